This is an optimization exercise on Yosys and OpenROAD, whose aim is small area, a short achievable clock period and few clock cycles, not a production implementation. Only simulation tests tie the RTL to the original design; equivalence was not proved. The runs stand in the order in which they began. Some may have run side by side, so a run need not build on the results above it, and the first need not be the original design. The series may have gaps, and a smaller design here may also do less where the tests do not look.

==> constraint.sdc <==
create_clock -name core_clock -period 10.0 [get_ports {i_clk}]
set_input_delay 2.0000 -clock core_clock [delete_from_list [all_inputs] [get_ports {i_clk}]]
set_output_delay 2.0000 -clock core_clock [all_outputs]
set_load 0.01 [all_outputs]
==> design.v <==
package otem_pkg;
    localparam logic [1:0] CMD_TICK  = 2'd0;
    localparam logic [1:0] CMD_START = 2'd1;
    localparam logic [1:0] CMD_STOP  = 2'd2;
    localparam logic [1:0] CMD_SETP  = 2'd3;
    localparam int unsigned SLOT_W   = 4;
    localparam int unsigned DELAY_W  = 32;
    localparam int unsigned EXP_W    = 64;
    localparam int unsigned IN_DW    = 40;
    localparam int unsigned OUT_DW   = 72;
    localparam int unsigned MAX_EVENTS = 32;
    localparam int unsigned EVCNT_W    = 5;
endpackage
import otem_pkg::*;
module otem_slot_mem
#(
    parameter int NUM_SLOTS = 16
) (
    input  logic                         i_clk,
    input  logic [$clog2(NUM_SLOTS)-1:0] i_rd_addr,
    output logic [EXP_W-1:0]             o_rd_exp,
    output logic [DELAY_W-1:0]           o_rd_per,
    input  logic [1:0]                   i_we,       
    input  logic [$clog2(NUM_SLOTS)-1:0] i_wr_addr,
    input  logic [EXP_W-1:0]             i_wr_exp,
    input  logic [DELAY_W-1:0]           i_wr_per
);
    logic [EXP_W-1:0]   r_exp_mem [NUM_SLOTS];
    logic [DELAY_W-1:0] r_per_mem [NUM_SLOTS];
    always_ff @(posedge i_clk) begin
        if (i_we[1]) begin
            r_exp_mem[i_wr_addr] <= i_wr_exp;
        end
        o_rd_exp <= r_exp_mem[i_rd_addr];
    end
    always_ff @(posedge i_clk) begin
        if (i_we[0]) begin
            r_per_mem[i_wr_addr] <= i_wr_per;
        end
        o_rd_per <= r_per_mem[i_rd_addr];
    end
endmodule
import otem_pkg::*;
module ordered_timer_expiry_manager_top
#(
    parameter int NUM_SLOTS = 16
) (
    input  logic              i_clk,
    input  logic              i_rst_n,
    input  logic              i_s_tvalid,
    output logic              o_s_tready,
    input  logic [IN_DW-1:0]  i_s_tdata,    
    input  logic [1:0]        i_s_tuser,    
    output logic              o_m_tvalid,
    input  logic              i_m_tready,
    output logic [OUT_DW-1:0] o_m_tdata,    
    output logic              o_m_tlast     
);
    localparam int IW = $clog2(NUM_SLOTS);
    localparam logic [IW-1:0] LAST_SLOT = IW'(NUM_SLOTS - 1);
    localparam logic [EVCNT_W-1:0] LAST_EV = EVCNT_W'(MAX_EVENTS - 1);
    localparam logic [1:0] ST_IDLE   = 2'd0;
    localparam logic [1:0] ST_SCAN   = 2'd1;
    localparam logic [1:0] ST_DECIDE = 2'd2;
    localparam logic [1:0] ST_FLUSH  = 2'd3;
    logic [1:0]          r_state, n_state;
    logic [EXP_W-1:0]    r_tick;
    logic [NUM_SLOTS-1:0] r_active;
    logic [IW-1:0]       r_addr;
    logic                r_issue_last;
    logic                r_cmp_vld;
    logic [IW-1:0]       r_cmp_idx;
    logic                r_best_found;
    logic [IW-1:0]       r_best_idx;
    logic [EXP_W-1:0]    r_best_exp;
    logic [DELAY_W-1:0]  r_best_per;
    logic [EVCNT_W-1:0]  r_cnt;
    logic                r_pend;
    logic [IW-1:0]       r_pend_idx;
    logic [EXP_W-1:0]    r_pend_exp;
    logic                r_out_vld;
    logic [SLOT_W-1:0]   r_out_slot;
    logic [EXP_W-1:0]    r_out_exp;
    logic                r_out_last;
    logic [EXP_W-1:0]    rd_exp;
    logic [DELAY_W-1:0]  rd_per;
    logic                we_exp;
    logic                we_per;
    logic [IW-1:0]       wr_addr;
    logic [EXP_W-1:0]    wr_exp;
    logic [DELAY_W-1:0]  wr_per;
    logic [SLOT_W-1:0]   in_slot;
    logic [DELAY_W-1:0]  in_delay;
    logic                in_per;
    logic                in_acc;
    logic                in_range;
    logic [IW-1:0]       in_idx;
    logic                out_free;
    logic                due;
    logic                better;
    logic                dec_go;
    logic                load_out;
    logic                load_last;
    assign in_slot  = i_s_tdata[3:0];
    assign in_delay = i_s_tdata[35:4];
    assign in_per   = i_s_tdata[36];
    assign in_idx   = IW'(in_slot);
    assign in_range = (32'(in_slot) < 32'(NUM_SLOTS));
    assign o_s_tready = (r_state == ST_IDLE);
    assign in_acc     = i_s_tvalid && o_s_tready;
    assign out_free   = !r_out_vld || i_m_tready;
    assign o_m_tvalid = r_out_vld;
    assign o_m_tdata  = {4'b0, r_out_exp, r_out_slot};
    assign o_m_tlast  = r_out_last;
    assign due    = r_active[r_cmp_idx] && (rd_exp <= r_tick);
    assign better = !r_best_found || (rd_exp < r_best_exp);
    assign dec_go    = (r_state == ST_DECIDE) && r_best_found && (!r_pend || out_free);
    assign load_out  = (dec_go && r_pend) || load_last;
    assign load_last = (r_state == ST_FLUSH) && r_pend && out_free;
    otem_slot_mem #(
        .NUM_SLOTS(NUM_SLOTS)
    ) u_mem (
        .i_clk     (i_clk),
        .i_rd_addr (r_addr),
        .o_rd_exp  (rd_exp),
        .o_rd_per  (rd_per),
        .i_we      ({we_exp, we_per}),
        .i_wr_addr (wr_addr),
        .i_wr_exp  (wr_exp),
        .i_wr_per  (wr_per)
    );
    always_comb begin
        we_exp  = 1'b0;
        we_per  = 1'b0;
        wr_addr = in_idx;
        wr_exp  = r_tick + EXP_W'(in_delay);
        wr_per  = in_per ? in_delay : '0;
        if (dec_go) begin
            wr_addr = r_best_idx;
            wr_exp  = r_best_exp + EXP_W'(r_best_per);
            we_exp  = (r_best_per != '0);
        end else if (in_acc && in_range) begin
            unique case (i_s_tuser)
                CMD_START: begin
                    we_exp = 1'b1;
                    we_per = 1'b1;
                end
                CMD_SETP: begin
                    wr_per = in_delay;
                    we_per = 1'b1;
                end
                default: begin
                    we_exp = 1'b0;
                    we_per = 1'b0;
                end
            endcase
        end
    end
    always_comb begin
        n_state = r_state;
        unique case (r_state)
            ST_IDLE: begin
                if (in_acc && i_s_tuser == CMD_TICK) n_state = ST_SCAN;
            end
            ST_SCAN: begin
                if (r_issue_last) n_state = ST_DECIDE;
            end
            ST_DECIDE: begin
                if (!r_best_found) begin
                    n_state = ST_FLUSH;
                end else if (dec_go) begin
                    n_state = (r_cnt == LAST_EV) ? ST_FLUSH : ST_SCAN;
                end
            end
            ST_FLUSH: begin
                if (!r_pend || out_free) n_state = ST_IDLE;
            end
            default: n_state = ST_IDLE;
        endcase
    end
    always_ff @(posedge i_clk) begin
        if (!i_rst_n) begin
            r_state      <= ST_IDLE;
            r_tick       <= '0;
            r_active     <= '0;
            r_addr       <= '0;
            r_issue_last <= 1'b0;
            r_cmp_vld    <= 1'b0;
            r_best_found <= 1'b0;
            r_cnt        <= '0;
            r_pend       <= 1'b0;
            r_out_vld    <= 1'b0;
        end else begin
            r_state <= n_state;
            if (in_acc) begin
                if (i_s_tuser == CMD_TICK) begin
                    r_tick       <= r_tick + 1'b1;
                    r_cnt        <= '0;
                    r_addr       <= '0;
                    r_issue_last <= 1'b0;
                    r_best_found <= 1'b0;
                end else if (in_range && i_s_tuser == CMD_START) begin
                    r_active[in_idx] <= 1'b1;
                end else if (in_range && i_s_tuser == CMD_STOP) begin
                    r_active[in_idx] <= 1'b0;
                end
            end
            if (r_state == ST_SCAN && !r_issue_last) begin
                r_addr       <= r_addr + 1'b1;
                r_issue_last <= (r_addr == LAST_SLOT);
            end
            r_cmp_vld <= (r_state == ST_SCAN) && !r_issue_last;
            if (r_cmp_vld && due && better) begin
                r_best_found <= 1'b1;
            end
            if (dec_go) begin
                r_pend       <= 1'b1;
                r_cnt        <= r_cnt + 1'b1;
                r_addr       <= '0;
                r_issue_last <= 1'b0;
                r_best_found <= 1'b0;
                if (r_best_per == '0) r_active[r_best_idx] <= 1'b0;
            end
            if (load_last) r_pend <= 1'b0;
            if (load_out) begin
                r_out_vld <= 1'b1;
            end else if (i_m_tready) begin
                r_out_vld <= 1'b0;
            end
        end
    end
    always_ff @(posedge i_clk) begin
        if (r_cmp_vld && due && better) begin
            r_best_idx <= r_cmp_idx;
            r_best_exp <= rd_exp;
            r_best_per <= rd_per;
        end
        r_cmp_idx <= r_addr;
        if (dec_go) begin
            r_pend_idx <= r_best_idx;
            r_pend_exp <= r_best_exp;
        end
        if (load_out) begin
            r_out_slot <= SLOT_W'(r_pend_idx);
            r_out_exp  <= r_pend_exp;
            r_out_last <= load_last;
        end
    end
endmodule
==> config.mk <==
export PLATFORM = sky130hd
export DESIGN_NAME = ordered_timer_expiry_manager_top
export DESIGN_NICKNAME = ordered_timer_expiry_manager_top
export VERILOG_FILES = /design/flow/design.v
export SDC_FILE = /design/flow/constraint.sdc
export NUM_CORES = 4
export LEC_CHECK = 0
export CAP_MARGIN = 20
export CORE_MARGIN = 2
export CORE_UTILIZATION = 40
export SLEW_MARGIN = 20
==> run.sh <==
#!/bin/bash
# synth_recipe.tcl (not shown) runs the flow's synth.tcl, then flattens the netlist and writes it again
# the make line also repeats each setting of config.mk as NAME=value (left out here)
make -C /OpenROAD-flow-scripts/flow DESIGN_CONFIG=/design/flow/config.mk WORK_HOME=/design/flow/orfs CLKGATE_MAP_FILE= SYNTH_SCRIPT=/design/flow/synth_recipe.tcl finish
==> flow_summary_export.csv, run 1 <==
group,metric,value,unit
floorplan,fp.dieW,452,um
route,wl_per_cell,27.3,um
grt,gr-usage-all-layers,19.9,%
synthesis,synth-compound-area-share,3.68,%
placement,place_area,85300,um2
clocking,clkSlewWorstSetupHoldPaths,60,ps
worst_setup_path,start_kind,"input port",
sta,slew_viol_final,0,
grt,overflow,0,
clocking,cts_resized,0,
route,drtPass1Iterations,5,
route,highest_layer,"met4",
final_layout,syn_to_final_growth,14.7,%
worst_setup_path,crit_family,"compound AO/OA/AOI/OAI gates",
sta,setup_viol,0,
final_layout,n_fill_cell,16751,
synthesis,yosysUniqueCellTypes,72,
clocking,cts_buffer_depth,3,
run_status,status,"complete, no violations",
route,postRouteWirelength,204000,um
worst_setup_path,critPathArrivalTime,6530,ps
worst_setup_path,cp_common_cell,"a21oi_1",
floorplan,die_h,452,um
sta,rsz0062_at_grt,"false",
placement,place_ws,2870,ps
clocking,cts_root_buf,"clkbuf_16",
sta,report.final.hold_viol_count,0,
route,initialDrtViolationCount,4079,
placement,port_buffers,113,
sta,maxSlewHeadroom,23.8,%
sta,fin_skew,95.9,ps
route,drc,0,
route,vias_per_cell,5.58,
clocking,clk-insertion-delay-late,880,ps
synthesis,synth_seq_cells,1969,
placement,gp_congestion,0.907,
final_layout,final_area,92200,um2
sta,holdWs,391,ps
worst_setup_path,cp_max_fo,25,
synthesis,synth_top_flop_cell,"edfxtp_1",
synthesis,ys_warn_count,2,
worst_setup_path,cp-startpoint,"i_s_tdata[4]",
floorplan,rows,164,
route,ant_nets,0,
sta,tns,0,ps
floorplan,core_area,200000,um2
synthesis,synthMuxAreaShare,13.8,%
grt,grt_max_degree,136,
synthesis,yosysSeqAreaShare,71.1,%
route,wl_met1,86000,um
route,dr_wl_met3,10000,um
sta,period_needed,6010,ps
route,met2_length,102000,um
clocking,htree_num_levels,4,
sta,worstMarginPinSlew,1140,ps
floorplan,initial_core_util,40.3,%
clocking,cts_buffers,196,
hold_path,hp-start,"r_pend_exp[29]",
worst_setup_path,slowest_stage,"a21oi_1",
synthesis,syn_inst,4404,
synthesis,synth_xor_area_share,1.74,%
worst_setup_path,path_cells,"clkdlybuf4s50_1 > ha_1 > inv_1 > fa_1 > nand2b_1 > a21oi_1 > o2111ai_1 > o211ai_1 > a21oi_1 > o211ai_1 > buf_4 > and3_1 > nor3_1 > a21oi_1",
synthesis,synthAdderAreaFrac,3.21,%
grt,grt_pass1_wl,295000,um
sta,setup_slack,3990,ps
floorplan,io-pin-count,121,
hold_path,hp-class,"register to register",
worst_setup_path,rr_startpoint,"r_best_exp[53]",
grt,grt_pass1_vias,41981,
synthesis,synth_edf_count,1773,
worst_setup_path,max_stage_delay,830,ps
sta,finalCritPeriodShare,60.1,%
synthesis,avgSynthCellArea,18.2,um2
synthesis,yosys.area_share.simple,4.81,%
clocking,cts_tree,"built",
synthesis,syn_area,80400,um2
worst_setup_path,end_kind,"register",
clocking,cts.sinks,1969,
grt,antenna_found_initial,2,
sta,fmax,166,MHz
worst_setup_path,worstPathRequired,10520,ps
run,max_cap_violations,0,
synthesis,async_reset_ff_share,0,%
synthesis,synth_comb_area_leader,"multiplexers",
clocking,cts_hold_buf,0,
final_layout,final_nets,4892,
clocking,cts_setup_buffers,0,
route,vias,41688,
worst_setup_path,critPathKind,"input port to register",
final_layout,drive_gt1_share,20.9,%
worst_setup_path,timing.critical_path.buf_inv,3,
floorplan,dieArea,205000,um2
placement,dp_hpwl,121000,um
## state kept, by name, summed over array words and instances, names as in the netlist, 5 cells and up
register	cells
u_mem.o_rd_per	32
r_cnt	5
r_best_per	32
r_tick	64
u_mem.o_rd_exp	64
r_out_exp	64
r_pend_exp	64
u_mem.r_per_mem	512
r_active	16
u_mem.r_exp_mem	1024
r_best_exp	64
## worst paths after layout
| kind | end | cells after the start | slack [ps] |
|---|---|---|---|
| worst max register to register | r_best_exp[2] | 12 | 4580 |
| worst min register to register | r_out_exp[29] | 0 | 390 |
| worst min-delay path | r_out_exp[29] | 0 | 390 |
| worst max-delay path | u_mem.r_exp_mem[3][46] | 14 | 3990 |
## final cells by class
type	count	area, um2	area share [%]
clock inverter	110	1360	1.47
multi-input combinational	2103	22400	24.3
inverter	163	617	0.669
sequential	1969	57200	62.0
tap	2656	3320	3.60
clock buffer	263	5400	5.85
antenna	4	10.0	0.0109
timing repair buffer	208	1930	2.09
## cells in the mapped netlist, drive strengths merged (13+ instances only)
library cell,instances,area share (%)
buf,44,0.23
clkbuf,128,0.60
inv,163,0.76
nand2,160,0.75
a31oi,19,0.15
and2,64,0.50
a21oi,167,1.0
nand4,60,0.50
and3,28,0.22
o211ai,18,0.17
dfxtp,196,4.9
o21a,13,0.12
o21ai,97,0.60
mux4,485,14
ha,203,3.2
a21boi,20,0.19
nor4,22,0.17
edfxtp,1773,66
or3,22,0.17
a21o,54,0.50
xnor2,131,1.4
a211oi,15,0.14
nand3,73,0.45
nor2,165,0.77
nor2b,43,0.33
nor3,63,0.42
nand2b,21,0.16
xor2,29,0.32
mux2i,19,0.24
## stage by stage
| stage | std cells | util (%) |
|---|---|---|
| after floorplan | 4407 | - |
| after detailed placement | 7099 | 42.7 |
| after global placement | 7099 | 42.7 |
| after CTS | 7472 | 46.1 |
| final | 7476 | 46.2 |
| after global routing | 7473 | 46.2 |
## logic make-up after synthesis
family,Yosys count
DFF,1969
adders and majority gates,205
muxes,504
xor gates and xnor gates,160
other,1
buffers and inverters,335
AOI/OAI and AO/OA,475
and+or+nand+nor,755
## metal layers
layer  vias to the layer above  GRT usage (%)
met4                         0           6.25
li1                      18173              -
met1                     21897           26.9
met2                      1290           33.4
met5                         -              0
met3                       328           2.79
## cell usage in the layout (no fill, tap or decap), types with 10 or more instances in the layout
cell | netlist | final
bufinv_16 | 0 | 20
dfxtp_1 | 196 | 192
clkbuf_1 | 128 | 43
clkinv_2 | 0 | 35
a211oi_1 | 15 | 15
a21oi_1 | 167 | 141
clkinv_1 | 0 | 22
o21bai_1 | 11 | 11
clkbuf_8 | 0 | 24
edfxtp_1 | 1773 | 1773
and4_1 | 10 | 10
a21boi_0 | 15 | 15
clkbuf_16 | 0 | 196
and2_1 | 63 | 62
a21oi_2 | 0 | 25
nand4_1 | 58 | 58
o211ai_1 | 18 | 18
mux2i_2 | 0 | 12
nor3_1 | 60 | 60
or3_1 | 22 | 22
clkinvlp_4 | 0 | 11
nand2b_1 | 21 | 21
nor2_1 | 165 | 132
o21a_1 | 13 | 13
nor4_1 | 22 | 22
xor2_1 | 29 | 29
xnor2_1 | 131 | 131
and3_1 | 28 | 28
nor2b_1 | 43 | 38
a31oi_1 | 19 | 14
nand3_1 | 73 | 73
ha_1 | 203 | 203
mux4_2 | 485 | 485
buf_4 | 4 | 88
nand2_1 | 159 | 159
inv_1 | 162 | 161
nor2_4 | 0 | 33
o21ai_0 | 97 | 95
clkdlybuf4s50_1 | 0 | 112
a21o_1 | 54 | 54
Testbench counts, summed over its fixed seeds: cycles 91,258.
Power of run 1 is not shown: the default activity estimate is doubtful for this run.
==> run 2, diff against run 1 <==
==> design.v (replaced) <==
package otem_pkg;
    localparam logic [1:0] CMD_TICK  = 2'd0;
    localparam logic [1:0] CMD_START = 2'd1;
    localparam logic [1:0] CMD_STOP  = 2'd2;
    localparam logic [1:0] CMD_SETP  = 2'd3;
    localparam int unsigned SLOT_W   = 4;
    localparam int unsigned DELAY_W  = 32;
    localparam int unsigned EXP_W    = 64;
    localparam int unsigned IN_DW    = 40;
    localparam int unsigned OUT_DW   = 72;
    localparam int unsigned MAX_EVENTS = 32;
    localparam int unsigned EVCNT_W    = 5;
endpackage
import otem_pkg::*;
module ordered_timer_expiry_manager_top
#(
    parameter int NUM_SLOTS = 16
) (
    input  logic              i_clk,
    input  logic              i_rst_n,
    input  logic              i_s_tvalid,
    output logic              o_s_tready,
    input  logic [IN_DW-1:0]  i_s_tdata,    
    input  logic [1:0]        i_s_tuser,    
    output logic              o_m_tvalid,
    input  logic              i_m_tready,
    output logic [OUT_DW-1:0] o_m_tdata,    
    output logic              o_m_tlast     
);
    localparam int N  = NUM_SLOTS;
    localparam int KW = DELAY_W + 1;            
    localparam int CW = KW + SLOT_W;            
    logic                r_in_vld;
    logic [1:0]          r_in_cmd;
    logic [SLOT_W-1:0]   r_in_slot;
    logic [DELAY_W-1:0]  r_in_d;
    logic                r_in_per;
    logic [EXP_W-1:0]    r_tick;        
    logic                r_open;        
    logic [EVCNT_W-1:0]  r_cnt;         
    logic [N-1:0]        r_v;
    logic [KW-1:0]       r_k [N];
    logic [SLOT_W-1:0]   r_s [N];
    logic [DELAY_W-1:0]  r_p [N];
    logic                r_out_vld;
    logic [SLOT_W-1:0]   r_out_slot;
    logic [EXP_W-1:0]    r_out_exp;
    logic                r_out_last;
    logic                out_free;
    logic                take;
    logic                cmd_go;
    logic                is_tick, is_start, is_stop, is_setp;
    logic                open_now;
    logic [EXP_W-1:0]    tick_inc;
    logic [KW-1:0]       d0;
    logic                due0, due1, due_k;
    logic                want, fire, more, close;
    logic [KW-1:0]       add_a, add_b, new_k;
    logic [SLOT_W-1:0]   new_s;
    logic [DELAY_W-1:0]  new_p;
    logic                ins;
    logic [N-1:0]        rm;            
    logic [N-1:0]        setp_hit;
    logic [N:0]          lt;            
    logic [N-1:0]        rb;            
    logic [N-1:0]        lo;            
    assign out_free   = !r_out_vld || i_m_tready;
    assign o_s_tready = !(r_in_vld && r_open);
    assign take       = i_s_tvalid && o_s_tready;
    assign o_m_tvalid = r_out_vld;
    assign o_m_tdata  = {4'b0, r_out_exp, r_out_slot};
    assign o_m_tlast  = r_out_last;
    assign cmd_go   = r_in_vld && !r_open;
    assign is_tick  = cmd_go && (r_in_cmd == CMD_TICK);
    assign is_start = cmd_go && (r_in_cmd == CMD_START);
    assign is_stop  = cmd_go && (r_in_cmd == CMD_STOP);
    assign is_setp  = cmd_go && (r_in_cmd == CMD_SETP);
    assign open_now = r_open || is_tick;
    assign tick_inc = r_tick + 1'b1;
    function automatic logic is_due(input logic [KW-1:0] k, input logic [KW-1:0] t);
        logic [KW-1:0] d;
        d = k - t;
        is_due = (d[KW-1:1] == '0);
    endfunction
    assign due0 = r_v[0] && is_due(r_k[0], r_tick[KW-1:0]);
    assign due1 = r_v[1] && is_due(r_k[1], r_tick[KW-1:0]);
    assign due_k = (r_k[0][0] == r_tick[0]) && (r_p[0] == DELAY_W'(1));
    assign want  = open_now && due0;
    assign fire  = want && out_free;
    assign more  = (r_cnt != EVCNT_W'(MAX_EVENTS - 1)) && (due1 || due_k);
    assign close = open_now && (!want || (fire && !more));
    assign add_a = fire ? r_k[0] : r_tick[KW-1:0];
    assign add_b = fire ? KW'(r_p[0]) : KW'(r_in_d);
    assign new_k = add_a + add_b;
    assign new_s = fire ? r_s[0] : r_in_slot;
    assign new_p = fire ? r_p[0] : ((is_start && !r_in_per) ? '0 : r_in_d);
    assign ins   = fire ? (r_p[0] != '0) : is_start;
    always_comb begin
        for (int j = 0; j < N; j++) begin
            logic [CW-1:0] diff;
            diff = {new_k, new_s} - {r_k[j], r_s[j]};
            lt[j]       = !r_v[j] || diff[CW-1];
            rm[j]       = fire ? (j == 0) : ((is_start || is_stop) && r_v[j] && (r_s[j] == r_in_slot));
            setp_hit[j] = is_setp && r_v[j] && (r_s[j] == r_in_slot);
        end
        lt[N] = 1'b1;
        for (int j = 0; j < N; j++) begin
            rb[j] = (j == 0) ? rm[0] : (rb[j-1] || rm[j]);
            lo[j] = ins && (rb[j] ? lt[j+1] : lt[j]);
        end
    end
    always_ff @(posedge i_clk) begin
        for (int i = 0; i < N; i++) begin
            logic first;
            first = (i == 0) || !lo[i > 0 ? i - 1 : 0];
            if (!lo[i]) begin
                if (rb[i]) begin
                    if (i == N - 1) begin
                        r_v[i] <= 1'b0;
                    end else begin
                        r_v[i] <= r_v[i+1];
                        r_k[i] <= r_k[i+1];
                        r_s[i] <= r_s[i+1];
                        r_p[i] <= r_p[i+1];
                    end
                end else if (setp_hit[i]) begin
                    r_p[i] <= r_in_d;
                end
            end else if (first) begin
                r_v[i] <= 1'b1;
                r_k[i] <= new_k;
                r_s[i] <= new_s;
                r_p[i] <= new_p;
            end else if (!rb[i > 0 ? i - 1 : 0]) begin
                r_v[i] <= r_v[i > 0 ? i - 1 : 0];
                r_k[i] <= r_k[i > 0 ? i - 1 : 0];
                r_s[i] <= r_s[i > 0 ? i - 1 : 0];
                r_p[i] <= r_p[i > 0 ? i - 1 : 0];
            end
        end
        if (!i_rst_n) r_v <= '0;
    end
    always_ff @(posedge i_clk) begin
        if (!i_rst_n) begin
            r_in_vld  <= 1'b0;
            r_tick    <= '0;
            r_open    <= 1'b0;
            r_cnt     <= '0;
            r_out_vld <= 1'b0;
        end else begin
            if (take)        r_in_vld <= 1'b1;
            else if (cmd_go) r_in_vld <= 1'b0;
            r_open <= open_now && !close;
            if (close) begin
                r_tick <= tick_inc;
                r_cnt  <= '0;
            end else if (fire) begin
                r_cnt  <= r_cnt + 1'b1;
            end
            if (fire)            r_out_vld <= 1'b1;
            else if (i_m_tready) r_out_vld <= 1'b0;
        end
    end
    always_ff @(posedge i_clk) begin
        if (take) begin
            r_in_cmd  <= i_s_tuser;
            r_in_slot <= i_s_tdata[3:0];
            r_in_d    <= i_s_tdata[35:4];
            r_in_per  <= i_s_tdata[36];
        end
        if (fire) begin
            r_out_slot <= r_s[0];
            r_out_exp  <= (r_k[0][0] == r_tick[0]) ? r_tick : tick_inc;
            r_out_last <= !more;
        end
    end
endmodule
==> run 2 against run 1 <==
Highest routed layer is now met5; cell count is 98% higher; area after synthesis rose by 16%; design area rose by 26%; now fails the layout checks on setup timing.
==> flow_summary_export.csv, run 2 <==
group,metric,value,unit
grt,antenna_found_initial,15,
clocking,cts.sinks,1300,
grt,grt_pass1_vias,86080,
final_layout,top_register,"r_k",
worst_setup_path,cp-startpoint,"r_k[0][0]",
sta,setup_slack,-1190,ps
placement,place_ws,-2220,ps
synthesis,async_reset_ff_share,0,%
clocking,cts_buffers,158,
synthesis,yosysUniqueCellTypes,103,
clocking,cts_hold_buf,0,
floorplan,dieArea,237000,um2
route,vias_per_cell,5.97,
final_layout,reg.largest.list,"r_k x528, r_p x512",
run_status,status,"finished with violations",
synthesis,synth_top_flop_cell,"edfxtp_1",
route,dr_wl_met3,32500,um
synthesis,synth_edf_count,657,
floorplan,io-pin-count,121,
final_layout,n_fill_cell,21617,
sta,rsz0062_at_grt,"true",
synthesis,syn_inst,10691,
worst_setup_path,crit_family,"compound AO/OA/AOI/OAI gates",
placement,gp_congestion,1.02,
worst_setup_path,cp_max_fo,8,
final_layout,final_cell_mix,"buf_4, nand2_1, mux2i_1, a21oi_1, nor2_1",
final_layout,final_nets,12302,
sta,report.final.hold_viol_count,0,
floorplan,fp.dieW,487,um
synthesis,synth.most_common_cell,"nand2_1",
clocking,cts_root_buf,"clkbuf_16",
route,wl_per_cell,25.5,um
hold_path,hp-class,"register to register",
synthesis,synth_seq_cells,1300,
floorplan,die_h,487,um
route,initialDrtViolationCount,9080,
sta,slew_viol_final,0,
synthesis,yosysSeqAreaShare,35.0,%
worst_setup_path,end_kind,"register",
sta,maxSlewHeadroom,23.2,%
floorplan,rows,177,
synthesis,yosysTopAreaCell,"edfxtp_1",
worst_setup_path,rr_startpoint,"r_k[0][0]",
final_layout,final_area,116000,um2
synthesis,avgSynthCellArea,8.72,um2
synthesis,yosys-top-cells-count,"nand2_1, mux2i_1, a21oi_1",
floorplan,core_area,232000,um2
sta,fmax,89.4,MHz
synthesis,syn_area,93200,um2
sta,fin_skew,58.5,ps
placement,port_buffers,113,
worst_setup_path,worstPathRequired,10610,ps
synthesis,synth_top_area_share,21.2,%
worst_setup_path,critPathKind,"register to register",
placement,dp_hpwl,278000,um
sta,finalCritPeriodShare,112,%
synthesis,synth_area_leaders,"edfxtp_1, dfxtp_1, mux2i_1",
run_status,so.violations,"setup timing",
sta,worstMarginPinSlew,1150,ps
clocking,htree_num_levels,4,
route,ant_nets,0,
worst_setup_path,timing.critical_path.buf_inv,11,
synthesis,ys_warn_count,4,
final_layout,drive_gt1_share,21.1,%
worst_setup_path,max_stage_delay,540,ps
final_layout,final_util,50.0,%
placement,place_area,107000,um2
final_layout,largest_register_ffs,528,
worst_setup_path,slowest_stage,"fa_2",
run,max_cap_violations,0,
grt,grt_max_degree,97,
route,vias,88271,
final_layout,syn_to_final_growth,24.5,%
clocking,cts_tree,"built",
grt,overflow,0,
route,met2_length,168000,um
floorplan,initial_core_util,40.2,%
clocking,clk-insertion-delay-late,880,ps
grt,gr-usage-all-layers,30.3,%
worst_setup_path,start_kind,"register",
route,postRouteWirelength,377000,um
route,highest_layer,"met5",
hold_path,hp-start,"r_cnt[4]",
final_layout,final_common_cell,"buf_4",
clocking,clkSlewWorstSetupHoldPaths,60,ps
route,drtPass1Iterations,6,
route,wl_met1,155000,um
sta,period_needed,11190,ps
grt,grt_pass1_wl,550000,um
route,drc,0,
worst_setup_path,critPathArrivalTime,11800,ps
sta,setup_viol,1667,
clocking,cts_buffer_depth,3,
run 2: cell count changes in the layout (fill, tap and decap cells not counted), moves of 457 or more:
cell,delta
o21ai_0,+457
edfxtp_1,-1116
nor2_1,+660
mux2i_1,+1075
mux4_2,-485
a21oi_1,+746
nand2_1,+925
inv_1,+536
buf_4,+1119
run 2: worst paths after layout:
kind / cells after the start / to / slack, ps
hold / removal: 2 / r_cnt[4] / 470
hold reg to reg: 2 / r_cnt[4] / 470
setup / recovery: 51 / r_p[4][5] / -1190
setup reg to reg: 51 / r_p[4][5] / -1190
run 2: layer usage:
metal  vias to the layer above  track usage, %
met2                      3978            47.7
met5                         -               0
met4                        18            14.8
met3                       929            5.74
li1                      40308               -
met1                     43038            39.9
run 2: logic make-up after synthesis:
| group | synth area share [%] |
|---|---|
| AOI/OAI and AO/OA | 17.3 |
| other | 0.00402 |
| xor gates and xnor gates | 2.33 |
| adders and majority gates | 8.89 |
| buffers and inverters | 6.59 |
| DFF | 35.0 |
| and+or+nand+nor | 14.0 |
| muxes | 15.9 |
run 2: area by class of cell:
class / instances / area, um2 / area share, %
multi-input combinational: 7871 / 57000 / 49.1
tap: 3043 / 3810 / 3.28
timing repair buffer: 1542 / 14500 / 12.5
inverter: 722 / 2720 / 2.34
antenna: 4 / 10.0 / 0.00862
sequential: 1300 / 32600 / 28.1
clock inverter: 88 / 1020 / 0.878
clock buffer: 206 / 4430 / 3.81
run 2: what timing repair did:
action / 4_1_cts / 5_1_grt
resized for setup: 233 / 176
pin swaps: 67 / 108
endpoints found under the setup margin: 1668 / 1668
cloned: 14 / 12
setup buffers: 45 / 48
run 2: tightest hold or removal path, stage by stage, from the launching register on:
cell     delay (ps)
dfxtp_1         320
nand2_1          50
a21oi_1          50
run 2: stage by stage:
| stage | setup TNS [ps] | instances | hold slack [ps] |
|---|---|---|---|
| 6_report | -1366920 | 14776 | 472 |
| 2_1_floorplan | -266630 | 10694 | 436 |
| 4_1_cts | -882580 | 14716 | 473 |
| 3_5_place_dp | -2733140 | 14366 | 465 |
| 5_1_grt | -1844650 | 14773 | 492 |
| 3_3_place_gp | -2715950 | 14366 | 445 |
Testbench counts for the RTL of run 2, summed over its fixed seeds: cycles 6,014.
Power of run 2 is not shown: the default activity estimate is doubtful for this run.
==> run 3, diff against run 2 <==
==> design.v (replaced) <==
package otem_pkg;
    localparam logic [1:0] CMD_TICK  = 2'd0;
    localparam logic [1:0] CMD_START = 2'd1;
    localparam logic [1:0] CMD_STOP  = 2'd2;
    localparam logic [1:0] CMD_SETP  = 2'd3;
    localparam int unsigned SLOT_W   = 4;
    localparam int unsigned DELAY_W  = 32;
    localparam int unsigned EXP_W    = 64;
    localparam int unsigned IN_DW    = 40;
    localparam int unsigned OUT_DW   = 72;
    localparam int unsigned MAX_EVENTS = 32;
    localparam int unsigned EVCNT_W    = 5;
endpackage
import otem_pkg::*;
module ordered_timer_expiry_manager_top
#(
    parameter int NUM_SLOTS = 16
) (
    input  logic              i_clk,
    input  logic              i_rst_n,
    input  logic              i_s_tvalid,
    output logic              o_s_tready,
    input  logic [IN_DW-1:0]  i_s_tdata,    
    input  logic [1:0]        i_s_tuser,    
    output logic              o_m_tvalid,
    input  logic              i_m_tready,
    output logic [OUT_DW-1:0] o_m_tdata,    
    output logic              o_m_tlast     
);
    localparam int N  = NUM_SLOTS;
    localparam int IW = $clog2(NUM_SLOTS);
    localparam int KW = DELAY_W + 1;            
    localparam int LW = 6;                      
    logic                r_in_vld;
    logic [1:0]          r_in_cmd;
    logic [IW-1:0]       r_in_slot;
    logic                r_in_range;
    logic [DELAY_W-1:0]  r_in_d;
    logic                r_in_per;
    logic [EXP_W-1:0]    r_t0;          
    logic [EXP_W-1:0]    r_t1;          
    logic [KW-1:0]       r_t2;          
    logic                r_open;        
    logic                r_closed;      
    logic                r_bub;         
    logic [EVCNT_W-1:0]  r_cnt;         
    logic [N-1:0]              r_arm;
    logic [N-1:0]              r_a;     
    logic [N-1:0]              r_u;     
    logic [N-1:0]              r_b1;    
    logic [N-1:0]              r_b2;    
    logic [N-1:0][KW-1:0]      r_k;
    logic [N-1:0][DELAY_W-1:0] r_p;
    logic [N-1:0]        r_w_hit;       
    logic                r_w_bp;        
    logic                r_w_x1, r_w_x2, r_w_x3;   
    logic                r_w_cf;        
    logic [KW-1:0]       r_w_base;
    logic [DELAY_W-1:0]  r_w_add;
    logic [N-1:0]        r_w2_hit;      
    logic                r_w2_bp;       
    logic                r_out_vld;
    logic [SLOT_W-1:0]   r_out_slot;
    logic [EXP_W-1:0]    r_out_exp;
    logic                r_out_last;
    logic                out_free, take, cmd_go;
    logic                is_tick, is_start, is_stop, is_setp;
    logic                open_now;
    logic [EXP_W-1:0]    t1_inc;        
    logic [EXP_W-1:0]    t0_now, t1_now;   
    logic [KW-1:0]       tn_now;        
    logic [KW-1:0]       t2_inc;        
    logic [LW-1:0]       tn2_lo;        
    logic [N-1:0]        b;             
    logic [N-1:0]        sel_a, sel_b, sel;
    logic                any_a, any_b, from_a;
    logic                two_a, two_b, more_raw;
    logic                want, fire, more, close, still;
    logic [DELAY_W-1:0]  p_sel;
    logic                p_0, p_1, p_2, p_3;
    logic [IW-1:0]       f_slot;
    logic [KW-1:0]       new_k;
    logic [DELAY_W-1:0]  new_p;
    logic [N-1:0]        hit;           
    logic [N-1:0]        is0, is1, is2, is3;   
    assign out_free   = !r_out_vld || i_m_tready;
    assign o_s_tready = !(r_in_vld && (r_open || r_bub));
    assign take       = i_s_tvalid && o_s_tready;
    assign o_m_tvalid = r_out_vld;
    assign o_m_tdata  = {4'b0, r_out_exp, r_out_slot};
    assign o_m_tlast  = r_out_last;
    assign cmd_go   = r_in_vld && !r_open && !r_bub;
    assign is_tick  = cmd_go && (r_in_cmd == CMD_TICK);
    assign is_start = cmd_go && (r_in_cmd == CMD_START) && r_in_range;
    assign is_stop  = cmd_go && (r_in_cmd == CMD_STOP) && r_in_range;
    assign is_setp  = cmd_go && (r_in_cmd == CMD_SETP) && r_in_range;
    assign open_now = r_open || is_tick;
    always_comb begin
        logic [EXP_W-1:0] pt;
        pt = r_t1;
        for (int s = 1; s < EXP_W; s = s * 2) begin
            for (int i = EXP_W - 1; i >= 0; i--) begin
                if ((i / s) % 2 == 1) pt[i] = pt[i] & pt[(i / s) * s - 1];
            end
        end
        t1_inc = r_t1 ^ {pt[EXP_W-2:0], 1'b1};
    end
    always_comb begin
        logic [KW-1:0] pt;
        pt = r_t2;
        for (int s = 1; s < KW; s = s * 2) begin
            for (int i = KW - 1; i >= 0; i--) begin
                if ((i / s) % 2 == 1) pt[i] = pt[i] & pt[(i / s) * s - 1];
            end
        end
        t2_inc = r_t2 ^ {pt[KW-2:0], 1'b1};
    end
    assign t0_now = r_closed ? r_t1 : r_t0;
    assign t1_now = r_closed ? t1_inc : r_t1;
    assign tn_now = r_closed ? r_t2 : r_t1[KW-1:0];
    assign tn2_lo = r_closed ? t2_inc[LW-1:0] : r_t2[LW-1:0];
    always_comb begin
        for (int i = 0; i < N; i++) begin
            b[i]   = r_arm[i] && (r_w_hit[i]  ? r_w_bp :
                                  r_w2_hit[i] ? r_w2_bp :
                                  r_closed    ? r_b2[i] : r_b1[i]);
            hit[i] = (r_in_slot == IW'(i));
            is0[i] = r_u[i] && (r_p[i][1:0] == 2'd0);
            is1[i] = r_u[i] && (r_p[i][1:0] == 2'd1);
            is2[i] = r_u[i] && (r_p[i][1:0] == 2'd2);
            is3[i] = r_u[i] && (r_p[i][1:0] == 2'd3);
        end
    end
    function automatic logic [N-1:0] first_set(input logic [N-1:0] v);
        logic [N-1:0] pre;
        pre = v;
        for (int s = 1; s < N; s = s * 2) begin
            for (int i = N - 1; i >= 0; i--) begin
                if ((i / s) % 2 == 1) pre[i] = pre[i] | pre[(i / s) * s - 1];
            end
        end
        first_set = v & ~{pre[N-2:0], 1'b0};
    endfunction
    assign sel_a = first_set(r_a);
    assign sel_b = first_set(b);
    assign any_a  = |r_a;
    assign any_b  = |b;
    assign from_a = any_a;
    assign sel    = any_a ? sel_a : sel_b;
    always_comb begin
        p_sel  = '0;
        f_slot = '0;
        for (int i = 0; i < N; i++) begin
            p_sel  = p_sel | ({DELAY_W{sel[i]}} & r_p[i]);
            f_slot = f_slot | ({IW{sel[i]}} & IW'(i));
        end
    end
    assign p_0 = |(sel & is0);
    assign p_1 = |(sel & is1);
    assign p_2 = |(sel & is2);
    assign p_3 = |(sel & is3);
    function automatic logic two_set(input logic [N-1:0] v);
        logic [N-1:0] an, tw;
        an = v;
        tw = '0;
        for (int w = N / 2; w >= 1; w = w / 2) begin
            for (int i = 0; i < w; i++) begin
                tw[i] = tw[2*i] || tw[2*i+1] || (an[2*i] && an[2*i+1]);
                an[i] = an[2*i] || an[2*i+1];
            end
        end
        two_set = tw[0];
    endfunction
    assign two_a    = two_set(r_a);
    assign two_b    = two_set(b);
    assign more_raw = any_a ? (two_a || any_b) : two_b;
    assign want  = open_now && (any_a || any_b);
    assign fire  = want && out_free;
    assign still = from_a && p_1;
    assign more  = (r_cnt != EVCNT_W'(MAX_EVENTS - 1)) && (more_raw || still);
    assign close = open_now && (!want || (fire && !more));
    assign new_p = r_in_per || is_setp ? r_in_d : '0;
    always_ff @(posedge i_clk) begin
        for (int i = 0; i < N; i++) begin
            if (r_w_hit[i]) r_k[i] <= new_k;
            if ((is_start || is_setp) && hit[i]) begin
                r_p[i] <= new_p;
                r_u[i] <= (new_p[DELAY_W-1:2] == '0);
            end
            r_b1[i] <= (r_k[i][KW-1:LW] == tn_now[KW-1:LW]) && (r_k[i][LW-1:0] == tn_now[LW-1:0]);
            r_b2[i] <= (r_k[i][KW-1:LW] == tn_now[KW-1:LW]) && (r_k[i][LW-1:0] == tn2_lo);
        end
    end
    always_ff @(posedge i_clk) begin
        if (!i_rst_n) begin
            r_arm    <= '0;
            r_a      <= '0;
        end else begin
            for (int i = 0; i < N; i++) begin
                if (fire && sel[i]) begin
                    if (p_0) r_arm[i] <= 1'b0;
                end else if (is_start && hit[i]) begin
                    r_arm[i] <= 1'b1;
                end else if (is_stop && hit[i]) begin
                    r_arm[i] <= 1'b0;
                end
            end
            if (close) begin
                r_a <= (b & ~(fire ? sel : '0)) | (fire && still ? sel : '0);
            end else if (fire) begin
                r_a <= r_a & ~sel;
            end else if (is_start) begin
                r_a <= (r_a & ~hit) | (r_in_d == '0 ? hit : '0);
            end else if (is_stop) begin
                r_a <= r_a & ~hit;
            end
        end
    end
    always_ff @(posedge i_clk) begin
        if (fire)          r_w_hit <= p_0 ? '0 : sel;
        else if (is_start) r_w_hit <= hit;
        else               r_w_hit <= '0;
        r_w2_hit <= r_w_hit;
    end
    always_ff @(posedge i_clk) begin
        if (open_now) begin
            r_w_base <= from_a ? t0_now[KW-1:0] : tn_now;
            r_w_add  <= p_sel;
            r_w_x1   <= from_a && p_1;
            r_w_x2   <= from_a ? p_2 : p_1;
            r_w_x3   <= from_a ? p_3 : p_2;
            r_w_cf   <= close;
            r_w_bp   <= close ? (from_a ? p_2 : p_1) : (from_a && p_1);
        end else begin
            r_w_base <= t0_now[KW-1:0];
            r_w_add  <= r_in_d;
            r_w_x1   <= (r_in_d == DELAY_W'(1));
            r_w_x2   <= (r_in_d == DELAY_W'(2));
            r_w_x3   <= (r_in_d == DELAY_W'(3));
            r_w_cf   <= 1'b0;
            r_w_bp   <= (r_in_d == DELAY_W'(1));
        end
        r_w2_bp <= close ? (r_w_cf ? r_w_x3 : r_w_x2) : (r_w_cf ? r_w_x2 : r_w_x1);
    end
    always_comb begin
        logic [KW-1:0] a, bb, g, p;
        a  = r_w_base;
        bb = KW'(r_w_add);
        g  = a & bb;
        p  = a ^ bb;
        for (int s = 1; s < KW; s = s * 2) begin
            for (int i = KW - 1; i >= 0; i--) begin
                if ((i / s) % 2 == 1) begin
                    g[i] = g[i] | (p[i] & g[(i / s) * s - 1]);
                    p[i] = p[i] & p[(i / s) * s - 1];
                end
            end
        end
        new_k = (a ^ bb) ^ {g[KW-2:0], 1'b0};
    end
    always_ff @(posedge i_clk) begin
        if (!i_rst_n) begin
            r_in_vld  <= 1'b0;
            r_t0      <= '0;
            r_t1      <= EXP_W'(1);
            r_t2      <= KW'(2);
            r_open    <= 1'b0;
            r_closed  <= 1'b0;
            r_bub     <= 1'b0;
            r_cnt     <= '0;
            r_out_vld <= 1'b0;
        end else begin
            if (take)        r_in_vld <= 1'b1;
            else if (cmd_go) r_in_vld <= 1'b0;
            r_open   <= open_now && !close;
            r_closed <= close;
            r_bub    <= close && (tn_now[LW-1:0] == '1);
            if (r_closed) begin
                r_t0 <= r_t1;
                r_t1 <= t1_inc;
                r_t2 <= t2_inc;
            end
            if (close) begin
                r_cnt  <= '0;
            end else if (fire) begin
                r_cnt  <= r_cnt + 1'b1;
            end
            if (fire)            r_out_vld <= 1'b1;
            else if (i_m_tready) r_out_vld <= 1'b0;
        end
    end
    always_ff @(posedge i_clk) begin
        if (take) begin
            r_in_cmd   <= i_s_tuser;
            r_in_slot  <= IW'(i_s_tdata[3:0]);
            r_in_range <= (32'(i_s_tdata[3:0]) < 32'(NUM_SLOTS));
            r_in_d     <= i_s_tdata[35:4];
            r_in_per   <= i_s_tdata[36];
        end
        if (fire) begin
            r_out_slot <= SLOT_W'(f_slot);
            r_out_exp  <= from_a ? t0_now : t1_now;
            r_out_last <= !more;
        end
    end
endmodule
==> flow/run.sh (new file) <==
#!/bin/bash
set -euo pipefail
bash standard.sh SETUP_SLACK_MARGIN=6.5 finish > standard_flow.log 2>&1
==> standard.sh (new file) <==
#!/bin/bash
# synth_recipe.tcl (not shown) runs the flow's synth.tcl, then flattens the netlist and writes it again
# the make line also repeats each setting of config.mk as NAME=value (left out here)
make -C /OpenROAD-flow-scripts/flow DESIGN_CONFIG=/design/flow/config.mk WORK_HOME=/design/flow/orfs CLKGATE_MAP_FILE= SYNTH_SCRIPT=/design/flow/synth_recipe.tcl "${@:-finish}"
--- a/config.mk
+++ b/config.mk
@@ -8,4 +8,6 @@
 export CAP_MARGIN = 20
 export CORE_MARGIN = 2
 export CORE_UTILIZATION = 40
+export CTS_CLUSTER_DIAMETER = 60
+export CTS_CLUSTER_SIZE = 25
 export SLEW_MARGIN = 20
removed: run.sh
==> run 3 against run 2 <==
The run now finishes clean; clock skew shrank 28 ps; worst hold slack lost 18 ps; maximum frequency grew to 2.9 times the previous value; area after synthesis shrank 32%; cell count shrank 52%; critical path depth shrank 37.
==> flow_summary_export.csv, run 3 <==
group,metric,value,unit
run_status,status,"complete, no violations",
clocking,cts_hold_buf,0,
sta,worstMarginPinSlew,1110,ps
final_layout,syn_to_final_growth,20.6,%
placement,gp_congestion,0.902,
synthesis,syn_inst,4712,
synthesis,synth.most_common_cell,"edfxtp_1",
route,initialDrtViolationCount,5070,
final_layout,n_fill_cell,13351,
floorplan,rows,145,
final_layout,drive_gt1_share,17.6,%
synthesis,ys_warn_count,1,
clocking,clk-insertion-delay-late,770,ps
sta,maxSlewHeadroom,24.1,%
sta,period_needed,3880,ps
clocking,cts_buffers,109,
synthesis,synth_area_leaders,"edfxtp_1, dfxtp_1, xnor2_1",
synthesis,yosys-top-cells-count,"edfxtp_1, xnor2_1, nor2_1",
synthesis,synth_seq_cells,1502,
route,wl_per_cell,27.8,um
floorplan,die_h,401,um
synthesis,synth_top_flop_cell,"edfxtp_1",
worst_setup_path,end_kind,"register",
final_layout,final_nets,5080,
floorplan,dieArea,161000,um2
grt,gr-usage-all-layers,23.7,%
hold_path,hold_depth,2,
worst_setup_path,cp_max_fo,8,
run,max_cap_violations,0,
grt,grt_pass1_vias,39959,
synthesis,async_reset_ff_share,0,%
placement,port_buffers,113,
sta,setup_viol,0,
grt,overflow,0,
final_layout,final_common_cell,"edfxtp_1",
sta,slew_viol_final,0,
route,drtPass1Iterations,9,
clocking,clkSlewWorstSetupHoldPaths,80,ps
route,vias,41938,
clocking,htree_num_levels,3,
synthesis,synth_edf_count,1164,
clocking,cts_buffer_depth,3,
final_layout,top_register,"r_k",
synthesis,yosysTopAreaCell,"edfxtp_1",
route,drc,0,
synthesis,avgSynthCellArea,13.4,um2
clocking,cts_tree,"built",
worst_setup_path,critPathKind,"register to register",
sta,setup_slack,6120,ps
final_layout,regArea,41800,um2
route,vias_per_cell,5.87,
sta,report.final.hold_viol_count,0,
sta,rsz0062_at_grt,"true",
sta,tns,0,ps
sta,finalCritPeriodShare,38.8,%
final_layout,multi_input_area,22800,um2
synthesis,yosysUniqueCellTypes,90,
synthesis,yosysSeqAreaShare,66.2,%
clocking,cts_root_buf,"clkbuf_16",
worst_setup_path,start_kind,"register",
placement,dp_hpwl,105000,um
grt,antenna_found_initial,13,
synthesis,synth_top_area_share,55.4,%
final_layout,final_cell_mix,"edfxtp_1, xnor2_1, nor2_1, xor2_1, dfxtp_1",
floorplan,io-pin-count,121,
clocking,cts.sinks,1502,
floorplan,core_area,156000,um2
floorplan,initial_core_util,40.3,%
placement,place_ws,3850,ps
placement,place_area,67500,um2
grt,grt_pass1_wl,281000,um
worst_setup_path,r2r_cells,14,
sta,fin_skew,31.0,ps
final_layout,largest_register_ffs,528,
hold_path,hp-class,"register to register",
route,postRouteWirelength,198000,um
route,ant_nets,0,
grt,grt_max_degree,105,
final_layout,final_area,76100,um2
floorplan,fp.dieW,401,um
synthesis,syn_area,63100,um2
worst_setup_path,critPathArrivalTime,4480,ps
worst_setup_path,worstPathRequired,10600,ps
sta,fmax,258,MHz
final_layout,reg.largest.list,"r_k x528, r_p x512",
run 3: what timing repair did:
item / CTS / global route
pin swaps: 101 / 122
setup buffers: 116 / 50
hold endpoints to repair: 0 / 0
gates cloned: 25 / 8
endpoints found under the setup margin: 651 / 395
resized for setup: 433 / 178
run 3: routing by layer:
layer  GRT usage, %  up-vias  routed length, um
met5              0        -                  7
met4           7.84        2               8070
met3           4.32      466              17600
met1           31.8    21161              80100
met2           38.9     2033              92500
li1               -    18276                  -
run 3: path summary, 6_finish.rpt:
kind                               start  endpoint  slack, ps
worst max register to register  register  register       6120
worst min-delay path              r_w_x2   r_w2_bp        450
worst max-delay path            register  register       6120
worst min register to register    r_w_x2   r_w2_bp        450
run 3: final cells by class:
class | count | share of cell area, %
Antenna cell | 2 | 0.00658
Clock inverter | 89 | 1.50
Tap cell | 2058 | 3.39
Multi-Input combinational cell | 2910 | 30.0
Inverter | 49 | 0.281
Timing Repair Buffer | 413 | 6.19
Sequential cell | 1502 | 55.0
Clock buffer | 116 | 3.68
run 3: logic make-up (layout without fill, tap and decap cells):
| family | count (synthesis) | in the layout | synth area share [%] |
|---|---|---|---|
| AND/OR/NAND/NOR | 1215 | 1221 | 9.77 |
| AO/OA/AOI/OAI | 725 | 727 | 8.11 |
| other | 1 | 6 | 0.00595 |
| adder cells (fa/ha/maj) | 50 | 50 | 1.05 |
| buffers and inverters | 311 | 667 | 1.98 |
| flip-flops | 1502 | 1502 | 66.2 |
| XOR/XNOR | 746 | 746 | 10.4 |
| multiplexers | 162 | 162 | 2.57 |
run 3: critical path: stages, from the launching register on:
cell	delay (ps)
dfxtp_2	400
or4_4	600
or3_4	460
or2_4	320
buf_4	180
o32ai_4	400
and4b_1	260
a221oi_1	50
nand4_1	120
nand4bb_4	160
or2_4	170
o21ai_4	70
buf_12	160
and2_4	220
o2bb2ai_2	130
run 3: metrics by stage:
step | utilization, % | hold slack [ps] | cells
2_1_floorplan | - | 435 | 4715
3_3_place_gp | 43.2 | 453 | 6733
3_5_place_dp | 43.2 | 452 | 6733
4_1_cts | 47.7 | 457 | 7079
5_1_grt | 48.6 | 490 | 7137
6_report | 48.6 | 454 | 7139
Testbench counts for the RTL of run 3, summed over its fixed seeds: cycles 6,040.
Power of run 3 is not shown: the default activity estimate is doubtful for this run.
==> run 4, diff against run 3 <==
--- a/design.v
+++ b/design.v
@@ -42,6 +42,7 @@
     logic [KW-1:0]       r_t2;          
     logic                r_open;        
     logic                r_closed;      
+    logic                r_rdy;         
     logic                r_bub;         
     logic [EVCNT_W-1:0]  r_cnt;         
     logic [N-1:0]              r_arm;
@@ -63,7 +64,7 @@
     logic [SLOT_W-1:0]   r_out_slot;
     logic [EXP_W-1:0]    r_out_exp;
     logic                r_out_last;
-    logic                out_free, take, cmd_go;
+    logic                out_free, take, cmd_go, due_cmd;
     logic                is_tick, is_start, is_stop, is_setp;
     logic                open_now;
     logic [EXP_W-1:0]    t1_inc;        
@@ -84,12 +85,14 @@
     logic [N-1:0]        hit;           
     logic [N-1:0]        is0, is1, is2, is3;   
     assign out_free   = !r_out_vld || i_m_tready;
-    assign o_s_tready = !(r_in_vld && (r_open || r_bub));
+    assign o_s_tready = r_rdy;
     assign take       = i_s_tvalid && o_s_tready;
     assign o_m_tvalid = r_out_vld;
     assign o_m_tdata  = {4'b0, r_out_exp, r_out_slot};
     assign o_m_tlast  = r_out_last;
-    assign cmd_go   = r_in_vld && !r_open && !r_bub;
+    assign due_cmd  = |(hit & (r_a | b));
+    assign cmd_go   = r_in_vld && !r_bub &&
+                      (!r_open || (r_in_cmd[1] && !due_cmd));
     assign is_tick  = cmd_go && (r_in_cmd == CMD_TICK);
     assign is_start = cmd_go && (r_in_cmd == CMD_START) && r_in_range;
     assign is_stop  = cmd_go && (r_in_cmd == CMD_STOP) && r_in_range;
@@ -261,6 +264,7 @@
     always_ff @(posedge i_clk) begin
         if (!i_rst_n) begin
             r_in_vld  <= 1'b0;
+            r_rdy     <= 1'b1;
             r_t0      <= '0;
             r_t1      <= EXP_W'(1);
             r_t2      <= KW'(2);
@@ -275,6 +279,8 @@
             r_open   <= open_now && !close;
             r_closed <= close;
             r_bub    <= close && (tn_now[LW-1:0] == '1);
+            r_rdy    <= !((take || (r_in_vld && !cmd_go)) &&
+                          ((open_now && !close) || (close && (tn_now[LW-1:0] == '1))));
             if (r_closed) begin
                 r_t0 <= r_t1;
                 r_t1 <= t1_inc;
==> run 4 against run 3 <==
Still clean; maximum frequency down 4.2%; wire length up 12%; clock skew up 18 ps; cell count up 4.1%; worst setup slack worse by 170 ps; utilization up 3.3 points; critical path type unchanged; largest cell class unchanged.
==> flow_summary_export.csv, run 4 <==
group,metric,value,unit
floorplan,die_h,403,um
grt,antenna_found_initial,13,
route,postRouteWirelength,223000,um
route,initialDrtViolationCount,5972,
grt,overflow,0,
synthesis,syn_area,63500,um2
floorplan,core_area,158000,um2
clocking,htree_num_levels,3,
synthesis,synth_area_leaders,"edfxtp_1, dfxtp_1, xnor2_1",
run,max_cap_violations,0,
final_layout,final_nets,5350,
final_layout,syn_to_final_growth,29.2,%
synthesis,yosysSeqAreaShare,65.7,%
synthesis,yosysUniqueCellTypes,94,
worst_setup_path,critPathArrivalTime,4730,ps
placement,port_buffers,113,
final_layout,regArea,41800,um2
worst_setup_path,critPathKind,"register to register",
synthesis,avgSynthCellArea,13.4,um2
synthesis,synth_edf_count,1164,
synthesis,ys_warn_count,1,
worst_setup_path,slowest_stage,"nor4_1",
sta,finalCritPeriodShare,40.5,%
final_layout,largest_register_ffs,528,
final_layout,top_register,"r_k",
route,ant_nets,0,
synthesis,synth.most_common_cell,"edfxtp_1",
sta,period_needed,4050,ps
worst_setup_path,end_kind,"register",
hold_path,hp-class,"register to register",
worst_setup_path,worstPathRequired,10680,ps
synthesis,synth_top_area_share,55.0,%
route,wl_per_cell,30.0,um
sta,fmax,247,MHz
worst_setup_path,start_kind,"register",
clocking,cts_tree,"built",
final_layout,n_fill_cell,12763,
clocking,clkSlewWorstSetupHoldPaths,90,ps
sta,worstMarginPinSlew,1250,ps
final_layout,multi_input_area,23900,um2
synthesis,async_reset_ff_share,0,%
run_status,status,"complete, no violations",
sta,fin_skew,48.8,ps
grt,gr-usage-all-layers,25.7,%
floorplan,fp.dieW,403,um
clocking,cts_hold_buf,0,
sta,tns,0,ps
clocking,cts_buffer_depth,3,
placement,gp_congestion,0.904,
clocking,cts.sinks,1503,
final_layout,final_cell_mix,"edfxtp_1, xnor2_1, nor2_1, xor2_1, dfxtp_1",
floorplan,initial_core_util,40.2,%
synthesis,yosysTopAreaCell,"edfxtp_1",
final_layout,drive_gt1_share,22.8,%
synthesis,synth_seq_cells,1503,
synthesis,synth_top_flop_cell,"edfxtp_1",
synthesis,yosys-top-cells-count,"edfxtp_1, xnor2_1, nor2_1",
route,drtPass1Iterations,9,
sta,report.final.hold_viol_count,0,
route,vias,44981,
clocking,cts_root_buf,"clkbuf_16",
synthesis,syn_inst,4733,
clocking,cts_buffers,113,
clocking,clk-insertion-delay-late,780,ps
worst_setup_path,path_cells,"nor4_1 > nand4_1 > nor2_1 > nor4b_4 > buf_6 > a22oi_1 > or4_1 > o211ai_1",
final_layout,reg.largest.list,"r_k x528, r_p x512",
sta,maxSlewHeadroom,16.0,%
sta,rsz0062_at_grt,"true",
floorplan,rows,146,
grt,grt_max_degree,88,
floorplan,dieArea,162000,um2
grt,grt_pass1_wl,303000,um
floorplan,io-pin-count,121,
grt,grt_pass1_vias,42118,
sta,setup_viol,0,
route,vias_per_cell,6.05,
worst_setup_path,cp_max_fo,7,
worst_setup_path,max_stage_delay,1080,ps
route,drc,0,
sta,slew_viol_final,0,
placement,dp_hpwl,110000,um
final_layout,final_common_cell,"edfxtp_1",
## run 4: changes by cell type in the layout (fill, tap and decap cells not counted), moves of 23 or more
cell,delta
clkbuf_16,+23
nor2b_1,-30
o21ai_0,-29
a22oi_1,-44
a22o_1,-24
buf_6,+48
buf_16,+55
buf_12,+87
a222oi_1,+56
buf_4,+26
nor2b_4,+34
## run 4: final timing paths
| path | startpoint | endpoint | slack [ps] | depth (start not counted) |
|---|---|---|---|---|
| setup / recovery | r_in_d[5] | register | 5950 | 8 |
| hold / removal | r_w_x2 | r_w2_bp | 450 | 2 |
| setup reg to reg | r_in_d[5] | register | 5950 | 8 |
| hold reg to reg | r_w_x2 | r_w2_bp | 450 | 2 |
## run 4: logic make-up (layout without fill, tap and decap cells)
kind of cell | Yosys count | after routing | share of synthesized area [%]
compound gates | 704 | 705 | 8.14
xor+xnor | 749 | 749 | 10.3
fa+ha+maj | 51 | 51 | 1.06
buf+inv | 313 | 925 | 2.02
flops | 1503 | 1503 | 65.7
mux | 158 | 158 | 2.49
other cells | 1 | 8 | 0.00590
simple gates | 1254 | 1258 | 10.3
## run 4: per-layer routing
| metal | up-vias | track usage [%] | share of wire (%) |
|---|---|---|---|
| met5 | - | 0.238 | 0.048 |
| li1 | 19037 | - | - |
| met4 | 10 | 11.2 | 6.3 |
| met1 | 22287 | 33.8 | 38 |
| met2 | 2850 | 41.2 | 45 |
| met3 | 797 | 5.16 | 11 |
## run 4: final cells by class
| type | count | share of cell area [%] |
|---|---|---|
| Sequential cell | 1503 | 51.0 |
| Clock inverter | 95 | 1.52 |
| Multi-Input combinational cell | 2925 | 29.1 |
| Clock buffer | 118 | 3.55 |
| Antenna cell | 4 | 0.0122 |
| Timing Repair Buffer | 663 | 11.4 |
| Tap cell | 2072 | 3.16 |
| Inverter | 49 | 0.259 |
## run 4: through the flow
step           area [um2]  hold slack, ps  worst slack, ps  utilization (%)  std cells
2_1_floorplan       63800             432             6450                -       4736
3_3_place_gp        68000             450             3930             43.1       6763
3_5_place_dp        68100             455             3850             43.1       6764
4_1_cts             79300             456             6190             50.2       7309
5_1_grt             82000             475             6040             51.9       7426
6_report            82100             451             5950             51.9       7429
## run 4: repair_timing
action	CTS	global route
pin swaps	93	138
gates cloned	72	27
setup buffers	260	87
gates resized for setup	672	246
endpoints found under the setup margin	1685	1539
## run 4: critical path, delay by kind of cell, from the launching register on
kind | cells | cell delay, ps
buffers and inverters | 1 | 210
AO/OA/AOI/OAI | 2 | 210
flip-flops | 1 | 500
AND/OR/NAND/NOR | 5 | 3040
Testbench counts for the RTL of run 4, summed over its fixed seeds: cycles 5,975.
Power of run 4 is not shown: the default activity estimate is doubtful for this run.
==> run 5, diff against run 4 <==
--- a/design.v
+++ b/design.v
@@ -42,7 +42,6 @@
     logic [KW-1:0]       r_t2;          
     logic                r_open;        
     logic                r_closed;      
-    logic                r_rdy;         
     logic                r_bub;         
     logic [EVCNT_W-1:0]  r_cnt;         
     logic [N-1:0]              r_arm;
@@ -64,7 +63,7 @@
     logic [SLOT_W-1:0]   r_out_slot;
     logic [EXP_W-1:0]    r_out_exp;
     logic                r_out_last;
-    logic                out_free, take, cmd_go, due_cmd;
+    logic                out_free, take, cmd_go;
     logic                is_tick, is_start, is_stop, is_setp;
     logic                open_now;
     logic [EXP_W-1:0]    t1_inc;        
@@ -85,14 +84,12 @@
     logic [N-1:0]        hit;           
     logic [N-1:0]        is0, is1, is2, is3;   
     assign out_free   = !r_out_vld || i_m_tready;
-    assign o_s_tready = r_rdy;
+    assign o_s_tready = !(r_in_vld && (r_open || r_bub));
     assign take       = i_s_tvalid && o_s_tready;
     assign o_m_tvalid = r_out_vld;
     assign o_m_tdata  = {4'b0, r_out_exp, r_out_slot};
     assign o_m_tlast  = r_out_last;
-    assign due_cmd  = |(hit & (r_a | b));
-    assign cmd_go   = r_in_vld && !r_bub &&
-                      (!r_open || (r_in_cmd[1] && !due_cmd));
+    assign cmd_go   = r_in_vld && !r_open && !r_bub;
     assign is_tick  = cmd_go && (r_in_cmd == CMD_TICK);
     assign is_start = cmd_go && (r_in_cmd == CMD_START) && r_in_range;
     assign is_stop  = cmd_go && (r_in_cmd == CMD_STOP) && r_in_range;
@@ -264,7 +261,6 @@
     always_ff @(posedge i_clk) begin
         if (!i_rst_n) begin
             r_in_vld  <= 1'b0;
-            r_rdy     <= 1'b1;
             r_t0      <= '0;
             r_t1      <= EXP_W'(1);
             r_t2      <= KW'(2);
@@ -279,8 +275,6 @@
             r_open   <= open_now && !close;
             r_closed <= close;
             r_bub    <= close && (tn_now[LW-1:0] == '1);
-            r_rdy    <= !((take || (r_in_vld && !cmd_go)) &&
-                          ((open_now && !close) || (close && (tn_now[LW-1:0] == '1))));
             if (r_closed) begin
                 r_t0 <= r_t1;
                 r_t1 <= t1_inc;
--- a/config.mk
+++ b/config.mk
@@ -5,6 +5,7 @@
 export SDC_FILE = /design/flow/constraint.sdc
 export NUM_CORES = 4
 export LEC_CHECK = 0
+export ABC_AREA = 1
 export CAP_MARGIN = 20
 export CORE_MARGIN = 2
 export CORE_UTILIZATION = 40
==> run 5 against run 4 <==
Clock skew is 2.9 ps lower; maximum frequency grew 15%; worst hold slack improved by 11 ps; wire length fell by 8.0%.
==> flow_summary_export.csv, run 5 <==
group,metric,value,unit
worst_setup_path,cp-startpoint,"r_open",
synthesis,syn_area,64200,um2
synthesis,async_reset_ff_share,0,%
sta,slew_viol_final,0,
floorplan,dieArea,164000,um2
synthesis,synth_seq_cells,1502,
sta,period_needed,3530,ps
floorplan,io-pin-count,121,
synthesis,yosysSeqAreaShare,65.0,%
synthesis,avgSynthCellArea,11.4,um2
synthesis,yosys-top-cells-count,"edfxtp_1, nand2_1, nor2_1",
placement,port_buffers,113,
synthesis,synth_edf_count,1164,
worst_setup_path,rrSetupSlack,6480,ps
final_layout,final_common_cell,"edfxtp_1",
grt,antenna_found_initial,10,
clocking,cts.sinks,1502,
worst_setup_path,critPathKind,"register to primary output",
final_layout,syn_to_final_growth,17.1,%
sta,worstMarginPinSlew,982,ps
placement,dp_hpwl,117000,um
route,initialDrtViolationCount,5037,
run,max_cap_violations,0,
route,vias_per_cell,5.53,
grt,grt_pass1_vias,41890,
final_layout,largest_register_ffs,528,
sta,fmax,284,MHz
final_layout,top_register,"r_k",
clocking,htree_num_levels,3,
floorplan,rows,147,
synthesis,syn_inst,5620,
grt,gr-usage-all-layers,24.1,%
clocking,cts_hold_buf,0,
route,drtPass1Iterations,6,
hold_path,hp-class,"register to register",
floorplan,initial_core_util,40.1,%
route,wl_per_cell,25.4,um
worst_setup_path,rr_startpoint,"r_closed",
synthesis,synth_top_flop_cell,"edfxtp_1",
floorplan,fp.dieW,405,um
synthesis,synth_area_leaders,"edfxtp_1, dfxtp_1, nand2_1",
worst_setup_path,r2r_cells,21,
final_layout,final_nets,5961,
sta,finalCritPeriodShare,35.3,%
sta,report.final.hold_viol_count,0,
clocking,cts_buffer_depth,3,
grt,overflow,0,
synthesis,yosysTopAreaCell,"edfxtp_1",
route,vias,44547,
sta,setup_viol,0,
clocking,cts_root_buf,"clkbuf_16",
worst_setup_path,cp_max_fo,3,
floorplan,die_h,405,um
worst_setup_path,start_kind,"register",
synthesis,ys_warn_count,1,
run_status,status,"complete, no violations",
clocking,clkSlewWorstSetupHoldPaths,70,ps
clocking,clk-insertion-delay-late,780,ps
worst_setup_path,crit_end,"o_s_tready",
worst_setup_path,r2r_end,"r_arm[12]",
clocking,cts_tree,"built",
synthesis,synth.most_common_cell,"edfxtp_1",
worst_setup_path,critPathArrivalTime,1530,ps
placement,gp_congestion,0.928,
clocking,cts_buffers,118,
sta,tns,0,ps
route,drc,0,
final_layout,reg.largest.list,"r_k x528, r_p x512",
grt,grt_max_degree,90,
sta,rsz0062_at_grt,"true",
worst_setup_path,end_kind,"primary output",
synthesis,synth_top_area_share,54.4,%
worst_setup_path,worstPathRequired,8000,ps
route,ant_nets,0,
synthesis,yosysUniqueCellTypes,69,
final_layout,drive_gt1_share,12.6,%
sta,maxSlewHeadroom,34.3,%
route,postRouteWirelength,205000,um
floorplan,core_area,160000,um2
hold_path,hold_depth,2,
final_layout,final_cell_mix,"edfxtp_1, nand2_1, inv_1, nor2_1, xnor2_1",
sta,fin_skew,45.8,ps
grt,grt_pass1_wl,286000,um
## run 5: cells by family after synthesis
family,count (synthesis),synth area share (%)
xor+xnor,620,8.46
simple gates,2133,15.0
buf+inv,682,4.31
fa+ha+maj,49,1.01
compound gates,603,5.77
mux,30,0.468
other cells,1,0.00584
flops,1502,65.0
## run 5: how the worst min path moves through the flow
| stage | from | end | slack [ps] |
|---|---|---|---|
| final | r_arm[4] | r_arm[4] | 460 |
| after global routing | r_arm[6] | r_arm[6] | 480 |
| after CTS | r_arm[10] | r_arm[10] | 460 |
| after detailed placement | r_arm[10] | r_arm[10] | 450 |
| after global placement | r_arm[5] | r_arm[5] | 440 |
| after floorplan | r_arm[1] | r_arm[1] | 440 |
## run 5: layout make-up
type | instances | area [um2]
antenna | 3 | 7.51
clock buffer | 126 | 3070
clock inverter | 98 | 1180
fill | 14296 | 84800
inverter | 474 | 1870
multi-input combinational | 3443 | 20900
sequential | 1502 | 41800
tap | 2086 | 2610
timing repair buffer | 325 | 3710
timing repair inverter | 2 | 20.0
## run 5: stage by stage
step	instances	setup slack (ps)	area (um2)	utilization [%]	hold slack, ps
after CTS	8004	6430	74100	46.3	459
after global routing	8056	6430	75200	47.0	479
after detailed placement	7716	4380	68100	42.6	449
final	8059	6470	75200	47.0	461
after global placement	7714	4360	68100	42.5	445
after floorplan	5623	6510	64200	-	435
## run 5: what timing repair did
action,4_1_cts,5_1_grt
pin swaps,20,26
setup buffers,46,39
setup endpoints to repair,657,370
cloned,18,13
gates resized for setup,357,106
## run 5: per-layer routing
layer	up-vias	part of all wire, %	track usage (%)	wire [um]
met5	-	0.0063	0	13
met4	2	4.2	8.83	8640
met3	411	8.6	3.93	17700
met2	2154	46	39.0	95200
met1	21937	41	32.7	83600
li1	20043	-	-	-
## run 5: worst max-delay path, cell delays in order (launching register included)
cell	delay [ps]
dfxtp_1	350
o21ai_2	180
buf_6	150
buf_6	100
Testbench counts for the RTL of run 5, summed over its fixed seeds: cycles 6,040.
Power of run 5 is not shown: the default activity estimate is doubtful for this run.
==> run 6, diff against run 5 <==
--- a/design.v
+++ b/design.v
@@ -42,6 +42,7 @@
     logic [KW-1:0]       r_t2;          
     logic                r_open;        
     logic                r_closed;      
+    logic                r_rdy;         
     logic                r_bub;         
     logic [EVCNT_W-1:0]  r_cnt;         
     logic [N-1:0]              r_arm;
@@ -63,7 +64,9 @@
     logic [SLOT_W-1:0]   r_out_slot;
     logic [EXP_W-1:0]    r_out_exp;
     logic                r_out_last;
-    logic                out_free, take, cmd_go;
+    logic                out_free, take, cmd_go, due_cmd;
+    logic [N-1:0]        due_now;       
+    logic                in_vld_nx, ok_nx;
     logic                is_tick, is_start, is_stop, is_setp;
     logic                open_now;
     logic [EXP_W-1:0]    t1_inc;        
@@ -84,12 +87,15 @@
     logic [N-1:0]        hit;           
     logic [N-1:0]        is0, is1, is2, is3;   
     assign out_free   = !r_out_vld || i_m_tready;
-    assign o_s_tready = !(r_in_vld && (r_open || r_bub));
+    assign o_s_tready = r_rdy;
     assign take       = i_s_tvalid && o_s_tready;
     assign o_m_tvalid = r_out_vld;
     assign o_m_tdata  = {4'b0, r_out_exp, r_out_slot};
     assign o_m_tlast  = r_out_last;
-    assign cmd_go   = r_in_vld && !r_open && !r_bub;
+    assign due_now  = r_a | b;
+    assign due_cmd  = |(hit & due_now);
+    assign cmd_go   = r_in_vld && !r_bub &&
+                      (!r_open || (r_in_cmd[1] && !due_cmd));
     assign is_tick  = cmd_go && (r_in_cmd == CMD_TICK);
     assign is_start = cmd_go && (r_in_cmd == CMD_START) && r_in_range;
     assign is_stop  = cmd_go && (r_in_cmd == CMD_STOP) && r_in_range;
@@ -180,6 +186,9 @@
     assign more  = (r_cnt != EVCNT_W'(MAX_EVENTS - 1)) && (more_raw || still);
     assign close = open_now && (!want || (fire && !more));
     assign new_p = r_in_per || is_setp ? r_in_d : '0;
+    assign in_vld_nx = take || (r_in_vld && !cmd_go);
+    assign ok_nx     = take ? (i_s_tuser[1] && !due_now[i_s_tdata[3:0]]) :
+                              (r_in_cmd[1] && !due_cmd);
     always_ff @(posedge i_clk) begin
         for (int i = 0; i < N; i++) begin
             if (r_w_hit[i]) r_k[i] <= new_k;
@@ -261,6 +270,7 @@
     always_ff @(posedge i_clk) begin
         if (!i_rst_n) begin
             r_in_vld  <= 1'b0;
+            r_rdy     <= 1'b1;
             r_t0      <= '0;
             r_t1      <= EXP_W'(1);
             r_t2      <= KW'(2);
@@ -275,6 +285,8 @@
             r_open   <= open_now && !close;
             r_closed <= close;
             r_bub    <= close && (tn_now[LW-1:0] == '1);
+            r_rdy    <= !in_vld_nx ||
+                        (!(close && (tn_now[LW-1:0] == '1)) && (!(open_now && !close) || ok_nx));
             if (r_closed) begin
                 r_t0 <= r_t1;
                 r_t1 <= t1_inc;
==> run 6 against run 5 <==
Still clean on timing, DRC and antenna; via count grew 0.75%; synthesized cell count grew 0.98%; design area grew 0.98%; area after synthesis grew 0.36%; register-to-register slack lost 50 ps; clock skew shrank 1.0 ps; sequential share of layout area shrank 0.50 points; global-route usage grew 0.30 points; utilization grew 0.41 points; cell count grew 1.9%; non-clock buffer count grew 34; flip-flop and latch count grew 1; critical endpoint is now r_b2[6].
==> flow_summary_export.csv, run 6 <==
group,metric,value,unit
synthesis,syn_inst,5675,
sta,maxSlewHeadroom,19.2,%
final_layout,final_nets,6041,
route,drtPass1Iterations,5,
synthesis,yosys-top-cells-count,"edfxtp_1, nand2_1, nor2_1",
synthesis,async_reset_ff_share,0,%
floorplan,core_area,160000,um2
grt,gr-usage-all-layers,24.4,%
grt,antenna_found_initial,16,
worst_setup_path,cp_max_fo,11,
synthesis,synth_seq_cells,1503,
run,max_cap_violations,0,
route,vias_per_cell,5.47,
worst_setup_path,cp-startpoint,"r_closed",
clocking,htree_num_levels,3,
clocking,cts_hold_buf,0,
final_layout,final_cell_mix,"edfxtp_1, nand2_1, inv_1, nor2_1, xnor2_1",
final_layout,largest_register_ffs,528,
grt,grt_pass1_wl,291000,um
final_layout,syn_to_final_growth,17.8,%
placement,port_buffers,113,
sta,fin_skew,44.8,ps
floorplan,io-pin-count,121,
hold_path,hp-class,"register to register",
clocking,cts_buffers,114,
worst_setup_path,start_kind,"register",
sta,worstMarginPinSlew,1210,ps
route,ant_nets,0,
worst_setup_path,max_stage_delay,490,ps
placement,dp_hpwl,114000,um
worst_setup_path,slowest_stage,"nor2_1",
worst_setup_path,path_cells,"buf_6 > clkbuf_16 > buf_4 > nor2_1 > a21oi_4 > buf_4 > xnor2_1 > or4_1 > nor4_1 > nand4_1 > nor4_1",
synthesis,synth_edf_count,1164,
route,initialDrtViolationCount,5428,
clocking,cts_tree,"built",
grt,overflow,0,
final_layout,final_util,47.4,%
final_layout,layout.cells.non_filler,8209,
final_layout,final_common_cell,"edfxtp_1",
clocking,clkSlewWorstSetupHoldPaths,80,ps
sta,slew_viol_final,0,
grt,grt_pass1_vias,42171,
route,drc,0,
clocking,clk-insertion-delay-late,780,ps
clocking,cts.sinks,1503,
placement,dp.cells,7839,
worst_setup_path,end_kind,"register",
synthesis,synth.most_common_cell,"edfxtp_1",
route,wl_per_cell,25.2,um
sta,rsz0062_at_grt,"true",
final_layout,drive_gt1_share,13.4,%
clocking,cts_buffer_depth,3,
placement,gp_congestion,0.920,
final_layout,top_register,"r_k",
sta,tns,0,ps
route,postRouteWirelength,207000,um
worst_setup_path,critPathKind,"register to register",
synthesis,syn_area,64400,um2
grt,grt_max_degree,88,
final_layout,n_fill_cell,14278,
synthesis,synth_top_area_share,54.2,%
synthesis,yosysUniqueCellTypes,72,
sta,fmax,280,MHz
worst_setup_path,worstPathRequired,10640,ps
floorplan,fp.dieW,405,um
synthesis,yosysSeqAreaShare,64.8,%
floorplan,dieArea,164000,um2
floorplan,die_h,405,um
route,vias,44882,
clocking,cts_root_buf,"clkbuf_16",
sta,report.final.hold_viol_count,0,
floorplan,rows,147,
run_status,status,"complete, no violations",
synthesis,yosysTopAreaCell,"edfxtp_1",
sta,period_needed,3570,ps
worst_setup_path,timing.critical_path.buf_inv,4,
worst_setup_path,crit_family,"simple AND/OR/NAND/NOR gates",
sta,finalCritPeriodShare,35.7,%
synthesis,ys_warn_count,1,
hold_path,hp-start,"r_arm[5]",
sta,setup_viol,0,
final_layout,reg.largest.list,"r_k x528, r_p x512",
worst_setup_path,critPathArrivalTime,4220,ps
synthesis,synth_area_leaders,"edfxtp_1, dfxtp_1, nand2_1",
synthesis,avgSynthCellArea,11.4,um2
worst_setup_path,rr_startpoint,"r_closed",
synthesis,synth_top_flop_cell,"edfxtp_1",
floorplan,initial_core_util,40.2,%
==> run 6: final timing paths <==
path | to | cells after the start | slack, ps
min reg2reg | r_arm[5] | 2 | 460
max reg2reg | r_b2[6] | 11 | 6430
min | r_arm[5] | 2 | 460
max | r_b2[6] | 11 | 6430
==> run 6: layout make-up <==
type	count	area (um2)	area share, %
clock buffers	124	3020	3.97
inverters	473	1860	2.45
clock inverters	93	1130	1.49
repair inverters	3	28.8	0.0379
well taps	2160	2700	3.56
repair buffers	359	4010	5.28
diodes	2	5.00	0.00659
multi-input cells	3492	21400	28.1
flip-flops and latches	1503	41800	55.1
==> run 6: cells by family after synthesis <==
kind of cell	count (synthesis)	share of synthesized area (%)
simple gates	2091	14.4
flops	1503	64.8
buf+inv	692	4.34
compound gates	680	6.48
xor+xnor	631	8.59
fa+ha+maj	49	1.01
mux	28	0.435
other cells	1	0.00582
==> run 6: layer usage <==
layer  up-vias  track usage (%)  part of all wire (%)
met5         -                0                     0
met4         0             7.42                   3.5
met3       390             3.49                   8.4
met2      2046             40.1                    47
met1     22185             33.5                    41
li1      20261                -                     -
==> run 6: tightest hold or removal path: cells and delay by family, from the launching register on <==
| kind | cells | cell delay, ps |
|---|---|---|
| and+or+nand+nor | 1 | 60 |
| DFF | 1 | 310 |
| AOI/OAI and AO/OA | 1 | 50 |
==> run 6: repair_timing <==
item                        CTS  global route
pin swaps                    40            47
setup endpoints to repair  1800          1434
gates cloned                 25             8
hold endpoints to repair      0             0
gates resized for setup     374           144
setup buffers                61            57
==> run 6: through the flow <==
stage                     setup WS (ps)  hold WS [ps]  instance area, um2
after detailed placement           3130           450               68500
after floorplan                    6160           435               64600
after global routing               6330           474               75900
after global placement             3150           444               68500
final                              6430           460               75900
after CTS                          6410           462               74700
Testbench counts for the RTL of run 6, summed over its fixed seeds: cycles 5,875.
Power of run 6 is not shown: the default activity estimate is doubtful for this run.
==> run 7, diff against run 6 <==
--- a/design.v
+++ b/design.v
@@ -37,7 +37,6 @@
     logic                r_in_range;
     logic [DELAY_W-1:0]  r_in_d;
     logic                r_in_per;
-    logic [EXP_W-1:0]    r_t0;          
     logic [EXP_W-1:0]    r_t1;          
     logic [KW-1:0]       r_t2;          
     logic                r_open;        
@@ -56,8 +55,8 @@
     logic                r_w_bp;        
     logic                r_w_x1, r_w_x2, r_w_x3;   
     logic                r_w_cf;        
-    logic [KW-1:0]       r_w_base;
-    logic [DELAY_W-1:0]  r_w_add;
+    logic [KW-1:0]       r_w_add;       
+    logic                r_w_cin;
     logic [N-1:0]        r_w2_hit;      
     logic                r_w2_bp;       
     logic                r_out_vld;
@@ -71,6 +70,8 @@
     logic                open_now;
     logic [EXP_W-1:0]    t1_inc;        
     logic [EXP_W-1:0]    t0_now, t1_now;   
+    logic [EXP_W-1:0]    t1_dec;        
+    logic [KW-1:0]       d_m1;          
     logic [KW-1:0]       tn_now;        
     logic [KW-1:0]       t2_inc;        
     logic [LW-1:0]       tn2_lo;        
@@ -121,7 +122,17 @@
         end
         t2_inc = r_t2 ^ {pt[KW-2:0], 1'b1};
     end
-    assign t0_now = r_closed ? r_t1 : r_t0;
+    always_comb begin
+        logic [EXP_W-1:0] pz;
+        pz = ~r_t1;
+        for (int s = 1; s < EXP_W; s = s * 2) begin
+            for (int i = EXP_W - 1; i >= 0; i--) begin
+                if ((i / s) % 2 == 1) pz[i] = pz[i] & pz[(i / s) * s - 1];
+            end
+        end
+        t1_dec = r_t1 ^ {pz[EXP_W-2:0], 1'b1};
+    end
+    assign t0_now = r_closed ? r_t1 : t1_dec;
     assign t1_now = r_closed ? t1_inc : r_t1;
     assign tn_now = r_closed ? r_t2 : r_t1[KW-1:0];
     assign tn2_lo = r_closed ? t2_inc[LW-1:0] : r_t2[LW-1:0];
@@ -131,10 +142,10 @@
                                   r_w2_hit[i] ? r_w2_bp :
                                   r_closed    ? r_b2[i] : r_b1[i]);
             hit[i] = (r_in_slot == IW'(i));
-            is0[i] = r_u[i] && (r_p[i][1:0] == 2'd0);
-            is1[i] = r_u[i] && (r_p[i][1:0] == 2'd1);
-            is2[i] = r_u[i] && (r_p[i][1:0] == 2'd2);
-            is3[i] = r_u[i] && (r_p[i][1:0] == 2'd3);
+            is0[i] = r_u[i] && (r_p[i][1:0] == 2'd3);
+            is1[i] = r_u[i] && (r_p[i][1:0] == 2'd0);
+            is2[i] = r_u[i] && (r_p[i][1:0] == 2'd1);
+            is3[i] = r_u[i] && (r_p[i][1:0] == 2'd2);
         end
     end
     function automatic logic [N-1:0] first_set(input logic [N-1:0] v);
@@ -185,7 +196,8 @@
     assign still = from_a && p_1;
     assign more  = (r_cnt != EVCNT_W'(MAX_EVENTS - 1)) && (more_raw || still);
     assign close = open_now && (!want || (fire && !more));
-    assign new_p = r_in_per || is_setp ? r_in_d : '0;
+    assign d_m1  = KW'(r_in_d) - 1'b1;
+    assign new_p = r_in_per || is_setp ? d_m1[DELAY_W-1:0] : '1;
     assign in_vld_nx = take || (r_in_vld && !cmd_go);
     assign ok_nx     = take ? (i_s_tuser[1] && !due_now[i_s_tdata[3:0]]) :
                               (r_in_cmd[1] && !due_cmd);
@@ -194,7 +206,7 @@
             if (r_w_hit[i]) r_k[i] <= new_k;
             if ((is_start || is_setp) && hit[i]) begin
                 r_p[i] <= new_p;
-                r_u[i] <= (new_p[DELAY_W-1:2] == '0);
+                r_u[i] <= !(r_in_per || is_setp) || (r_in_d[DELAY_W-1:2] == '0);
             end
             r_b1[i] <= (r_k[i][KW-1:LW] == tn_now[KW-1:LW]) && (r_k[i][LW-1:0] == tn_now[LW-1:0]);
             r_b2[i] <= (r_k[i][KW-1:LW] == tn_now[KW-1:LW]) && (r_k[i][LW-1:0] == tn2_lo);
@@ -233,16 +245,16 @@
     end
     always_ff @(posedge i_clk) begin
         if (open_now) begin
-            r_w_base <= from_a ? t0_now[KW-1:0] : tn_now;
-            r_w_add  <= p_sel;
+            r_w_add  <= KW'(p_sel);
+            r_w_cin  <= !from_a;
             r_w_x1   <= from_a && p_1;
             r_w_x2   <= from_a ? p_2 : p_1;
             r_w_x3   <= from_a ? p_3 : p_2;
             r_w_cf   <= close;
             r_w_bp   <= close ? (from_a ? p_2 : p_1) : (from_a && p_1);
         end else begin
-            r_w_base <= t0_now[KW-1:0];
-            r_w_add  <= r_in_d;
+            r_w_add  <= d_m1;
+            r_w_cin  <= 1'b0;
             r_w_x1   <= (r_in_d == DELAY_W'(1));
             r_w_x2   <= (r_in_d == DELAY_W'(2));
             r_w_x3   <= (r_in_d == DELAY_W'(3));
@@ -253,10 +265,11 @@
     end
     always_comb begin
         logic [KW-1:0] a, bb, g, p;
-        a  = r_w_base;
-        bb = KW'(r_w_add);
+        a  = r_t1[KW-1:0];
+        bb = r_w_add;
         g  = a & bb;
         p  = a ^ bb;
+        g[0] = g[0] | (p[0] & r_w_cin);
         for (int s = 1; s < KW; s = s * 2) begin
             for (int i = KW - 1; i >= 0; i--) begin
                 if ((i / s) % 2 == 1) begin
@@ -265,13 +278,12 @@
                 end
             end
         end
-        new_k = (a ^ bb) ^ {g[KW-2:0], 1'b0};
+        new_k = (a ^ bb) ^ {g[KW-2:0], r_w_cin};
     end
     always_ff @(posedge i_clk) begin
         if (!i_rst_n) begin
             r_in_vld  <= 1'b0;
             r_rdy     <= 1'b1;
-            r_t0      <= '0;
             r_t1      <= EXP_W'(1);
             r_t2      <= KW'(2);
             r_open    <= 1'b0;
@@ -288,7 +300,6 @@
             r_rdy    <= !in_vld_nx ||
                         (!(close && (tn_now[LW-1:0] == '1)) && (!(open_now && !close) || ok_nx));
             if (r_closed) begin
-                r_t0 <= r_t1;
                 r_t1 <= t1_inc;
                 r_t2 <= t2_inc;
             end
==> run 7 against run 6 <==
Highest routed layer unchanged; clock skew is 2.8 ps higher; area after synthesis is 1.5% lower; worst setup slack worse by 120 ps; register-to-register slack worse by 120 ps; still clean; critical path depth is 10 higher; sequential share of layout area is 2.1 points lower; count of clock-buffer cells in the layout is 11 lower.
==> flow_summary_export.csv, run 7 <==
group,metric,value,unit
run_status,status,"complete, no violations",
final_layout,top_register,"r_k",
clocking,clkSlewWorstSetupHoldPaths,80,ps
placement,dp_hpwl,118000,um
route,postRouteWirelength,208000,um
placement,port_buffers,113,
clocking,clk-insertion-delay-late,770,ps
synthesis,yosysSeqAreaShare,62.8,%
clocking,cts_buffers,110,
grt,overflow,0,
floorplan,fp.dieW,402,um
route,vias,44795,
synthesis,yosys-top-cells-count,"edfxtp_1, nand2_1, xor2_1",
floorplan,dieArea,162000,um2
placement,gp_congestion,0.919,
synthesis,yosysTopAreaCell,"edfxtp_1",
final_layout,multi_input_area,22700,um2
route,drc,0,
synthesis,syn_inst,5595,
clocking,htree_num_levels,3,
route,initialDrtViolationCount,5082,
sta,finalCritPeriodShare,37.0,%
final_layout,syn_to_final_growth,18.7,%
worst_setup_path,cp_max_fo,8,
route,vias_per_cell,5.55,
final_layout,final_nets,6005,
synthesis,synth_edf_count,1164,
synthesis,synth_top_flop_cell,"edfxtp_1",
sta,fmax,271,MHz
worst_setup_path,worstPathRequired,10520,ps
grt,grt_pass1_vias,41262,
synthesis,synth_top_area_share,55.1,%
synthesis,synth_seq_cells,1408,
final_layout,largest_register_ffs,528,
route,wl_per_cell,25.8,um
sta,maxSlewHeadroom,28.8,%
final_layout,final_common_cell,"edfxtp_1",
synthesis,synth.most_common_cell,"edfxtp_1",
final_layout,final_cell_mix,"edfxtp_1, nand2_1, xor2_1, inv_1, nor2_1",
sta,slew_viol_final,0,
sta,rsz0062_at_grt,"true",
route,drtPass1Iterations,6,
synthesis,yosysUniqueCellTypes,74,
synthesis,ys_warn_count,1,
synthesis,avgSynthCellArea,11.3,um2
grt,gr-usage-all-layers,24.3,%
grt,grt_max_degree,62,
grt,grt_pass1_wl,287000,um
final_layout,regArea,39900,um2
worst_setup_path,path_cells,"inv_2 > fa_2 > inv_2 > fa_2 > nand3_2 > nand2_2 > nand3_2 > nand2_2 > a21oi_2 > o21bai_2 > a21boi_2 > o21bai_1 > a21oi_2 > o21ai_2 > nand2_2 > nand2_4 > inv_2 > fa_2 > xnor2_4 > buf_12 > buf_12",
worst_setup_path,start_kind,"register",
grt,antenna_found_initial,9,
clocking,cts.sinks,1408,
synthesis,async_reset_ff_share,0,%
final_layout,n_fill_cell,14010,
worst_setup_path,end_kind,"register",
sta,period_needed,3700,ps
route,ant_nets,0,
run,max_cap_violations,0,
clocking,cts_root_buf,"clkbuf_16",
sta,worstMarginPinSlew,1070,ps
sta,fin_skew,47.6,ps
hold_path,hp-class,"register to register",
synthesis,syn_area,63500,um2
worst_setup_path,critPathArrivalTime,4210,ps
final_layout,drive_gt1_share,14.9,%
clocking,cts_buffer_depth,3,
worst_setup_path,max_stage_delay,420,ps
worst_setup_path,critPathKind,"register to register",
floorplan,rows,146,
clocking,cts_hold_buf,0,
synthesis,synth_area_leaders,"edfxtp_1, dfxtp_1, xor2_1",
sta,tns,0,ps
floorplan,core_area,158000,um2
sta,setup_viol,0,
final_layout,reg.largest.list,"r_k x528, r_p x512",
worst_setup_path,slowest_stage,"dfxtp_4",
clocking,cts_tree,"built",
floorplan,io-pin-count,121,
floorplan,die_h,402,um
sta,report.final.hold_viol_count,0,
floorplan,initial_core_util,40.2,%
==> run 7: changes by cell type in the layout (fill, tap and decap cells not counted), moves of 19 or more <==
| cell | previous run | this run |
|---|---|---|
| xor2_1 | 255 | 474 |
| nand2_1 | 899 | 740 |
| xnor2_1 | 363 | 227 |
| dfxtp_1 | 313 | 213 |
| a22o_1 | 34 | 77 |
| o21ai_0 | 209 | 170 |
| a22oi_1 | 3 | 27 |
| a31oi_1 | 7 | 31 |
| nand2_2 | 44 | 68 |
| nand4_1 | 127 | 151 |
| mux2i_1 | 26 | 3 |
| and2_1 | 11 | 30 |
| nand2_8 | 5 | 24 |
==> run 7: worst paths after layout <==
kind	from	end	slack (ps)	cells after the start
max reg2reg	r_w_add[0]	r_k[83]	6300	21
min reg2reg	r_arm[1]	r_arm[1]	460	2
min	r_arm[1]	r_arm[1]	460	2
max	r_w_add[0]	r_k[83]	6300	21
==> run 7: per-layer routing <==
metal / routed length (um) / GRT usage, % / up-vias
li1: - / - / 20254
met1: 86700 / 34.0 / 22060
met2: 95600 / 38.5 / 2103
met3: 17600 / 3.66 / 378
met4: 8240 / 8.33 / 0
met5: 0 / 0 / -
==> run 7: cells by family after synthesis <==
logic type	synth area share (%)
AND/OR/NAND/NOR	14.5
flip-flops	62.8
XOR/XNOR	9.80
AO/OA/AOI/OAI	7.13
buffers and inverters	4.50
adder cells (fa/ha/maj)	1.23
multiplexers	0.0946
other	0.00591
==> run 7: cell type report <==
type	instances	share of cell area, %
sequential	1408	53.0
timing repair inverter	5	0.0731
clock buffer	113	3.73
antenna	2	0.00665
clock inverter	95	1.73
tap	2072	3.44
timing repair buffer	368	5.20
inverter	496	2.62
multi-input combinational	3511	30.2
==> run 7: what timing repair did <==
action	CTS	global route
pin swaps	36	75
gates cloned	24	18
endpoints found under the hold margin	0	0
setup buffers	66	68
endpoints found under the setup margin	1710	1487
resized for setup	369	218
==> run 7: through the flow <==
stage / hold WS (ps) / cells / area, um2 / setup WS, ps / util (%)
detailed placement: 449 / 7684 / 67400 / 4030 / 42.6
floorplan: 435 / 5598 / 63600 / 6170 / -
global route: 477 / 8069 / 75300 / 6190 / 47.7
finish: 462 / 8070 / 75300 / 6300 / 47.7
CTS: 459 / 7982 / 73500 / 6390 / 46.5
global placement: 442 / 7684 / 67400 / 3990 / 42.6
==> run 7: critical path, delay by kind of cell (launching register included) <==
kind / cells / cell delay (ps)
xor+xnor: 1 / 170
compound gates: 6 / 950
buf+inv: 5 / 440
simple gates: 6 / 530
flops: 1 / 420
fa+ha+maj: 3 / 930
Testbench counts for the RTL of run 7, summed over its fixed seeds: cycles 5,875.
Power of run 7 is not shown: the default activity estimate is doubtful for this run.
==> run 8, diff against run 7 <==
--- a/design.v
+++ b/design.v
@@ -47,8 +47,8 @@
     logic [N-1:0]              r_arm;
     logic [N-1:0]              r_a;     
     logic [N-1:0]              r_u;     
-    logic [N-1:0]              r_b1;    
-    logic [N-1:0]              r_b2;    
+    logic [N-1:0]              r_b1;
+    logic [N-1:0]              r_b2;
     logic [N-1:0][KW-1:0]      r_k;
     logic [N-1:0][DELAY_W-1:0] r_p;
     logic [N-1:0]        r_w_hit;       
@@ -57,8 +57,6 @@
     logic                r_w_cf;        
     logic [KW-1:0]       r_w_add;       
     logic                r_w_cin;
-    logic [N-1:0]        r_w2_hit;      
-    logic                r_w2_bp;       
     logic                r_out_vld;
     logic [SLOT_W-1:0]   r_out_slot;
     logic [EXP_W-1:0]    r_out_exp;
@@ -139,7 +137,6 @@
     always_comb begin
         for (int i = 0; i < N; i++) begin
             b[i]   = r_arm[i] && (r_w_hit[i]  ? r_w_bp :
-                                  r_w2_hit[i] ? r_w2_bp :
                                   r_closed    ? r_b2[i] : r_b1[i]);
             hit[i] = (r_in_slot == IW'(i));
             is0[i] = r_u[i] && (r_p[i][1:0] == 2'd3);
@@ -208,8 +205,10 @@
                 r_p[i] <= new_p;
                 r_u[i] <= !(r_in_per || is_setp) || (r_in_d[DELAY_W-1:2] == '0);
             end
-            r_b1[i] <= (r_k[i][KW-1:LW] == tn_now[KW-1:LW]) && (r_k[i][LW-1:0] == tn_now[LW-1:0]);
-            r_b2[i] <= (r_k[i][KW-1:LW] == tn_now[KW-1:LW]) && (r_k[i][LW-1:0] == tn2_lo);
+            r_b1[i] <= r_w_hit[i] ? (r_w_cf ? r_w_x2 : r_w_x1) :
+                       (r_k[i][KW-1:LW] == tn_now[KW-1:LW]) && (r_k[i][LW-1:0] == tn_now[LW-1:0]);
+            r_b2[i] <= r_w_hit[i] ? (r_w_cf ? r_w_x3 : r_w_x2) :
+                       (r_k[i][KW-1:LW] == tn_now[KW-1:LW]) && (r_k[i][LW-1:0] == tn2_lo);
         end
     end
     always_ff @(posedge i_clk) begin
@@ -241,7 +240,6 @@
         if (fire)          r_w_hit <= p_0 ? '0 : sel;
         else if (is_start) r_w_hit <= hit;
         else               r_w_hit <= '0;
-        r_w2_hit <= r_w_hit;
     end
     always_ff @(posedge i_clk) begin
         if (open_now) begin
@@ -261,7 +259,6 @@
             r_w_cf   <= 1'b0;
             r_w_bp   <= (r_in_d == DELAY_W'(1));
         end
-        r_w2_bp <= close ? (r_w_cf ? r_w_x3 : r_w_x2) : (r_w_cf ? r_w_x2 : r_w_x1);
     end
     always_comb begin
         logic [KW-1:0] a, bb, g, p;
--- a/config.mk
+++ b/config.mk
@@ -9,6 +9,6 @@
 export CAP_MARGIN = 20
 export CORE_MARGIN = 2
 export CORE_UTILIZATION = 40
-export CTS_CLUSTER_DIAMETER = 60
-export CTS_CLUSTER_SIZE = 25
+export CTS_CLUSTER_DIAMETER = 70
+export CTS_CLUSTER_SIZE = 30
 export SLEW_MARGIN = 20
==> run 8 against run 7 <==
Still clean; maximum frequency grew 4.4%; design area shrank 2.7%; global-route usage grew 0.20 points; critical path depth shrank 20; count of clock-buffer cells in the layout shrank 19; area after synthesis shrank 0.91%; worst setup slack gained 160 ps; worst hold slack gained 2.5 ps; utilization shrank 0.73 points; critical endpoint is now o_m_tdata[32]; largest cell class unchanged.
==> flow_summary_export.csv, run 8 <==
group,metric,value,unit
synthesis,synth_seq_cells,1391,
final_layout,syn_to_final_growth,16.6,%
clocking,clk-insertion-delay-late,750,ps
sta,rsz0062_at_grt,"true",
synthesis,yosys-top-cells-count,"edfxtp_1, nand2_1, xor2_1",
route,ant_nets,0,
final_layout,top_register,"r_k",
synthesis,syn_inst,5516,
floorplan,dieArea,160000,um2
synthesis,synth_top_area_share,55.6,%
sta,fin_skew,43.2,ps
final_layout,drive_gt1_share,13.5,%
route,vias,45401,
final_layout,final_common_cell,"edfxtp_1",
sta,tns,0,ps
placement,gp_congestion,0.961,
floorplan,die_h,400,um
placement,dp_hpwl,118000,um
floorplan,rows,145,
synthesis,async_reset_ff_share,0,%
floorplan,initial_core_util,40.3,%
sta,finalCritPeriodShare,35.4,%
grt,grt_max_degree,97,
grt,antenna_found_initial,7,
hold_path,hp-class,"register to register",
run_status,status,"complete, no violations",
floorplan,core_area,156000,um2
sta,slew_viol_final,0,
route,initialDrtViolationCount,5534,
sta,report.final.hold_viol_count,0,
worst_setup_path,crit_family,"flip-flops",
route,drc,0,
worst_setup_path,end_kind,"primary output",
final_layout,reg.largest.list,"r_k x528, r_p x512",
route,wl_per_cell,26.0,um
floorplan,fp.dieW,400,um
worst_setup_path,cp_max_fo,1,
route,vias_per_cell,5.73,
placement,port_buffers,113,
final_layout,final_cell_mix,"edfxtp_1, nand2_1, xor2_1, inv_1, nor2_1",
worst_setup_path,path_cells,"buf_6",
clocking,cts_buffers,85,
route,postRouteWirelength,206000,um
sta,period_needed,3540,ps
worst_setup_path,timing.critical_path.buf_inv,1,
clocking,cts.sinks,1391,
synthesis,avgSynthCellArea,11.4,um2
grt,overflow,0,
floorplan,io-pin-count,121,
clocking,cts_tree,"built",
worst_setup_path,start_kind,"register",
worst_setup_path,worstPathRequired,8000,ps
grt,grt_pass1_vias,42083,
clocking,clkSlewWorstSetupHoldPaths,100,ps
sta,fmax,283,MHz
synthesis,yosysSeqAreaShare,62.8,%
worst_setup_path,slowest_stage,"edfxtp_1",
synthesis,synth_top_flop_cell,"edfxtp_1",
sta,worstMarginPinSlew,1090,ps
placement,place_ws,4010,ps
synthesis,synth.most_common_cell,"edfxtp_1",
final_layout,largest_register_ffs,528,
sta,maxSlewHeadroom,27.1,%
run,max_cap_violations,0,
sta,setup_slack,6460,ps
clocking,cts_buffer_depth,3,
synthesis,synth_edf_count,1164,
clocking,htree_num_levels,3,
synthesis,syn_area,62900,um2
route,drtPass1Iterations,6,
worst_setup_path,critPathKind,"register to primary output",
grt,gr-usage-all-layers,24.5,%
sta,setup_viol,0,
synthesis,synth_area_leaders,"edfxtp_1, dfxtp_1, xor2_1",
synthesis,ys_warn_count,1,
grt,grt_pass1_wl,289000,um
synthesis,yosysUniqueCellTypes,78,
clocking,cts_root_buf,"clkbuf_16",
worst_setup_path,critPathArrivalTime,1540,ps
synthesis,yosysTopAreaCell,"edfxtp_1",
worst_setup_path,max_stage_delay,580,ps
final_layout,final_nets,5896,
==> run 8: changes by cell type after synthesis, sizes merged, moves of 18 or more <==
cell,previous run,this run
xor2,480,458
nor2,448,403
clkbuf,82,110
xnor2,230,139
o21ai,210,238
or2,6,24
o32ai,0,27
a22o,77,108
buf,120,102
a211oi,20,55
o22ai,18,51
inv,487,464
nand3,288,247
==> run 8: worst register-to-register path, cell delays in order, from the launching register on <==
cell and delay (ps):
dfxtp_4 560, clkinv_8 170, nand2_2 120, nand3_4 120
nand2_8 150, nand2_8 90, o21ai_0 410, nand2_2 280
inv_1 150, clkbuf_8 390, nand2_1 110, nand4_1 120
a211oi_1 70, nand3_1 80, nor2_1 40, a31oi_1 510
==> run 8: layout make-up <==
class | count | area [um2]
timing repair inverter | 4 | 36.3
inverter | 468 | 1830
antenna | 2 | 5.00
tap | 2058 | 2570
clock inverter | 63 | 953
timing repair buffer | 378 | 3990
fill | 14006 | 82900
multi-input combinational | 3463 | 22100
sequential | 1391 | 39600
clock buffer | 94 | 2230
==> run 8: kinds of logic after synthesis <==
logic type | Yosys count | share of synthesized area (%)
flops | 1391 | 62.8
fa+ha+maj | 59 | 1.25
compound gates | 865 | 9.16
mux | 5 | 0.0796
simple gates | 1918 | 14.0
buf+inv | 680 | 4.40
xor+xnor | 597 | 8.32
other cells | 1 | 0.00596
==> run 8: path summary, 6_finish.rpt <==
kind / startpoint / to / slack [ps] / cells past startpoint
max: r_out_exp[28] / o_m_tdata[32] / 6460 / 1
min: r_arm[8] / r_arm[8] / 460 / 2
max reg2reg: r_closed / r_w_add[21] / 6470 / 15
min reg2reg: r_arm[8] / r_arm[8] / 460 / 2
==> run 8: what timing repair did <==
action | CTS | global route
endpoints found under the setup margin | 1603 | 1210
cloned | 16 | 18
hold buffers | 0 | 0
gates resized for setup | 308 | 211
pin swaps | 27 | 57
setup buffers | 58 | 74
==> run 8: routing by layer <==
layer / up-vias / GRT usage, % / part of all wire (%)
li1: 20214 / - / -
met1: 22409 / 33.6 / 41
met2: 2337 / 40.2 / 46
met3: 439 / 3.54 / 9.2
met4: 2 / 7.54 / 3.5
met5: - / 0 / 0.0063
==> run 8: stage by stage <==
| stage | util [%] | cell area (um2) | hold slack [ps] | cells |
|---|---|---|---|---|
| 2_1_floorplan | - | 63000 | 435 | 5519 |
| 3_3_place_gp | 42.7 | 66800 | 442 | 7595 |
| 3_5_place_dp | 42.7 | 66800 | 450 | 7595 |
| 4_1_cts | 45.8 | 71600 | 465 | 7826 |
| 5_1_grt | 46.9 | 73300 | 484 | 7919 |
| 6_report | 46.9 | 73300 | 464 | 7921 |
Testbench counts for the RTL of run 8, summed over its fixed seeds: cycles 5,875.
Power of run 8 is not shown: the default activity estimate is doubtful for this run.
==> run 9, diff against run 8 <==
--- a/config.mk
+++ b/config.mk
@@ -9,6 +9,6 @@
 export CAP_MARGIN = 20
 export CORE_MARGIN = 2
 export CORE_UTILIZATION = 40
-export CTS_CLUSTER_DIAMETER = 70
-export CTS_CLUSTER_SIZE = 30
+export CTS_CLUSTER_DIAMETER = 60
+export CTS_CLUSTER_SIZE = 25
 export SLEW_MARGIN = 20
==> run 9 against run 8 <==
Wire length grew 0.51%; cell count grew 0.57%; synthesized cell count did not move; critical path type is now register to register; critical endpoint is now r_arm[6]; largest cell class unchanged; highest routed layer is now met4.
==> flow_summary_export.csv, run 9 <==
group,metric,value,unit
grt,grt_max_degree,97,
synthesis,async_reset_ff_share,0,%
route,vias_per_cell,5.73,
synthesis,syn_area,62900,um2
floorplan,fp.dieW,400,um
route,drtPass1Iterations,6,
grt,gr-usage-all-layers,24.6,%
route,postRouteWirelength,207000,um
sta,maxSlewHeadroom,29.4,%
sta,tns,0,ps
floorplan,io-pin-count,121,
worst_setup_path,rrSetupSlack,6410,ps
synthesis,synth.most_common_cell,"edfxtp_1",
run,max_cap_violations,0,
grt,overflow,0,
placement,dp_hpwl,118000,um
worst_setup_path,worstPathRequired,10690,ps
route,ant_nets,0,
worst_setup_path,critPathArrivalTime,4280,ps
worst_setup_path,start_kind,"register",
clocking,cts_buffer_depth,3,
sta,slew_viol_final,0,
synthesis,synth_seq_cells,1391,
synthesis,yosysUniqueCellTypes,78,
final_layout,largest_register_ffs,528,
clocking,cts_root_buf,"clkbuf_16",
sta,fmax,278,MHz
route,initialDrtViolationCount,5580,
final_layout,final_common_cell,"edfxtp_1",
floorplan,dieArea,160000,um2
synthesis,yosysTopAreaCell,"edfxtp_1",
synthesis,synth_area_leaders,"edfxtp_1, dfxtp_1, xor2_1",
final_layout,reg.largest.list,"r_k x528, r_p x512",
clocking,htree_num_levels,3,
sta,worstMarginPinSlew,1060,ps
floorplan,die_h,400,um
synthesis,synth_top_flop_cell,"edfxtp_1",
final_layout,top_register,"r_k",
clocking,cts_buffers,110,
route,drc,0,
sta,holdWs,464,ps
sta,report.final.hold_viol_count,0,
final_layout,multi_input_area,22000,um2
clocking,cts.sinks,1391,
run_status,status,"complete, no violations",
synthesis,syn_inst,5516,
sta,period_needed,3590,ps
grt,grt_pass1_vias,42430,
synthesis,ys_warn_count,1,
final_layout,final_cell_mix,"edfxtp_1, nand2_1, xor2_1, inv_1, nor2_1",
final_layout,antenna_cells,0,
floorplan,core_area,156000,um2
synthesis,yosysSeqAreaShare,62.8,%
route,wl_per_cell,26.0,um
floorplan,initial_core_util,40.3,%
clocking,cts_hold_buf,0,
synthesis,yosys-top-cells-count,"edfxtp_1, nand2_1, xor2_1",
final_layout,final_nets,5915,
synthesis,synth_top_area_share,55.6,%
route,vias,45668,
final_layout,regArea,39600,um2
placement,gp_congestion,0.961,
clocking,clk-insertion-delay-late,780,ps
final_layout,drive_gt1_share,14.2,%
placement,port_buffers,113,
hold_path,hp-class,"register to register",
synthesis,avgSynthCellArea,11.4,um2
final_layout,n_fill_cell,13918,
sta,fin_skew,35.6,ps
sta,rsz0062_at_grt,"true",
clocking,cts_tree,"built",
floorplan,rows,145,
grt,grt_pass1_wl,290000,um
clocking,clkSlewWorstSetupHoldPaths,80,ps
grt,antenna_found_initial,4,
worst_setup_path,cp_max_fo,12,
worst_setup_path,end_kind,"register",
synthesis,synth_edf_count,1164,
sta,finalCritPeriodShare,35.9,%
final_layout,syn_to_final_growth,17.8,%
sta,setup_viol,0,
worst_setup_path,critPathKind,"register to register",
## run 9: cell count changes in the layout (fill, tap and decap cells not counted), sizes merged
| cell | before | now |
|---|---|---|
| clkinvlp | 6 | 15 |
| clkbuf | 104 | 127 |
| clkdlybuf4s15 | 18 | 30 |
| bufbuf | 5 | 3 |
| diode | 2 | 0 |
| inv | 490 | 508 |
| bufinv | 0 | 7 |
| clkinv | 39 | 38 |
| buf | 256 | 250 |
| dlygate4sd2 | 48 | 35 |
## run 9: through the flow
stage / area (um2) / utilization, % / worst slack, ps / cells
after floorplan: 63000 / - / 6380 / 5519
after global placement: 66800 / 42.7 / 4010 / 7595
after detailed placement: 66800 / 42.7 / 4010 / 7595
after CTS: 72500 / 46.4 / 6420 / 7891
after global routing: 74100 / 47.4 / 6350 / 7966
final: 74100 / 47.4 / 6410 / 7966
## run 9: worst max-delay path, cell delays in order, from the launching register on
cell	delay, ps
dfxtp_1	380
nor2_2	200
nand2_2	140
nor2_4	230
buf_4	150
buf_4	150
nand2_2	300
o21ai_0	620
o22ai_1	130
nor2_1	380
and3_4	410
nand2_1	120
nand2_1	130
nand2_1	60
a21oi_1	110
## run 9: layout make-up
type / instances / share of cell area [%]
clock buffers: 114 / 3.75
inverters: 468 / 2.46
repair inverters: 4 / 0.0490
repair buffers: 372 / 5.40
flip-flops and latches: 1391 / 53.4
well taps: 2058 / 3.48
clock inverters: 96 / 1.70
multi-input cells: 3463 / 29.8
## run 9: worst paths after layout
kind,start,to,cells past startpoint
hold / removal,r_arm[13],r_arm[13],2
hold reg to reg,r_arm[13],r_arm[13],2
setup / recovery,register,r_arm[6],14
setup reg to reg,register,r_arm[6],14
## run 9: logic make-up after synthesis
family          count (synthesis)  synth area share [%]
other cells                     1               0.00596
buf+inv                       680                  4.40
xor+xnor                      597                  8.32
compound gates                865                  9.16
mux                             5                0.0796
simple gates                 1918                  14.0
flops                        1391                  62.8
fa+ha+maj                      59                  1.25
## run 9: metal layers
metal | GRT usage [%] | vias up | share of wire (%)
met5 | 0 | - | 0
met3 | 3.74 | 441 | 9.3
li1 | - | 20276 | -
met1 | 33.7 | 22608 | 40
met4 | 7.81 | 0 | 3.8
met2 | 40.1 | 2343 | 46
## run 9: what timing repair did
item                                    4_1_cts  5_1_grt
cloned                                       15       18
setup buffers                                71       57
gates resized for setup                     321      198
pin swaps                                    30       53
hold endpoints to repair                      0        0
endpoints found under the setup margin     1603     1057
Power of run 9 is not shown: the default activity estimate is doubtful for this run.
==> run 10, diff against run 9 <==
--- a/design.v
+++ b/design.v
@@ -95,8 +95,8 @@
     assign due_cmd  = |(hit & due_now);
     assign cmd_go   = r_in_vld && !r_bub &&
                       (!r_open || (r_in_cmd[1] && !due_cmd));
-    assign is_tick  = cmd_go && (r_in_cmd == CMD_TICK);
-    assign is_start = cmd_go && (r_in_cmd == CMD_START) && r_in_range;
+    assign is_tick  = r_in_vld && !r_bub && !r_open && (r_in_cmd == CMD_TICK);
+    assign is_start = r_in_vld && !r_bub && !r_open && (r_in_cmd == CMD_START) && r_in_range;
     assign is_stop  = cmd_go && (r_in_cmd == CMD_STOP) && r_in_range;
     assign is_setp  = cmd_go && (r_in_cmd == CMD_SETP) && r_in_range;
     assign open_now = r_open || is_tick;
@@ -194,7 +194,7 @@
     assign more  = (r_cnt != EVCNT_W'(MAX_EVENTS - 1)) && (more_raw || still);
     assign close = open_now && (!want || (fire && !more));
     assign d_m1  = KW'(r_in_d) - 1'b1;
-    assign new_p = r_in_per || is_setp ? d_m1[DELAY_W-1:0] : '1;
+    assign new_p = r_in_per || (r_in_cmd == CMD_SETP) ? d_m1[DELAY_W-1:0] : '1;
     assign in_vld_nx = take || (r_in_vld && !cmd_go);
     assign ok_nx     = take ? (i_s_tuser[1] && !due_now[i_s_tdata[3:0]]) :
                               (r_in_cmd[1] && !due_cmd);
@@ -203,7 +203,7 @@
             if (r_w_hit[i]) r_k[i] <= new_k;
             if ((is_start || is_setp) && hit[i]) begin
                 r_p[i] <= new_p;
-                r_u[i] <= !(r_in_per || is_setp) || (r_in_d[DELAY_W-1:2] == '0);
+                r_u[i] <= !(r_in_per || (r_in_cmd == CMD_SETP)) || (r_in_d[DELAY_W-1:2] == '0);
             end
             r_b1[i] <= r_w_hit[i] ? (r_w_cf ? r_w_x2 : r_w_x1) :
                        (r_k[i][KW-1:LW] == tn_now[KW-1:LW]) && (r_k[i][LW-1:0] == tn_now[LW-1:0]);
@@ -231,7 +231,7 @@
                 r_a <= r_a & ~sel;
             end else if (is_start) begin
                 r_a <= (r_a & ~hit) | (r_in_d == '0 ? hit : '0);
-            end else if (is_stop) begin
+            end else if (r_in_vld && !r_bub && !r_open && (r_in_cmd == CMD_STOP)) begin
                 r_a <= r_a & ~hit;
             end
         end
--- a/config.mk
+++ b/config.mk
@@ -9,6 +9,6 @@
 export CAP_MARGIN = 20
 export CORE_MARGIN = 2
 export CORE_UTILIZATION = 40
-export CTS_CLUSTER_DIAMETER = 60
-export CTS_CLUSTER_SIZE = 25
+export CTS_CLUSTER_DIAMETER = 70
+export CTS_CLUSTER_SIZE = 30
 export SLEW_MARGIN = 20
==> run 10 against run 9 <==
Still clean on timing, DRC and antenna; critical path depth is 13 lower; sequential share of layout area up 0.055 points; clock skew grew 12 ps; first-iteration DRC count rose by 2.2%; die area down 0.13%; area after synthesis decreased by 0.14%; global-route usage decreased by 0.34 points; register-to-register slack better by 120 ps; via count decreased by 1.3%; largest cell class unchanged; highest routed layer is now met5.
==> flow_summary_export.csv, run 10 <==
group,metric,value,unit
sta,worstMarginPinSlew,1140,ps
clocking,cts_buffers,95,
synthesis,yosysSeqAreaShare,62.9,%
synthesis,syn_area,62800,um2
grt,grt_pass1_vias,41924,
worst_setup_path,crit_end,"o_m_tdata[11]",
floorplan,rows,145,
placement,dp_hpwl,116000,um
synthesis,yosys-top-cells-count,"edfxtp_1, nand2_1, xor2_1",
floorplan,fp.dieW,400,um
final_layout,final_nets,5964,
route,drc,0,
grt,overflow,0,
synthesis,avgSynthCellArea,11.3,um2
clocking,clk-insertion-delay-late,780,ps
worst_setup_path,r2r_end,"r_b2[6]",
run_status,status,"complete, no violations",
synthesis,synth_top_area_share,55.7,%
sta,slew_viol_final,0,
sta,setup_viol,0,
final_layout,reg.largest.list,"r_k x528, r_p x512",
synthesis,ys_warn_count,1,
floorplan,initial_core_util,40.2,%
worst_setup_path,timing.critical_path.buf_inv,1,
clocking,cts_tree,"built",
clocking,cts_buffer_depth,3,
synthesis,yosysUniqueCellTypes,77,
final_layout,final_common_cell,"edfxtp_1",
worst_setup_path,worstPathRequired,8000,ps
sta,period_needed,3540,ps
synthesis,async_reset_ff_share,0,%
final_layout,regArea,39600,um2
clocking,cts_root_buf,"clkbuf_16",
clocking,clkSlewWorstSetupHoldPaths,110,ps
synthesis,synth_edf_count,1164,
final_layout,top_register,"r_k",
grt,antenna_found_initial,8,
synthesis,synth.most_common_cell,"edfxtp_1",
placement,port_buffers,113,
final_layout,n_fill_cell,13878,
route,drtPass1Iterations,7,
run,max_cap_violations,0,
route,vias,45078,
synthesis,synth_seq_cells,1391,
floorplan,core_area,156000,um2
worst_setup_path,cp.depth,1,
clocking,htree_num_levels,3,
sta,tns,0,ps
final_layout,syn_to_final_growth,17.9,%
route,ant_nets,0,
route,postRouteWirelength,201000,um
hold_path,hp-class,"register to register",
worst_setup_path,r2r_cells,14,
sta,rsz0062_at_grt,"true",
synthesis,yosysTopAreaCell,"edfxtp_1",
route,vias_per_cell,5.63,
grt,grt_pass1_wl,285000,um
final_layout,drive_gt1_share,13.9,%
sta,fmax,282,MHz
floorplan,dieArea,160000,um2
worst_setup_path,rr_startpoint,"r_closed",
sta,finalCritPeriodShare,35.4,%
final_layout,multi_input_area,22000,um2
placement,gp_congestion,0.951,
synthesis,synth_top_flop_cell,"edfxtp_1",
worst_setup_path,slowest_stage,"edfxtp_1",
sta,report.final.hold_viol_count,0,
worst_setup_path,max_stage_delay,550,ps
worst_setup_path,rrSetupSlack,6530,ps
grt,grt_max_degree,87,
worst_setup_path,start_kind,"register",
worst_setup_path,critPathArrivalTime,1540,ps
synthesis,syn_inst,5576,
worst_setup_path,end_kind,"primary output",
sta,maxSlewHeadroom,23.9,%
floorplan,io-pin-count,121,
sta,fin_skew,48.1,ps
floorplan,die_h,400,um
synthesis,synth_area_leaders,"edfxtp_1, dfxtp_1, xor2_1",
worst_setup_path,crit_family,"flip-flops",
worst_setup_path,cp_max_fo,1,
grt,gr-usage-all-layers,24.2,%
final_layout,final_cell_mix,"edfxtp_1, nand2_1, xor2_1, inv_1, nor2_1",
route,initialDrtViolationCount,5703,
worst_setup_path,critPathKind,"register to primary output",
final_layout,largest_register_ffs,528,
worst_setup_path,cp-startpoint,"r_out_exp[7]",
clocking,cts.sinks,1391,
route,wl_per_cell,25.2,um
worst_setup_path,path_cells,"buf_2",
-- run 10: cell types whose count changed after synthesis, sizes merged, moves of 17 or more --
cell / before / now
a22oi: 31 / 5
a22o: 108 / 86
nand2: 842 / 937
o21ai: 238 / 255
nand4: 162 / 120
nor2: 403 / 471
xor2: 458 / 476
a221oi: 31 / 59
xnor2: 139 / 108
-- run 10: how the worst min path moves through the flow --
stage / from / endpoint / depth (start not counted)
after floorplan: r_arm[6] / r_arm[6] / 2
after global routing: r_cnt[4] / r_cnt[4] / 2
after CTS: r_arm[6] / r_arm[6] / 2
after detailed placement: r_arm[6] / r_arm[6] / 2
final: r_cnt[4] / r_cnt[4] / 2
after global placement: r_arm[6] / r_arm[6] / 2
-- run 10: kinds of logic (layout without fill, tap and decap cells) --
logic type      count (synthesis)  count (layout)  share of synthesized area, %
simple gates                 2014            2016                          14.3
flops                        1391            1391                          62.9
compound gates                851             851                          8.96
buf+inv                       669            1030                          4.31
xor+xnor                      584             584                          8.16
fa+ha+maj                      59              59                          1.25
mux                             7               7                         0.118
other cells                     1               6                       0.00597
-- run 10: repair_timing --
action | CTS | global route
pin swaps | 36 | 48
endpoints found under the setup margin | 1176 | 1079
setup buffers | 103 | 62
gates resized for setup | 368 | 179
gates cloned | 16 | 5
hold buffers | 0 | 0
-- run 10: layout make-up --
class | instances | area share [%]
clock buffer | 96 | 3.25
sequential | 1391 | 53.5
clock inverter | 84 | 1.76
multi-input combinational | 3521 | 29.8
antenna | 2 | 0.00676
inverter | 458 | 2.45
timing repair buffer | 389 | 5.80
timing repair inverter | 3 | 0.0473
tap | 2058 | 3.48
-- run 10: stage by stage --
stage	hold WS, ps	area (um2)	setup WS (ps)	utilization (%)	instances
detailed placement	454	66700	4470	42.8	7634
global placement	450	66700	4500	42.7	7633
floorplan	435	63000	6510	-	5579
finish	475	74000	6460	47.4	8002
CTS	467	72700	6410	46.6	7933
global route	499	74000	6430	47.4	8000
-- run 10: metal layers --
layer,routed length (um),global-route usage (%),share of wire [%]
met3,17300,3.43,8.6
met4,8770,9.04,4.4
met2,92700,39.1,46
met5,11,0,0.0055
met1,82600,33.2,41
Testbench counts for the RTL of run 10, summed over its fixed seeds: cycles 5,875.
Power of run 10 is not shown: the default activity estimate is doubtful for this run.
==> run 11, diff against run 10 <==
--- a/design.v
+++ b/design.v
@@ -95,8 +95,8 @@
     assign due_cmd  = |(hit & due_now);
     assign cmd_go   = r_in_vld && !r_bub &&
                       (!r_open || (r_in_cmd[1] && !due_cmd));
-    assign is_tick  = r_in_vld && !r_bub && !r_open && (r_in_cmd == CMD_TICK);
-    assign is_start = r_in_vld && !r_bub && !r_open && (r_in_cmd == CMD_START) && r_in_range;
+    assign is_tick  = cmd_go && (r_in_cmd == CMD_TICK);
+    assign is_start = cmd_go && (r_in_cmd == CMD_START) && r_in_range;
     assign is_stop  = cmd_go && (r_in_cmd == CMD_STOP) && r_in_range;
     assign is_setp  = cmd_go && (r_in_cmd == CMD_SETP) && r_in_range;
     assign open_now = r_open || is_tick;
@@ -194,7 +194,7 @@
     assign more  = (r_cnt != EVCNT_W'(MAX_EVENTS - 1)) && (more_raw || still);
     assign close = open_now && (!want || (fire && !more));
     assign d_m1  = KW'(r_in_d) - 1'b1;
-    assign new_p = r_in_per || (r_in_cmd == CMD_SETP) ? d_m1[DELAY_W-1:0] : '1;
+    assign new_p = r_in_per || is_setp ? d_m1[DELAY_W-1:0] : '1;
     assign in_vld_nx = take || (r_in_vld && !cmd_go);
     assign ok_nx     = take ? (i_s_tuser[1] && !due_now[i_s_tdata[3:0]]) :
                               (r_in_cmd[1] && !due_cmd);
@@ -203,7 +203,7 @@
             if (r_w_hit[i]) r_k[i] <= new_k;
             if ((is_start || is_setp) && hit[i]) begin
                 r_p[i] <= new_p;
-                r_u[i] <= !(r_in_per || (r_in_cmd == CMD_SETP)) || (r_in_d[DELAY_W-1:2] == '0);
+                r_u[i] <= !(r_in_per || is_setp) || (r_in_d[DELAY_W-1:2] == '0);
             end
             r_b1[i] <= r_w_hit[i] ? (r_w_cf ? r_w_x2 : r_w_x1) :
                        (r_k[i][KW-1:LW] == tn_now[KW-1:LW]) && (r_k[i][LW-1:0] == tn_now[LW-1:0]);
@@ -231,7 +231,7 @@
                 r_a <= r_a & ~sel;
             end else if (is_start) begin
                 r_a <= (r_a & ~hit) | (r_in_d == '0 ? hit : '0);
-            end else if (r_in_vld && !r_bub && !r_open && (r_in_cmd == CMD_STOP)) begin
+            end else if (is_stop) begin
                 r_a <= r_a & ~hit;
             end
         end
--- a/config.mk
+++ b/config.mk
@@ -8,7 +8,7 @@
 export ABC_AREA = 1
 export CAP_MARGIN = 20
 export CORE_MARGIN = 2
-export CORE_UTILIZATION = 40
+export CORE_UTILIZATION = 55
 export CTS_CLUSTER_DIAMETER = 70
 export CTS_CLUSTER_SIZE = 30
 export SLEW_MARGIN = 20
==> run 11 against run 10 <==
Utilization rose by 16 points; worst setup slack better by 98 ps; flip-flop and latch count stayed put; first-iteration DRC count fell by 2.8%; design area shrank 1.9%; register-to-register slack improved by 40 ps; maximum frequency grew 2.9%; wire length down 2.5%; highest routed layer unchanged.
==> flow_summary_export.csv, run 11 <==
group,metric,value,unit
run_status,status,"complete, no violations",
grt,grt_pass1_wl,277000,um
clocking,cts_tree,"built",
route,initialDrtViolationCount,5544,
sta,maxSlewHeadroom,28.6,%
sta,setup_viol,0,
final_layout,drive_gt1_share,13.1,%
worst_setup_path,critPathKind,"register to primary output",
clocking,cts_root_buf,"clkbuf_16",
final_layout,largest_register_ffs,528,
synthesis,synthMuxAreaShare,0.0796,%
floorplan,core_area,114000,um2
sta,period_needed,3450,ps
synthesis,synth_top_area_share,55.6,%
run,max_cap_violations,0,
final_layout,reg.largest.list,"r_k x528, r_p x512",
floorplan,rows,124,
clocking,clkSlewWorstSetupHoldPaths,90,ps
sta,fin_skew,43.3,ps
worst_setup_path,crit_family,"flip-flops",
placement,dp_hpwl,114000,um
synthesis,yosysTopAreaCell,"edfxtp_1",
worst_setup_path,start_kind,"register",
route,ant_nets,0,
synthesis,syn_inst,5516,
sta,worstMarginPinSlew,1070,ps
clocking,htree_num_levels,3,
synthesis,async_reset_ff_share,0,%
route,drtPass1Iterations,6,
route,drc,0,
route,postRouteWirelength,196000,um
clocking,cts_hold_buf,0,
synthesis,yosys-top-cells-count,"edfxtp_1, nand2_1, xor2_1",
synthesis,ys_warn_count,1,
synthesis,synthAdderAreaFrac,1.25,%
clocking,cts_buffers,88,
floorplan,io-pin-count,121,
sta,report.final.hold_viol_count,0,
synthesis,synth_xor_area_share,8.32,%
synthesis,synth_top_flop_cell,"edfxtp_1",
floorplan,initial_core_util,55.2,%
placement,gp_congestion,0.958,
sta,slew_viol_final,0,
grt,gr-usage-all-layers,32.4,%
synthesis,synth_seq_cells,1391,
grt,grt_pass1_vias,41313,
final_layout,syn_to_final_growth,15.5,%
floorplan,dieArea,117000,um2
final_layout,final_nets,5879,
sta,fmax,290,MHz
synthesis,synth_edf_count,1164,
synthesis,yosysUniqueCellTypes,78,
final_layout,final_common_cell,"edfxtp_1",
route,vias,44652,
synthesis,yosys.area_share.simple,14.0,%
hold_path,hp-class,"register to register",
synthesis,syn_area,62900,um2
placement,port_buffers,113,
worst_setup_path,path_cells,"dlygate4sd2_1",
clocking,clk-insertion-delay-late,730,ps
grt,grt_max_degree,99,
floorplan,fp.dieW,342,um
route,wl_per_cell,26.6,um
sta,rsz0062_at_grt,"true",
synthesis,synth_comb_area_leader,"simple AND/OR/NAND/NOR gates",
synthesis,synth.most_common_cell,"edfxtp_1",
worst_setup_path,slowest_stage,"edfxtp_1",
synthesis,avgSynthCellArea,11.4,um2
final_layout,multi_input_area,22000,um2
synthesis,synth-compound-area-share,9.16,%
grt,antenna_found_initial,5,
final_layout,final_cell_mix,"edfxtp_1, nand2_1, xor2_1, inv_1, nor2_1",
synthesis,yosysSeqAreaShare,62.8,%
grt,overflow,0,
floorplan,die_h,342,um
clocking,cts_buffer_depth,3,
sta,finalCritPeriodShare,34.5,%
worst_setup_path,end_kind,"primary output",
final_layout,n_fill_cell,9036,
final_layout,top_register,"r_k",
worst_setup_path,worstPathRequired,8000,ps
worst_setup_path,max_stage_delay,430,ps
worst_setup_path,critPathArrivalTime,1450,ps
clocking,cts.sinks,1391,
worst_setup_path,timing.critical_path.buf_inv,1,
synthesis,synth_area_leaders,"edfxtp_1, dfxtp_1, xor2_1",
final_layout,regArea,39600,um2
worst_setup_path,cp_max_fo,1,
route,vias_per_cell,6.06,
sta,tns,0,ps
run 11: cell types whose count changed after synthesis, moves of 16 or more:
cell	delta
a221oi_1	-28
xor2_1	-18
a22oi_1	+26
a22o_1	+22
nor2_1	-72
nand2_1	-94
nand4_1	+42
xnor2_1	+32
a211oi_1	+16
run 11: repair_timing:
item | in CTS | in global routing
gates cloned | 10 | 10
setup buffers | 59 | 74
pin swaps | 30 | 54
setup endpoints to repair | 1714 | 1337
resized for setup | 297 | 137
endpoints found under the hold margin | 0 | 0
run 11: per-stage QoR:
stage	setup slack [ps]	util, %	cells	hold slack (ps)	instance area, um2
final	6550	63.8	7365	460	72600
after global routing	6400	63.7	7362	477	72600
after CTS	6490	62.5	7278	461	71200
after detailed placement	4540	58.0	7043	449	66100
after global placement	4560	58.0	7043	447	66100
after floorplan	6380	-	5519	435	63000
run 11: area by class of cell:
cell class / instances / share of cell area [%]
flip-flops and latches: 1391 / 54.5
multi-input cells: 3456 / 30.3
repair buffers: 367 / 5.45
clock buffers: 96 / 3.19
well taps: 1512 / 2.61
inverters: 468 / 2.51
clock inverters: 70 / 1.45
repair inverters: 2 / 0.0224
diodes: 3 / 0.0103
run 11: kinds of logic after synthesis:
kind of cell,count (synthesis)
AND/OR/NAND/NOR,1918
flip-flops,1391
AO/OA/AOI/OAI,865
buffers and inverters,680
XOR/XNOR,597
adder cells (fa/ha/maj),59
multiplexers,5
other,1
run 11: worst paths after layout:
| kind | cells past startpoint | end | from | slack, ps |
|---|---|---|---|---|
| setup / recovery | 1 | o_m_tdata[22] | r_out_exp[18] | 6550 |
| hold / removal | 2 | r_arm[15] | r_arm[15] | 460 |
| hold reg to reg | 2 | r_arm[15] | r_arm[15] | 460 |
| setup reg to reg | 10 | r_b2[6] | r_closed | 6570 |
run 11: metal layers:
layer	routed length (um)	part of all wire, %	GRT usage, %
met2	93800	48	54.0
met4	6760	3.4	10.6
met3	16100	8.2	3.90
met1	79700	41	44.4
met5	14	0.0071	0
Testbench counts for the RTL of run 11, summed over its fixed seeds: cycles 5,875.
Power of run 11 is not shown: the default activity estimate is doubtful for this run.
==> run 12, diff against run 11 <==
--- a/design.v
+++ b/design.v
@@ -29,7 +29,7 @@
 );
     localparam int N  = NUM_SLOTS;
     localparam int IW = $clog2(NUM_SLOTS);
-    localparam int KW = DELAY_W + 1;            
+    localparam int KW = DELAY_W;                
     localparam int LW = 6;                      
     logic                r_in_vld;
     logic [1:0]          r_in_cmd;
@@ -95,8 +95,8 @@
     assign due_cmd  = |(hit & due_now);
     assign cmd_go   = r_in_vld && !r_bub &&
                       (!r_open || (r_in_cmd[1] && !due_cmd));
-    assign is_tick  = cmd_go && (r_in_cmd == CMD_TICK);
-    assign is_start = cmd_go && (r_in_cmd == CMD_START) && r_in_range;
+    assign is_tick  = r_in_vld && !r_bub && !r_open && (r_in_cmd == CMD_TICK);
+    assign is_start = r_in_vld && !r_bub && !r_open && (r_in_cmd == CMD_START) && r_in_range;
     assign is_stop  = cmd_go && (r_in_cmd == CMD_STOP) && r_in_range;
     assign is_setp  = cmd_go && (r_in_cmd == CMD_SETP) && r_in_range;
     assign open_now = r_open || is_tick;
@@ -194,7 +194,7 @@
     assign more  = (r_cnt != EVCNT_W'(MAX_EVENTS - 1)) && (more_raw || still);
     assign close = open_now && (!want || (fire && !more));
     assign d_m1  = KW'(r_in_d) - 1'b1;
-    assign new_p = r_in_per || is_setp ? d_m1[DELAY_W-1:0] : '1;
+    assign new_p = r_in_per || (r_in_cmd == CMD_SETP) ? d_m1[DELAY_W-1:0] : '1;
     assign in_vld_nx = take || (r_in_vld && !cmd_go);
     assign ok_nx     = take ? (i_s_tuser[1] && !due_now[i_s_tdata[3:0]]) :
                               (r_in_cmd[1] && !due_cmd);
@@ -203,7 +203,7 @@
             if (r_w_hit[i]) r_k[i] <= new_k;
             if ((is_start || is_setp) && hit[i]) begin
                 r_p[i] <= new_p;
-                r_u[i] <= !(r_in_per || is_setp) || (r_in_d[DELAY_W-1:2] == '0);
+                r_u[i] <= !(r_in_per || (r_in_cmd == CMD_SETP)) || (r_in_d[DELAY_W-1:2] == '0);
             end
             r_b1[i] <= r_w_hit[i] ? (r_w_cf ? r_w_x2 : r_w_x1) :
                        (r_k[i][KW-1:LW] == tn_now[KW-1:LW]) && (r_k[i][LW-1:0] == tn_now[LW-1:0]);
@@ -231,7 +231,7 @@
                 r_a <= r_a & ~sel;
             end else if (is_start) begin
                 r_a <= (r_a & ~hit) | (r_in_d == '0 ? hit : '0);
-            end else if (is_stop) begin
+            end else if (r_in_vld && !r_bub && !r_open && (r_in_cmd == CMD_STOP)) begin
                 r_a <= r_a & ~hit;
             end
         end
==> run 12 against run 11 <==
Still clean; cell count up 1.5%; area after synthesis down 1.5%; design area up 0.59%; critical path depth up 18; die area down 1.5%; critical endpoint is now r_u[7].
==> flow_summary_export.csv, run 12 <==
group,metric,value,unit
sta,report.final.hold_viol_count,0,
route,postRouteWirelength,213000,um
worst_setup_path,critPathKind,"register to register",
grt,gr-usage-all-layers,35.1,%
sta,rsz0062_at_grt,"true",
sta,setup_viol,0,
worst_setup_path,rrSetupSlack,6380,ps
clocking,clkSlewWorstSetupHoldPaths,90,ps
sta,fmax,276,MHz
worst_setup_path,path_cells,"inv_12 > buf_12 > nand2_1 > nand3_2 > nand2_4 > inv_1 > nor2_2 > o22ai_1 > a211oi_2 > nand3_1 > nor2_2 > nand2_2 > nand2_2 > a21oi_4 > buf_12 > buf_6 > nor2_4 > buf_12 > clkbuf_16",
synthesis,yosysTopAreaCell,"edfxtp_1",
worst_setup_path,cp_max_fo,8,
clocking,clk-insertion-delay-late,720,ps
synthesis,synth.most_common_cell,"edfxtp_1",
worst_setup_path,start_kind,"register",
final_layout,drive_gt1_share,14.3,%
synthesis,synth_seq_cells,1373,
route,vias,46297,
placement,port_buffers,113,
placement,dp_hpwl,116000,um
grt,overflow,0,
floorplan,io-pin-count,121,
final_layout,final_area,73000,um2
grt,antenna_found_initial,6,
sta,maxSlewHeadroom,22.5,%
clocking,cts_buffer_depth,3,
clocking,cts_buffers,85,
floorplan,rows,123,
worst_setup_path,crit_family,"simple AND/OR/NAND/NOR gates",
clocking,cts.sinks,1373,
sta,finalCritPeriodShare,36.2,%
final_layout,final_common_cell,"edfxtp_1",
synthesis,async_reset_ff_share,0,%
clocking,cts_root_buf,"clkbuf_16",
worst_setup_path,rr_startpoint,"r_closed",
floorplan,die_h,340,um
synthesis,yosysSeqAreaShare,63.0,%
worst_setup_path,critPathArrivalTime,4050,ps
worst_setup_path,end_kind,"register",
worst_setup_path,timing.critical_path.buf_inv,7,
sta,worstMarginPinSlew,1160,ps
clocking,cts_tree,"built",
worst_setup_path,cp_common_cell,"buf_12",
sta,slew_viol_final,0,
hold_path,hp-start,"r_t2[10]",
sta,fin_skew,37.1,ps
hold_path,hold_depth,1,
placement,place_area,65200,um2
floorplan,core_area,112000,um2
floorplan,initial_core_util,55.3,%
worst_setup_path,r2r_end,"r_u[7]",
sta,tns,0,ps
sta,period_needed,3620,ps
final_layout,final_nets,6006,
worst_setup_path,slowest_stage,"dfxtp_4",
synthesis,yosysUniqueCellTypes,73,
synthesis,syn_area,61900,um2
worst_setup_path,r2r_cells,19,
hold_path,hold_end,"r_t2[10]",
synthesis,avgSynthCellArea,11.1,um2
synthesis,yosys-top-cells-count,"edfxtp_1, nand2_1, inv_1",
final_layout,n_fill_cell,8732,
final_layout,reg.largest.list,"r_k x512, r_p x512",
grt,grt_max_degree,88,
grt,grt_pass1_vias,42114,
synthesis,ys_warn_count,1,
clocking,htree_num_levels,3,
worst_setup_path,max_stage_delay,490,ps
route,initialDrtViolationCount,6441,
route,ant_nets,0,
run,max_cap_violations,0,
floorplan,dieArea,115000,um2
placement,gp_congestion,0.959,
route,drc,0,
synthesis,syn_inst,5585,
grt,grt_pass1_wl,293000,um
route,vias_per_cell,6.19,
synthesis,synth_top_flop_cell,"edfxtp_1",
run_status,status,"complete, no violations",
worst_setup_path,worstPathRequired,10430,ps
synthesis,synth_top_area_share,55.7,%
synthesis,synth_edf_count,1148,
route,drtPass1Iterations,6,
final_layout,final_cell_mix,"edfxtp_1, nand2_1, inv_1, nor2_1, xor2_1",
floorplan,fp.dieW,340,um
route,wl_per_cell,28.5,um
hold_path,hp-class,"register to register",
final_layout,syn_to_final_growth,18.0,%
synthesis,synth_area_leaders,"edfxtp_1, dfxtp_1, nand2_1",
-- run 12: changes by cell type after synthesis, moves of 29 or more --
cell,change
a221oi_1,+89
inv_1,+47
nand2_1,+63
a22o_1,-58
o22ai_1,+33
a211oi_1,-42
nand3_1,+29
o21ai_0,+53
nor2_1,+77
xor2_1,-149
nor4_1,-42
-- run 12: kinds of logic (layout without fill, tap and decap cells) --
logic type / count (synthesis) / count (layout) / share of synthesized area (%)
buffers and inverters: 732 / 1112 / 4.70
flip-flops: 1373 / 1373 / 63.0
AND/OR/NAND/NOR: 2038 / 2043 / 14.7
AO/OA/AOI/OAI: 909 / 909 / 9.70
XOR/XNOR: 469 / 469 / 6.64
multiplexers: 4 / 4 / 0.0647
adder cells (fa/ha/maj): 59 / 59 / 1.27
other: 1 / 6 / 0.00606
-- run 12: worst max-delay path by stage --
stage / from / end / slack [ps] / depth (start not counted)
final: r_closed / r_u[7] / 6380 / 19
after global routing: r_t1[4] / r_out_exp[32] / 6340 / 17
after CTS: r_w_bp / register / 6440 / 26
after detailed placement: r_closed / r_cnt[0] / 4750 / 22
after global placement: r_closed / register / 4740 / 24
after floorplan: r_w_hit[0] / r_p[0] / 6510 / 13
-- run 12: final cells by class --
cell class                 instances  area, um2  share of cell area [%]
tap                             1500       1880                    2.57
inverter                         515       2020                    2.77
clock inverter                    66        883                    1.21
timing repair inverter             4       31.3                  0.0428
timing repair buffer             434       5170                    7.08
sequential                      1373      39100                    53.5
multi-input combinational       3488      21700                    29.8
clock buffer                      93       2230                    3.05
antenna                            2       5.00                 0.00685
-- run 12: stage by stage --
step	utilization, %	hold WS (ps)	cells	setup WS (ps)
after floorplan	-	422	5588	6510
after global placement	58.2	436	7088	4740
after detailed placement	58.2	454	7089	4750
after CTS	63.3	466	7361	6440
after global routing	65.2	494	7473	6340
final	65.2	464	7475	6380
-- run 12: metal layers --
layer  up-vias  global-route usage [%]  routed length, um
li1      20547                       -                  -
met1     22642                    49.1              84200
met2      2650                    55.6              97500
met3       456                    5.89              21500
met4         2                    13.0               9830
met5         -                       0                 13
-- run 12: timing repair --
action / in CTS / in global routing
pin swaps: 37 / 73
resized for setup: 363 / 224
setup endpoints to repair: 1267 / 1115
gates cloned: 24 / 22
setup buffers: 89 / 90
hold buffers: 0 / 0
Testbench counts for the RTL of run 12, summed over its fixed seeds: cycles 5,875.
Power of run 12 is not shown: the default activity estimate is doubtful for this run.
==> run 13, diff against run 12 <==
--- a/config.mk
+++ b/config.mk
@@ -8,7 +8,7 @@
 export ABC_AREA = 1
 export CAP_MARGIN = 20
 export CORE_MARGIN = 2
-export CORE_UTILIZATION = 55
+export CORE_UTILIZATION = 70
 export CTS_CLUSTER_DIAMETER = 70
 export CTS_CLUSTER_SIZE = 30
 export SLEW_MARGIN = 20
==> run 13 against run 12 <==
Worst hold slack improved by 4.3 ps; utilization increased by 16 points; global-route usage increased by 5.9 points; count of clock-buffer cells in the layout decreased by 14.
==> flow_summary_export.csv, run 13 <==
group,metric,value,unit
sta,fin_skew,41.7,ps
synthesis,synth.most_common_cell,"edfxtp_1",
clocking,clk-insertion-delay-late,710,ps
worst_setup_path,critPathArrivalTime,4170,ps
worst_setup_path,cp_common_cell,"nand2_2",
grt,grt_max_degree,100,
floorplan,initial_core_util,70.4,%
route,drtPass1Iterations,7,
worst_setup_path,crit_family,"adder cells",
sta,finalCritPeriodShare,37.3,%
worst_setup_path,slowest_stage,"fa_2",
final_layout,final_nets,5926,
grt,antenna_found_initial,2,
hold_path,hp-class,"register to register",
grt,gr-usage-all-layers,41.1,%
placement,gp_congestion,1.02,
final_layout,final_cell_mix,"edfxtp_1, nand2_1, inv_1, nor2_1, xor2_1",
floorplan,rows,109,
floorplan,die_h,301,um
clocking,clkSlewWorstSetupHoldPaths,110,ps
route,initialDrtViolationCount,7297,
sta,report.final.hold_viol_count,0,
worst_setup_path,start_kind,"register",
floorplan,dieArea,90800,um2
synthesis,ys_warn_count,1,
synthesis,yosysUniqueCellTypes,73,
final_layout,syn_to_final_growth,15.2,%
route,vias,47532,
sta,maxSlewHeadroom,23.3,%
worst_setup_path,end_kind,"register",
route,drc,0,
sta,slew_viol_final,0,
hold_path,hold_depth,1,
worst_setup_path,timing.critical_path.buf_inv,5,
route,wl_per_cell,28.4,um
final_layout,drive_gt1_share,13.0,%
synthesis,yosysSeqAreaShare,63.0,%
placement,port_buffers,113,
synthesis,syn_inst,5585,
worst_setup_path,r2r_end,"r_k[496]",
worst_setup_path,rr_startpoint,"r_t1[0]",
route,vias_per_cell,6.75,
clocking,cts_buffers,68,
worst_setup_path,path_cells,"inv_4 > fa_2 > inv_2 > fa_2 > nand3_2 > nand2_2 > nand3_2 > nand2_2 > nand2_1 > nand2_2 > a21o_1 > nand2_2 > nand2_2 > a21o_1 > a21oi_4 > o21ai_2 > nand2_2 > nand2_4 > inv_2 > fa_2 > clkinvlp_4 > clkbuf_16",
clocking,cts_root_buf,"clkbuf_16",
final_layout,final_common_cell,"edfxtp_1",
sta,fmax,268,MHz
synthesis,yosys-top-cells-count,"edfxtp_1, nand2_1, inv_1",
sta,rsz0062_at_grt,"true",
synthesis,async_reset_ff_share,0,%
grt,overflow,0,
placement,place_area,64600,um2
grt,grt_pass1_vias,43031,
final_layout,reg.largest.list,"r_k x512, r_p x512",
grt,grt_pass1_wl,271000,um
synthesis,yosysTopAreaCell,"edfxtp_1",
synthesis,synth_edf_count,1148,
worst_setup_path,critPathKind,"register to register",
hold_path,hold_end,"r_t2[10]",
placement,dp_hpwl,108000,um
worst_setup_path,cp_max_fo,8,
sta,setup_viol,0,
floorplan,fp.dieW,301,um
synthesis,synth_area_leaders,"edfxtp_1, dfxtp_1, nand2_1",
worst_setup_path,r2r_cells,22,
worst_setup_path,rrSetupSlack,6270,ps
synthesis,syn_area,61900,um2
worst_setup_path,worstPathRequired,10440,ps
route,postRouteWirelength,200000,um
clocking,cts.sinks,1373,
route,ant_nets,0,
sta,tns,0,ps
synthesis,synth_seq_cells,1373,
sta,period_needed,3730,ps
floorplan,io-pin-count,121,
final_layout,final_area,71300,um2
synthesis,synth_top_flop_cell,"edfxtp_1",
worst_setup_path,max_stage_delay,540,ps
hold_path,hp-start,"r_t2[10]",
final_layout,final_util,81.1,%
clocking,cts_tree,"built",
run,max_cap_violations,0,
synthesis,avgSynthCellArea,11.1,um2
clocking,htree_num_levels,3,
synthesis,synth_top_area_share,55.7,%
clocking,cts_buffer_depth,3,
floorplan,core_area,88000,um2
sta,worstMarginPinSlew,1150,ps
run_status,status,"complete, no violations",
[run 13: layout make-up]
| type | count | area, um2 |
|---|---|---|
| flip-flops and latches | 1373 | 39100 |
| multi-input cells | 3500 | 22200 |
| fillers | 5113 | 16700 |
| repair buffers | 361 | 4180 |
| inverters | 515 | 2020 |
| clock buffers | 79 | 1790 |
| well taps | 1165 | 1460 |
| clock inverters | 42 | 626 |
| repair inverters | 2 | 13.8 |
| diodes | 1 | 2.50 |
[run 13: logic make-up after synthesis]
kind of cell / share of synthesized area (%)
AOI/OAI and AO/OA: 9.70
xor gates and xnor gates: 6.64
adders and majority gates: 1.27
buffers and inverters: 4.70
DFF: 63.0
muxes: 0.0647
other: 0.00606
and+or+nand+nor: 14.7
[run 13: how the worst max path moves through the flow]
stage / startpoint / to / slack, ps / cells past startpoint
4_1_cts: r_t1[0] / r_k[240] / 6330 / 22
5_1_grt: r_t1[0] / r_k[368] / 6170 / 22
6_report: r_t1[0] / r_k[496] / 6270 / 22
2_1_floorplan: r_w_hit[0] / r_p[0] / 6510 / 13
3_5_place_dp: i_m_tready / register / 4470 / 11
3_3_place_gp: i_m_tready / register / 4490 / 11
[run 13: stage by stage]
stage / hold WS [ps] / setup WS (ps) / cells
after floorplan: 422 / 6510 / 5588
after detailed placement: 446 / 4470 / 6744
after global placement: 440 / 4490 / 6744
after CTS: 466 / 6330 / 6933
final: 468 / 6270 / 7038
after global routing: 494 / 6170 / 7037
[run 13: what timing repair did]
item,CTS,global route
setup buffers,54,78
cloned,14,26
gates resized for setup,309,295
hold endpoints to repair,0,0
pin swaps,29,80
endpoints found under the setup margin,1232,1062
hold buffers,0,0
[run 13: routing by layer]
layer  up-vias  part of all wire (%)  global-route usage, %
li1      20353                     -                      -
met1     22339                    33                   53.9
met2      3912                    45                   65.3
met3       928                    14                   8.54
met4         0                   8.0                   21.5
met5         -                     0                      0
Power of run 13 is not shown: the default activity estimate is doubtful for this run.
==> run 14, diff against run 13 <==
--- a/design.v
+++ b/design.v
@@ -29,7 +29,7 @@
 );
     localparam int N  = NUM_SLOTS;
     localparam int IW = $clog2(NUM_SLOTS);
-    localparam int KW = DELAY_W;                
+    localparam int KW = DELAY_W + 1;            
     localparam int LW = 6;                      
     logic                r_in_vld;
     logic [1:0]          r_in_cmd;
@@ -95,8 +95,8 @@
     assign due_cmd  = |(hit & due_now);
     assign cmd_go   = r_in_vld && !r_bub &&
                       (!r_open || (r_in_cmd[1] && !due_cmd));
-    assign is_tick  = r_in_vld && !r_bub && !r_open && (r_in_cmd == CMD_TICK);
-    assign is_start = r_in_vld && !r_bub && !r_open && (r_in_cmd == CMD_START) && r_in_range;
+    assign is_tick  = cmd_go && (r_in_cmd == CMD_TICK);
+    assign is_start = cmd_go && (r_in_cmd == CMD_START) && r_in_range;
     assign is_stop  = cmd_go && (r_in_cmd == CMD_STOP) && r_in_range;
     assign is_setp  = cmd_go && (r_in_cmd == CMD_SETP) && r_in_range;
     assign open_now = r_open || is_tick;
@@ -194,7 +194,7 @@
     assign more  = (r_cnt != EVCNT_W'(MAX_EVENTS - 1)) && (more_raw || still);
     assign close = open_now && (!want || (fire && !more));
     assign d_m1  = KW'(r_in_d) - 1'b1;
-    assign new_p = r_in_per || (r_in_cmd == CMD_SETP) ? d_m1[DELAY_W-1:0] : '1;
+    assign new_p = r_in_per || is_setp ? d_m1[DELAY_W-1:0] : '1;
     assign in_vld_nx = take || (r_in_vld && !cmd_go);
     assign ok_nx     = take ? (i_s_tuser[1] && !due_now[i_s_tdata[3:0]]) :
                               (r_in_cmd[1] && !due_cmd);
@@ -203,7 +203,7 @@
             if (r_w_hit[i]) r_k[i] <= new_k;
             if ((is_start || is_setp) && hit[i]) begin
                 r_p[i] <= new_p;
-                r_u[i] <= !(r_in_per || (r_in_cmd == CMD_SETP)) || (r_in_d[DELAY_W-1:2] == '0);
+                r_u[i] <= !(r_in_per || is_setp) || (r_in_d[DELAY_W-1:2] == '0);
             end
             r_b1[i] <= r_w_hit[i] ? (r_w_cf ? r_w_x2 : r_w_x1) :
                        (r_k[i][KW-1:LW] == tn_now[KW-1:LW]) && (r_k[i][LW-1:0] == tn_now[LW-1:0]);
@@ -231,7 +231,7 @@
                 r_a <= r_a & ~sel;
             end else if (is_start) begin
                 r_a <= (r_a & ~hit) | (r_in_d == '0 ? hit : '0);
-            end else if (r_in_vld && !r_bub && !r_open && (r_in_cmd == CMD_STOP)) begin
+            end else if (is_stop) begin
                 r_a <= r_a & ~hit;
             end
         end
==> flow/run.sh (replaced) <==
#!/bin/bash
set -euo pipefail
bash standard.sh SETUP_SLACK_MARGIN=6.5 "BUFFER_PORTS_ARGS=-buffer_cell sky130_fd_sc_hd__buf_4" finish > standard_flow.log 2>&1
--- a/config.mk
+++ b/config.mk
@@ -8,7 +8,7 @@
 export ABC_AREA = 1
 export CAP_MARGIN = 20
 export CORE_MARGIN = 2
-export CORE_UTILIZATION = 70
+export CORE_UTILIZATION = 55
 export CTS_CLUSTER_DIAMETER = 70
 export CTS_CLUSTER_SIZE = 30
 export SLEW_MARGIN = 20
==> run 14 against run 13 <==
Sequential share of layout area decreased by 0.51 points; cell count grew 5.1%; critical endpoint is now r_w_add[0]; highest routed layer is now met5; design area grew 2.2%; first-iteration DRC count decreased by 18%; critical path depth down 8; flip-flop and latch count grew 18; still clean on timing, DRC and antenna; worst setup slack improved by 160 ps; worst hold slack worse by 7.7 ps; die area increased by 29%; count of clock-buffer cells in the layout grew 20; global-route usage decreased by 8.1 points; via count shrank 5.1%.
==> flow_summary_export.csv, run 14 <==
group,metric,value,unit
synthesis,yosys-top-cells-count,"edfxtp_1, nand2_1, xor2_1",
clocking,cts_hold_buf,0,
worst_setup_path,r2r_cells,14,
run_status,status,"complete, no violations",
route,vias,45111,
sta,report.final.hold_viol_count,0,
clocking,clk-insertion-delay-late,720,ps
synthesis,synth_area_leaders,"edfxtp_1, dfxtp_1, xor2_1",
final_layout,final_nets,5916,
clocking,cts_tree,"built",
clocking,cts_buffers,93,
worst_setup_path,rrSetupSlack,6430,ps
sta,finalCritPeriodShare,35.7,%
grt,gr-usage-all-layers,33.0,%
route,drtPass1Iterations,7,
worst_setup_path,start_kind,"register",
synthesis,yosysTopAreaCell,"edfxtp_1",
hold_path,hp-start,"r_arm[8]",
synthesis,synth_seq_cells,1391,
sta,slew_viol_final,0,
synthesis,syn_area,62900,um2
hold_path,hold_end,"r_arm[8]",
worst_setup_path,end_kind,"register",
final_layout,top_register,"r_k",
clocking,htree_num_levels,3,
synthesis,syn_inst,5516,
synthesis,synth.most_common_cell,"edfxtp_1",
placement,gp_congestion,0.963,
worst_setup_path,r2r_end,"r_w_add[0]",
route,postRouteWirelength,202000,um
route,drc,0,
route,ant_nets,0,
synthesis,synth_top_flop_cell,"edfxtp_1",
grt,overflow,0,
worst_setup_path,critPathArrivalTime,4140,ps
placement,dp_hpwl,114000,um
worst_setup_path,path_cells,"inv_6 > buf_12 > nand2_1 > nand3_2 > nand2_4 > nand2_8 > nor2_4 > nand3_1 > nand2_2 > buf_4 > inv_1 > o21ai_0 > a211oi_1 > a41oi_1",
sta,fmax,280,MHz
floorplan,die_h,342,um
floorplan,initial_core_util,55.2,%
worst_setup_path,critPathKind,"register to register",
floorplan,rows,124,
route,initialDrtViolationCount,5994,
final_layout,syn_to_final_growth,15.9,%
worst_setup_path,worstPathRequired,10580,ps
worst_setup_path,max_stage_delay,600,ps
synthesis,avgSynthCellArea,11.4,um2
sta,rsz0062_at_grt,"true",
synthesis,synth_top_area_share,55.6,%
grt,antenna_found_initial,7,
floorplan,io-pin-count,121,
synthesis,yosysUniqueCellTypes,78,
final_layout,reg.largest.list,"r_k x528, r_p x512",
final_layout,final_common_cell,"edfxtp_1",
route,vias_per_cell,6.10,
clocking,cts_root_buf,"clkbuf_16",
grt,grt_pass1_wl,281000,um
synthesis,ys_warn_count,1,
floorplan,fp.dieW,342,um
sta,fin_skew,35.1,ps
route,wl_per_cell,27.3,um
floorplan,dieArea,117000,um2
clocking,clkSlewWorstSetupHoldPaths,90,ps
grt,grt_max_degree,99,
clocking,cts.sinks,1391,
synthesis,async_reset_ff_share,0,%
final_layout,drive_gt1_share,15.8,%
clocking,cts_buffer_depth,3,
floorplan,core_area,114000,um2
sta,maxSlewHeadroom,22.8,%
worst_setup_path,cp_max_fo,36,
grt,grt_pass1_vias,41654,
sta,period_needed,3570,ps
worst_setup_path,cp.depth,14,
synthesis,yosysSeqAreaShare,62.8,%
sta,worstMarginPinSlew,1160,ps
placement,dp.cells,7043,
final_layout,final_cell_mix,"edfxtp_1, nand2_1, xor2_1, inv_1, nor2_1",
final_layout,largest_register_ffs,528,
worst_setup_path,timing.critical_path.buf_inv,4,
sta,tns,0,ps
sta,setup_viol,0,
synthesis,synth_edf_count,1164,
hold_path,hold_depth,2,
hold_path,hp-class,"register to register",
worst_setup_path,crit_family,"buffers and inverters",
final_layout,layout.cells.non_filler,7400,
worst_setup_path,slowest_stage,"buf_4",
worst_setup_path,rr_startpoint,"r_closed",
placement,port_buffers,113,
run,max_cap_violations,0,
## run 14: cell count changes after synthesis, moves of 42 or more
cell      delta
nor2_1      -77
inv_1       -47
nor4_1      +42
a221oi_1    -89
nand2_1     -63
o21ai_0     -53
a211oi_1    +42
xor2_1     +149
a22o_1      +58
## run 14: repair_timing
action / 4_1_cts / 5_1_grt
cloned: 19 / 12
gates resized for setup: 217 / 174
endpoints found under the setup margin: 1580 / 1447
pin swaps: 33 / 44
setup buffers: 67 / 87
## run 14: kinds of logic after synthesis
group / after synthesis / share of synthesized area [%]
simple gates: 1918 / 14.0
flops: 1391 / 62.8
compound gates: 865 / 9.16
buf+inv: 680 / 4.40
xor+xnor: 597 / 8.32
fa+ha+maj: 59 / 1.25
mux: 5 / 0.0796
other cells: 1 / 0.00596
## run 14: cell type report
| class | instances | area (um2) |
|---|---|---|
| antenna | 3 | 7.51 |
| clock buffer | 99 | 2380 |
| clock inverter | 70 | 1060 |
| fill | 8940 | 41000 |
| inverter | 468 | 1820 |
| multi-input combinational | 3460 | 22100 |
| sequential | 1391 | 39600 |
| tap | 1512 | 1890 |
| timing repair buffer | 394 | 4030 |
| timing repair inverter | 3 | 25.0 |
## run 14: metal layers
layer  GRT usage, %  up-vias  wire (um)
li1               -    20277          -
met1           44.8    22200      81100
met5              0        -         16
met4           10.7        2       7700
met3           4.26      433      16800
met2           55.3     2199      96600
## run 14: worst register-to-register path, delay by kind of cell (launching register included)
kind | cells | cell delay [ps]
compound gates | 3 | 930
buf+inv | 4 | 1130
flops | 1 | 450
simple gates | 7 | 930
## run 14: worst max path at each step
stage | from | to | slack (ps)
2_1_floorplan | r_w_hit[10] | r_p[320] | 6380
3_5_place_dp | r_closed | r_cnt[2] | 4250
5_1_grt | r_t1[0] | r_out_exp[32] | 6390
4_1_cts | r_closed | r_p[471] | 6500
3_3_place_gp | r_closed | r_cnt[3] | 4250
6_report | r_closed | r_w_add[0] | 6430
## run 14: metrics by stage
stage | area (um2) | hold WS (ps) | setup slack (ps) | utilization [%]
floorplan | 63000 | 435 | 6380 | -
global placement | 65800 | 445 | 4250 | 57.8
detailed placement | 65800 | 449 | 4250 | 57.8
CTS | 71100 | 459 | 6500 | 62.5
global route | 72900 | 469 | 6390 | 64.0
finish | 72900 | 460 | 6430 | 64.0
Testbench counts for the RTL of run 14, summed over its fixed seeds: cycles 5,875.
Power of run 14 is not shown: the default activity estimate is doubtful for this run.
==> run 15, diff against run 14 <==
--- a/design.v
+++ b/design.v
@@ -29,7 +29,7 @@
 );
     localparam int N  = NUM_SLOTS;
     localparam int IW = $clog2(NUM_SLOTS);
-    localparam int KW = DELAY_W + 1;            
+    localparam int KW = DELAY_W;                
     localparam int LW = 6;                      
     logic                r_in_vld;
     logic [1:0]          r_in_cmd;
@@ -95,8 +95,8 @@
     assign due_cmd  = |(hit & due_now);
     assign cmd_go   = r_in_vld && !r_bub &&
                       (!r_open || (r_in_cmd[1] && !due_cmd));
-    assign is_tick  = cmd_go && (r_in_cmd == CMD_TICK);
-    assign is_start = cmd_go && (r_in_cmd == CMD_START) && r_in_range;
+    assign is_tick  = r_in_vld && !r_bub && !r_open && (r_in_cmd == CMD_TICK);
+    assign is_start = r_in_vld && !r_bub && !r_open && (r_in_cmd == CMD_START) && r_in_range;
     assign is_stop  = cmd_go && (r_in_cmd == CMD_STOP) && r_in_range;
     assign is_setp  = cmd_go && (r_in_cmd == CMD_SETP) && r_in_range;
     assign open_now = r_open || is_tick;
@@ -194,7 +194,7 @@
     assign more  = (r_cnt != EVCNT_W'(MAX_EVENTS - 1)) && (more_raw || still);
     assign close = open_now && (!want || (fire && !more));
     assign d_m1  = KW'(r_in_d) - 1'b1;
-    assign new_p = r_in_per || is_setp ? d_m1[DELAY_W-1:0] : '1;
+    assign new_p = r_in_per || (r_in_cmd == CMD_SETP) ? d_m1[DELAY_W-1:0] : '1;
     assign in_vld_nx = take || (r_in_vld && !cmd_go);
     assign ok_nx     = take ? (i_s_tuser[1] && !due_now[i_s_tdata[3:0]]) :
                               (r_in_cmd[1] && !due_cmd);
@@ -203,7 +203,7 @@
             if (r_w_hit[i]) r_k[i] <= new_k;
             if ((is_start || is_setp) && hit[i]) begin
                 r_p[i] <= new_p;
-                r_u[i] <= !(r_in_per || is_setp) || (r_in_d[DELAY_W-1:2] == '0);
+                r_u[i] <= !(r_in_per || (r_in_cmd == CMD_SETP)) || (r_in_d[DELAY_W-1:2] == '0);
             end
             r_b1[i] <= r_w_hit[i] ? (r_w_cf ? r_w_x2 : r_w_x1) :
                        (r_k[i][KW-1:LW] == tn_now[KW-1:LW]) && (r_k[i][LW-1:0] == tn_now[LW-1:0]);
@@ -231,7 +231,7 @@
                 r_a <= r_a & ~sel;
             end else if (is_start) begin
                 r_a <= (r_a & ~hit) | (r_in_d == '0 ? hit : '0);
-            end else if (is_stop) begin
+            end else if (r_in_vld && !r_bub && !r_open && (r_in_cmd == CMD_STOP)) begin
                 r_a <= r_a & ~hit;
             end
         end
==> run 15 against run 14 <==
Worst hold slack improved by 6.0 ps; worst setup slack worse by 73 ps; clock skew up 1.3 ps; critical endpoint is now r_k[48]; largest cell class unchanged; still clean; flip-flop and latch count is 18 lower; synthesized cell count rose by 1.3%; critical path depth rose by 8; area after synthesis down 1.5%; count of clock-buffer cells in the layout is 10 lower.
==> flow_summary_export.csv, run 15 <==
group,metric,value,unit
worst_setup_path,start_kind,"register",
synthesis,yosysTopAreaCell,"edfxtp_1",
placement,dp_hpwl,116000,um
clocking,cts_buffers,85,
floorplan,io-pin-count,121,
run,max_cap_violations,0,
sta,worstMarginPinSlew,1270,ps
worst_setup_path,critPathKind,"register to register",
worst_setup_path,cp_max_fo,8,
final_layout,n_fill_cell,8685,
floorplan,die_h,340,um
clocking,cts_tree,"built",
synthesis,synth.most_common_cell,"edfxtp_1",
placement,gp_congestion,0.938,
floorplan,initial_core_util,55.3,%
synthesis,async_reset_ff_share,0,%
sta,fmax,275,MHz
sta,finalCritPeriodShare,36.4,%
synthesis,synth_area_leaders,"edfxtp_1, dfxtp_1, nand2_1",
clocking,cts_hold_buf,0,
final_layout,drive_gt1_share,16.4,%
synthesis,ys_warn_count,1,
grt,overflow,0,
sta,fin_skew,36.5,ps
sta,tns,0,ps
route,vias,46468,
clocking,htree_num_levels,3,
route,wl_per_cell,28.8,um
sta,rsz0062_at_grt,"true",
floorplan,core_area,112000,um2
sta,slew_viol_final,0,
worst_setup_path,worstPathRequired,10440,ps
floorplan,fp.dieW,340,um
clocking,clkSlewWorstSetupHoldPaths,110,ps
worst_setup_path,end_kind,"register",
sta,maxSlewHeadroom,15.1,%
route,vias_per_cell,6.23,
worst_setup_path,critPathArrivalTime,4080,ps
grt,grt_max_degree,101,
clocking,cts_buffer_depth,3,
final_layout,final_cell_mix,"edfxtp_1, nand2_1, inv_1, nor2_1, xor2_1",
hold_path,hp-start,"r_t2[10]",
route,ant_nets,0,
synthesis,syn_area,61900,um2
final_layout,syn_to_final_growth,17.8,%
final_layout,final_util,65.1,%
hold_path,hp-class,"register to register",
run_status,status,"complete, no violations",
synthesis,avgSynthCellArea,11.1,um2
floorplan,dieArea,115000,um2
final_layout,multi_input_area,22200,um2
sta,setup_viol,0,
worst_setup_path,cp-startpoint,"r_t1[0]",
grt,grt_pass1_vias,42468,
synthesis,synth_seq_cells,1373,
route,postRouteWirelength,215000,um
synthesis,synth_top_flop_cell,"edfxtp_1",
sta,report.final.hold_viol_count,0,
route,initialDrtViolationCount,6617,
grt,gr-usage-all-layers,35.0,%
placement,port_buffers,113,
synthesis,synth_top_area_share,55.7,%
final_layout,regArea,39000,um2
clocking,cts.sinks,1373,
clocking,clk-insertion-delay-late,720,ps
sta,period_needed,3640,ps
grt,grt_pass1_wl,292000,um
synthesis,yosysUniqueCellTypes,73,
synthesis,syn_inst,5585,
route,drc,0,
clocking,cts_root_buf,"clkbuf_16",
grt,antenna_found_initial,9,
synthesis,synth_edf_count,1148,
final_layout,final_nets,5989,
final_layout,reg.largest.list,"r_k x512, r_p x512",
synthesis,yosysSeqAreaShare,63.0,%
synthesis,yosys-top-cells-count,"edfxtp_1, nand2_1, inv_1",
floorplan,rows,123,
worst_setup_path,rr_startpoint,"r_t1[0]",
final_layout,final_common_cell,"edfxtp_1",
route,drtPass1Iterations,6,
## run 15: cell types whose count changed after synthesis, sizes merged, moves of 45 or more
cell    change
nand2      +74
inv        +47
nor2       +66
o21ai      +51
a22o       -58
a221oi     +89
nor4       -45
xor2      -149
## run 15: path summary, 6_finish.rpt
path / endpoint / slack [ps] / cells after the start
worst min-delay path: r_t2[10] / 470 / 1
worst min register to register: r_t2[10] / 470 / 1
worst max-delay path: r_k[48] / 6360 / 22
worst max register to register: r_k[48] / 6360 / 22
## run 15: stage by stage
step / instance area [um2] / hold slack, ps / setup slack [ps] / cells
after floorplan: 62100 / 422 / 6510 / 5588
after global placement: 64900 / 439 / 5090 / 7087
after detailed placement: 64900 / 451 / 4950 / 7087
after CTS: 70500 / 464 / 6350 / 7344
after global routing: 72900 / 482 / 6240 / 7457
final: 72900 / 466 / 6360 / 7458
## run 15: critical path, cell delays in order (launching register included)
cell and delay [ps]:
dfxtp_2 370, inv_2 50, fa_2 330, inv_2 60, fa_2 200, nand3_2 70
nand2_2 70, nand3_2 70, nand2_2 90, nand2_2 50, nand2_2 60, a21o_1 140
nand2_1 70, nand2_2 70, a21o_1 170, a21oi_4 80, o21ai_2 180, nand2_2 80
nand2_4 80, inv_2 40, fa_2 540, clkinvlp_4 230, buf_12 240
## run 15: area by class of cell
cell class / instances / area share [%]
repair buffers: 409 / 6.28
inverters: 515 / 2.73
flip-flops and latches: 1373 / 53.6
repair inverters: 1 / 0.00687
well taps: 1500 / 2.57
clock inverters: 71 / 1.36
clock buffers: 89 / 3.03
diodes: 1 / 0.00343
multi-input cells: 3499 / 30.5
## run 15: per-layer routing
layer  GRT usage, %  wire length (um)  up-vias
li1               -                 -    20525
met1           49.6             84000    22797
met2           55.3             97700     2699
met3           5.33             22400      443
met4           12.7             10500        4
met5              0                26        -
## run 15: logic make-up (layout without fill, tap and decap cells)
group           after synthesis  in the layout  synth area share, %
flops                      1373           1373                 63.0
compound gates              909            909                 9.70
xor+xnor                    469            469                 6.64
other cells                   1              5              0.00606
simple gates               2038           2054                 14.7
fa+ha+maj                    59             59                 1.27
buf+inv                     732           1085                 4.70
mux                           4              4               0.0647
## run 15: what timing repair did
item | in CTS | in global routing
hold endpoints to repair | 0 | 0
resized for setup | 280 | 273
setup buffers | 76 | 87
pin swaps | 41 | 99
cloned | 21 | 26
endpoints found under the setup margin | 1192 | 1109
Testbench counts for the RTL of run 15, summed over its fixed seeds: cycles 5,875.
Power of run 15 is not shown: the default activity estimate is doubtful for this run.
==> run 16, diff against run 15 <==
--- a/design.v
+++ b/design.v
@@ -29,7 +29,7 @@
 );
     localparam int N  = NUM_SLOTS;
     localparam int IW = $clog2(NUM_SLOTS);
-    localparam int KW = DELAY_W;                
+    localparam int KW = DELAY_W + 1;            
     localparam int LW = 6;                      
     logic                r_in_vld;
     logic [1:0]          r_in_cmd;
==> flow/run.sh (replaced) <==
#!/bin/bash
set -euo pipefail
bash standard.sh SETUP_SLACK_MARGIN=6.5 finish > standard_flow.log 2>&1
==> run 16 against run 15 <==
Area after synthesis up 1.4%; via count down 1.8%; first-iteration DRC count down 18%; cell count about the same; worst hold slack better by 15 ps; critical path depth down 9; clock skew up 3.7 ps; highest routed layer unchanged.
==> flow_summary_export.csv, run 16 <==
group,metric,value,unit
grt,met2_usage,54.2,%
floorplan,core_area,113000,um2
route,initialDrtViolationCount,5431,
synthesis,ys_warn_count,1,
floorplan,initial_core_util,55.7,%
sta,maxSlewHeadroom,21.1,%
synthesis,yosysSeqAreaShare,62.9,%
synthesis,synth_seq_cells,1391,
clocking,cts.sinks,1391,
sta,slew_viol_final,0,
floorplan,io-pin-count,121,
synthesis,avgSynthCellArea,11.3,um2
synthesis,syn_inst,5576,
run_status,status,"complete, no violations",
worst_setup_path,end_kind,"register",
clocking,clkSlewWorstSetupHoldPaths,100,ps
route,drtPass1Iterations,8,
synthesis,yosysTopAreaCell,"edfxtp_1",
route,ant_nets,0,
grt,gr-usage-all-layers,33.3,%
grt,grt_pass1_vias,41483,
sta,report.final.hold_viol_count,0,
final_layout,syn_to_final_growth,18.1,%
clocking,clk-insertion-delay-late,720,ps
synthesis,yosys-top-cells-count,"edfxtp_1, nand2_1, xor2_1",
clocking,cts_buffer_depth,3,
floorplan,rows,123,
synthesis,synth_edf_count,1164,
final_layout,final_nets,5987,
route,drc,0,
sta,fmax,275,MHz
final_layout,reg.largest.list,"r_k x528, r_p x512",
sta,worstMarginPinSlew,1180,ps
final_layout,final_cell_mix,"edfxtp_1, nand2_1, xor2_1, inv_1, nor2_1",
synthesis,synth_top_flop_cell,"edfxtp_1",
placement,port_buffers,113,
placement,dp_hpwl,116000,um
final_layout,largest_register_ffs,528,
route,postRouteWirelength,205000,um
clocking,cts_buffers,82,
synthesis,yosysUniqueCellTypes,77,
synthesis,syn_area,62800,um2
worst_setup_path,critPathArrivalTime,4040,ps
grt,grt_max_degree,97,
synthesis,async_reset_ff_share,0,%
sta,period_needed,3640,ps
hold_path,hp-class,"register to register",
route,vias_per_cell,6.12,
grt,overflow,0,
worst_setup_path,max_stage_delay,470,ps
sta,fin_skew,40.2,ps
placement,gp_congestion,0.947,
synthesis,synth.most_common_cell,"edfxtp_1",
clocking,cts_hold_buf,0,
worst_setup_path,critPathKind,"register to register",
route,wl_per_cell,27.6,um
run,max_cap_violations,0,
synthesis,synth_top_area_share,55.7,%
sta,tns,0,ps
final_layout,final_common_cell,"edfxtp_1",
clocking,htree_num_levels,3,
worst_setup_path,timing.critical_path.buf_inv,1,
synthesis,synth_area_leaders,"edfxtp_1, dfxtp_1, xor2_1",
grt,grtUsageMet3,4.60,%
final_layout,drive_gt1_share,14.7,%
floorplan,die_h,342,um
sta,finalCritPeriodShare,36.4,%
worst_setup_path,crit_family,"compound AO/OA/AOI/OAI gates",
sta,setup_viol,0,
floorplan,dieArea,117000,um2
clocking,cts_tree,"built",
floorplan,fp.dieW,342,um
sta,rsz0062_at_grt,"true",
worst_setup_path,slowest_stage,"dfxtp_1",
worst_setup_path,start_kind,"register",
worst_setup_path,cp_max_fo,10,
clocking,cts_root_buf,"clkbuf_16",
grt,grt_pass1_wl,283000,um
grt,busiest_layer,"met2",
worst_setup_path,path_cells,"ha_1 > a21oi_1 > nor2_1 > nor2_2 > nor2_1 > nor2_2 > o21ai_0 > a21oi_2 > inv_1 > a31oi_2 > nand2_4 > nand2_8 > nand2_8",
worst_setup_path,worstPathRequired,10400,ps
final_layout,n_fill_cell,8576,
grt,antenna_found_initial,10,
final_layout,top_register,"r_k",
route,vias,45614,
grt,grt_util_met1,46.4,%
[run 16: cell count changes in the layout (fill, tap and decap cells not counted), sizes merged, moves of 41 or more]
| cell | delta |
|---|---|
| o22ai | -49 |
| inv | -67 |
| dlygate4sd2 | +64 |
| xnor2 | -52 |
| xor2 | +167 |
| buf | -104 |
| a221oi | -61 |
| nor4 | +46 |
| nand3 | -41 |
[run 16: through the flow]
step	setup WS (ps)	util, %	area [um2]	hold WS (ps)	cells
after CTS	6340	63.5	71600	481	7341
after global placement	4310	58.5	66000	447	7086
after floorplan	6510	-	63000	435	5579
after global routing	6240	65.7	74100	509	7449
final	6360	65.7	74100	481	7453
after detailed placement	4240	58.5	66000	466	7086
[run 16: layout make-up]
cell class              count  area, um2  share of cell area [%]
clock buffers              86       2110                    2.85
diodes                      4       10.0                  0.0135
repair buffers            407       4570                    6.17
multi-input cells        3538      23100                    31.1
inverters                 458       1840                    2.48
flip-flops and latches   1391      39600                    53.4
clock inverters            65       1050                    1.41
well taps                1500       1880                    2.53
repair inverters            4       42.5                  0.0574
[run 16: repair_timing]
item / in CTS / in global routing
gates resized for setup: 365 / 293
pin swaps: 39 / 100
cloned: 24 / 21
endpoints found under the setup margin: 1138 / 1050
setup buffers: 80 / 86
[run 16: layer usage]
metal / routed length, um / share of wire, %
met1: 81200 / 40
met2: 97200 / 47
met3: 19700 / 9.6
met4: 7400 / 3.6
met5: 7 / 0.0034
[run 16: worst paths after layout]
path         slack, ps  cells after the start  startpoint       end
max               6360                     13    r_t1[17]   r_k[30]
min                480                      2    r_cnt[4]  r_cnt[4]
max reg2reg       6360                     13    r_t1[17]   r_k[30]
min reg2reg        480                      2    r_cnt[4]  r_cnt[4]
[run 16: kinds of logic (layout without fill, tap and decap cells)]
group | count (synthesis) | in the layout | share of synthesized area (%)
buffers and inverters | 669 | 1020 | 4.31
and+or+nand+nor | 2014 | 2033 | 14.3
other | 1 | 8 | 0.00597
DFF | 1391 | 1391 | 62.9
AOI/OAI and AO/OA | 851 | 851 | 8.96
muxes | 7 | 7 | 0.118
xor gates and xnor gates | 584 | 584 | 8.16
adders and majority gates | 59 | 59 | 1.25
[run 16: worst min-delay path, delay by kind of cell, from the launching register on]
| family | cells | cell delay [ps] |
|---|---|---|
| and+or+nand+nor | 1 | 60 |
| DFF | 1 | 330 |
| AOI/OAI and AO/OA | 1 | 50 |
Testbench counts for the RTL of run 16, summed over its fixed seeds: cycles 5,875.
Power of run 16 is not shown: the default activity estimate is doubtful for this run.
==> run 17, diff against run 16 <==
==> flow/run.sh (replaced) <==
#!/bin/bash
set -euo pipefail
bash standard.sh SETUP_SLACK_MARGIN=6.8 finish > standard_flow.log 2>&1
==> run 17 against run 16 <==
Die area did not move; worst setup slack improved by 56 ps; largest cell class unchanged; design area rose by 7.6%.
==> flow_summary_export.csv, run 17 <==
group,metric,value,unit
synthesis,synthMuxAreaShare,0.118,%
placement,dp_hpwl,116000,um
route,drc,0,
clocking,cts_buffer_depth,3,
sta,tns,0,ps
final_layout,final_cell_mix,"edfxtp_1, nand2_1, xor2_1, inv_1, nor2_1",
synthesis,synthAdderAreaFrac,1.25,%
route,drtPass1Iterations,8,
synthesis,yosysTopAreaCell,"edfxtp_1",
synthesis,synth_top_flop_cell,"edfxtp_1",
sta,setup_viol,0,
sta,fin_skew,41.1,ps
worst_setup_path,timing.critical_path.buf_inv,4,
synthesis,synth_area_leaders,"edfxtp_1, dfxtp_1, xor2_1",
grt,busiest_layer,"met2",
grt,grt_util_met1,50.4,%
sta,finalCritPeriodShare,35.8,%
worst_setup_path,slowest_stage,"dfxtp_4",
grt,antenna_found_initial,7,
run,max_cap_violations,0,
final_layout,top_register,"r_k",
synthesis,yosys-top-cells-count,"edfxtp_1, nand2_1, xor2_1",
grt,grt_pass1_vias,44193,
clocking,htree_num_levels,3,
grt,met2_usage,59.8,%
floorplan,io-pin-count,121,
grt,gr-usage-all-layers,38.5,%
synthesis,synth_top_area_share,55.7,%
worst_setup_path,critPathKind,"register to register",
grt,overflow,0,
grt,grt_pass1_wl,319000,um
synthesis,yosysUniqueCellTypes,77,
synthesis,syn_area,62800,um2
route,vias_per_cell,6.29,
synthesis,synth.most_common_cell,"edfxtp_1",
floorplan,initial_core_util,55.7,%
route,ant_nets,0,
worst_setup_path,cp_common_cell,"nand2_2",
final_layout,final_common_cell,"edfxtp_1",
sta,report.final.hold_viol_count,0,
sta,period_needed,3580,ps
final_layout,largest_register_ffs,528,
route,postRouteWirelength,234000,um
route,initialDrtViolationCount,6607,
worst_setup_path,end_kind,"register",
sta,slew_viol_final,0,
synthesis,synth_seq_cells,1391,
worst_setup_path,path_cells,"inv_4 > fa_2 > inv_2 > fa_2 > nand3_2 > nand2_2 > nand3_2 > nand2_2 > nand2_2 > nand2_2 > a21o_1 > nand2_1 > nand2_2 > a21o_1 > a21oi_4 > o21ai_4 > nand2_4 > buf_4 > buf_4 > nand2_4 > nand3_1 > nand3_2 > nand2_8",
final_layout,final_nets,6273,
synthesis,synth-compound-area-share,8.96,%
synthesis,synth_xor_area_share,8.16,%
clocking,clk-insertion-delay-late,740,ps
worst_setup_path,worstPathRequired,10400,ps
clocking,cts.sinks,1391,
synthesis,avgSynthCellArea,11.3,um2
synthesis,ys_warn_count,1,
floorplan,fp.dieW,342,um
clocking,cts_root_buf,"clkbuf_16",
synthesis,synth_comb_area_leader,"simple AND/OR/NAND/NOR gates",
floorplan,die_h,342,um
clocking,cts_tree,"built",
worst_setup_path,start_kind,"register",
worst_setup_path,cp_max_fo,16,
sta,rsz0062_at_grt,"true",
route,wl_per_cell,30.2,um
sta,maxSlewHeadroom,22.0,%
placement,port_buffers,113,
clocking,cts_buffers,83,
synthesis,syn_inst,5576,
worst_setup_path,max_stage_delay,400,ps
worst_setup_path,critPathArrivalTime,3980,ps
synthesis,yosysSeqAreaShare,62.9,%
synthesis,async_reset_ff_share,0,%
final_layout,syn_to_final_growth,27.0,%
final_layout,reg.largest.list,"r_k x528, r_p x512",
synthesis,synth_edf_count,1164,
grt,grtUsageMet3,7.51,%
synthesis,yosys.area_share.simple,14.3,%
hold_path,hp-class,"register to register",
final_layout,drive_gt1_share,22.6,%
floorplan,dieArea,117000,um2
sta,fmax,279,MHz
route,vias,48665,
sta,worstMarginPinSlew,1170,ps
placement,gp_congestion,0.943,
floorplan,rows,123,
clocking,clkSlewWorstSetupHoldPaths,100,ps
worst_setup_path,crit_family,"simple AND/OR/NAND/NOR gates",
grt,grt_max_degree,104,
run_status,status,"complete, no violations",
floorplan,core_area,113000,um2
run 17: layer usage:
metal	routed length, um	part of all wire, %
met5	45	0.019
met4	19300	8.3
met3	26600	11
met2	104000	44
met1	84100	36
run 17: area by class of cell:
type / instances / area (um2)
well taps: 1500 / 1880
inverters: 458 / 1870
clock buffers: 89 / 2160
repair buffers: 687 / 9060
repair inverters: 9 / 86.3
multi-input cells: 3538 / 24100
fillers: 7803 / 33100
diodes: 2 / 5.00
clock inverters: 63 / 992
flip-flops and latches: 1391 / 39600
run 17: path summary, 6_finish.rpt:
check / from / endpoint / slack [ps] / cells after the start
setup / recovery: r_w_add[0] / r_k[414] / 6420 / 23
hold / removal: r_arm[6] / r_arm[6] / 460 / 2
setup reg to reg: r_w_add[0] / r_k[414] / 6420 / 23
hold reg to reg: r_arm[6] / r_arm[6] / 460 / 2
run 17: cell families after synthesis:
family	after synthesis
AO/OA/AOI/OAI	851
AND/OR/NAND/NOR	2014
XOR/XNOR	584
flip-flops	1391
adder cells (fa/ha/maj)	59
multiplexers	7
buffers and inverters	669
other	1
run 17: worst register-to-register path, cell delays in order (launching register included):
cell and delay (ps):
dfxtp_4 400, inv_4 40, fa_2 350, inv_2 60, fa_2 200, nand3_2 70
nand2_2 70, nand3_2 70, nand2_2 90, nand2_2 60, nand2_2 80, a21o_1 150
nand2_1 70, nand2_2 90, a21o_1 180, a21oi_4 80, o21ai_4 160, nand2_4 90
buf_4 150, buf_4 140, nand2_4 150, nand3_1 160, nand3_2 150, nand2_8 170
run 17: repair_timing:
item	in CTS	in global routing
pin swaps	124	163
gates resized for setup	953	406
hold buffers	0	0
cloned	102	15
setup buffers	279	105
setup endpoints to repair	1291	1247
hold endpoints to repair	0	0
run 17: per-stage QoR:
stage | utilization, % | hold slack, ps | setup WS [ps] | area [um2] | std cells
2_1_floorplan | - | 435 | 6700 | 63000 | 5579
3_3_place_gp | 58.5 | 446 | 4740 | 66000 | 7079
3_5_place_dp | 58.5 | 448 | 4640 | 66000 | 7081
4_1_cts | 68.1 | 463 | 6530 | 76800 | 7614
5_1_grt | 70.7 | 489 | 6330 | 79700 | 7735
6_report | 70.7 | 460 | 6420 | 79800 | 7737
Power of run 17 is not shown: the default activity estimate is doubtful for this run.

## re-timing with driven ports
Ports are ideal in the flow. The routed layouts listed here were re-timed in OpenROAD. Step 1 sets driving cells, clkbuf_16 on the clock port and buf_2 on the other inputs (assumed; they add their load-dependent delay and slew). Step 2 moves the port delays by t, midway between the first and last clock arrival at a register: inputs arrive t later, outputs are due t later. That takes back most of the time a late clock gives input paths. Slacks: no drivers / after step 1 / after step 2; pairs: no drivers / after step 1.
run	t, ns	slack for setup (ns)	worst setup path at the end	slew at the worst register clock pin (ns)	worst slew at a driven data input, ns
run 1	0.914	3.990 / 4.048 / 3.134	input to register	0.07 / 0.07	0.04
run 2	0.926	-1.190 / -1.190 / -1.190	register to register	0.07 / 0.07	0.09
run 3	0.831	6.124 / 6.124 / 5.660	input to register	0.09 / 0.09	0.08
run 4	0.839	5.953 / 5.953 / 5.750	input to register	0.10 / 0.10	0.05
run 5	0.834	6.474 / 6.397 / 5.805	input to register	0.09 / 0.09	0.07
run 6	0.839	6.426 / 6.386 / 5.737	input to register	0.10 / 0.10	0.06
run 7	0.829	6.304 / 6.304 / 5.787	input to register	0.10 / 0.10	0.08
run 8	0.806	6.461 / 6.382 / 5.812	input to register	0.11 / 0.11	0.05
run 9	0.841	6.409 / 6.373 / 5.801	input to register	0.10 / 0.10	0.05
run 10	0.841	6.455 / 6.373 / 5.882	input to register	0.11 / 0.11	0.14
run 11	0.792	6.554 / 6.470 / 5.855	input to register	0.11 / 0.11	0.05
run 12	0.778	6.378 / 6.378 / 5.873	input to register	0.11 / 0.11	0.07
run 13	0.763	6.273 / 6.273 / 5.849	input to register	0.11 / 0.11	0.07
run 14	0.786	6.435 / 6.435 / 5.846	input to register	0.11 / 0.11	0.05
run 15	0.784	6.362 / 6.362 / 5.882	input to register	0.11 / 0.11	0.07
run 16	0.782	6.363 / 6.363 / 5.843	input to register	0.11 / 0.11	0.06
run 17	0.796	6.419 / 6.419 / 6.019	input to register	0.11 / 0.11	0.11
For run 1, which loses most, drivers alone change the setup slack by +0.058 ns; drivers and shift together by -0.856 ns.
